From an optimization exercise on the open Yosys and OpenROAD flow, aimed at small area; shortcuts taken in it are not production practice. Where RTL was checked, it was by simulation tests only, not by an equivalence proof against the original. Order is by start time. A run may have started before the one above it ended, and the first run may already hold edits. The series may have gaps, and a smaller design here may also do less where the tests do not look. Function not checked in runs 2 to 4, 7, 8, 15 to 18 and 22: the RTL went through the layout flow alone. No activity file was given, so power comes from the tool's default toggle rates.

--- config.mk ---
export PLATFORM = sky130hd
export DESIGN_NAME = decode_dispatch
export DESIGN_NICKNAME = decode_dispatch
export VERILOG_FILES = /design/flow/design.v
export SDC_FILE = /design/flow/constraint.sdc
export NUM_CORES = 4
export LEC_CHECK = 0
export CAP_MARGIN = 20
export CORE_MARGIN = 2
export CORE_UTILIZATION = 40
export SLEW_MARGIN = 20
--- constraint.sdc ---
create_clock -name core_clock -period 5.0 [get_ports {clk}]
set_input_delay 1.0000 -clock core_clock [delete_from_list [all_inputs] [get_ports {clk}]]
set_output_delay 1.0000 -clock core_clock [all_outputs]
set_load 0.01 [all_outputs]
--- design.v ---
package dispatch_pkg;
  localparam int ROB_IDX_W = 4;
  typedef logic [31:0]          addr_t;
  typedef logic [31:0]          data_t;
  typedef logic [31:0]          instr_t;
  typedef logic [ROB_IDX_W-1:0] rob_idx_t;
  typedef logic [4:0]           reg_idx_t;
  typedef logic [3:0]           rs_op_t;
  typedef logic [1:0]           rob_op_t;
  typedef logic [2:0]           instr_class_t;
  localparam logic [6:0] OPC_R     = 7'b0110011;
  localparam logic [6:0] OPC_I     = 7'b0010011;
  localparam logic [6:0] OPC_B     = 7'b1100011;
  localparam logic [6:0] OPC_LUI   = 7'b0110111;
  localparam logic [6:0] OPC_AUIPC = 7'b0010111;
  localparam logic [6:0] OPC_JAL   = 7'b1101111;
  localparam logic [6:0] OPC_JALR  = 7'b1100111;
  localparam logic [2:0] F3_ADD_SUB = 3'b000;
  localparam logic [2:0] F3_SLL     = 3'b001;
  localparam logic [2:0] F3_SLT     = 3'b010;
  localparam logic [2:0] F3_SLTU    = 3'b011;
  localparam logic [2:0] F3_XOR     = 3'b100;
  localparam logic [2:0] F3_SRL_SRA = 3'b101;
  localparam logic [2:0] F3_OR      = 3'b110;
  localparam logic [2:0] F3_AND     = 3'b111;
  localparam logic [2:0] F3_BEQ  = 3'b000;
  localparam logic [2:0] F3_BNE  = 3'b001;
  localparam logic [2:0] F3_BLT  = 3'b100;
  localparam logic [2:0] F3_BGE  = 3'b101;
  localparam logic [2:0] F3_BLTU = 3'b110;
  localparam logic [2:0] F3_BGEU = 3'b111;
  localparam logic [6:0] F7_BASE = 7'b0000000;
  localparam logic [6:0] F7_ALT  = 7'b0100000;  
  localparam rs_op_t RS_ADD  = 4'd0;
  localparam rs_op_t RS_SUB  = 4'd1;
  localparam rs_op_t RS_SLL  = 4'd2;
  localparam rs_op_t RS_SLT  = 4'd3;
  localparam rs_op_t RS_SLTU = 4'd4;
  localparam rs_op_t RS_XOR  = 4'd5;
  localparam rs_op_t RS_SRL  = 4'd6;
  localparam rs_op_t RS_SRA  = 4'd7;
  localparam rs_op_t RS_OR   = 4'd8;
  localparam rs_op_t RS_AND  = 4'd9;
  localparam rs_op_t RS_BEQ  = 4'd10;
  localparam rs_op_t RS_BNE  = 4'd11;
  localparam rs_op_t RS_BLT  = 4'd12;
  localparam rs_op_t RS_BGE  = 4'd13;
  localparam rs_op_t RS_BLTU = 4'd14;
  localparam rs_op_t RS_BGEU = 4'd15;
  localparam rob_op_t ROB_REG = 2'd0;
  localparam rob_op_t ROB_BR  = 2'd1;
  localparam instr_class_t CLS_NONE   = 3'd0;
  localparam instr_class_t CLS_ALU_R  = 3'd1;
  localparam instr_class_t CLS_ALU_I  = 3'd2;
  localparam instr_class_t CLS_BRANCH = 3'd3;
  localparam instr_class_t CLS_LUI    = 3'd4;
  localparam instr_class_t CLS_AUIPC  = 3'd5;
  localparam instr_class_t CLS_JAL    = 3'd6;
  localparam instr_class_t CLS_JALR   = 3'd7;
endpackage
`timescale 1ns/1ps
module operand_bypass (
  input  logic                   rs1_busy,
  input  dispatch_pkg::rob_idx_t rs1_dep,
  input  dispatch_pkg::data_t    rs1_val,
  input  logic                   rs2_busy,
  input  dispatch_pkg::rob_idx_t rs2_dep,
  input  dispatch_pkg::data_t    rs2_val,
  input  logic                   cdb_en,
  input  dispatch_pkg::rob_idx_t cdb_rob_idx,
  input  dispatch_pkg::data_t    cdb_val,
  output logic                   op1_pend,
  output dispatch_pkg::data_t    op1_val,
  output logic                   op2_pend,
  output dispatch_pkg::data_t    op2_val
);
  function automatic logic [32:0] resolve(input logic busy, input logic [dispatch_pkg::ROB_IDX_W-1:0] dep,
                                          input logic [31:0] val);
    logic hit;
    hit = busy && cdb_en && (dep == cdb_rob_idx);
    if (!busy)
      resolve = {1'b0, val};
    else if (hit)
      resolve = {1'b0, cdb_val};  
    else
      resolve = {1'b1, 32'd0};
  endfunction
  assign {op1_pend, op1_val} = resolve(rs1_busy, rs1_dep, rs1_val);
  assign {op2_pend, op2_val} = resolve(rs2_busy, rs2_dep, rs2_val);
endmodule
`timescale 1ns/1ps
module instr_decode (
  input  dispatch_pkg::instr_t       if_instr,
  input  dispatch_pkg::addr_t        if_pc,
  input  dispatch_pkg::data_t        op1_val,
  output dispatch_pkg::instr_class_t cls,
  output dispatch_pkg::rs_op_t       rs_op,
  output dispatch_pkg::reg_idx_t     rd,
  output dispatch_pkg::data_t        imm,
  output logic                       vk_sel_imm,
  output dispatch_pkg::addr_t        pc_plus4,
  output dispatch_pkg::addr_t        br_target,
  output dispatch_pkg::addr_t        jal_target,
  output dispatch_pkg::addr_t        jalr_target,
  output dispatch_pkg::data_t        result_val
);
  logic [6:0] opcode;
  logic [2:0] funct3;
  logic [6:0] funct7;
  dispatch_pkg::data_t      imm_i;
  dispatch_pkg::data_t      imm_b;
  dispatch_pkg::data_t      imm_j;
  dispatch_pkg::data_t      imm_u;
  dispatch_pkg::addr_t      jalr_sum;
  assign opcode = if_instr[6:0];
  assign funct3 = if_instr[14:12];
  assign funct7 = if_instr[31:25];
  assign rd     = if_instr[11:7];
  assign imm_i = {{20{if_instr[31]}}, if_instr[31:20]};
  assign imm_b = {{19{if_instr[31]}}, if_instr[31], if_instr[7], if_instr[30:25],
                  if_instr[11:8], 1'b0};
  assign imm_j = {{11{if_instr[31]}}, if_instr[31], if_instr[19:12], if_instr[20],
                  if_instr[30:21], 1'b0};
  assign imm_u = {if_instr[31:12], 12'd0};
  always_comb begin
    case (opcode)
      dispatch_pkg::OPC_R:     cls = dispatch_pkg::CLS_ALU_R;
      dispatch_pkg::OPC_I:     cls = dispatch_pkg::CLS_ALU_I;
      dispatch_pkg::OPC_B:     cls = dispatch_pkg::CLS_BRANCH;
      dispatch_pkg::OPC_LUI:   cls = dispatch_pkg::CLS_LUI;
      dispatch_pkg::OPC_AUIPC: cls = dispatch_pkg::CLS_AUIPC;
      dispatch_pkg::OPC_JAL:   cls = dispatch_pkg::CLS_JAL;
      dispatch_pkg::OPC_JALR:  cls = dispatch_pkg::CLS_JALR;
      default:   cls = dispatch_pkg::CLS_NONE;  
    endcase
  end
  always_comb begin
    rs_op = dispatch_pkg::RS_ADD;
    if (cls == dispatch_pkg::CLS_BRANCH) begin
      case (funct3)
        dispatch_pkg::F3_BEQ:  rs_op = dispatch_pkg::RS_BEQ;
        dispatch_pkg::F3_BNE:  rs_op = dispatch_pkg::RS_BNE;
        dispatch_pkg::F3_BLT:  rs_op = dispatch_pkg::RS_BLT;
        dispatch_pkg::F3_BGE:  rs_op = dispatch_pkg::RS_BGE;
        dispatch_pkg::F3_BLTU: rs_op = dispatch_pkg::RS_BLTU;
        dispatch_pkg::F3_BGEU: rs_op = dispatch_pkg::RS_BGEU;
        default: rs_op = dispatch_pkg::RS_BEQ;
      endcase
    end else begin
      case (funct3)
        dispatch_pkg::F3_ADD_SUB: rs_op = (cls == dispatch_pkg::CLS_ALU_R && funct7 == dispatch_pkg::F7_ALT) ? dispatch_pkg::RS_SUB : dispatch_pkg::RS_ADD;
        dispatch_pkg::F3_SLL:     rs_op = dispatch_pkg::RS_SLL;
        dispatch_pkg::F3_SLT:     rs_op = dispatch_pkg::RS_SLT;
        dispatch_pkg::F3_SLTU:    rs_op = dispatch_pkg::RS_SLTU;
        dispatch_pkg::F3_XOR:     rs_op = dispatch_pkg::RS_XOR;
        dispatch_pkg::F3_SRL_SRA: rs_op = (funct7 == dispatch_pkg::F7_ALT) ? dispatch_pkg::RS_SRA : dispatch_pkg::RS_SRL;  
        dispatch_pkg::F3_OR:      rs_op = dispatch_pkg::RS_OR;
        default:    rs_op = dispatch_pkg::RS_AND;
      endcase
    end
  end
  always_comb begin
    imm = imm_i;
    if (cls == dispatch_pkg::CLS_ALU_I) begin
      case (funct3)
        dispatch_pkg::F3_SLTU:           imm = {20'd0, if_instr[31:20]};
        dispatch_pkg::F3_SLL, dispatch_pkg::F3_SRL_SRA: imm = {27'd0, if_instr[24:20]};  
        default:           imm = imm_i;
      endcase
    end
  end
  assign vk_sel_imm = (cls == dispatch_pkg::CLS_ALU_I);
  assign pc_plus4    = if_pc + 32'd4;
  assign br_target   = if_pc + imm_b;
  assign jal_target  = if_pc + imm_j;
  assign jalr_sum    = op1_val + imm_i;
  assign jalr_target = {jalr_sum[31:1], 1'b0};
  always_comb begin
    case (cls)
      dispatch_pkg::CLS_LUI:           result_val = imm_u;
      dispatch_pkg::CLS_AUIPC:         result_val = if_pc + imm_u;
      dispatch_pkg::CLS_JAL, dispatch_pkg::CLS_JALR: result_val = pc_plus4;  
      default:           result_val = 32'd0;
    endcase
  end
endmodule
`timescale 1ns/1ps
module dispatch_regs (
  input  logic                       clk,
  input  logic                       rst,
  input  logic                       roll_back,
  input  logic                       if_in_en,
  input  logic                       jump,
  input  dispatch_pkg::addr_t        if_pc,
  input  dispatch_pkg::instr_class_t cls,
  input  dispatch_pkg::rs_op_t       rs_op,
  input  dispatch_pkg::reg_idx_t     rd,
  input  dispatch_pkg::data_t        imm,
  input  logic                       vk_sel_imm,
  input  dispatch_pkg::addr_t        pc_plus4,
  input  dispatch_pkg::addr_t        br_target,
  input  dispatch_pkg::addr_t        jal_target,
  input  dispatch_pkg::addr_t        jalr_target,
  input  dispatch_pkg::data_t        result_val,
  input  logic                       op1_pend,
  input  logic                       op2_pend,
  input  dispatch_pkg::data_t        op1_val,
  input  dispatch_pkg::data_t        op2_val,
  input  dispatch_pkg::rob_idx_t     rs1_dep,
  input  dispatch_pkg::rob_idx_t     rs2_dep,
  input  dispatch_pkg::rob_idx_t     rob_idx_nxt,
  output logic                       stall_reset,
  output dispatch_pkg::addr_t        new_pc,
  output dispatch_pkg::rob_idx_t     stall_rob_idx,
  output logic                       rf_en,
  output dispatch_pkg::reg_idx_t     rf_dest,
  output dispatch_pkg::rob_idx_t     rf_rob_idx,
  output logic                       rs_en,
  output dispatch_pkg::rs_op_t       rs_op_out,
  output dispatch_pkg::data_t        rs_vj,
  output logic                       rs_qj_en,
  output dispatch_pkg::rob_idx_t     rs_qj,
  output dispatch_pkg::data_t        rs_vk,
  output logic                       rs_qk_en,
  output dispatch_pkg::rob_idx_t     rs_qk,
  output dispatch_pkg::rob_idx_t     rs_rob_idx,
  output logic                       rob_en,
  output dispatch_pkg::rob_idx_t     rob_idx,
  output logic                       rob_ready,
  output dispatch_pkg::rob_op_t      rob_op,
  output dispatch_pkg::reg_idx_t     rob_dest,
  output dispatch_pkg::data_t        rob_val,
  output logic                       rob_jump,
  output dispatch_pkg::addr_t        rob_pc,
  output dispatch_pkg::addr_t        rob_alt_pc
);
  logic  is_rs;
  logic  is_branch;
  logic  has_result;  
  logic  rd_nz;
  logic  redirect;
  logic  jalr_wait;
  dispatch_pkg::addr_t redirect_pc;
  assign is_branch  = (cls == dispatch_pkg::CLS_BRANCH);
  assign is_rs      = (cls == dispatch_pkg::CLS_ALU_R) || (cls == dispatch_pkg::CLS_ALU_I) || is_branch;
  assign has_result = (cls == dispatch_pkg::CLS_LUI) || (cls == dispatch_pkg::CLS_AUIPC) ||
                      (cls == dispatch_pkg::CLS_JAL) || (cls == dispatch_pkg::CLS_JALR);
  assign rd_nz      = (rd != 5'd0);
  always_comb begin
    redirect    = 1'b0;
    jalr_wait   = 1'b0;
    redirect_pc = pc_plus4;
    case (cls)
      dispatch_pkg::CLS_BRANCH: begin
        redirect    = 1'b1;
        redirect_pc = jump ? br_target : pc_plus4;
      end
      dispatch_pkg::CLS_JAL: begin
        redirect    = 1'b1;
        redirect_pc = jal_target;
      end
      dispatch_pkg::CLS_JALR: begin
        if (op1_pend) begin
          jalr_wait = 1'b1;  
        end else begin
          redirect    = 1'b1;
          redirect_pc = jalr_target;
        end
      end
      default: ;
    endcase
  end
  always_ff @(posedge clk) begin
    rob_idx <= rob_idx_nxt;
  end
  always_ff @(posedge clk) begin
    if (rst || roll_back) begin
      stall_reset   <= 1'b0;
      new_pc        <= 32'd0;
      stall_rob_idx <= '0;
      rf_en         <= 1'b0;
      rs_en         <= 1'b0;
      rs_op_out     <= dispatch_pkg::RS_ADD;
      rs_vj         <= 32'd0;
      rs_qj_en      <= 1'b0;
      rs_qj         <= '0;
      rs_vk         <= 32'd0;
      rs_qk_en      <= 1'b0;
      rs_qk         <= '0;
      rs_rob_idx    <= '0;
      rob_en        <= 1'b0;
      rob_ready     <= 1'b0;
      rob_op        <= dispatch_pkg::ROB_REG;
      rob_dest      <= 5'd0;
      rob_val       <= 32'd0;
      rob_jump      <= 1'b0;
      rob_pc        <= 32'd0;
      rob_alt_pc    <= 32'd0;
    end else if (if_in_en && cls != dispatch_pkg::CLS_NONE) begin
      stall_reset <= redirect;
      if (redirect)
        new_pc <= redirect_pc;
      if (jalr_wait)
        stall_rob_idx <= rs1_dep;
      rf_en  <= (is_rs && !is_branch || has_result) && rd_nz;
      rs_en  <= is_rs;
      rob_en <= !has_result || rd_nz;  
      rob_ready <= has_result;
      rob_op    <= is_branch ? dispatch_pkg::ROB_BR : dispatch_pkg::ROB_REG;
      rob_dest  <= rd;
      rob_pc    <= if_pc;
      rob_jump  <= is_branch && jump;
      if (has_result)
        rob_val <= result_val;
      if (is_branch) begin
        rob_val    <= pc_plus4;
        rob_alt_pc <= jump ? pc_plus4 : br_target;  
      end
      if (is_rs) begin
        rs_op_out  <= rs_op;
        rs_vj      <= op1_val;
        rs_qj_en   <= op1_pend;
        rs_qj      <= rs1_dep;
        rs_vk      <= vk_sel_imm ? imm : op2_val;
        rs_qk_en   <= op2_pend && !vk_sel_imm;
        rs_qk      <= rs2_dep;
        rs_rob_idx <= rob_idx_nxt;
      end
    end else begin
      stall_reset <= 1'b0;
      rf_en       <= 1'b0;
      rs_en       <= 1'b0;
      rob_en      <= 1'b0;
    end
  end
  assign rf_dest    = rob_dest;
  assign rf_rob_idx = rob_idx;
endmodule
`timescale 1ns/1ps
module decode_dispatch (
  input  logic                   clk,
  input  logic                   rst,
  input  logic                   roll_back,
  input  logic                   if_in_en,
  input  dispatch_pkg::addr_t    if_pc,
  input  dispatch_pkg::instr_t   if_instr,
  input  logic                   jump,
  input  logic                   rs1_busy,
  input  dispatch_pkg::rob_idx_t rs1_dep,
  input  dispatch_pkg::data_t    rs1_val,
  input  logic                   rs2_busy,
  input  dispatch_pkg::rob_idx_t rs2_dep,
  input  dispatch_pkg::data_t    rs2_val,
  input  logic                   cdb_en,
  input  dispatch_pkg::rob_idx_t cdb_rob_idx,
  input  dispatch_pkg::data_t    cdb_val,
  input  dispatch_pkg::rob_idx_t rob_idx_nxt,
  output logic                   stall_reset,
  output dispatch_pkg::addr_t    new_pc,
  output dispatch_pkg::rob_idx_t stall_rob_idx,
  output logic                   rf_en,
  output dispatch_pkg::reg_idx_t rf_dest,
  output dispatch_pkg::rob_idx_t rf_rob_idx,
  output logic                   rs_en,
  output dispatch_pkg::rs_op_t   rs_op_out,
  output dispatch_pkg::data_t    rs_vj,
  output logic                   rs_qj_en,
  output dispatch_pkg::rob_idx_t rs_qj,
  output dispatch_pkg::data_t    rs_vk,
  output logic                   rs_qk_en,
  output dispatch_pkg::rob_idx_t rs_qk,
  output dispatch_pkg::rob_idx_t rs_rob_idx,
  output logic                   rob_en,
  output dispatch_pkg::rob_idx_t rob_idx,
  output logic                   rob_ready,
  output dispatch_pkg::rob_op_t  rob_op,
  output dispatch_pkg::reg_idx_t rob_dest,
  output dispatch_pkg::data_t    rob_val,
  output logic                   rob_jump,
  output dispatch_pkg::addr_t    rob_pc,
  output dispatch_pkg::addr_t    rob_alt_pc
);
  logic         op1_pend;
  logic         op2_pend;
  dispatch_pkg::data_t        op1_val;
  dispatch_pkg::data_t        op2_val;
  dispatch_pkg::instr_class_t cls;
  dispatch_pkg::rs_op_t       rs_op;
  dispatch_pkg::reg_idx_t     rd;
  dispatch_pkg::data_t        imm;
  logic         vk_sel_imm;
  dispatch_pkg::addr_t        pc_plus4;
  dispatch_pkg::addr_t        br_target;
  dispatch_pkg::addr_t        jal_target;
  dispatch_pkg::addr_t        jalr_target;
  dispatch_pkg::data_t        result_val;
  operand_bypass u_operand_bypass (
    .rs1_busy(rs1_busy), .rs1_dep(rs1_dep), .rs1_val(rs1_val),
    .rs2_busy(rs2_busy), .rs2_dep(rs2_dep), .rs2_val(rs2_val),
    .cdb_en(cdb_en), .cdb_rob_idx(cdb_rob_idx), .cdb_val(cdb_val),
    .op1_pend(op1_pend), .op1_val(op1_val),
    .op2_pend(op2_pend), .op2_val(op2_val)
  );
  instr_decode u_instr_decode (
    .if_instr(if_instr), .if_pc(if_pc), .op1_val(op1_val),
    .cls(cls), .rs_op(rs_op), .rd(rd), .imm(imm), .vk_sel_imm(vk_sel_imm),
    .pc_plus4(pc_plus4), .br_target(br_target), .jal_target(jal_target),
    .jalr_target(jalr_target), .result_val(result_val)
  );
  dispatch_regs u_dispatch_regs (
    .clk(clk), .rst(rst), .roll_back(roll_back), .if_in_en(if_in_en), .jump(jump),
    .if_pc(if_pc), .cls(cls), .rs_op(rs_op), .rd(rd), .imm(imm),
    .vk_sel_imm(vk_sel_imm), .pc_plus4(pc_plus4), .br_target(br_target),
    .jal_target(jal_target), .jalr_target(jalr_target), .result_val(result_val),
    .op1_pend(op1_pend), .op2_pend(op2_pend), .op1_val(op1_val), .op2_val(op2_val),
    .rs1_dep(rs1_dep), .rs2_dep(rs2_dep), .rob_idx_nxt(rob_idx_nxt),
    .stall_reset(stall_reset), .new_pc(new_pc), .stall_rob_idx(stall_rob_idx),
    .rf_en(rf_en), .rf_dest(rf_dest), .rf_rob_idx(rf_rob_idx),
    .rs_en(rs_en), .rs_op_out(rs_op_out), .rs_vj(rs_vj), .rs_qj_en(rs_qj_en),
    .rs_qj(rs_qj), .rs_vk(rs_vk), .rs_qk_en(rs_qk_en), .rs_qk(rs_qk),
    .rs_rob_idx(rs_rob_idx), .rob_en(rob_en), .rob_idx(rob_idx),
    .rob_ready(rob_ready), .rob_op(rob_op), .rob_dest(rob_dest), .rob_val(rob_val),
    .rob_jump(rob_jump), .rob_pc(rob_pc), .rob_alt_pc(rob_alt_pc)
  );
endmodule
--- run.sh ---
#!/bin/bash
# synth_recipe.tcl (not shown) runs the flow's synth.tcl, then flattens the netlist and writes it again
# the make line also repeats each setting of config.mk as NAME=value (left out here)
make -C /OpenROAD-flow-scripts/flow DESIGN_CONFIG=/design/flow/config.mk WORK_HOME=/design/flow/orfs CLKGATE_MAP_FILE= SYNTH_SCRIPT=/design/flow/synth_recipe.tcl finish
==> summary.md, run 1 <==
| Metric | Value |
|---|---|
| R2r startpoint | `u_dispatch_regs.new_pc[15]$_SDFFE_PP0P_` |
| Initial antenna violation count | `2` |
| Combinational power share | `between 20% and 30%` |
| Via density | `between 5 and 6` |
| Clock Skew | `0 ns` |
| Post-synth top area share | `28.5%` |
| Sequential fraction of the synthesis area | `between 20 and 30%` |
| Period utilization | `90.0%` |
| Final Hold Fails | `0` |
| Synth Area per Inst | `7.52 µm²` |
| Pre-Repair DR Iteration Count | `6` |
| CTS clk-pin slew, worst paths | `around 0.06 ns` |
| Pwr Density | `247 nW/µm²` |
| Root buffer cell | `clkbuf_16` |
| Clk sinks | `230` |
| Num CTS Buffers | `28` |
| Hold Crit Start | `u_dispatch_regs.rob_pc[5]$_SDFFE_PP0P_` |
| Dpl hpwl | `a little under 60000 µm` |
| CP startpoint | `rs1_dep[1]` |
| Die width | `approximately 210 µm` |
| CP max FO | `17` |
| Largest net degree at the start of global routing | `81` |
| Total wire length | `roughly 75000 µm` |
| H-Tree Depth | `1` |
| Post-Syn Area | `16200 µm²` |
| CTS Hold Bufs | `0` |
| Cell taking the most area after synthesis | `dfxtp_1` |
| DRT iter0 DRCs | `roughly 2100` |
| Netlist cell types | `95` |
| Yosys warnings | `3` |
| Critical Path Source Type | `primary input` |
| Final Max Tran Viols | `0` |
| Chip height | `just over 200 µm` |
| Switching Power | `between 1.5 and 2 mW` |
| Worst hold slack | `approximately 0.45 ns` |
| GPL Wtd Cong | `slightly below 1` |
| RSZ-0062 raised after global routing | `false` |
| VDD IR max | `~280 µV` |
| Pleak | `8.19 nW` |
| Synth Instances | `2150` |
| Post-synth net total | `roughly 2400` |
| Data arrival, critical path | `slightly below 5 ns` |
| Primary FF master, synth | `dfxtp_1` |
| DR vias | `between 15000 and 20000` |
| FF+latch count, synth | `230` |
| Avg WL per Cell | `approximately 24 µm` |
| Crit end category | `register` |
| Crit Path Category | `primary input to register` |
| Status | `no timing/DRC/antenna violations` |
| Switching share of power | `a little under a third` |
| Sequential Power Share | `between 30% and 40%` |
| CORE AREA | `around 40000 µm²` |
| Max Buffers Root-to-Sink | `3` |
| EDFF count, synth | `0` |
| Layout cell share with drive strength beyond 1 | `just under 9%` |
| Antenna-violating nets left | `0` |
| Area Overhead vs Synth | `37.7%` |
| Clock network fraction of total power | `roughly two fifths` |
| Vias in the first global route | `17300` |
| Final net count | `roughly 2800` |
| Row Count | `73` |
| Most frequent cell after synthesis | `nand2_1` |
| Minimum clock period | `about 4.5 ns` |
| I/O pins | `424` |
| Top routing layer in use | `met4` |
| CTS tree | `built` |
| Placed Cells incl. Taps | `~3000` |
| First-pass GRT wire length | `around 110000 µm` |
| Remaining global-route overflow | `0` |
| Hold Crit Class | `register to register` |
| Rel. slew slack | `between 30% and 40%` |
| Fillers | `around 3800` |
| Slew @ Worst Pin | `approximately 0.96 ns` |
| Non-filler cells, final | `3090` |
| Achievable Freq | `approximately 220 MHz` |
| DRC viols | `0` |
| Cts repair resizes | `0` |
| WL met3 | `6430 µm` |
| Final setup fails | `0` |
| PortBufs | `422` |
| Overall Global Routing Usage | `33.9%` |
| P_int | `3.78 mW` |
| Top cells by area, synth | `dfxtp_1 (28%), ha_1 (7.0%), a21oi_1 (6.9%)` |
| Max-cap violations | `0` |
| Clock latency on the worst-skew pair | `0.58 ns` |
| Worst endpoint required time | `between 5 and 6 ns` |
| Met2 WL post-DR | `32700 µm` |
| M1 wire length | `32400 µm` |
| Post-synthesis async set-or-reset flop share | `0%` |
| Top post-synthesis cells by count | `nand2_1 (268), nor2_1 (257), dfxtp_1 (230)` |
| Initial Util | `40.6%` |
| Setup bufs post-CTS | `0` |
| Total Die Area | `~42000 µm²` |
-- cell usage in the layout (no fill, tap or decap), types with 18 or more instances in the layout --
master / count
nor3_1: 76
a21oi_1: 223
inv_1: 28
o221a_2: 22
clkbuf_16: 28
ha_1: 91
o211ai_1: 25
nand2_1: 268
a31oi_1: 22
xor2_1: 56
and2_1: 18
o2bb2ai_1: 32
nand4_1: 24
a21o_1: 26
clkdlybuf4s50_1: 421
xnor2_1: 64
buf_4: 102
o21ai_0: 142
a22oi_1: 29
a211oi_1: 28
nor2_1: 253
dfxtp_1: 230
o221ai_1: 19
a221oi_1: 37
mux2i_1: 23
nand3_1: 39
-- metrics by stage --
stage | TNS (ns) | util [%] | instance area, µm² | setup slack [ns] | power, mW
after floorplan | 0 | - | 16200 | 0.807 | 2.64
after global placement | 0 | 53.3 | 21200 | 0.113 | 3.20
after detailed placement | -0.0629 | 53.3 | 21200 | -0.0564 | 3.20
after CTS | 0 | 55.9 | 22300 | 0.539 | 5.49
after global routing | 0 | 55.9 | 22300 | 0.287 | 5.68
final | 0 | 55.9 | 22300 | 0.500 | 5.49
-- cell families (layout without fill, tap and decap cells) --
kind of cell	after synthesis	count (layout)	synth area share (%)
simple gates	763	763	20.9
flops	230	230	28.5
buf+inv	197	610	5.04
other cells	1	3	0.0232
fa+ha+maj	95	95	7.54
compound gates	720	720	30.0
mux	24	24	1.49
xor+xnor	120	120	6.50
-- registers in the layout, summed over array words and instances (netlist names), 4 cells and up --
| register | count |
|---|---|
| u_dispatch_regs.rob_val | 32 |
| u_dispatch_regs.stall_rob_idx | 4 |
| u_dispatch_regs.rs_op_out | 4 |
| u_dispatch_regs.rs_rob_idx | 4 |
| u_dispatch_regs.rob_idx | 4 |
| u_dispatch_regs.rob_dest | 5 |
| u_dispatch_regs.rs_qj | 4 |
| u_dispatch_regs.rs_vj | 32 |
| u_dispatch_regs.rs_qk | 4 |
| u_dispatch_regs.rob_alt_pc | 32 |
| u_dispatch_regs.rob_pc | 32 |
| u_dispatch_regs.new_pc | 32 |
| u_dispatch_regs.rs_vk | 32 |
-- final timing paths --
kind                                                                 to  depth (start not counted)  slack (ns)
worst max-delay path            u_dispatch_regs.new_pc[31]$_SDFFE_PP0P_                         17        0.50
worst min-delay path             u_dispatch_regs.rob_pc[5]$_SDFFE_PP0P_                          2        0.45
worst max register to register  u_dispatch_regs.new_pc[15]$_SDFFE_PP0P_                          3        3.84
worst min register to register   u_dispatch_regs.rob_pc[5]$_SDFFE_PP0P_                          2        0.45
-- cell type report --
cell class | count | area [µm²] | share of cell area [%]
Timing Repair Buffer | 528 | 5060 | 22.8
Tap cell | 525 | 657 | 2.95
Inverter | 30 | 113 | 0.506
Sequential cell | 230 | 4600 | 20.7
Clock inverter | 14 | 216 | 0.973
Multi-Input combinational cell | 1723 | 10800 | 48.4
Antenna cell | 2 | 5.00 | 0.0225
Clock buffer | 38 | 818 | 3.68
-- worst max-delay path: stages --
cell             delay (ns)
clkdlybuf4s50_1        0.47
xor2_1                 0.19
nor3_2                 0.25
nand2_2                0.29
buf_4                  0.25
o2bb2ai_1              0.23
ha_1                   0.25
nand4_1                0.15
or2_0                  0.27
or3_1                  0.44
nor3_1                 0.24
nor4b_2                0.10
buf_4                  0.16
nor3_2                 0.16
o221ai_1               0.17
xnor2_1                0.21
o21ai_0                0.11
-- power groups by stage --
stage / clock network (mW) / logic, mW / registers [mW]
3_3_place_gp: 0 / 1.31 / 1.89
6_report: 2.30 / 1.35 / 1.84
5_1_grt: 2.40 / 1.44 / 1.84
4_1_cts: 2.32 / 1.32 / 1.84
2_1_floorplan: 0 / 0.755 / 1.89
3_5_place_dp: 0 / 1.32 / 1.89
-- per-layer routing --
metal | up-vias | global-route usage, %
li1 | 8632 | -
met1 | 8767 | 47.0
met2 | 891 | 52.2
met3 | 149 | 6.19
met4 | 0 | 12.3
met5 | - | 0
==> inputs of run 2 (changes only) <==
==> design.v (replaced) <==
package dispatch_pkg;
  localparam int ROB_IDX_W = 4;
  typedef logic [31:0]          addr_t;
  typedef logic [31:0]          data_t;
  typedef logic [31:0]          instr_t;
  typedef logic [ROB_IDX_W-1:0] rob_idx_t;
  typedef logic [4:0]           reg_idx_t;
  typedef logic [3:0]           rs_op_t;
  typedef logic [1:0]           rob_op_t;
  typedef logic [2:0]           instr_class_t;
  localparam logic [6:0] OPC_R     = 7'b0110011;
  localparam logic [6:0] OPC_I     = 7'b0010011;
  localparam logic [6:0] OPC_B     = 7'b1100011;
  localparam logic [6:0] OPC_LUI   = 7'b0110111;
  localparam logic [6:0] OPC_AUIPC = 7'b0010111;
  localparam logic [6:0] OPC_JAL   = 7'b1101111;
  localparam logic [6:0] OPC_JALR  = 7'b1100111;
  localparam logic [2:0] F3_ADD_SUB = 3'b000;
  localparam logic [2:0] F3_SLL     = 3'b001;
  localparam logic [2:0] F3_SLT     = 3'b010;
  localparam logic [2:0] F3_SLTU    = 3'b011;
  localparam logic [2:0] F3_XOR     = 3'b100;
  localparam logic [2:0] F3_SRL_SRA = 3'b101;
  localparam logic [2:0] F3_OR      = 3'b110;
  localparam logic [2:0] F3_AND     = 3'b111;
  localparam logic [2:0] F3_BEQ  = 3'b000;
  localparam logic [2:0] F3_BNE  = 3'b001;
  localparam logic [2:0] F3_BLT  = 3'b100;
  localparam logic [2:0] F3_BGE  = 3'b101;
  localparam logic [2:0] F3_BLTU = 3'b110;
  localparam logic [2:0] F3_BGEU = 3'b111;
  localparam logic [6:0] F7_BASE = 7'b0000000;
  localparam logic [6:0] F7_ALT  = 7'b0100000;  
  localparam rs_op_t RS_ADD  = 4'd0;
  localparam rs_op_t RS_SUB  = 4'd1;
  localparam rs_op_t RS_SLL  = 4'd2;
  localparam rs_op_t RS_SLT  = 4'd3;
  localparam rs_op_t RS_SLTU = 4'd4;
  localparam rs_op_t RS_XOR  = 4'd5;
  localparam rs_op_t RS_SRL  = 4'd6;
  localparam rs_op_t RS_SRA  = 4'd7;
  localparam rs_op_t RS_OR   = 4'd8;
  localparam rs_op_t RS_AND  = 4'd9;
  localparam rs_op_t RS_BEQ  = 4'd10;
  localparam rs_op_t RS_BNE  = 4'd11;
  localparam rs_op_t RS_BLT  = 4'd12;
  localparam rs_op_t RS_BGE  = 4'd13;
  localparam rs_op_t RS_BLTU = 4'd14;
  localparam rs_op_t RS_BGEU = 4'd15;
  localparam rob_op_t ROB_REG = 2'd0;
  localparam rob_op_t ROB_BR  = 2'd1;
  localparam instr_class_t CLS_NONE   = 3'd0;
  localparam instr_class_t CLS_ALU_R  = 3'd1;
  localparam instr_class_t CLS_ALU_I  = 3'd2;
  localparam instr_class_t CLS_BRANCH = 3'd3;
  localparam instr_class_t CLS_LUI    = 3'd4;
  localparam instr_class_t CLS_AUIPC  = 3'd5;
  localparam instr_class_t CLS_JAL    = 3'd6;
  localparam instr_class_t CLS_JALR   = 3'd7;
endpackage
`timescale 1ns/1ps
module operand_bypass (
  input  logic                   rs1_busy,
  input  dispatch_pkg::rob_idx_t rs1_dep,
  input  dispatch_pkg::data_t    rs1_val,
  input  logic                   rs2_busy,
  input  dispatch_pkg::rob_idx_t rs2_dep,
  input  dispatch_pkg::data_t    rs2_val,
  input  logic                   cdb_en,
  input  dispatch_pkg::rob_idx_t cdb_rob_idx,
  input  dispatch_pkg::data_t    cdb_val,
  output logic                   op1_pend,
  output dispatch_pkg::data_t    op1_val,
  output logic                   op2_pend,
  output dispatch_pkg::data_t    op2_val
);
  logic hit1, hit2;
  assign hit1 = cdb_en && (rs1_dep == cdb_rob_idx);
  assign hit2 = cdb_en && (rs2_dep == cdb_rob_idx);
  assign op1_pend = rs1_busy && !hit1;
  assign op2_pend = rs2_busy && !hit2;
  assign op1_val = ({32{!rs1_busy}} & rs1_val) | ({32{rs1_busy && hit1}} & cdb_val);
  assign op2_val = ({32{!rs2_busy}} & rs2_val) | ({32{rs2_busy && hit2}} & cdb_val);
endmodule
`timescale 1ns/1ps
module instr_decode (
  input  dispatch_pkg::instr_t if_instr,
  input  dispatch_pkg::addr_t  if_pc,
  input  dispatch_pkg::data_t  op1_val,
  output logic                 is_alu_r,
  output logic                 is_alu_i,
  output logic                 is_branch,
  output logic                 is_lui,
  output logic                 is_auipc,
  output logic                 is_jal,
  output logic                 is_jalr,
  output dispatch_pkg::rs_op_t rs_op,
  output dispatch_pkg::data_t  imm_alu,
  output dispatch_pkg::addr_t  pc_plus4,
  output dispatch_pkg::addr_t  sum
);
  logic [6:0] opcode;
  logic [2:0] funct3;
  logic       f7_alt;
  dispatch_pkg::data_t add_a;
  dispatch_pkg::data_t add_b;
  assign opcode = if_instr[6:0];
  assign funct3 = if_instr[14:12];
  assign f7_alt = (if_instr[31:25] == dispatch_pkg::F7_ALT);
  assign is_alu_r  = (opcode == dispatch_pkg::OPC_R);
  assign is_alu_i  = (opcode == dispatch_pkg::OPC_I);
  assign is_branch = (opcode == dispatch_pkg::OPC_B);
  assign is_lui    = (opcode == dispatch_pkg::OPC_LUI);
  assign is_auipc  = (opcode == dispatch_pkg::OPC_AUIPC);
  assign is_jal    = (opcode == dispatch_pkg::OPC_JAL);
  assign is_jalr   = (opcode == dispatch_pkg::OPC_JALR);
  always_comb begin
    if (is_branch) begin
      case (funct3)
        dispatch_pkg::F3_BNE:  rs_op = dispatch_pkg::RS_BNE;
        dispatch_pkg::F3_BLT:  rs_op = dispatch_pkg::RS_BLT;
        dispatch_pkg::F3_BGE:  rs_op = dispatch_pkg::RS_BGE;
        dispatch_pkg::F3_BLTU: rs_op = dispatch_pkg::RS_BLTU;
        dispatch_pkg::F3_BGEU: rs_op = dispatch_pkg::RS_BGEU;
        default:               rs_op = dispatch_pkg::RS_BEQ;
      endcase
    end else begin
      case (funct3)
        dispatch_pkg::F3_ADD_SUB: rs_op = (is_alu_r && f7_alt) ? dispatch_pkg::RS_SUB : dispatch_pkg::RS_ADD;
        dispatch_pkg::F3_SLL:     rs_op = dispatch_pkg::RS_SLL;
        dispatch_pkg::F3_SLT:     rs_op = dispatch_pkg::RS_SLT;
        dispatch_pkg::F3_SLTU:    rs_op = dispatch_pkg::RS_SLTU;
        dispatch_pkg::F3_XOR:     rs_op = dispatch_pkg::RS_XOR;
        dispatch_pkg::F3_SRL_SRA: rs_op = f7_alt ? dispatch_pkg::RS_SRA : dispatch_pkg::RS_SRL;
        dispatch_pkg::F3_OR:      rs_op = dispatch_pkg::RS_OR;
        default:                  rs_op = dispatch_pkg::RS_AND;
      endcase
    end
  end
  always_comb begin
    case (funct3)
      dispatch_pkg::F3_SLTU:                          imm_alu = {20'd0, if_instr[31:20]};
      dispatch_pkg::F3_SLL, dispatch_pkg::F3_SRL_SRA: imm_alu = {27'd0, if_instr[24:20]};
      default:                                        imm_alu = {{20{if_instr[31]}}, if_instr[31:20]};
    endcase
  end
  assign pc_plus4 = if_pc + 32'd4;
  assign add_a = is_jalr ? op1_val : if_pc;
  always_comb begin
    add_b = {{20{if_instr[31]}}, if_instr[31:20]};                     
    if (is_branch)
      add_b = {{20{if_instr[31]}}, if_instr[7], if_instr[30:25], if_instr[11:8], 1'b0};
    else if (is_jal)
      add_b = {{12{if_instr[31]}}, if_instr[19:12], if_instr[20], if_instr[30:21], 1'b0};
    else if (is_auipc)
      add_b = {if_instr[31:12], 12'd0};
  end
  assign sum = add_a + add_b;
endmodule
`timescale 1ns/1ps
module dispatch_regs (
  input  logic                   clk,
  input  logic                   rst,
  input  logic                   roll_back,
  input  logic                   if_in_en,
  input  logic                   jump,
  input  dispatch_pkg::addr_t    if_pc,
  input  dispatch_pkg::instr_t   if_instr,
  input  logic                   is_alu_r,
  input  logic                   is_alu_i,
  input  logic                   is_branch,
  input  logic                   is_lui,
  input  logic                   is_auipc,
  input  logic                   is_jal,
  input  logic                   is_jalr,
  input  dispatch_pkg::rs_op_t   rs_op,
  input  dispatch_pkg::data_t    imm_alu,
  input  dispatch_pkg::addr_t    pc_plus4,
  input  dispatch_pkg::addr_t    sum,
  input  logic                   op1_pend,
  input  logic                   op2_pend,
  input  dispatch_pkg::data_t    op1_val,
  input  dispatch_pkg::data_t    op2_val,
  input  dispatch_pkg::rob_idx_t rs1_dep,
  input  dispatch_pkg::rob_idx_t rs2_dep,
  input  dispatch_pkg::rob_idx_t rob_idx_nxt,
  output logic                   stall_reset,
  output dispatch_pkg::addr_t    new_pc,
  output dispatch_pkg::rob_idx_t stall_rob_idx,
  output logic                   rf_en,
  output logic                   rs_en,
  output dispatch_pkg::rs_op_t   rs_op_out,
  output dispatch_pkg::data_t    rs_vj,
  output logic                   rs_qj_en,
  output dispatch_pkg::rob_idx_t rs_qj,
  output dispatch_pkg::data_t    rs_vk,
  output logic                   rs_qk_en,
  output dispatch_pkg::rob_idx_t rs_qk,
  output dispatch_pkg::rob_idx_t rs_rob_idx,
  output logic                   rob_en,
  output dispatch_pkg::rob_idx_t rob_idx,
  output logic                   rob_ready,
  output logic                   rob_op_br,
  output dispatch_pkg::reg_idx_t rob_dest,
  output dispatch_pkg::data_t    rob_val,
  output logic                   rob_jump,
  output dispatch_pkg::addr_t    rob_pc,
  output dispatch_pkg::addr_t    rob_alt_pc
);
  logic clr;
  logic disp;
  logic is_rs;
  logic has_result;
  logic rd_nz;
  logic redirect;
  dispatch_pkg::reg_idx_t rd;
  assign rd         = if_instr[11:7];
  assign clr        = rst || roll_back;
  assign is_rs      = is_alu_r || is_alu_i || is_branch;
  assign has_result = is_lui || is_auipc || is_jal || is_jalr;
  assign disp       = if_in_en && (is_rs || has_result);
  assign rd_nz      = (rd != 5'd0);
  assign redirect   = is_branch || is_jal || (is_jalr && !op1_pend);
  always_ff @(posedge clk) begin
    rob_idx <= rob_idx_nxt;
  end
  always_ff @(posedge clk) begin
    if (clr) begin
      stall_reset   <= 1'b0;
      new_pc        <= 32'd0;
      stall_rob_idx <= '0;
      rf_en         <= 1'b0;
      rs_en         <= 1'b0;
      rs_op_out     <= dispatch_pkg::RS_ADD;
      rs_vj         <= 32'd0;
      rs_qj_en      <= 1'b0;
      rs_qj         <= '0;
      rs_vk         <= 32'd0;
      rs_qk_en      <= 1'b0;
      rs_qk         <= '0;
      rs_rob_idx    <= '0;
      rob_en        <= 1'b0;
      rob_ready     <= 1'b0;
      rob_op_br     <= 1'b0;
      rob_dest      <= 5'd0;
      rob_val       <= 32'd0;
      rob_jump      <= 1'b0;
      rob_pc        <= 32'd0;
      rob_alt_pc    <= 32'd0;
    end else if (disp) begin
      stall_reset <= redirect;
      if (redirect)
        new_pc <= (is_branch && !jump) ? pc_plus4 : {sum[31:1], sum[0] && !is_jalr};
      if (is_jalr && op1_pend)
        stall_rob_idx <= rs1_dep;
      rf_en  <= !is_branch && rd_nz;
      rs_en  <= is_rs;
      rob_en <= !has_result || rd_nz;
      rob_ready <= has_result;
      rob_op_br <= is_branch;
      rob_dest  <= rd;
      rob_pc    <= if_pc;
      rob_jump  <= is_branch && jump;
      if (is_lui)
        rob_val <= {if_instr[31:12], 12'd0};
      else if (is_auipc)
        rob_val <= sum;
      else if (is_branch || is_jal || is_jalr)
        rob_val <= pc_plus4;
      if (is_branch)
        rob_alt_pc <= jump ? pc_plus4 : sum;
      if (is_rs) begin
        rs_op_out  <= rs_op;
        rs_vj      <= op1_val;
        rs_qj_en   <= op1_pend;
        rs_qj      <= rs1_dep;
        rs_vk      <= is_alu_i ? imm_alu : op2_val;
        rs_qk_en   <= op2_pend && !is_alu_i;
        rs_qk      <= rs2_dep;
        rs_rob_idx <= rob_idx_nxt;
      end
    end else begin
      stall_reset <= 1'b0;
      rf_en       <= 1'b0;
      rs_en       <= 1'b0;
      rob_en      <= 1'b0;
    end
  end
endmodule
`timescale 1ns/1ps
module decode_dispatch (
  input  logic                   clk,
  input  logic                   rst,
  input  logic                   roll_back,
  input  logic                   if_in_en,
  input  dispatch_pkg::addr_t    if_pc,
  input  dispatch_pkg::instr_t   if_instr,
  input  logic                   jump,
  input  logic                   rs1_busy,
  input  dispatch_pkg::rob_idx_t rs1_dep,
  input  dispatch_pkg::data_t    rs1_val,
  input  logic                   rs2_busy,
  input  dispatch_pkg::rob_idx_t rs2_dep,
  input  dispatch_pkg::data_t    rs2_val,
  input  logic                   cdb_en,
  input  dispatch_pkg::rob_idx_t cdb_rob_idx,
  input  dispatch_pkg::data_t    cdb_val,
  input  dispatch_pkg::rob_idx_t rob_idx_nxt,
  output logic                   stall_reset,
  output dispatch_pkg::addr_t    new_pc,
  output dispatch_pkg::rob_idx_t stall_rob_idx,
  output logic                   rf_en,
  output dispatch_pkg::reg_idx_t rf_dest,
  output dispatch_pkg::rob_idx_t rf_rob_idx,
  output logic                   rs_en,
  output dispatch_pkg::rs_op_t   rs_op_out,
  output dispatch_pkg::data_t    rs_vj,
  output logic                   rs_qj_en,
  output dispatch_pkg::rob_idx_t rs_qj,
  output dispatch_pkg::data_t    rs_vk,
  output logic                   rs_qk_en,
  output dispatch_pkg::rob_idx_t rs_qk,
  output dispatch_pkg::rob_idx_t rs_rob_idx,
  output logic                   rob_en,
  output dispatch_pkg::rob_idx_t rob_idx,
  output logic                   rob_ready,
  output dispatch_pkg::rob_op_t  rob_op,
  output dispatch_pkg::reg_idx_t rob_dest,
  output dispatch_pkg::data_t    rob_val,
  output logic                   rob_jump,
  output dispatch_pkg::addr_t    rob_pc,
  output dispatch_pkg::addr_t    rob_alt_pc
);
  logic                 op1_pend;
  logic                 op2_pend;
  dispatch_pkg::data_t  op1_val;
  dispatch_pkg::data_t  op2_val;
  logic                 is_alu_r, is_alu_i, is_branch, is_lui, is_auipc, is_jal, is_jalr;
  dispatch_pkg::rs_op_t rs_op;
  dispatch_pkg::data_t  imm_alu;
  dispatch_pkg::addr_t  pc_plus4;
  dispatch_pkg::addr_t  sum;
  logic                 rob_op_br;
  operand_bypass u_operand_bypass (
    .rs1_busy(rs1_busy), .rs1_dep(rs1_dep), .rs1_val(rs1_val),
    .rs2_busy(rs2_busy), .rs2_dep(rs2_dep), .rs2_val(rs2_val),
    .cdb_en(cdb_en), .cdb_rob_idx(cdb_rob_idx), .cdb_val(cdb_val),
    .op1_pend(op1_pend), .op1_val(op1_val),
    .op2_pend(op2_pend), .op2_val(op2_val)
  );
  instr_decode u_instr_decode (
    .if_instr(if_instr), .if_pc(if_pc), .op1_val(op1_val),
    .is_alu_r(is_alu_r), .is_alu_i(is_alu_i), .is_branch(is_branch), .is_lui(is_lui),
    .is_auipc(is_auipc), .is_jal(is_jal), .is_jalr(is_jalr),
    .rs_op(rs_op), .imm_alu(imm_alu), .pc_plus4(pc_plus4), .sum(sum)
  );
  dispatch_regs u_dispatch_regs (
    .clk(clk), .rst(rst), .roll_back(roll_back), .if_in_en(if_in_en), .jump(jump),
    .if_pc(if_pc), .if_instr(if_instr),
    .is_alu_r(is_alu_r), .is_alu_i(is_alu_i), .is_branch(is_branch), .is_lui(is_lui),
    .is_auipc(is_auipc), .is_jal(is_jal), .is_jalr(is_jalr),
    .rs_op(rs_op), .imm_alu(imm_alu), .pc_plus4(pc_plus4), .sum(sum),
    .op1_pend(op1_pend), .op2_pend(op2_pend), .op1_val(op1_val), .op2_val(op2_val),
    .rs1_dep(rs1_dep), .rs2_dep(rs2_dep), .rob_idx_nxt(rob_idx_nxt),
    .stall_reset(stall_reset), .new_pc(new_pc), .stall_rob_idx(stall_rob_idx),
    .rf_en(rf_en), .rs_en(rs_en), .rs_op_out(rs_op_out), .rs_vj(rs_vj), .rs_qj_en(rs_qj_en),
    .rs_qj(rs_qj), .rs_vk(rs_vk), .rs_qk_en(rs_qk_en), .rs_qk(rs_qk),
    .rs_rob_idx(rs_rob_idx), .rob_en(rob_en), .rob_idx(rob_idx),
    .rob_ready(rob_ready), .rob_op_br(rob_op_br), .rob_dest(rob_dest), .rob_val(rob_val),
    .rob_jump(rob_jump), .rob_pc(rob_pc), .rob_alt_pc(rob_alt_pc)
  );
  assign rob_op     = {1'b0, rob_op_br};
  assign rf_dest    = rob_dest;
  assign rf_rob_idx = rob_idx;
endmodule
==> flow/run.sh (new file) <==
#!/bin/bash
# Standard ORFS layout; the port buffers use the smallest buffer cell.
export BUFFER_PORTS_ARGS="-buffer_cell sky130_fd_sc_hd__buf_1"
bash standard.sh > standard.log 2>&1
==> standard.sh (new file) <==
#!/bin/bash
# synth_recipe.tcl (not shown) runs the flow's synth.tcl, then flattens the netlist and writes it again
# the make line also repeats each setting of config.mk as NAME=value (left out here)
make -C /OpenROAD-flow-scripts/flow DESIGN_CONFIG=/design/flow/config.mk WORK_HOME=/design/flow/orfs CLKGATE_MAP_FILE= SYNTH_SCRIPT=/design/flow/synth_recipe.tcl "${@:-finish}"
removed: run.sh
==> summary.md, run 2 <==
| Metric | Value |
|---|---|
| Max-cap violations | `0` |
| CTS tree | `built` |
| Period utilization | `~94%` |
| First-pass GRT wire length | `between 80000 and 90000 µm` |
| Row Count | `65` |
| Pwr Density | `299 nW/µm²` |
| Largest net degree at the start of global routing | `between 70 and 80` |
| Sequential fraction of the synthesis area | `a little over a third` |
| Cell taking the most area after synthesis | `dfxtp_1` |
| Post-synth top area share | `between 30 and 40%` |
| Post-synth net total | `1958` |
| Achievable Freq | `roughly 210 MHz` |
| Pre-Repair DR Iteration Count | `7` |
| Top cells by area, synth | `dfxtp_1 (36%), a21oi_1 (7.3%), nand2_1 (7.3%)` |
| EDFF count, synth | `0` |
| Top post-synthesis cells by count | `nand2_1 (250), dfxtp_1 (230), nor2_1 (210)` |
| Overall Global Routing Usage | `31.9%` |
| Post-Syn Area | `12900 µm²` |
| Primary FF master, synth | `dfxtp_1` |
| Total Die Area | `33800 µm²` |
| H-Tree Depth | `1` |
| Most frequent cells in the layout | `buf_1 (420), nand2_1 (250), dfxtp_1 (230)` |
| Most common cell after layout, fill and taps aside | `buf_1` |
| Total wire length | `about 57000 µm` |
| Synth Instances | `roughly 1700` |
| Sequential Power Share | `38.4%` |
| Combinational power share | `17.1%` |
| Antenna-violating nets left | `0` |
| Via density | `about 5.8` |
| Pleak | `just under 6 nW` |
| CORE AREA | `about 32000 µm²` |
| Slew @ Worst Pin | `roughly 0.99 ns` |
| Design area | `16100 µm²` |
| Setup bufs post-CTS | `0` |
| GPL Wtd Cong | `0.984` |
| VDD IR max | `about 230 µV` |
| Data arrival, critical path | `about 5.1 ns` |
| Final Hold Fails | `0` |
| Chip height | `184 µm` |
| Layout cell share with drive strength beyond 1 | `under 10%` |
| Minimum clock period | `between 4 and 5 ns` |
| Critical Path Source Type | `primary input` |
| Clock network fraction of total power | `approximately 45%` |
| Final setup fails | `0` |
| Switching Power | `around 1.4 mW` |
| DRC viols | `0` |
| Yosys warnings | `2` |
| Max Buffers Root-to-Sink | `3` |
| Avg WL per Cell | `22.4 µm` |
| Rel. slew slack | `about a third` |
| Num CTS Buffers | `27` |
| Placed Cells incl. Taps | `between 2000 and 3000` |
| Most frequent cell after synthesis | `nand2_1` |
| DR vias | `14800` |
| I/O pins | `around 420` |
| Switching share of power | `roughly 29%` |
| Remaining global-route overflow | `0` |
| P_int | `about 3.4 mW` |
| RSZ-0062 raised after global routing | `false` |
| Cts repair resizes | `0` |
| Status | `no timing/DRC/antenna violations` |
| DRT iter0 DRCs | `about 1200` |
| CP max FO | `32` |
| FF+latch count, synth | `230` |
| Worst endpoint required time | `around 5.4 ns` |
| Hold Crit Class | `register to register` |
| Synth Area per Inst | `~7.4 µm²` |
| Netlist cell types | `69` |
| Worst hold slack | `0.449 ns` |
| Vias in the first global route | `approximately 14000` |
| Clock Skew | `0 ns` |
| Clk sinks | `230` |
| Post-synthesis async set-or-reset flop share | `0%` |
| CTS clk-pin slew, worst paths | `0.06 ns` |
| Final Max Tran Viols | `0` |
| Initial antenna violation count | `1` |
| Final net count | `~2300` |
| Dpl hpwl | `about 44000 µm` |
| PortBufs | `around 420` |
| Area Overhead vs Synth | `24.3%` |
| CTS Hold Bufs | `0` |
| Clock latency on the worst-skew pair | `~0.54 ns` |
| Initial Util | `between 40% and 50%` |
| Crit end category | `register` |
| Root buffer cell | `clkbuf_16` |
| Die width | `~180 µm` |
| Non-filler cells, final | `2553` |
| Crit Path Category | `primary input to register` |
| Placed inst area | `roughly 15000 µm²` |
## run 2: cell types whose count changed in the layout (fill, tap and decap cells not counted), moves of 32 or more
cell / previous run / this run
ha_1: 91 / 32
o21ai_0: 142 / 79
nor3_1: 76 / 38
clkdlybuf4s50_1: 421 / 0
nor2_1: 253 / 208
o2bb2ai_1: 32 / 0
xnor2_1: 64 / 32
a21oi_1: 223 / 188
nor2b_1: 6 / 41
buf_1: 0 / 420
## run 2: final timing paths
kind | cells past startpoint | slack [ns] | to | from
worst min register to register | 2 | 0.45 | u_dispatch_regs.rob_val[24]$_SDFFE_PP0P_ | u_dispatch_regs.rob_val[24]$_SDFFE_PP0P_
worst min-delay path | 2 | 0.45 | u_dispatch_regs.rob_val[24]$_SDFFE_PP0P_ | u_dispatch_regs.rob_val[24]$_SDFFE_PP0P_
worst max-delay path | 17 | 0.30 | u_dispatch_regs.rob_val[23]$_SDFFE_PP0P_ | rs1_dep[2]
worst max register to register | 2 | 4.11 | u_dispatch_regs.rob_val[23]$_SDFFE_PP0P_ | u_dispatch_regs.rob_val[23]$_SDFFE_PP0P_
## run 2: worst max-delay path, stage by stage
cell	delay, ns
buf_1	0.11
xor2_1	0.17
nor3_1	0.34
and2_1	0.24
buf_12	0.19
a31oi_1	0.14
a21oi_1	0.31
ha_1	0.20
a21o_1	0.11
nand4_1	0.12
a21o_1	0.26
a2111oi_1	0.64
o21ai_0	0.33
nand2_1	0.24
xor2_1	0.28
mux2i_1	0.12
a221oi_1	0.31
## run 2: cells by family (layout without fill, tap and decap cells)
group	Yosys count	in the layout	share of synthesized area, %
AND/OR/NAND/NOR	651	651	22.2
adder cells (fa/ha/maj)	33	33	3.25
other	1	3	0.0290
AO/OA/AOI/OAI	559	559	27.7
multiplexers	15	15	1.17
XOR/XNOR	60	60	4.07
flip-flops	230	230	35.6
buffers and inverters	192	600	5.98
## run 2: area by class of cell
type | instances | area, µm²
Fill cell | 3293 | 15700
Tap cell | 402 | 503
Antenna cell | 2 | 5.00
Sequential cell | 230 | 4600
Clock inverter | 13 | 183
Timing Repair Buffer | 504 | 2240
Multi-Input combinational cell | 1319 | 7580
Inverter | 46 | 173
Clock buffer | 37 | 783
## run 2: metrics by stage
step / utilization (%) / power, mW / setup TNS [ns] / worst slack (ns)
finish: 50.7 / 4.80 / 0 / 0.304
global route: 50.6 / 4.96 / 0 / 0.0489
CTS: 50.6 / 4.82 / 0 / 0.434
detailed placement: 47.6 / 2.68 / -0.296 / -0.0972
global placement: 47.6 / 2.69 / -0.0224 / -0.0224
floorplan: - / 2.35 / 0 / 0.356
## run 2: power groups by stage
stage | registers (mW) | logic (mW) | clock network, mW
after global placement | 1.88 | 0.805 | 0
final | 1.84 | 0.819 | 2.14
after CTS | 1.84 | 0.806 | 2.17
after detailed placement | 1.88 | 0.800 | 0
after global routing | 1.84 | 0.873 | 2.24
after floorplan | 1.89 | 0.459 | 0
## run 2: layer usage
layer  vias to the layer above  track usage (%)  share of wire [%]
met5                         -                0                  0
met4                         0             13.7                4.7
met3                       162             4.50                6.7
met2                       718             54.4                 48
met1                      6977             40.4                 41
li1                       6953                -                  -
==> inputs of run 3 (changes only) <==
--- a/design.v
+++ b/design.v
@@ -65,22 +65,27 @@
   input  dispatch_pkg::data_t    rs1_val,
   input  logic                   rs2_busy,
   input  dispatch_pkg::rob_idx_t rs2_dep,
-  input  dispatch_pkg::data_t    rs2_val,
   input  logic                   cdb_en,
   input  dispatch_pkg::rob_idx_t cdb_rob_idx,
   input  dispatch_pkg::data_t    cdb_val,
   output logic                   op1_pend,
   output dispatch_pkg::data_t    op1_val,
   output logic                   op2_pend,
-  output dispatch_pkg::data_t    op2_val
+  output logic                   op2_use_reg,   
+  output logic                   op2_use_cdb    
 );
   logic hit1, hit2;
   assign hit1 = cdb_en && (rs1_dep == cdb_rob_idx);
   assign hit2 = cdb_en && (rs2_dep == cdb_rob_idx);
-  assign op1_pend = rs1_busy && !hit1;
-  assign op2_pend = rs2_busy && !hit2;
-  assign op1_val = ({32{!rs1_busy}} & rs1_val) | ({32{rs1_busy && hit1}} & cdb_val);
-  assign op2_val = ({32{!rs2_busy}} & rs2_val) | ({32{rs2_busy && hit2}} & cdb_val);
+  assign op1_pend    = rs1_busy && !hit1;
+  assign op2_pend    = rs2_busy && !hit2;
+  assign op2_use_reg = !rs2_busy;
+  assign op2_use_cdb = rs2_busy && hit2;
+  ao22 #(.W(32)) u_op1 (
+    .s0(!rs1_busy), .d0(rs1_val),
+    .s1(rs1_busy && hit1), .d1(cdb_val),
+    .y(op1_val)
+  );
 endmodule
 `timescale 1ns/1ps
 module instr_decode (
@@ -95,13 +100,15 @@
   output logic                 is_jal,
   output logic                 is_jalr,
   output dispatch_pkg::rs_op_t rs_op,
-  output dispatch_pkg::data_t  imm_alu,
+  output logic                 imm_sx,      
+  output logic                 imm_mid,     
   output dispatch_pkg::addr_t  pc_plus4,
   output dispatch_pkg::addr_t  sum
 );
   logic [6:0] opcode;
   logic [2:0] funct3;
   logic       f7_alt;
+  logic       shift;
   dispatch_pkg::data_t add_a;
   dispatch_pkg::data_t add_b;
   assign opcode = if_instr[6:0];
@@ -137,27 +144,75 @@
       endcase
     end
   end
-  always_comb begin
-    case (funct3)
-      dispatch_pkg::F3_SLTU:                          imm_alu = {20'd0, if_instr[31:20]};
-      dispatch_pkg::F3_SLL, dispatch_pkg::F3_SRL_SRA: imm_alu = {27'd0, if_instr[24:20]};
-      default:                                        imm_alu = {{20{if_instr[31]}}, if_instr[31:20]};
-    endcase
-  end
-  assign pc_plus4 = if_pc + 32'd4;
-  assign add_a = is_jalr ? op1_val : if_pc;
+  assign shift   = (funct3 == dispatch_pkg::F3_SLL) || (funct3 == dispatch_pkg::F3_SRL_SRA);
+  assign imm_mid = !shift;
+  assign imm_sx  = !shift && (funct3 != dispatch_pkg::F3_SLTU) && if_instr[31];
+  assign pc_plus4 = {if_pc[31:2] + 30'd1, if_pc[1:0]};
+  ao22 #(.W(32)) u_add_a (
+    .s0(is_jalr), .d0(op1_val),
+    .s1(!is_jalr && !is_lui), .d1(if_pc),
+    .y(add_a)
+  );
   always_comb begin
     add_b = {{20{if_instr[31]}}, if_instr[31:20]};                     
     if (is_branch)
       add_b = {{20{if_instr[31]}}, if_instr[7], if_instr[30:25], if_instr[11:8], 1'b0};
     else if (is_jal)
       add_b = {{12{if_instr[31]}}, if_instr[19:12], if_instr[20], if_instr[30:21], 1'b0};
-    else if (is_auipc)
+    else if (is_auipc || is_lui)
       add_b = {if_instr[31:12], 12'd0};
   end
   assign sum = add_a + add_b;
 endmodule
 `timescale 1ns/1ps
+module ao22_1 (
+  input  logic s0, d0, s1, d1,
+  output logic y
+);
+  assign y = (s0 && d0) || (s1 && d1);
+endmodule
+module ao222_1 (
+  input  logic s0, d0, s1, d1, s2, d2,
+  output logic y
+);
+  assign y = (s0 && d0) || (s1 && d1) || (s2 && d2);
+endmodule
+module ao2222_1 (
+  input  logic s0, d0, s1, d1, s2, d2, s3, d3,
+  output logic y
+);
+  assign y = (s0 && d0) || (s1 && d1) || (s2 && d2) || (s3 && d3);
+endmodule
+module ao2212_1 (
+  input  logic s0, d0, s1, d1, t2, s3, d3,
+  output logic y
+);
+  assign y = (s0 && d0) || (s1 && d1) || t2 || (s3 && d3);
+endmodule
+module ao22 #(parameter int W = 32) (
+  input  logic         s0,
+  input  logic [W-1:0] d0,
+  input  logic         s1,
+  input  logic [W-1:0] d1,
+  output logic [W-1:0] y
+);
+  for (genvar i = 0; i < W; i++) begin : g
+    ao22_1 u (.s0(s0), .d0(d0[i]), .s1(s1), .d1(d1[i]), .y(y[i]));
+  end
+endmodule
+module ao222 #(parameter int W = 32) (
+  input  logic         s0,
+  input  logic [W-1:0] d0,
+  input  logic         s1,
+  input  logic [W-1:0] d1,
+  input  logic         s2,
+  input  logic [W-1:0] d2,
+  output logic [W-1:0] y
+);
+  for (genvar i = 0; i < W; i++) begin : g
+    ao222_1 u (.s0(s0), .d0(d0[i]), .s1(s1), .d1(d1[i]), .s2(s2), .d2(d2[i]), .y(y[i]));
+  end
+endmodule
 module dispatch_regs (
   input  logic                   clk,
   input  logic                   rst,
@@ -174,13 +229,17 @@
   input  logic                   is_jal,
   input  logic                   is_jalr,
   input  dispatch_pkg::rs_op_t   rs_op,
-  input  dispatch_pkg::data_t    imm_alu,
+  input  logic                   imm_sx,
+  input  logic                   imm_mid,
   input  dispatch_pkg::addr_t    pc_plus4,
   input  dispatch_pkg::addr_t    sum,
   input  logic                   op1_pend,
   input  logic                   op2_pend,
   input  dispatch_pkg::data_t    op1_val,
-  input  dispatch_pkg::data_t    op2_val,
+  input  logic                   op2_use_reg,
+  input  logic                   op2_use_cdb,
+  input  dispatch_pkg::data_t    rs2_val,
+  input  dispatch_pkg::data_t    cdb_val,
   input  dispatch_pkg::rob_idx_t rs1_dep,
   input  dispatch_pkg::rob_idx_t rs2_dep,
   input  dispatch_pkg::rob_idx_t rob_idx_nxt,
@@ -207,84 +266,115 @@
   output dispatch_pkg::addr_t    rob_pc,
   output dispatch_pkg::addr_t    rob_alt_pc
 );
-  logic clr;
-  logic disp;
+  logic run;           
+  logic disp;          
   logic is_rs;
   logic has_result;
   logic rd_nz;
   logic redirect;
   dispatch_pkg::reg_idx_t rd;
+  logic ld_any, kp_any;      
+  logic ld_rs, kp_rs;        
+  logic ld_vk_reg, ld_vk_cdb, ld_vk_lo, ld_vk_mid, ld_vk_hi;
+  logic ld_npc_p4, ld_npc_sum, kp_npc;
+  logic ld_stall, kp_stall;
+  logic ld_val_p4, ld_val_sum, kp_val;
+  logic ld_alt_p4, ld_alt_sum, kp_alt;
   assign rd         = if_instr[11:7];
-  assign clr        = rst || roll_back;
+  assign run        = !(rst || roll_back);
   assign is_rs      = is_alu_r || is_alu_i || is_branch;
   assign has_result = is_lui || is_auipc || is_jal || is_jalr;
   assign disp       = if_in_en && (is_rs || has_result);
   assign rd_nz      = (rd != 5'd0);
   assign redirect   = is_branch || is_jal || (is_jalr && !op1_pend);
+  assign ld_any     = run && disp;
+  assign kp_any     = run && !disp;
+  assign ld_rs      = ld_any && is_rs;
+  assign kp_rs      = run && !(disp && is_rs);
+  assign ld_vk_reg  = ld_rs && !is_alu_i && op2_use_reg;
+  assign ld_vk_cdb  = ld_rs && !is_alu_i && op2_use_cdb;
+  assign ld_vk_lo   = ld_rs && is_alu_i;
+  assign ld_vk_mid  = ld_rs && is_alu_i && imm_mid;
+  assign ld_vk_hi   = ld_rs && is_alu_i && imm_sx;
+  assign ld_npc_p4  = ld_any && is_branch && !jump;
+  assign ld_npc_sum = ld_any && redirect && !(is_branch && !jump);
+  assign kp_npc     = run && !(disp && redirect);
+  assign ld_stall   = ld_any && is_jalr && op1_pend;
+  assign kp_stall   = run && !(disp && is_jalr && op1_pend);
+  assign ld_val_p4  = ld_any && (is_branch || is_jal || is_jalr);
+  assign ld_val_sum = ld_any && (is_lui || is_auipc);
+  assign kp_val     = run && !(disp && !is_alu_r && !is_alu_i);
+  assign ld_alt_p4  = ld_any && is_branch && jump;
+  assign ld_alt_sum = ld_any && is_branch && !jump;
+  assign kp_alt     = run && !(disp && is_branch);
+  dispatch_pkg::addr_t    new_pc_d, rob_pc_d, rob_val_d, rob_alt_pc_d;
+  dispatch_pkg::data_t    rs_vj_d, rs_vk_d;
+  dispatch_pkg::rob_idx_t stall_rob_idx_d, rs_qj_d, rs_qk_d, rs_rob_idx_d;
+  dispatch_pkg::rs_op_t   rs_op_d;
+  dispatch_pkg::reg_idx_t rob_dest_d;
+  logic                   rob_ready_d, rob_op_br_d, rob_jump_d, rs_qj_en_d, rs_qk_en_d;
+  ao222 #(.W(32)) u_new_pc (
+    .s0(ld_npc_p4), .d0(pc_plus4), .s1(ld_npc_sum), .d1({sum[31:1], sum[0] && !is_jalr}),
+    .s2(kp_npc), .d2(new_pc), .y(new_pc_d));
+  ao222 #(.W(32)) u_rob_val (
+    .s0(ld_val_p4), .d0(pc_plus4), .s1(ld_val_sum), .d1(sum), .s2(kp_val), .d2(rob_val),
+    .y(rob_val_d));
+  ao222 #(.W(32)) u_rob_alt_pc (
+    .s0(ld_alt_p4), .d0(pc_plus4), .s1(ld_alt_sum), .d1(sum), .s2(kp_alt), .d2(rob_alt_pc),
+    .y(rob_alt_pc_d));
+  ao22 #(.W(32)) u_rob_pc (
+    .s0(ld_any), .d0(if_pc), .s1(kp_any), .d1(rob_pc), .y(rob_pc_d));
+  ao22 #(.W(5)) u_rob_dest (
+    .s0(ld_any), .d0(rd), .s1(kp_any), .d1(rob_dest), .y(rob_dest_d));
+  ao22 #(.W(3)) u_rob_flags (
+    .s0(ld_any), .d0({has_result, is_branch, is_branch && jump}),
+    .s1(kp_any), .d1({rob_ready, rob_op_br, rob_jump}),
+    .y({rob_ready_d, rob_op_br_d, rob_jump_d}));
+  ao22 #(.W(4)) u_stall_rob_idx (
+    .s0(ld_stall), .d0(rs1_dep), .s1(kp_stall), .d1(stall_rob_idx), .y(stall_rob_idx_d));
+  ao22 #(.W(32)) u_rs_vj (
+    .s0(ld_rs), .d0(op1_val), .s1(kp_rs), .d1(rs_vj), .y(rs_vj_d));
+  ao22 #(.W(17)) u_rs_small (
+    .s0(ld_rs), .d0({rs_op, rs1_dep, rs2_dep, rob_idx_nxt, op1_pend}),
+    .s1(kp_rs), .d1({rs_op_out, rs_qj, rs_qk, rs_rob_idx, rs_qj_en}),
+    .y({rs_op_d, rs_qj_d, rs_qk_d, rs_rob_idx_d, rs_qj_en_d}));
+  ao22_1 u_rs_qk_en (
+    .s0(ld_rs && !is_alu_i), .d0(op2_pend), .s1(kp_rs), .d1(rs_qk_en), .y(rs_qk_en_d));
+  for (genvar i = 0; i < 32; i++) begin : g_vk
+    if (i >= 12) begin : g_hi
+      ao2212_1 u (.s0(ld_vk_reg), .d0(rs2_val[i]), .s1(ld_vk_cdb), .d1(cdb_val[i]),
+                  .t2(ld_vk_hi), .s3(kp_rs), .d3(rs_vk[i]), .y(rs_vk_d[i]));
+    end else begin : g_lo
+      ao2222_1 u (.s0(ld_vk_reg), .d0(rs2_val[i]), .s1(ld_vk_cdb), .d1(cdb_val[i]),
+                  .s2(i >= 5 ? ld_vk_mid : ld_vk_lo), .d2(if_instr[20+i]),
+                  .s3(kp_rs), .d3(rs_vk[i]), .y(rs_vk_d[i]));
+    end
+  end
   always_ff @(posedge clk) begin
     rob_idx <= rob_idx_nxt;
   end
   always_ff @(posedge clk) begin
-    if (clr) begin
-      stall_reset   <= 1'b0;
-      new_pc        <= 32'd0;
-      stall_rob_idx <= '0;
-      rf_en         <= 1'b0;
-      rs_en         <= 1'b0;
-      rs_op_out     <= dispatch_pkg::RS_ADD;
-      rs_vj         <= 32'd0;
-      rs_qj_en      <= 1'b0;
-      rs_qj         <= '0;
-      rs_vk         <= 32'd0;
-      rs_qk_en      <= 1'b0;
-      rs_qk         <= '0;
-      rs_rob_idx    <= '0;
-      rob_en        <= 1'b0;
-      rob_ready     <= 1'b0;
-      rob_op_br     <= 1'b0;
-      rob_dest      <= 5'd0;
-      rob_val       <= 32'd0;
-      rob_jump      <= 1'b0;
-      rob_pc        <= 32'd0;
-      rob_alt_pc    <= 32'd0;
-    end else if (disp) begin
-      stall_reset <= redirect;
-      if (redirect)
-        new_pc <= (is_branch && !jump) ? pc_plus4 : {sum[31:1], sum[0] && !is_jalr};
-      if (is_jalr && op1_pend)
-        stall_rob_idx <= rs1_dep;
-      rf_en  <= !is_branch && rd_nz;
-      rs_en  <= is_rs;
-      rob_en <= !has_result || rd_nz;
-      rob_ready <= has_result;
-      rob_op_br <= is_branch;
-      rob_dest  <= rd;
-      rob_pc    <= if_pc;
-      rob_jump  <= is_branch && jump;
-      if (is_lui)
-        rob_val <= {if_instr[31:12], 12'd0};
-      else if (is_auipc)
-        rob_val <= sum;
-      else if (is_branch || is_jal || is_jalr)
-        rob_val <= pc_plus4;
-      if (is_branch)
-        rob_alt_pc <= jump ? pc_plus4 : sum;
-      if (is_rs) begin
-        rs_op_out  <= rs_op;
-        rs_vj      <= op1_val;
-        rs_qj_en   <= op1_pend;
-        rs_qj      <= rs1_dep;
-        rs_vk      <= is_alu_i ? imm_alu : op2_val;
-        rs_qk_en   <= op2_pend && !is_alu_i;
-        rs_qk      <= rs2_dep;
-        rs_rob_idx <= rob_idx_nxt;
-      end
-    end else begin
-      stall_reset <= 1'b0;
-      rf_en       <= 1'b0;
-      rs_en       <= 1'b0;
-      rob_en      <= 1'b0;
-    end
+    stall_reset   <= ld_any && redirect;
+    rf_en         <= ld_any && !is_branch && rd_nz;
+    rs_en         <= ld_rs;
+    rob_en        <= ld_any && (!has_result || rd_nz);
+    new_pc        <= new_pc_d;
+    stall_rob_idx <= stall_rob_idx_d;
+    rob_ready     <= rob_ready_d;
+    rob_op_br     <= rob_op_br_d;
+    rob_jump      <= rob_jump_d;
+    rob_dest      <= rob_dest_d;
+    rob_pc        <= rob_pc_d;
+    rob_val       <= rob_val_d;
+    rob_alt_pc    <= rob_alt_pc_d;
+    rs_op_out     <= rs_op_d;
+    rs_vj         <= rs_vj_d;
+    rs_qj_en      <= rs_qj_en_d;
+    rs_qj         <= rs_qj_d;
+    rs_vk         <= rs_vk_d;
+    rs_qk_en      <= rs_qk_en_d;
+    rs_qk         <= rs_qk_d;
+    rs_rob_idx    <= rs_rob_idx_d;
   end
 endmodule
 `timescale 1ns/1ps
@@ -334,33 +424,34 @@
   logic                 op1_pend;
   logic                 op2_pend;
   dispatch_pkg::data_t  op1_val;
-  dispatch_pkg::data_t  op2_val;
+  logic                 op2_use_reg, op2_use_cdb;
+  logic                 imm_sx, imm_mid;
   logic                 is_alu_r, is_alu_i, is_branch, is_lui, is_auipc, is_jal, is_jalr;
   dispatch_pkg::rs_op_t rs_op;
-  dispatch_pkg::data_t  imm_alu;
-  dispatch_pkg::addr_t  pc_plus4;
+    dispatch_pkg::addr_t  pc_plus4;
   dispatch_pkg::addr_t  sum;
   logic                 rob_op_br;
   operand_bypass u_operand_bypass (
     .rs1_busy(rs1_busy), .rs1_dep(rs1_dep), .rs1_val(rs1_val),
-    .rs2_busy(rs2_busy), .rs2_dep(rs2_dep), .rs2_val(rs2_val),
+    .rs2_busy(rs2_busy), .rs2_dep(rs2_dep),
     .cdb_en(cdb_en), .cdb_rob_idx(cdb_rob_idx), .cdb_val(cdb_val),
     .op1_pend(op1_pend), .op1_val(op1_val),
-    .op2_pend(op2_pend), .op2_val(op2_val)
+    .op2_pend(op2_pend), .op2_use_reg(op2_use_reg), .op2_use_cdb(op2_use_cdb)
   );
   instr_decode u_instr_decode (
     .if_instr(if_instr), .if_pc(if_pc), .op1_val(op1_val),
     .is_alu_r(is_alu_r), .is_alu_i(is_alu_i), .is_branch(is_branch), .is_lui(is_lui),
     .is_auipc(is_auipc), .is_jal(is_jal), .is_jalr(is_jalr),
-    .rs_op(rs_op), .imm_alu(imm_alu), .pc_plus4(pc_plus4), .sum(sum)
+    .rs_op(rs_op), .imm_sx(imm_sx), .imm_mid(imm_mid), .pc_plus4(pc_plus4), .sum(sum)
   );
   dispatch_regs u_dispatch_regs (
     .clk(clk), .rst(rst), .roll_back(roll_back), .if_in_en(if_in_en), .jump(jump),
     .if_pc(if_pc), .if_instr(if_instr),
     .is_alu_r(is_alu_r), .is_alu_i(is_alu_i), .is_branch(is_branch), .is_lui(is_lui),
     .is_auipc(is_auipc), .is_jal(is_jal), .is_jalr(is_jalr),
-    .rs_op(rs_op), .imm_alu(imm_alu), .pc_plus4(pc_plus4), .sum(sum),
-    .op1_pend(op1_pend), .op2_pend(op2_pend), .op1_val(op1_val), .op2_val(op2_val),
+    .rs_op(rs_op), .imm_sx(imm_sx), .imm_mid(imm_mid), .pc_plus4(pc_plus4), .sum(sum),
+    .op1_pend(op1_pend), .op2_pend(op2_pend), .op1_val(op1_val),
+    .op2_use_reg(op2_use_reg), .op2_use_cdb(op2_use_cdb), .rs2_val(rs2_val), .cdb_val(cdb_val),
     .rs1_dep(rs1_dep), .rs2_dep(rs2_dep), .rob_idx_nxt(rob_idx_nxt),
     .stall_reset(stall_reset), .new_pc(new_pc), .stall_rob_idx(stall_rob_idx),
     .rf_en(rf_en), .rs_en(rs_en), .rs_op_out(rs_op_out), .rs_vj(rs_vj), .rs_qj_en(rs_qj_en),
==> summary.md, run 3 <==
| Metric | Value |
|---|---|
| Sequential fraction of the synthesis area | `between 30% and 40%` |
| Crit Path Category | `primary input to register` |
| Root buffer cell | `clkbuf_16` |
| Worst hold slack | `roughly 0.45 ns` |
| Total wire length | `50900 µm` |
| Avg WL per Cell | `between 20 and 25 µm` |
| Primary FF master, synth | `dfxtp_1` |
| Placed inst area | `~14000 µm²` |
| First-pass GRT wire length | `74300 µm` |
| Pwr Density | `around 320 nW/µm²` |
| RSZ-0062 raised after global routing | `false` |
| Setup ws final | `0.749 ns` |
| CP max FO | `36` |
| PortBufs | `422` |
| Reg-to-Reg End | `u_dispatch_regs.new_pc[30]$_DFF_P_` |
| Pre-Repair DR Iteration Count | `6` |
| Initial antenna violation count | `0` |
| CTS clk-pin slew, worst paths | `0.06 ns` |
| Antenna-violating nets left | `0` |
| Netlist cell types | `70` |
| Dpl hpwl | `roughly 39000 µm` |
| Vias in the first global route | `around 12000` |
| Worst path slowest cell | `fa_1` |
| Top cells by area, synth | `dfxtp_1 (35%), buf_4 (13%), a22o_1 (7.9%)` |
| Final core occ | `a little under half` |
| Rel. slew slack | `between 20% and 30%` |
| Crit path buf inv count | `2` |
| Final setup fails | `0` |
| CP startpoint | `rs1_dep[2]` |
| Post-synth net total | `1735` |
| DRC viols | `0` |
| Layout cell share with drive strength beyond 1 | `under 10%` |
| Worst Setup Slack post-DPL | `~0.26 ns` |
| Synth Instances | `about 1500` |
| Die width | `185 µm` |
| Post-Syn Area | `approximately 13000 µm²` |
| Period utilization | `between 80% and 90%` |
| CORE AREA | `roughly 32000 µm²` |
| Final Hold Fails | `0` |
| Achievable Freq | `235 MHz` |
| Top post-synthesis cells by count | `dfxtp_1 (230), buf_4 (229), nand2_1 (192)` |
| Worst endpoint required time | `5.44 ns` |
| Max-cap violations | `0` |
| Largest net degree at the start of global routing | `47` |
| Crit path cell chain | `buf_1 -> xor2_1 -> nor3_1 -> nand3_2 -> buf_12 -> o22ai_1 -> a22o_1 -> ha_1 -> fa_1 -> a211oi_1 -> o211ai_1 -> nand4_1 -> nand3_2 -> a311o_1 -> a21o_1 -> xor2_1 -> a221o_1` |
| GPL Wtd Cong | `0.951` |
| Clock latency on the worst-skew pair | `roughly 0.55 ns` |
| Yosys warnings | `2` |
| DRT iter0 DRCs | `1088` |
| Final TNS setup | `0 ns` |
| # diodes | `0` |
| Num CTS Buffers | `27` |
| EDFF count, synth | `0` |
| Final Max Tran Viols | `0` |
| Setup bufs post-CTS | `0` |
| Crit end category | `register` |
| Clk sinks | `230` |
| Family with the most delay on the worst path | `compound AO/OA/AOI/OAI gates` |
| Most frequent cell after synthesis | `dfxtp_1` |
| VDD IR max | `~250 µV` |
| Synth Area per Inst | `8.60 µm²` |
| Post-synthesis async set-or-reset flop share | `0%` |
| Pleak | `between 5 and 6 nW` |
| Total Die Area | `about 34000 µm²` |
| Via density | `around 5.6` |
| DR vias | `between 10000 and 15000` |
| Status | `no timing/DRC/antenna violations` |
| Cts repair resizes | `0` |
| CP max stage delay | `roughly 0.40 ns` |
| Slew @ Worst Pin | `roughly 1.1 ns` |
| Row Count | `66` |
| Most common cell after layout, fill and taps aside | `buf_1` |
| Clock Skew | `0 ns` |
| Final net count | `1938` |
| Initial Util | `40.3%` |
| I/O pins | `between 400 and 500` |
| R2r startpoint | `u_dispatch_regs.new_pc[30]$_DFF_P_` |
| Area Overhead vs Synth | `13.0%` |
| R2R setup slack | `between 4 and 5 ns` |
| Design area | `about 15000 µm²` |
| Critical Path Sink | `u_dispatch_regs.rob_alt_pc[24]$_DFF_P_` |
| FF+latch count, synth | `230` |
| R2R depth | `2` |
| Worst path depth | `17` |
| H-Tree Depth | `1` |
| CTS Hold Bufs | `0` |
| Remaining global-route overflow | `0` |
| Overall Global Routing Usage | `around 29%` |
| Data arrival, critical path | `between 4 and 5 ns` |
| CTS tree | `built` |
| Hold Crit Class | `register to register` |
| Chip height | `around 180 µm` |
| Cell taking the most area after synthesis | `dfxtp_1` |
| Post-synth top area share | `roughly a third` |
| Hold Path Depth | `2` |
| Most frequent cells in the layout | `buf_1 (421), dfxtp_1 (230), nand2_1 (192)` |
| Critical Path Source Type | `primary input` |
| Minimum clock period | `4.25 ns` |
| Max Buffers Root-to-Sink | `3` |
## run 3: cell families (layout without fill, tap and decap cells)
logic type                 Yosys count  after routing  share of synthesized area [%]
muxes                                2              2                          0.163
other                                1              1                         0.0287
AOI/OAI and AO/OA                  433            433                           26.3
buffers and inverters              369            591                           17.3
DFF                                230            230                           35.3
adders and majority gates           33             33                           3.22
and+or+nand+nor                    385            385                           13.4
xor gates and xnor gates            65             65                           4.36
## run 3: layout make-up
cell class | instances | area (µm²)
sequential | 230 | 4600
clock inverter | 9 | 210
timing repair buffer | 491 | 2140
fill | 3314 | 17600
tap | 442 | 553
multi-input combinational | 919 | 6270
inverter | 52 | 195
clock buffer | 39 | 781
## run 3: worst min-delay path by stage
| stage | start | to | slack [ns] |
|---|---|---|---|
| 5_1_grt | u_dispatch_regs.rob_pc[4]$_DFF_P_ | u_dispatch_regs.rob_pc[4]$_DFF_P_ | 0.48 |
| 3_3_place_gp | u_dispatch_regs.rs_op_out[3]$_DFF_P_ | u_dispatch_regs.rs_op_out[3]$_DFF_P_ | 0.44 |
| 3_5_place_dp | u_dispatch_regs.rs_op_out[3]$_DFF_P_ | u_dispatch_regs.rs_op_out[3]$_DFF_P_ | 0.44 |
| 2_1_floorplan | u_dispatch_regs.rob_op_br$_DFF_P_ | u_dispatch_regs.rob_op_br$_DFF_P_ | 0.43 |
| 4_1_cts | u_dispatch_regs.rs_op_out[3]$_DFF_P_ | u_dispatch_regs.rs_op_out[3]$_DFF_P_ | 0.45 |
| 6_report | u_dispatch_regs.rs_op_out[2]$_DFF_P_ | u_dispatch_regs.rs_op_out[2]$_DFF_P_ | 0.45 |
## run 3: tightest hold or removal path: stages, from the launching register on
cell	delay [ns]
dfxtp_1	0.32
nand2_1	0.05
o21ai_0	0.05
## run 3: report_power, final
group / switching [mW] / internal [mW]
Combinational: 0.475 / 0.236
Clock: 0.817 / 1.39
Sequential: 0.00318 / 1.84
## run 3: per-stage QoR
step	total power, mW	cells
after global placement	2.58	2134
after global routing	4.91	2182
after detailed placement	2.58	2134
after floorplan	2.26	1518
after CTS	4.77	2182
final	4.76	2182
## run 3: per-layer routing
layer | global-route usage, % | vias to the layer above | share of wire [%] | routed length, µm
met5 | 0 | - | 0 | 0
met4 | 9.97 | 0 | 3.7 | 1890
met3 | 5.18 | 94 | 7.7 | 3910
met2 | 48.7 | 563 | 46 | 23600
met1 | 37.3 | 5950 | 42 | 21500
li1 | - | 5692 | - | -
==> inputs of run 4 (changes only) <==
--- a/config.mk
+++ b/config.mk
@@ -8,4 +8,7 @@
 export CAP_MARGIN = 20
 export CORE_MARGIN = 2
 export CORE_UTILIZATION = 40
+export CTS_BUF_LIST = sky130_fd_sc_hd__clkbuf_4 sky130_fd_sc_hd__clkbuf_8
 export SLEW_MARGIN = 20
+export SYNTH_HIERARCHICAL = 1
+export SYNTH_MINIMUM_KEEP_SIZE = 0
==> summary.md, run 4 <==
| Metric | Value |
|---|---|
| Crit Path Category | `primary input to register` |
| Synth Instances | `around 1200` |
| Vias in the first global route | `11500` |
| Final TNS setup | `0 ns` |
| Worst hold slack | `around 0.47 ns` |
| Dpl hpwl | `roughly 35000 µm` |
| Max-cap violations | `0` |
| Pleak | `6.43 nW` |
| Data arrival, critical path | `4.72 ns` |
| Achievable Freq | `233 MHz` |
| Post-synth net total | `around 1400` |
| Clock latency on the worst-skew pair | `0.55 ns` |
| Final Hold Fails | `0` |
| PortBufs | `422` |
| Largest net degree at the start of global routing | `between 40 and 50` |
| CTS Hold Bufs | `0` |
| Hold Crit Class | `register to register` |
| Most frequent cells in the layout | `buf_1 (422), dfxtp_1 (230), a22o_1 (158)` |
| Worst path slowest cell | `fa_1` |
| Total Die Area | `29500 µm²` |
| CORE AREA | `about 28000 µm²` |
| Critical Path Source Type | `primary input` |
| Non-filler cells, final | `~2100` |
| Status | `no timing/DRC/antenna violations` |
| Area of the multi-input gates | `roughly 6000 µm²` |
| Num CTS Buffers | `between 40 and 50` |
| Clock Skew | `0 ns` |
| EDFF count, synth | `0` |
| H-Tree Depth | `2` |
| Max Buffers Root-to-Sink | `3` |
| Rel. slew slack | `about 33%` |
| Sequential cell area | `roughly 4600 µm²` |
| Layout cell share with drive strength beyond 1 | `slightly below 10%` |
| DRC viols | `0` |
| Setup bufs post-CTS | `0` |
| DRT iter0 DRCs | `1542` |
| CTS tree | `built` |
| Initial antenna violation count | `0` |
| Worst endpoint required time | `between 5 and 6 ns` |
| Most common cell after layout, fill and taps aside | `buf_1` |
| Primary FF master, synth | `dfxtp_1` |
| Period utilization | `85.7%` |
| Minimum clock period | `between 4 and 5 ns` |
| Overall Global Routing Usage | `just over 30%` |
| Crit end category | `register` |
| Final net count | `around 1900` |
| I/O pins | `around 420` |
| Total Power | `about 4.4 mW` |
| Total wire length | `47400 µm` |
| CTS clk-pin slew, worst paths | `around 0.06 ns` |
| Sequential fraction of the synthesis area | `40.9%` |
| Final core occ | `a little over half` |
| Via density | `approximately 5.9` |
| Yosys warnings | `8` |
| Remaining global-route overflow | `0` |
| Post-Syn Area | `11300 µm²` |
| Most frequent cell after synthesis | `dfxtp_1` |
| Die width | `around 170 µm` |
| Clk sinks | `230` |
| Netlist cell types | `75` |
| Cts repair resizes | `0` |
| # diodes | `0` |
| Final Max Tran Viols | `0` |
| Root buffer cell | `clkbuf_8` |
| Final setup fails | `0` |
| Top post-synthesis cells by count | `dfxtp_1 (230), a22o_1 (158), inv_1 (115)` |
| GPL Wtd Cong | `slightly above 0.9` |
| CP max stage delay | `0.46 ns` |
| Pre-Repair DR Iteration Count | `7` |
| FF+latch count, synth | `230` |
| Crit path cell chain | `buf_1 -> xor2_1 -> nor3_2 -> and4_2 -> buf_12 -> a22o_1 -> a22o_1 -> inv_1 -> fa_1 -> nand2b_1 -> a21oi_2 -> o2111ai_1 -> a21oi_1 -> o211ai_1 -> a221oi_2 -> xor2_1 -> a222oi_1 -> inv_1` |
| Antenna-violating nets left | `0` |
| Area Overhead vs Synth | `28.6%` |
| Slew @ Worst Pin | `between 1 and 1.5 ns` |
| Crit path buf inv count | `4` |
| Post-synth top area share | `between 40% and 50%` |
| Placed Cells incl. Taps | `between 1500 and 2000` |
| Cell taking the most area after synthesis | `dfxtp_1` |
| RSZ-0062 raised after global routing | `false` |
| Pwr Density | `between 300 and 400 nW/µm²` |
| Fillers | `2754` |
| Family with the most delay on the worst path | `compound AO/OA/AOI/OAI gates` |
| Avg WL per Cell | `about 23 µm` |
| Synth Area per Inst | `approximately 9.6 µm²` |
| Top cells by area, synth | `dfxtp_1 (41%), a22o_1 (12%), a222oi_1 (8.5%)` |
| VDD IR max | `between 150 and 200 µV` |
| Row Count | `between 60 and 70` |
| DR vias | `12000` |
| Chip height | `172 µm` |
| CP max FO | `19` |
| Post-synthesis async set-or-reset flop share | `0%` |
| First-pass GRT wire length | `between 60000 and 70000 µm` |
| Initial Util | `40.6%` |
## run 4: path summary, 6_finish.rpt
check                                      from                                 end  slack, ns  cells past startpoint
max                                  rs1_dep[1]  u_dispatch_regs.new_pc[28]$_DFF_P_       0.71                     18
min          u_dispatch_regs.rob_pc[17]$_DFF_P_  u_dispatch_regs.rob_pc[17]$_DFF_P_       0.47                      1
max reg2reg  u_dispatch_regs.new_pc[26]$_DFF_P_  u_dispatch_regs.new_pc[26]$_DFF_P_       4.18                      2
min reg2reg  u_dispatch_regs.rob_pc[17]$_DFF_P_  u_dispatch_regs.rob_pc[17]$_DFF_P_       0.47                      1
## run 4: cell families after synthesis
| family | share of synthesized area, % |
|---|---|
| XOR/XNOR | 5.13 |
| other | 0.0333 |
| buffers and inverters | 5.74 |
| adder cells (fa/ha/maj) | 3.73 |
| AO/OA/AOI/OAI | 34.6 |
| multiplexers | 0.0888 |
| AND/OR/NAND/NOR | 9.79 |
| flip-flops | 40.9 |
## run 4: modules after synthesis, one instance, submodules excluded, excerpt
| module | area, µm² | cells inside |
|---|---|---|
| ao222_1 | 13.8 | 2 |
| ao22_1 | 8.76 | 1 |
| operand_bypass | 128 | 16 |
| ao2222_1 | 18.8 | 3 |
| dispatch_regs | 4900 | 279 |
| decode_dispatch | 86.3 | 12 |
| instr_decode | 2900 | 417 |
| ao2212_1 | 16.3 | 3 |
## run 4: per-stage QoR
stage,cell area [µm²],setup slack (ns)
after floorplan,11300,0.124
after global placement,13600,0.237
after detailed placement,13600,0.182
after CTS,14500,0.744
after global routing,14500,0.444
final,14500,0.715
## run 4: layout make-up
type                       instances  share of cell area (%)
inverter                         115                    2.98
clock inverter                     7                   0.466
clock buffer                      68                    5.81
timing repair buffer             464                    13.5
sequential                       230                    31.8
tap                              378                    3.26
multi-input combinational        789                    42.2
## run 4: metal layers
metal | vias up | wire (µm) | global-route usage [%]
li1 | 5512 | - | -
met1 | 5796 | 19300 | 37.7
met2 | 622 | 22600 | 52.4
met3 | 82 | 4220 | 6.80
met4 | 0 | 1300 | 9.97
met5 | - | 0 | 0
## run 4: power by group
part / internal [mW] / total (mW) / switching, mW
sequential: 1.84 / 1.84 / 0.00349
combinational: 0.241 / 0.678 / 0.436
clock: 1.12 / 1.93 / 0.810
total: 3.20 / 4.45 / 1.25
==> inputs of run 5 (changes only) <==
--- a/design.v
+++ b/design.v
@@ -69,7 +69,7 @@
   input  dispatch_pkg::rob_idx_t cdb_rob_idx,
   input  dispatch_pkg::data_t    cdb_val,
   output logic                   op1_pend,
-  output dispatch_pkg::data_t    op1_val,
+  output dispatch_pkg::data_t    op1_raw,       
   output logic                   op2_pend,
   output logic                   op2_use_reg,   
   output logic                   op2_use_cdb    
@@ -81,17 +81,13 @@
   assign op2_pend    = rs2_busy && !hit2;
   assign op2_use_reg = !rs2_busy;
   assign op2_use_cdb = rs2_busy && hit2;
-  ao22 #(.W(32)) u_op1 (
-    .s0(!rs1_busy), .d0(rs1_val),
-    .s1(rs1_busy && hit1), .d1(cdb_val),
-    .y(op1_val)
-  );
+  assign op1_raw = rs1_busy ? cdb_val : rs1_val;
 endmodule
 `timescale 1ns/1ps
 module instr_decode (
   input  dispatch_pkg::instr_t if_instr,
   input  dispatch_pkg::addr_t  if_pc,
-  input  dispatch_pkg::data_t  op1_val,
+  input  dispatch_pkg::data_t  op1_raw,     
   output logic                 is_alu_r,
   output logic                 is_alu_i,
   output logic                 is_branch,
@@ -147,22 +143,62 @@
   assign shift   = (funct3 == dispatch_pkg::F3_SLL) || (funct3 == dispatch_pkg::F3_SRL_SRA);
   assign imm_mid = !shift;
   assign imm_sx  = !shift && (funct3 != dispatch_pkg::F3_SLTU) && if_instr[31];
-  assign pc_plus4 = {if_pc[31:2] + 30'd1, if_pc[1:0]};
+  logic [29:0] inc_in;
+  logic [29:0] inc_c;
+  assign inc_in = if_pc[31:2];
+  always_comb begin
+    logic cb;
+    cb = 1'b1;
+    for (int j = 0; j < 30; j += 4) begin
+      logic cr, ba;
+      cr = cb;
+      ba = 1'b1;
+      for (int i = j; i < j + 4 && i < 30; i++) begin
+        inc_c[i] = cr;
+        cr = cr & inc_in[i];
+        ba = ba & inc_in[i];
+      end
+      cb = cb & ba;
+    end
+  end
+  assign pc_plus4 = {inc_in ^ inc_c, if_pc[1:0]};
+  logic u_type, j_type, b_type, i_type;
+  assign u_type = !opcode[6];                            
+  assign j_type = opcode[3];                             
+  assign b_type = !opcode[2];                            
+  assign i_type = opcode[6] && !opcode[3] && opcode[2];  
   ao22 #(.W(32)) u_add_a (
-    .s0(is_jalr), .d0(op1_val),
-    .s1(!is_jalr && !is_lui), .d1(if_pc),
+    .s0(i_type), .d0(op1_raw),
+    .s1(!i_type && !(u_type && opcode[5])), .d1(if_pc),
     .y(add_a)
   );
+  assign add_b[0]     = i_type && if_instr[20];
+  assign add_b[4:1]   = !opcode[6] ? 4'd0 : (b_type ? if_instr[11:8] : if_instr[24:21]);
+  assign add_b[10:5]  = {6{opcode[6]}} & if_instr[30:25];
+  assign add_b[11]    = u_type ? 1'b0 : b_type ? if_instr[7] : j_type ? if_instr[20] : if_instr[31];
+  assign add_b[19:12] = (u_type || j_type) ? if_instr[19:12] : {8{if_instr[31]}};
+  assign add_b[30:20] = u_type ? if_instr[30:20] : {11{if_instr[31]}};
+  assign add_b[31]    = if_instr[31];
+  dispatch_pkg::data_t ap, ag, cg, cp;
+  assign ap = add_a ^ add_b;
+  assign ag = add_a & add_b;
   always_comb begin
-    add_b = {{20{if_instr[31]}}, if_instr[31:20]};                     
-    if (is_branch)
-      add_b = {{20{if_instr[31]}}, if_instr[7], if_instr[30:25], if_instr[11:8], 1'b0};
-    else if (is_jal)
-      add_b = {{12{if_instr[31]}}, if_instr[19:12], if_instr[20], if_instr[30:21], 1'b0};
-    else if (is_auipc || is_lui)
-      add_b = {if_instr[31:12], 12'd0};
+    cg = ag;
+    cp = ap;
+    for (int d = 1; d < 32; d = d * 2) begin
+      for (int i = 2 * d - 1; i < 32; i += 2 * d) begin
+        cg[i] = cg[i] | (cp[i] & cg[i-d]);
+        cp[i] = cp[i] & cp[i-d];
+      end
+    end
+    for (int d = 8; d >= 1; d = d / 2) begin
+      for (int i = 3 * d - 1; i < 32; i += 2 * d) begin
+        cg[i] = cg[i] | (cp[i] & cg[i-d]);
+        cp[i] = cp[i] & cp[i-d];
+      end
+    end
   end
-  assign sum = add_a + add_b;
+  assign sum = ap ^ {cg[30:0], 1'b0};
 endmodule
 `timescale 1ns/1ps
 module ao22_1 (
@@ -235,7 +271,7 @@
   input  dispatch_pkg::addr_t    sum,
   input  logic                   op1_pend,
   input  logic                   op2_pend,
-  input  dispatch_pkg::data_t    op1_val,
+  input  dispatch_pkg::data_t    op1_raw,
   input  logic                   op2_use_reg,
   input  logic                   op2_use_cdb,
   input  dispatch_pkg::data_t    rs2_val,
@@ -333,7 +369,7 @@
   ao22 #(.W(4)) u_stall_rob_idx (
     .s0(ld_stall), .d0(rs1_dep), .s1(kp_stall), .d1(stall_rob_idx), .y(stall_rob_idx_d));
   ao22 #(.W(32)) u_rs_vj (
-    .s0(ld_rs), .d0(op1_val), .s1(kp_rs), .d1(rs_vj), .y(rs_vj_d));
+    .s0(ld_rs && !op1_pend), .d0(op1_raw), .s1(kp_rs), .d1(rs_vj), .y(rs_vj_d));
   ao22 #(.W(17)) u_rs_small (
     .s0(ld_rs), .d0({rs_op, rs1_dep, rs2_dep, rob_idx_nxt, op1_pend}),
     .s1(kp_rs), .d1({rs_op_out, rs_qj, rs_qk, rs_rob_idx, rs_qj_en}),
@@ -423,7 +459,7 @@
 );
   logic                 op1_pend;
   logic                 op2_pend;
-  dispatch_pkg::data_t  op1_val;
+  dispatch_pkg::data_t  op1_raw;
   logic                 op2_use_reg, op2_use_cdb;
   logic                 imm_sx, imm_mid;
   logic                 is_alu_r, is_alu_i, is_branch, is_lui, is_auipc, is_jal, is_jalr;
@@ -435,11 +471,11 @@
     .rs1_busy(rs1_busy), .rs1_dep(rs1_dep), .rs1_val(rs1_val),
     .rs2_busy(rs2_busy), .rs2_dep(rs2_dep),
     .cdb_en(cdb_en), .cdb_rob_idx(cdb_rob_idx), .cdb_val(cdb_val),
-    .op1_pend(op1_pend), .op1_val(op1_val),
+    .op1_pend(op1_pend), .op1_raw(op1_raw),
     .op2_pend(op2_pend), .op2_use_reg(op2_use_reg), .op2_use_cdb(op2_use_cdb)
   );
   instr_decode u_instr_decode (
-    .if_instr(if_instr), .if_pc(if_pc), .op1_val(op1_val),
+    .if_instr(if_instr), .if_pc(if_pc), .op1_raw(op1_raw),
     .is_alu_r(is_alu_r), .is_alu_i(is_alu_i), .is_branch(is_branch), .is_lui(is_lui),
     .is_auipc(is_auipc), .is_jal(is_jal), .is_jalr(is_jalr),
     .rs_op(rs_op), .imm_sx(imm_sx), .imm_mid(imm_mid), .pc_plus4(pc_plus4), .sum(sum)
@@ -450,7 +486,7 @@
     .is_alu_r(is_alu_r), .is_alu_i(is_alu_i), .is_branch(is_branch), .is_lui(is_lui),
     .is_auipc(is_auipc), .is_jal(is_jal), .is_jalr(is_jalr),
     .rs_op(rs_op), .imm_sx(imm_sx), .imm_mid(imm_mid), .pc_plus4(pc_plus4), .sum(sum),
-    .op1_pend(op1_pend), .op2_pend(op2_pend), .op1_val(op1_val),
+    .op1_pend(op1_pend), .op2_pend(op2_pend), .op1_raw(op1_raw),
     .op2_use_reg(op2_use_reg), .op2_use_cdb(op2_use_cdb), .rs2_val(rs2_val), .cdb_val(cdb_val),
     .rs1_dep(rs1_dep), .rs2_dep(rs2_dep), .rob_idx_nxt(rob_idx_nxt),
     .stall_reset(stall_reset), .new_pc(new_pc), .stall_rob_idx(stall_rob_idx),
==> flow/run.sh (replaced) <==
#!/bin/bash
# Standard ORFS layout with two changes: the port buffers use the smallest
# buffer cell, and the clock tree uses few, large sink clusters and no dummy loads.
export BUFFER_PORTS_ARGS="-buffer_cell sky130_fd_sc_hd__buf_1"
export CTS_ARGS="-sink_clustering_enable -repair_clock_nets -dont_use_dummy_load -sink_clustering_size 16 -sink_clustering_max_diameter 60 -buf_list {sky130_fd_sc_hd__clkbuf_4 sky130_fd_sc_hd__clkbuf_8}"
bash standard.sh > standard.log 2>&1
==> config.mk (replaced) <==
export PLATFORM = sky130hd
export DESIGN_NAME = decode_dispatch
export DESIGN_NICKNAME = decode_dispatch
export VERILOG_FILES = /design/flow/design.v
export SDC_FILE = /design/flow/constraint.sdc
export NUM_CORES = 4
export LEC_CHECK = 0
export CAP_MARGIN = 20
export CORE_MARGIN = 2
export CORE_UTILIZATION = 65
export PLACE_DENSITY = 0.75
export SLEW_MARGIN = 20
==> summary.md, run 5 <==
| Metric | Value |
|---|---|
| Status | `no timing/DRC/antenna violations` |
| Antenna-violating nets left | `0` |
| Synth Instances | `1437` |
| WL met3 | `~4800 µm` |
| DRT iter0 DRCs | `about 1300` |
| VDD IR max | `approximately 220 µV` |
| Clock Skew | `0 ns` |
| M1 wire length | `between 15000 and 20000 µm` |
| Worst endpoint required time | `approximately 5.4 ns` |
| Final setup fails | `0` |
| Period utilization | `approximately 90%` |
| Layout cell share with drive strength beyond 1 | `between 4 and 5%` |
| Max-cap violations | `0` |
| Data arrival, critical path | `roughly 4.9 ns` |
| Design area | `roughly 13000 µm²` |
| CP max FO | `19` |
| Share of synthesized cell area in and, or, nand and nor gates | `13.7%` |
| Area Overhead vs Synth | `3.70%` |
| Post-synthesis async set-or-reset flop share | `0%` |
| Row Count | `50` |
| Netlist cell types | `between 60 and 70` |
| Final Max Tran Viols | `0` |
| Via density | `between 6 and 7` |
| XOR/XNOR Fraction of Synth Area | `under 10%` |
| DR vias | `11400` |
| CTS clk-pin slew, worst paths | `0.10 ns` |
| Avg WL per Cell | `~23 µm` |
| Final net count | `around 1900` |
| CTS Hold Bufs | `0` |
| Cell taking the most area after synthesis | `dfxtp_1` |
| Cts repair resizes | `0` |
| Post-Syn Area | `between 10000 and 15000 µm²` |
| FF+latch count, synth | `230` |
| Top cells by area, synth | `dfxtp_1 (37%), buf_4 (14%), nand2_1 (7.0%)` |
| I/O pins | `about 420` |
| Yosys warnings | `2` |
| PortBufs | `422` |
| Pwr Density | `261 nW/µm²` |
| Fillers | `1643` |
| Combinational power share | `a little under a fifth` |
| Setup bufs post-CTS | `0` |
| Synth Area per Inst | `8.76 µm²` |
| CORE AREA | `~19000 µm²` |
| Max Buffers Root-to-Sink | `3` |
| Achievable Freq | `223 MHz` |
| Top routing layer in use | `met4` |
| Total Power | `between 3 and 4 mW` |
| Minimum clock period | `roughly 4.5 ns` |
| Final Hold Fails | `0` |
| Sequential Power Share | `a little over half` |
| Remaining global-route overflow | `0` |
| Final core occ | `69.4%` |
| Overall Global Routing Usage | `between 30% and 40%` |
| First-pass GRT wire length | `between 60000 and 70000 µm` |
| Final TNS setup | `0 ns` |
| Most common cell after layout, fill and taps aside | `buf_1` |
| Compound-cell area share of the yosys netlist | `about a fifth` |
| Initial Util | `66.9%` |
| Largest net degree at the start of global routing | `43` |
| Switching Power | `around 1.0 mW` |
| Post-synthesis mux area share | `under 10%` |
| Area share of fa/ha/maj cells after synthesis | `~7.6%` |
| Largest family of logic cells by synthesized area | `compound AO/OA/AOI/OAI gates` |
| Top post-synthesis cells by count | `nand2_1 (234), dfxtp_1 (230), buf_4 (228)` |
| Crit Path Category | `primary input to register` |
| Placed inst area | `~13000 µm²` |
| EDFF count, synth | `0` |
| Initial antenna violation count | `2` |
| Slew @ Worst Pin | `between 1 and 1.5 ns` |
| Most frequent cells in the layout | `buf_1 (421), nand2_1 (234), dfxtp_1 (230)` |
| Vias in the first global route | `~10000` |
| Die width | `about 140 µm` |
| RSZ-0062 raised after global routing | `false` |
| Most frequent cell after synthesis | `nand2_1` |
| Clock network fraction of total power | `27.7%` |
| Chip height | `around 140 µm` |
| CTS tree | `built` |
| Root buffer cell | `clkbuf_8` |
| Num CTS Buffers | `19` |
| Primary FF master, synth | `dfxtp_1` |
| Total wire length | `about 42000 µm` |
| Sequential fraction of the synthesis area | `a little over a third` |
| Critical Path Source Type | `primary input` |
| Post-synth top area share | `between 30 and 40%` |
| Pleak | `roughly 5.3 nW` |
| Crit end category | `register` |
| Post-synth net total | `about 1700` |
| P_int | `2.40 mW` |
| Met2 WL post-DR | `around 19000 µm` |
| Total Die Area | `slightly above 20000 µm²` |
| Dpl hpwl | `~32000 µm` |
| Clock latency on the worst-skew pair | `approximately 0.53 ns` |
| H-Tree Depth | `1` |
| Pre-Repair DR Iteration Count | `8` |
| DRC viols | `0` |
| Switching share of power | `between 20 and 30%` |
| Clk sinks | `230` |
| Hold Crit Class | `register to register` |
| Rel. slew slack | `a little under a quarter` |
| GPL Wtd Cong | `about 1.0` |
-- run 5: changes by cell type in the layout (fill, tap and decap cells not counted), moves of 16 or more --
| cell | before | now |
|---|---|---|
| a222oi_1 | 96 | 12 |
| a22o_1 | 158 | 57 |
| ha_1 | 32 | 51 |
| clkbuf_8 | 53 | 19 |
| a21o_1 | 36 | 4 |
| inv_1 | 115 | 30 |
| a22oi_1 | 44 | 70 |
| a221o_1 | 1 | 40 |
| a21oi_1 | 44 | 24 |
| nand2_1 | 76 | 234 |
| o21ai_0 | 17 | 90 |
| mux2i_1 | 1 | 35 |
| nor3b_1 | 1 | 17 |
| xnor2_1 | 44 | 16 |
-- run 5: layout make-up --
class / count / area [µm²] / area share, %
multi-input cells: 868 / 5880 / 45.0
flip-flops and latches: 230 / 4600 / 35.3
repair buffers: 452 / 1860 / 14.3
well taps: 260 / 325 / 2.49
clock buffers: 19 / 262 / 2.00
inverters: 32 / 120 / 0.920
diodes: 1 / 2.50 / 0.0192
-- run 5: path summary, 6_finish.rpt --
path,from,end,slack [ns],cells past startpoint
min,u_dispatch_regs.rob_val[23]$_DFF_P_,u_dispatch_regs.rob_val[23]$_DFF_P_,0.44,2
min reg2reg,u_dispatch_regs.rob_val[23]$_DFF_P_,u_dispatch_regs.rob_val[23]$_DFF_P_,0.44,2
max,if_instr[3],u_dispatch_regs.new_pc[22]$_DFF_P_,0.52,16
max reg2reg,u_dispatch_regs.rs_vk[9]$_DFF_P_,u_dispatch_regs.rs_vk[9]$_DFF_P_,4.19,2
-- run 5: power groups by stage --
stage / Combinational, mW / Sequential [mW] / Clock [mW]
floorplan: 0.349 / 1.88 / 0
global placement: 0.593 / 1.88 / 0
detailed placement: 0.600 / 1.88 / 0
CTS: 0.602 / 1.84 / 0.950
global route: 0.673 / 1.84 / 1.01
finish: 0.628 / 1.84 / 0.944
-- run 5: routing by layer --
metal | up-vias | GRT usage [%]
li1 | 5155 | -
met1 | 5337 | 53.5
met2 | 788 | 61.6
met3 | 110 | 7.08
met4 | 0 | 16.3
met5 | - | 0
-- run 5: logic make-up (layout without fill, tap and decap cells) --
| group | count (synthesis) | count (layout) |
|---|---|---|
| and+or+nand+nor | 387 | 387 |
| AOI/OAI and AO/OA | 345 | 345 |
| buffers and inverters | 339 | 503 |
| DFF | 230 | 230 |
| adders and majority gates | 67 | 67 |
| muxes | 37 | 37 |
| xor gates and xnor gates | 31 | 31 |
| other | 1 | 2 |
-- run 5: worst max-delay path, cell delays in order --
cell and delay [ns]:
buf_1 0.10, inv_1 0.07, nand3_1 0.12, a21boi_2 0.28, buf_4 0.29, a21oi_1 0.13
fa_1 0.45, nand2b_1 0.17, a21oi_1 0.20, o21ai_0 0.16, a22oi_1 0.43, a21oi_1 0.21
o21ai_0 0.33, fa_1 0.53, nor3b_1 0.17, a221o_1 0.27
-- run 5: metrics by stage --
step | setup WS, ns | std cells | hold WS (ns)
final | 0.520 | 1862 | 0.441
after CTS | 0.590 | 1859 | 0.445
after floorplan | 0.179 | 1437 | 0.417
after global routing | 0.232 | 1862 | 0.456
after global placement | 0.125 | 1840 | 0.424
after detailed placement | 0.0292 | 1840 | 0.431
==> inputs of run 6 (changes only) <==
--- a/config.mk
+++ b/config.mk
@@ -5,8 +5,8 @@
 export SDC_FILE = /design/flow/constraint.sdc
 export NUM_CORES = 4
 export LEC_CHECK = 0
-export CAP_MARGIN = 20
+export CAP_MARGIN = 0
 export CORE_MARGIN = 2
 export CORE_UTILIZATION = 65
 export PLACE_DENSITY = 0.75
-export SLEW_MARGIN = 20
+export SLEW_MARGIN = 0
==> summary.md, run 6 <==
| Metric | Value |
|---|---|
| DR vias | `approximately 11000` |
| Largest net degree at the start of global routing | `between 40 and 50` |
| I/O pins | `between 400 and 500` |
| EDFF count, synth | `0` |
| Crit end category | `register` |
| Post-synth net total | `about 1700` |
| Final TNS setup | `0 ns` |
| Largest family of logic cells by synthesized area | `compound AO/OA/AOI/OAI gates` |
| Total wire length | `42100 µm` |
| Yosys warnings | `2` |
| Clock Skew | `0 ns` |
| Most frequent cell after synthesis | `nand2_1` |
| XOR/XNOR Fraction of Synth Area | `2.16%` |
| Share of synthesized cell area in and, or, nand and nor gates | `between 10% and 20%` |
| Post-Syn Area | `~13000 µm²` |
| Netlist cell types | `between 60 and 70` |
| Max-cap violations | `0` |
| Dpl hpwl | `between 30000 and 40000 µm` |
| CTS tree | `built` |
| Data arrival, critical path | `4.94 ns` |
| Sequential fraction of the synthesis area | `36.6%` |
| First-pass GRT wire length | `61100 µm` |
| R2r startpoint | `u_dispatch_regs.rs_vk[8]$_DFF_P_` |
| Cts repair resizes | `0` |
| Remaining global-route overflow | `0` |
| Period utilization | `between 80% and 90%` |
| Most frequent cells in the layout | `buf_1 (421), nand2_1 (234), dfxtp_1 (230)` |
| CTS Hold Bufs | `0` |
| Cell taking the most area after synthesis | `dfxtp_1` |
| Num CTS Buffers | `19` |
| RSZ-0062 raised after global routing | `false` |
| Chip height | `143 µm` |
| PortBufs | `422` |
| Status | `no timing/DRC/antenna violations` |
| Pre-Repair DR Iteration Count | `6` |
| Worst path depth | `16` |
| R2R setup slack | `4.18 ns` |
| CORE AREA | `18800 µm²` |
| Total Die Area | `between 20000 and 25000 µm²` |
| Final net count | `~1900` |
| Worst endpoint required time | `roughly 5.4 ns` |
| Cell mode on critical path | `a21oi_1` |
| CP max stage delay | `0.53 ns` |
| GPL Wtd Cong | `1.00` |
| Minimum clock period | `4.50 ns` |
| Clk sinks | `230` |
| Antenna-violating nets left | `0` |
| Final Max Tran Viols | `0` |
| CTS clk-pin slew, worst paths | `approximately 0.1 ns` |
| Layout cell share with drive strength beyond 1 | `between 4 and 5%` |
| Final setup fails | `0` |
| Overall Global Routing Usage | `39.3%` |
| Row Count | `50` |
| Area Overhead vs Synth | `3.20%` |
| Rel. slew slack | `between 15 and 20%` |
| Die width | `about 140 µm` |
| VDD IR max | `between 200 and 250 µV` |
| Synth Area per Inst | `8.76 µm²` |
| Pwr Density | `roughly 260 nW/µm²` |
| Crit Path Category | `primary input to register` |
| Reg-to-Reg End | `u_dispatch_regs.rs_vk[8]$_DFF_P_` |
| Compound-cell area share of the yosys netlist | `about a fifth` |
| DRC viols | `0` |
| Final core occ | `69.0%` |
| Post-synthesis async set-or-reset flop share | `0%` |
| DRT iter0 DRCs | `around 1100` |
| Critical Path Source Type | `primary input` |
| Hold Crit Start | `u_dispatch_regs.rob_val[7]$_DFF_P_` |
| Max Buffers Root-to-Sink | `3` |
| Final Hold Fails | `0` |
| R2R depth | `2` |
| Achievable Freq | `222 MHz` |
| Initial Util | `66.9%` |
| CP max FO | `19` |
| Via density | `between 6 and 7` |
| Crit path buf inv count | `3` |
| Pleak | `around 5.3 nW` |
| Post-synth top area share | `between 30% and 40%` |
| Avg WL per Cell | `roughly 23 µm` |
| Slew @ Worst Pin | `between 1 and 1.5 ns` |
| CP startpoint | `if_instr[3]` |
| Area share of fa/ha/maj cells after synthesis | `7.61%` |
| Worst path slowest cell | `fa_1` |
| Vias in the first global route | `roughly 10000` |
| Primary FF master, synth | `dfxtp_1` |
| FF+latch count, synth | `230` |
| Critical Path Sink | `u_dispatch_regs.new_pc[22]$_DFF_P_` |
| Hold Crit Class | `register to register` |
| H-Tree Depth | `1` |
| Family with the most delay on the worst path | `compound AO/OA/AOI/OAI gates` |
| Crit path cell chain | `buf_1 -> inv_1 -> nand3_1 -> a21boi_2 -> buf_4 -> a21oi_1 -> fa_1 -> nand2b_1 -> a21oi_1 -> o21ai_0 -> a22oi_1 -> a21oi_1 -> o21ai_0 -> fa_1 -> nor3b_1 -> a221o_1` |
| Root buffer cell | `clkbuf_8` |
| Setup bufs post-CTS | `0` |
| Top post-synthesis cells by count | `nand2_1 (234), dfxtp_1 (230), buf_4 (228)` |
| Synth Instances | `between 1000 and 1500` |
| Post-synthesis mux area share | `roughly 3.0%` |
| Initial antenna violation count | `2` |
| Clock latency on the worst-skew pair | `around 0.53 ns` |
| Most common cell after layout, fill and taps aside | `buf_1` |
| Top cells by area, synth | `dfxtp_1 (37%), buf_4 (14%), nand2_1 (7.0%)` |
==> run 6: cell counts after synthesis <==
No cell type changed its count.
==> run 6: report_power, final <==
part / switching, mW / total (mW) / internal (mW)
registers: 0.00373 / 1.84 / 1.84
clock network: 0.603 / 0.946 / 0.343
logic: 0.408 / 0.622 / 0.214
==> run 6: stage by stage <==
stage               hold WS (ns)  std cells  area [µm²]  power [mW]  setup WS (ns)
CTS                        0.445       1859       13000        3.39          0.590
global route               0.456       1860       13000        3.51          0.232
floorplan                  0.417       1437       12600        2.23          0.179
detailed placement         0.431       1840       12700        2.48         0.0292
global placement           0.424       1840       12700        2.48          0.125
finish                     0.441       1860       13000        3.41          0.505
==> run 6: how the worst min path moves through the flow <==
stage	end	cells after the start	slack, ns
floorplan	u_dispatch_regs.rob_val[0]$_DFF_P_	2	0.42
global placement	u_dispatch_regs.rob_val[5]$_DFF_P_	2	0.42
detailed placement	u_dispatch_regs.rob_val[23]$_DFF_P_	2	0.43
CTS	u_dispatch_regs.rob_val[23]$_DFF_P_	2	0.44
global route	u_dispatch_regs.rob_val[23]$_DFF_P_	2	0.46
finish	u_dispatch_regs.rob_val[7]$_DFF_P_	2	0.44
==> run 6: area by class of cell <==
type | count | area, µm²
multi-input cells | 868 | 5880
fillers | 1648 | 5830
flip-flops and latches | 230 | 4600
repair buffers | 450 | 1810
well taps | 260 | 325
clock buffers | 19 | 262
inverters | 32 | 120
diodes | 1 | 2.50
==> run 6: worst min-delay path, stage by stage, from the launching register on <==
cell     delay, ns
dfxtp_1       0.32
nand2_1       0.05
nand2_1       0.04
==> run 6: kinds of logic after synthesis <==
group           count (synthesis)
flops                         230
simple gates                  387
fa+ha+maj                      67
buf+inv                       339
mux                            37
compound gates                345
xor+xnor                       31
other cells                     1
==> run 6: metal layers <==
| layer | global-route usage, % | vias to the layer above | routed length, µm |
|---|---|---|---|
| li1 | - | 5152 | - |
| met1 | 53.5 | 5301 | 16900 |
| met2 | 61.6 | 765 | 18800 |
| met3 | 7.08 | 124 | 4680 |
| met4 | 16.3 | 0 | 1810 |
| met5 | 0 | - | 0 |
==> inputs of run 7 (changes only) <==
--- a/design.v
+++ b/design.v
@@ -81,7 +81,11 @@
   assign op2_pend    = rs2_busy && !hit2;
   assign op2_use_reg = !rs2_busy;
   assign op2_use_cdb = rs2_busy && hit2;
-  assign op1_raw = rs1_busy ? cdb_val : rs1_val;
+  ao22 #(.W(32)) u_op1_raw (
+    .s0(!rs1_busy), .d0(rs1_val),
+    .s1(rs1_busy), .d1(cdb_val),
+    .y(op1_raw)
+  );
 endmodule
 `timescale 1ns/1ps
 module instr_decode (
@@ -143,25 +147,8 @@
   assign shift   = (funct3 == dispatch_pkg::F3_SLL) || (funct3 == dispatch_pkg::F3_SRL_SRA);
   assign imm_mid = !shift;
   assign imm_sx  = !shift && (funct3 != dispatch_pkg::F3_SLTU) && if_instr[31];
-  logic [29:0] inc_in;
-  logic [29:0] inc_c;
-  assign inc_in = if_pc[31:2];
-  always_comb begin
-    logic cb;
-    cb = 1'b1;
-    for (int j = 0; j < 30; j += 4) begin
-      logic cr, ba;
-      cr = cb;
-      ba = 1'b1;
-      for (int i = j; i < j + 4 && i < 30; i++) begin
-        inc_c[i] = cr;
-        cr = cr & inc_in[i];
-        ba = ba & inc_in[i];
-      end
-      cb = cb & ba;
-    end
-  end
-  assign pc_plus4 = {inc_in ^ inc_c, if_pc[1:0]};
+  inc30 u_inc (.a(if_pc[31:2]), .y(pc_plus4[31:2]));
+  assign pc_plus4[1:0] = if_pc[1:0];
   logic u_type, j_type, b_type, i_type;
   assign u_type = !opcode[6];                            
   assign j_type = opcode[3];                             
@@ -172,16 +159,34 @@
     .s1(!i_type && !(u_type && opcode[5])), .d1(if_pc),
     .y(add_a)
   );
+  logic b_uj, b_i;
+  assign b_uj = u_type || j_type;
   assign add_b[0]     = i_type && if_instr[20];
-  assign add_b[4:1]   = !opcode[6] ? 4'd0 : (b_type ? if_instr[11:8] : if_instr[24:21]);
+  ao22 #(.W(4)) u_b4 (
+    .s0(opcode[6] && b_type), .d0(if_instr[11:8]),
+    .s1(opcode[6] && !b_type), .d1(if_instr[24:21]),
+    .y(add_b[4:1]));
   assign add_b[10:5]  = {6{opcode[6]}} & if_instr[30:25];
   assign add_b[11]    = u_type ? 1'b0 : b_type ? if_instr[7] : j_type ? if_instr[20] : if_instr[31];
-  assign add_b[19:12] = (u_type || j_type) ? if_instr[19:12] : {8{if_instr[31]}};
-  assign add_b[30:20] = u_type ? if_instr[30:20] : {11{if_instr[31]}};
+  ao22 #(.W(8)) u_b12 (
+    .s0(b_uj), .d0(if_instr[19:12]),
+    .s1(!b_uj), .d1({8{if_instr[31]}}),
+    .y(add_b[19:12]));
+  ao22 #(.W(11)) u_b20 (
+    .s0(u_type), .d0(if_instr[30:20]),
+    .s1(!u_type), .d1({11{if_instr[31]}}),
+    .y(add_b[30:20]));
   assign add_b[31]    = if_instr[31];
-  dispatch_pkg::data_t ap, ag, cg, cp;
-  assign ap = add_a ^ add_b;
-  assign ag = add_a & add_b;
+  add32 u_add (.a(add_a), .b(add_b), .s(sum));
+endmodule
+module add32 (
+  input  logic [31:0] a,
+  input  logic [31:0] b,
+  output logic [31:0] s
+);
+  logic [31:0] ap, ag, cg, cp;
+  assign ap = a ^ b;
+  assign ag = a & b;
   always_comb begin
     cg = ag;
     cp = ap;
@@ -198,7 +203,29 @@
       end
     end
   end
-  assign sum = ap ^ {cg[30:0], 1'b0};
+  assign s = ap ^ {cg[30:0], 1'b0};
+endmodule
+module inc30 (
+  input  logic [29:0] a,
+  output logic [29:0] y
+);
+  logic [29:0] c;
+  always_comb begin
+    logic cb;
+    cb = 1'b1;
+    for (int j = 0; j < 30; j += 4) begin
+      logic cr, ba;
+      cr = cb;
+      ba = 1'b1;
+      for (int i = j; i < j + 4 && i < 30; i++) begin
+        c[i] = cr;
+        cr = cr & a[i];
+        ba = ba & a[i];
+      end
+      cb = cb & ba;
+    end
+  end
+  assign y = a ^ c;
 endmodule
 `timescale 1ns/1ps
 module ao22_1 (
@@ -225,6 +252,22 @@
 );
   assign y = (s0 && d0) || (s1 && d1) || t2 || (s3 && d3);
 endmodule
+module mux2_1 (
+  input  logic s, d0, d1,
+  output logic y
+);
+  assign y = s ? d1 : d0;
+endmodule
+module mux2 #(parameter int W = 32) (
+  input  logic         s,
+  input  logic [W-1:0] d0,
+  input  logic [W-1:0] d1,
+  output logic [W-1:0] y
+);
+  for (genvar i = 0; i < W; i++) begin : g
+    mux2_1 u (.s(s), .d0(d0[i]), .d1(d1[i]), .y(y[i]));
+  end
+endmodule
 module ao22 #(parameter int W = 32) (
   input  logic         s0,
   input  logic [W-1:0] d0,
--- a/config.mk
+++ b/config.mk
@@ -10,3 +10,5 @@
 export CORE_UTILIZATION = 65
 export PLACE_DENSITY = 0.75
 export SLEW_MARGIN = 0
+export SYNTH_HIERARCHICAL = 1
+export SYNTH_MINIMUM_KEEP_SIZE = 0
==> summary.md, run 7 <==
| Metric | Value |
|---|---|
| Period utilization | `between 80% and 90%` |
| Worst Setup Slack post-DPL | `around 0.34 ns` |
| EDFF count, synth | `0` |
| Worst endpoint required time | `about 5.4 ns` |
| First-pass GRT wire length | `61600 µm` |
| Area Overhead vs Synth | `21.2%` |
| # diodes | `0` |
| Pwr Density | `~260 nW/µm²` |
| Crit path buf inv count | `3` |
| DRC viols | `0` |
| CP max FO | `16` |
| Status | `no timing/DRC/antenna violations` |
| Minimum clock period | `approximately 4.2 ns` |
| Clock latency on the worst-skew pair | `0.54 ns` |
| Final TNS setup | `0 ns` |
| Avg WL per Cell | `~24 µm` |
| Antenna-violating nets left | `0` |
| Hold Crit Class | `register to register` |
| Cts repair resizes | `0` |
| Final net count | `~1700` |
| Most frequent cells in the layout | `buf_1 (421), dfxtp_1 (230), a22o_1 (181)` |
| Largest net degree at the start of global routing | `65` |
| Num CTS Buffers | `18` |
| Post-synth net total | `approximately 1300` |
| Vias in the first global route | `around 11000` |
| Max-cap violations | `0` |
| CTS Hold Bufs | `0` |
| Crit path cell chain | `buf_1 -> and3_2 -> a21oi_4 -> buf_4 -> a22o_1 -> fa_1 -> a211oi_1 -> o211ai_4 -> a21oi_1 -> o211a_1 -> o21ai_0 -> fa_1 -> xor2_1 -> a222oi_1 -> inv_1` |
| Slew @ Worst Pin | `approximately 1.2 ns` |
| Post-Syn Area | `10700 µm²` |
| Initial Util | `67.0%` |
| Final setup fails | `0` |
| CTS clk-pin slew, worst paths | `0.09 ns` |
| Post-synth top area share | `between 40% and 50%` |
| Final Max Tran Viols | `0` |
| Max Buffers Root-to-Sink | `3` |
| Most frequent cell after synthesis | `dfxtp_1` |
| Pleak | `5.89 nW` |
| Netlist cell types | `59` |
| Primary FF master, synth | `dfxtp_1` |
| I/O pins | `~420` |
| Synth Area per Inst | `roughly 10 µm²` |
| H-Tree Depth | `1` |
| Achievable Freq | `approximately 240 MHz` |
| Most common cell after layout, fill and taps aside | `buf_1` |
| Crit Path Category | `primary input to register` |
| Critical Path Source Type | `primary input` |
| Root buffer cell | `clkbuf_8` |
| GPL Wtd Cong | `between 0.9 and 1` |
| PortBufs | `between 400 and 500` |
| Top post-synthesis cells by count | `dfxtp_1 (230), a22o_1 (181), inv_1 (140)` |
| Final Hold Fails | `0` |
| FF+latch count, synth | `230` |
| Setup bufs post-CTS | `0` |
| Clk sinks | `230` |
| Rel. slew slack | `between 10% and 20%` |
| RSZ-0062 raised after global routing | `false` |
| CORE AREA | `around 16000 µm²` |
| Data arrival, critical path | `4.57 ns` |
| Dpl hpwl | `just over 30000 µm` |
| Worst path slowest cell | `fa_1` |
| DRT iter0 DRCs | `about 1900` |
| Total Die Area | `17500 µm²` |
| Crit end category | `register` |
| Overall Global Routing Usage | `approximately 45%` |
| CTS tree | `built` |
| Remaining global-route overflow | `0` |
| Sequential fraction of the synthesis area | `between 40 and 50%` |
| CP max stage delay | `approximately 0.46 ns` |
| DR vias | `approximately 11000` |
| VDD IR max | `217 µV` |
| Row Count | `46` |
| Clock Skew | `0 ns` |
| Layout cell share with drive strength beyond 1 | `under 10%` |
| Chip height | `around 130 µm` |
| Via density | `approximately 6.8` |
| Post-synthesis async set-or-reset flop share | `0%` |
| Setup ws final | `slightly above 0.8 ns` |
| Family with the most delay on the worst path | `compound AO/OA/AOI/OAI gates` |
| Total wire length | `about 40000 µm` |
| Cell mode on critical path | `fa_1` |
| Initial antenna violation count | `0` |
| Yosys warnings | `10` |
| Pre-Repair DR Iteration Count | `13` |
| Die width | `approximately 130 µm` |
| Synth Instances | `a little over 1000` |
| Top cells by area, synth | `dfxtp_1 (43%), a22o_1 (15%), a222oi_1 (9.0%)` |
| Cell taking the most area after synthesis | `dfxtp_1` |
==> run 7: cell count changes in the layout (fill, tap and decap cells not counted), sizes merged, moves of 34 or more <==
cell / previous run / this run
a22o: 57 / 181
a221o: 40 / 0
o21ai: 101 / 11
inv: 31 / 140
a222oi: 12 / 96
mux2i: 35 / 1
nand2: 234 / 47
==> run 7: area by class of cell <==
| type | instances | area, µm² |
|---|---|---|
| inverters | 140 | 526 |
| multi-input cells | 648 | 5550 |
| repair buffers | 444 | 1790 |
| flip-flops and latches | 230 | 4600 |
| well taps | 216 | 270 |
| clock buffers | 18 | 248 |
| fillers | 1084 | 3020 |
==> run 7: cells by family (layout without fill, tap and decap cells) <==
kind of cell | count (synthesis) | after routing | synth area share [%]
AO/OA/AOI/OAI | 410 | 410 | 32.3
XOR/XNOR | 31 | 31 | 2.53
AND/OR/NAND/NOR | 138 | 138 | 6.96
buffers and inverters | 160 | 602 | 6.20
adder cells (fa/ha/maj) | 67 | 67 | 8.94
other | 1 | 1 | 0.0350
multiplexers | 1 | 1 | 0.0934
flip-flops | 230 | 230 | 43.0
==> run 7: path summary, 6_finish.rpt <==
check / start / to / slack [ns] / cells after the start
worst max register to register: u_dispatch_regs.rob_val[31]$_DFF_P_ / u_dispatch_regs.rob_val[31]$_DFF_P_ / 4.11 / 2
worst min register to register: u_dispatch_regs.rs_qj[1]$_DFF_P_ / u_dispatch_regs.rs_qj[1]$_DFF_P_ / 0.47 / 1
worst max-delay path: if_instr[2] / u_dispatch_regs.rob_alt_pc[25]$_DFF_P_ / 0.82 / 15
worst min-delay path: u_dispatch_regs.rs_qj[1]$_DFF_P_ / u_dispatch_regs.rs_qj[1]$_DFF_P_ / 0.47 / 1
==> run 7: power breakdown <==
group / total [mW] / internal [mW] / switching, mW
Sequential: 1.84 / 1.84 / 0.00415
Combinational: 0.624 / 0.221 / 0.403
Clock: 0.907 / 0.326 / 0.581
Total: 3.37 / 2.38 / 0.988
==> run 7: through the flow <==
stage | instances | area, µm² | hold WS, ns | power, mW | utilization, %
final | 1696 | 13000 | 0.474 | 3.37 | 81.2
after CTS | 1696 | 13000 | 0.474 | 3.34 | 81.2
after global placement | 1678 | 12700 | 0.450 | 2.47 | 79.6
after global routing | 1696 | 13000 | 0.492 | 3.47 | 81.2
after detailed placement | 1678 | 12700 | 0.451 | 2.48 | 79.6
after floorplan | 1038 | 10700 | 0.441 | 2.24 | -
==> run 7: per-module statistics from Yosys, one instance, submodules excluded, excerpt <==
module / flip-flops and latches / times used
instr_decode: 0 / 1
ao2222_1: 0 / 12
dispatch_regs: 230 / 1
ao22_1: 0 / 181
ao2212_1: 0 / 20
add32: 0 / 1
ao222_1: 0 / 96
operand_bypass: 0 / 1
inc30: 0 / 1
decode_dispatch: 0 / 1
==> run 7: layer usage <==
metal	routed length (µm)	up-vias	GRT usage [%]
met5	0	-	0
met4	2190	0	23.4
met3	5240	167	12.1
met2	19200	972	73.5
met1	14500	5380	53.1
li1	-	4938	-
==> run 7: worst reg2reg max path: cells and delay by family (launching register included) <==
| family | cells | cell delay [ns] |
|---|---|---|
| compound gates | 1 | 0.32 |
| flops | 1 | 0.37 |
| buf+inv | 1 | 0.08 |
==> inputs of run 8 (changes only) <==
--- a/config.mk
+++ b/config.mk
@@ -10,5 +10,3 @@
 export CORE_UTILIZATION = 65
 export PLACE_DENSITY = 0.75
 export SLEW_MARGIN = 0
-export SYNTH_HIERARCHICAL = 1
-export SYNTH_MINIMUM_KEEP_SIZE = 0
==> summary.md, run 8 <==
| Metric | Value |
|---|---|
| Status | `no timing/DRC/antenna violations` |
| Hold Crit Class | `register to register` |
| Max-cap violations | `0` |
| Minimum clock period | `4.50 ns` |
| Most frequent cells in the layout | `buf_1 (421), dfxtp_1 (230), nand2_1 (212)` |
| Layout cell share with drive strength beyond 1 | `between 6 and 7%` |
| Most frequent cell after synthesis | `dfxtp_1` |
| Die width | `roughly 140 µm` |
| CTS clk-pin slew, worst paths | `approximately 0.070 ns` |
| Synth Area per Inst | `just under 9 µm²` |
| Total wire length | `between 40000 and 50000 µm` |
| PortBufs | `422` |
| Vias in the first global route | `about 10000` |
| Post-synthesis async set-or-reset flop share | `0%` |
| Worst hold slack | `around 0.46 ns` |
| DRC viols | `0` |
| Data arrival, critical path | `about 4.9 ns` |
| Slew @ Worst Pin | `1.03 ns` |
| Primary FF master, synth | `dfxtp_1` |
| VDD IR max | `about 250 µV` |
| Worst endpoint required time | `around 5.4 ns` |
| CTS Hold Bufs | `0` |
| Crit Path Category | `primary input to register` |
| Final Max Tran Viols | `0` |
| Clock latency on the worst-skew pair | `about 0.52 ns` |
| Yosys warnings | `4` |
| # diodes | `0` |
| Chip height | `~140 µm` |
| Post-synth net total | `between 1500 and 2000` |
| Final TNS setup | `0 ns` |
| GPL Wtd Cong | `approximately 0.97` |
| Post-synth top area share | `36.6%` |
| RSZ-0062 raised after global routing | `false` |
| Clock network fraction of total power | `roughly 28%` |
| CORE AREA | `18800 µm²` |
| Remaining global-route overflow | `0` |
| EDFF count, synth | `0` |
| Sequential fraction of the synthesis area | `between 30 and 40%` |
| P_int | `approximately 2.4 mW` |
| Post-Syn Area | `about 13000 µm²` |
| Achievable Freq | `222 MHz` |
| First-pass GRT wire length | `roughly 60000 µm` |
| Via density | `just over 6` |
| DRT iter0 DRCs | `between 1000 and 1500` |
| Initial Util | `between 60 and 70%` |
| Num CTS Buffers | `21` |
| FF+latch count, synth | `between 200 and 250` |
| Final net count | `between 1500 and 2000` |
| Initial antenna violation count | `0` |
| Most common cell after layout, fill and taps aside | `buf_1` |
| Final setup fails | `0` |
| Netlist cell types | `57` |
| I/O pins | `424` |
| Pwr Density | `~260 nW/µm²` |
| Cell taking the most area after synthesis | `dfxtp_1` |
| Antenna-violating nets left | `0` |
| Setup bufs post-CTS | `0` |
| Top post-synthesis cells by count | `dfxtp_1 (230), buf_4 (228), nand2_1 (212)` |
| Critical Path Source Type | `primary input` |
| Final Hold Fails | `0` |
| CTS tree | `built` |
| Root buffer cell | `clkbuf_8` |
| Total Die Area | `roughly 20000 µm²` |
| Avg WL per Cell | `21.8 µm` |
| Fillers | `~1600` |
| Crit end category | `register` |
| Synth Instances | `roughly 1400` |
| H-Tree Depth | `1` |
| Switching share of power | `around 30%` |
| Pleak | `5.57 nW` |
| Rel. slew slack | `31.1%` |
| Row Count | `50` |
| DR vias | `between 10000 and 15000` |
| CP max FO | `21` |
| Combinational power share | `roughly a fifth` |
| Period utilization | `between 90% and 100%` |
| Switching Power | `~1.0 mW` |
| Clock Skew | `0 ns` |
| Area Overhead vs Synth | `5.21%` |
| Overall Global Routing Usage | `38.2%` |
| Pre-Repair DR Iteration Count | `6` |
| Top cells by area, synth | `dfxtp_1 (37%), buf_4 (14%), nand2_1 (6.3%)` |
| Largest net degree at the start of global routing | `54` |
| Sequential Power Share | `between 50% and 60%` |
| Clk sinks | `between 200 and 250` |
| Cts repair resizes | `0` |
| Dpl hpwl | `~32000 µm` |
| Max Buffers Root-to-Sink | `3` |
[run 8: cell types whose count changed in the layout (fill, tap and decap cells not counted), sizes merged, moves of 15 or more]
cell / before / now
a221oi: 1 / 21
mux2i: 1 / 34
a22oi: 45 / 1
o221ai: 1 / 16
a22o: 181 / 42
a221o: 0 / 54
a222oi: 96 / 30
buf: 443 / 476
nand2: 47 / 212
inv: 140 / 58
nor2: 22 / 107
o21ai: 11 / 87
[run 8: cell type report]
type / count / area [µm²] / area share, %
well taps: 260 / 325 / 2.46
clock buffers: 21 / 289 / 2.19
inverters: 58 / 218 / 1.65
flip-flops and latches: 230 / 4600 / 34.8
multi-input cells: 844 / 5770 / 43.7
repair buffers: 477 / 2010 / 15.2
[run 8: final timing paths]
check	start	to	slack, ns	cells past startpoint
worst min-delay path	u_dispatch_regs.rs_vj[1]$_DFF_P_	u_dispatch_regs.rs_vj[1]$_DFF_P_	0.46	2
worst max-delay path	rs1_busy	u_dispatch_regs.new_pc[31]$_DFF_P_	0.50	18
worst min register to register	u_dispatch_regs.rs_vj[1]$_DFF_P_	u_dispatch_regs.rs_vj[1]$_DFF_P_	0.46	2
worst max register to register	u_dispatch_regs.rob_val[22]$_DFF_P_	u_dispatch_regs.rob_val[22]$_DFF_P_	4.12	2
[run 8: kinds of logic after synthesis]
group | share of synthesized area [%]
simple gates | 12.5
buf+inv | 18.1
compound gates | 19.8
flops | 36.6
fa+ha+maj | 7.63
mux | 2.98
xor+xnor | 2.23
other cells | 0.0298
[run 8: power groups by stage]
stage                     Sequential, mW  Clock [mW]  Combinational, mW
after floorplan                     1.88           0              0.349
after global placement              1.88           0              0.620
after detailed placement            1.88           0              0.630
after CTS                           1.84       0.984              0.633
after global routing                1.84        1.05              0.700
final                               1.84       0.992              0.654
[run 8: worst max-delay path, cell delays in order]
cell,delay [ns]
clkbuf_2,0.13
buf_12,0.19
mux2i_1,0.40
o21ai_0,0.23
ha_1,0.36
o21ai_0,0.11
a211oi_1,0.28
o21ai_1,0.18
a211oi_2,0.23
a2111oi_0,0.14
buf_4,0.16
o31ai_1,0.24
a31oi_1,0.15
fa_1,0.39
xnor2_1,0.14
xnor2_1,0.26
nor2_1,0.07
a211o_1,0.23
[run 8: through the flow]
step           setup WS [ns]  instance area, µm²  total power, mW  utilization, %  cells
2_1_floorplan         0.0138               12600             2.23               -   1442
3_3_place_gp           0.120               12900             2.50            68.7   1869
3_5_place_dp          0.0830               12900             2.51            68.7   1869
4_1_cts                0.615               13200             3.46            70.2   1890
5_1_grt                0.213               13200             3.59            70.2   1890
6_report               0.498               13200             3.48            70.2   1890
[run 8: metal layers]
metal  up-vias  GRT usage (%)  part of all wire, %
li1       5197              -                    -
met1      5418           52.1                   39
met2       850           60.5                   45
met3       117           7.51                   11
met4         0           13.4                  4.0
met5         -              0                    0
==> inputs of run 9 (changes only) <==
==> design.v: back to that of run 5 <==
--- a/flow/run.sh
+++ b/flow/run.sh
@@ -3,4 +3,5 @@
 # buffer cell, and the clock tree uses few, large sink clusters and no dummy loads.
 export BUFFER_PORTS_ARGS="-buffer_cell sky130_fd_sc_hd__buf_1"
 export CTS_ARGS="-sink_clustering_enable -repair_clock_nets -dont_use_dummy_load -sink_clustering_size 16 -sink_clustering_max_diameter 60 -buf_list {sky130_fd_sc_hd__clkbuf_4 sky130_fd_sc_hd__clkbuf_8}"
+export RECOVER_POWER=100
 bash standard.sh > standard.log 2>&1
==> summary.md, run 9 <==
| Metric | Value |
|---|---|
| Status | `complete, but fails checks` |
| SO Faults | `capacitance limit, slew limit` |
| Crit Path Category | `primary input to register` |
| Max-cap violations | `7` |
| First-pass GRT wire length | `just over 60000 µm` |
| Crit end category | `register` |
| Cell mode on critical path | `clkbuf_1` |
| Reg-to-Reg End | `u_dispatch_regs.rs_vk[8]$_DFF_P_` |
| Clk sinks | `230` |
| Top cells by area, synth | `dfxtp_1 (37%), buf_4 (14%), nand2_1 (7.0%)` |
| Worst endpoint required time | `5.45 ns` |
| Worst path depth | `8` |
| Largest net degree at the start of global routing | `43` |
| Period utilization | `approximately 93%` |
| Post-synth top area share | `a little over a third` |
| Placed inst area | `between 10000 and 15000 µm²` |
| GR Layer Usage met3 | `under 10%` |
| I/O pins | `about 420` |
| CTS clk-pin slew, worst paths | `about 0.1 ns` |
| Netlist cell types | `between 60 and 70` |
| Pre-Repair DR Iteration Count | `6` |
| Total Power | `about 3.4 mW` |
| Root buffer cell | `clkbuf_8` |
| Hold Crit Class | `register to register` |
| Initial Util | `roughly 67%` |
| Area Overhead vs Synth | `2.66%` |
| Synth Instances | `1437` |
| Most frequent cells in the layout | `buf_1 (419), nand2_1 (234), dfxtp_1 (230)` |
| CORE AREA | `18800 µm²` |
| Overall Global Routing Usage | `between 30% and 40%` |
| Cell taking the most area after synthesis | `dfxtp_1` |
| Hold Path Depth | `2` |
| Top post-synthesis cells by count | `nand2_1 (234), dfxtp_1 (230), buf_4 (228)` |
| Total wire length | `42100 µm` |
| EDFF count, synth | `0` |
| Primary FF master, synth | `dfxtp_1` |
| Dpl hpwl | `around 32000 µm` |
| Post-synth net total | `approximately 1700` |
| Final Hold Fails | `0` |
| Most common cell after layout, fill and taps aside | `buf_1` |
| Yosys warnings | `2` |
| Cts repair resizes | `0` |
| Crit path cell chain | `buf_1 -> clkbuf_1 -> nand4b_1 -> o21ai_0 -> a31oi_2 -> clkbuf_1 -> a22oi_1 -> nand3_1` |
| R2R setup slack | `~4.2 ns` |
| Family with the most delay on the worst path | `compound AO/OA/AOI/OAI gates` |
| Crit path buf inv count | `3` |
| DRC viols | `0` |
| R2R depth | `2` |
| Sequential Power Share | `a little over half` |
| Via density | `6.11` |
| Slew @ Worst Pin | `around 2.2 ns` |
| Worst hold slack | `between 0.4 and 0.5 ns` |
| Data arrival, critical path | `5.08 ns` |
| Clock Skew | `0 ns` |
| CTS Hold Bufs | `0` |
| Achievable Freq | `about 220 MHz` |
| Antenna-violating nets left | `0` |
| GRT busiest layer | `met2` |
| Pleak | `around 5.3 nW` |
| Num CTS Buffers | `19` |
| Vias in the first global route | `10400` |
| Switching Power | `between 1 and 1.5 mW` |
| Chip height | `between 100 and 150 µm` |
| PortBufs | `between 400 and 500` |
| Die width | `143 µm` |
| Design area | `12900 µm²` |
| Post-synthesis async set-or-reset flop share | `0%` |
| Remaining global-route overflow | `0` |
| DRT iter0 DRCs | `between 1000 and 1500` |
| RSZ-0062 raised after global routing | `false` |
| Switching share of power | `roughly 30%` |
| Rel. slew slack | `-44.7%` |
| CP max stage delay | `about 1.7 ns` |
| Clock latency on the worst-skew pair | `between 0.5 and 0.6 ns` |
| Combinational power share | `18.1%` |
| GPL Wtd Cong | `around 1.0` |
| Final TNS setup | `0 ns` |
| FF+latch count, synth | `230` |
| Row Count | `50` |
| Avg WL per Cell | `between 20 and 25 µm` |
| Layout cell share with drive strength beyond 1 | `roughly 3.6%` |
| Max Buffers Root-to-Sink | `3` |
| CP startpoint | `if_instr[6]` |
| Met2 Use GR | `about three fifths` |
| Clock network fraction of total power | `roughly 28%` |
| Total Die Area | `around 20000 µm²` |
| R2r startpoint | `u_dispatch_regs.rs_vk[8]$_DFF_P_` |
| VDD IR max | `roughly 220 µV` |
| P_int | `around 2.4 mW` |
| Met1 usage | `a little over half` |
| Final setup fails | `0` |
| H-Tree Depth | `1` |
| Final Max Tran Viols | `204` |
| Critical Path Source Type | `primary input` |
| Pwr Density | `around 260 nW/µm²` |
| Synth Area per Inst | `about 8.8 µm²` |
| Most frequent cell after synthesis | `nand2_1` |
| Worst path slowest cell | `a31oi_2` |
| Minimum clock period | `4.63 ns` |
| Sequential fraction of the synthesis area | `about 37%` |
| Setup bufs post-CTS | `0` |
| DR vias | `11400` |
| CP max FO | `42` |
| Initial antenna violation count | `2` |
| Critical Path Sink | `u_dispatch_regs.rs_vk[27]$_DFF_P_` |
| Post-Syn Area | `approximately 13000 µm²` |
| CTS tree | `built` |
| Final net count | `around 1900` |
## run 9: cell types whose count changed in the layout (fill, tap and decap cells not counted), sizes merged, moves of 14 or more
cell    before  now
a22oi        1   71
nor2       107   47
buf        476  439
inv         58   31
nand3        6   29
nand2      212  234
a221oi      21    1
a222oi      30   12
nor3b        0   17
o221ai      16    0
a22o        42   57
a221o       54   40
o21ai       87  101
## run 9: worst min-delay path by stage
stage,from,end,slack (ns)
2_1_floorplan,u_dispatch_regs.rob_val[0]$_DFF_P_,u_dispatch_regs.rob_val[0]$_DFF_P_,0.42
3_3_place_gp,u_dispatch_regs.rob_val[5]$_DFF_P_,u_dispatch_regs.rob_val[5]$_DFF_P_,0.42
3_5_place_dp,u_dispatch_regs.rob_val[23]$_DFF_P_,u_dispatch_regs.rob_val[23]$_DFF_P_,0.43
4_1_cts,u_dispatch_regs.rob_val[23]$_DFF_P_,u_dispatch_regs.rob_val[23]$_DFF_P_,0.44
5_1_grt,u_dispatch_regs.rob_val[23]$_DFF_P_,u_dispatch_regs.rob_val[23]$_DFF_P_,0.46
6_report,u_dispatch_regs.rob_val[7]$_DFF_P_,u_dispatch_regs.rob_val[7]$_DFF_P_,0.44
## run 9: per-layer routing
layer | vias up | wire length [µm]
li1 | 5144 | -
met1 | 5312 | 16600
met2 | 797 | 19000
met3 | 108 | 4870
met4 | 0 | 1690
met5 | - | 0
## run 9: logic make-up after synthesis
| family | share of synthesized area, % |
|---|---|
| adders and majority gates | 7.61 |
| buffers and inverters | 17.2 |
| and+or+nand+nor | 13.7 |
| AOI/OAI and AO/OA | 19.8 |
| other | 0.0298 |
| xor gates and xnor gates | 2.16 |
| DFF | 36.6 |
| muxes | 2.96 |
## run 9: per-stage QoR
step	std cells	setup WS [ns]	utilization, %
after floorplan	1437	0.179	-
after global placement	1840	0.125	67.6
after detailed placement	1840	0.0292	67.6
after CTS	1859	0.590	69.0
after global routing	1860	0.190	68.7
final	1860	0.371	68.7
## run 9: cell type report
cell class | instances | area [µm²]
timing repair buffer | 450 | 1780
multi-input combinational | 868 | 5840
antenna | 1 | 2.50
fill | 1664 | 5900
tap | 260 | 325
clock buffer | 19 | 262
inverter | 32 | 120
sequential | 230 | 4600
## run 9: power by group through the flow
stage,combinational (mW),clock (mW),sequential (mW)
after CTS,0.602,0.950,1.84
final,0.615,0.945,1.84
after global routing,0.659,1.00,1.84
after detailed placement,0.600,0,1.88
after floorplan,0.349,0,1.88
after global placement,0.593,0,1.88
## run 9: worst register-to-register path: cells and delay by family (launching register included)
| family | cells | cell delay [ns] |
|---|---|---|
| DFF | 1 | 0.32 |
| AOI/OAI and AO/OA | 1 | 0.31 |
| and+or+nand+nor | 1 | 0.09 |
==> inputs of run 10 (changes only) <==
==> flow/run.sh (replaced) <==
#!/bin/bash
# Standard ORFS layout with two changes: the port buffers use the smallest
# buffer cell, and the clock tree uses few, large sink clusters and no dummy loads.
export BUFFER_PORTS_ARGS="-buffer_cell sky130_fd_sc_hd__buf_1"
export CTS_ARGS="-sink_clustering_enable -repair_clock_nets -dont_use_dummy_load -sink_clustering_size 10 -sink_clustering_max_diameter 40 -buf_list {sky130_fd_sc_hd__clkbuf_4}"
bash standard.sh > standard.log 2>&1
==> summary.md, run 10 <==
| Metric | Value |
|---|---|
| Sequential fraction of the synthesis area | `36.6%` |
| Total Die Area | `just over 20000 µm²` |
| Max-cap violations | `0` |
| Total Power | `around 3.4 mW` |
| Remaining global-route overflow | `0` |
| Initial antenna violation count | `3` |
| Post-synth net total | `roughly 1700` |
| Final net count | `roughly 1900` |
| Period utilization | `88.6%` |
| Top post-synthesis cells by count | `nand2_1 (234), dfxtp_1 (230), buf_4 (228)` |
| Max Buffers Root-to-Sink | `3` |
| Setup ws final | `roughly 0.57 ns` |
| Overall Global Routing Usage | `about 40%` |
| DRC viols | `0` |
| Reg-to-Reg End | `u_dispatch_regs.rs_vk[8]$_DFF_P_` |
| R2R setup slack | `4.19 ns` |
| Setup bufs post-CTS | `0` |
| Synth Area per Inst | `between 8 and 9 µm²` |
| Area Overhead vs Synth | `3.17%` |
| Initial Util | `between 60 and 70%` |
| Placed inst area | `about 13000 µm²` |
| R2R depth | `2` |
| Num CTS Buffers | `34` |
| Minimum clock period | `4.43 ns` |
| Worst Setup Slack post-DPL | `roughly 0.029 ns` |
| Hold Crit Start | `u_dispatch_regs.rob_val[23]$_DFF_P_` |
| Final Max Tran Viols | `0` |
| CORE AREA | `about 19000 µm²` |
| Synth Instances | `~1400` |
| PortBufs | `422` |
| CTS tree | `built` |
| CP startpoint | `if_instr[3]` |
| Post-Syn Area | `between 10000 and 15000 µm²` |
| Total wire length | `approximately 42000 µm` |
| Pleak | `5.31 nW` |
| Endpoint, Worst Hold | `u_dispatch_regs.rob_val[23]$_DFF_P_` |
| H-Tree Depth | `2` |
| RSZ-0062 raised after global routing | `false` |
| Netlist cell types | `64` |
| Root buffer cell | `clkbuf_4` |
| Status | `no timing/DRC/antenna violations` |
| GPL Wtd Cong | `roughly 1.0` |
| EDFF count, synth | `0` |
| CP max FO | `19` |
| Largest net degree at the start of global routing | `43` |
| Vias in the first global route | `approximately 11000` |
| Layout cell share with drive strength beyond 1 | `~5.3%` |
| CTS clk-pin slew, worst paths | `0.10 ns` |
| Dpl hpwl | `about 32000 µm` |
| Cell taking the most area after synthesis | `dfxtp_1` |
| Cts repair resizes | `0` |
| Most common cell after layout, fill and taps aside | `buf_1` |
| Achievable Freq | `roughly 230 MHz` |
| Yosys warnings | `2` |
| Hold Crit Class | `register to register` |
| Data arrival, critical path | `between 4 and 5 ns` |
| Row Count | `50` |
| Primary FF master, synth | `dfxtp_1` |
| VDD IR max | `approximately 190 µV` |
| Hold Path Depth | `2` |
| Most frequent cell after synthesis | `nand2_1` |
| Final Hold Fails | `0` |
| Clk sinks | `230` |
| Pwr Density | `between 200 and 300 nW/µm²` |
| Clock latency on the worst-skew pair | `~0.65 ns` |
| Antenna-violating nets left | `0` |
| Final setup fails | `0` |
| Worst endpoint required time | `approximately 5.5 ns` |
| CTS Hold Bufs | `0` |
| First-pass GRT wire length | `between 60000 and 70000 µm` |
| Non-filler cells, final | `~1900` |
| FF+latch count, synth | `230` |
| Placed Cells incl. Taps | `between 1500 and 2000` |
| Post-synthesis async set-or-reset flop share | `0%` |
| Via density | `about 6.1` |
| Slew @ Worst Pin | `roughly 1.2 ns` |
| Post-synth top area share | `36.6%` |
| R2r startpoint | `u_dispatch_regs.rs_vk[8]$_DFF_P_` |
| Final TNS setup | `0 ns` |
| DRT iter0 DRCs | `1236` |
| Critical Path Source Type | `primary input` |
| Top cells by area, synth | `dfxtp_1 (37%), buf_4 (14%), nand2_1 (7.0%)` |
| I/O pins | `between 400 and 500` |
| Avg WL per Cell | `between 20 and 25 µm` |
| Clock Skew | `0 ns` |
| Chip height | `roughly 140 µm` |
| Crit end category | `register` |
| Die width | `approximately 140 µm` |
| Most frequent cells in the layout | `buf_1 (421), nand2_1 (234), dfxtp_1 (230)` |
| Design area | `about 13000 µm²` |
| DR vias | `roughly 11000` |
| Pre-Repair DR Iteration Count | `5` |
| Crit Path Category | `primary input to register` |
| Rel. slew slack | `a little under a fifth` |
-- run 10: cell counts after synthesis --
No cell type changed its count.
-- run 10: worst max-delay path, stage by stage --
cell and delay [ns]:
buf_1 0.10, inv_1 0.06, nand3_1 0.12, a21boi_2 0.28
buf_4 0.30, a21oi_1 0.13, fa_1 0.45, nand2b_1 0.18
a21oi_1 0.20, o21ai_0 0.16, a22oi_1 0.45, a21oi_1 0.21
o21ai_0 0.35, fa_1 0.53, nor3b_1 0.17, a221o_1 0.27
-- run 10: stage by stage --
stage	hold WS (ns)	util [%]
6_report	0.442	69.0
5_1_grt	0.456	69.0
4_1_cts	0.441	69.0
3_5_place_dp	0.431	67.6
3_3_place_gp	0.424	67.6
2_1_floorplan	0.417	-
-- run 10: logic make-up after synthesis --
logic type      count (synthesis)  share of synthesized area (%)
simple gates                  387                           13.7
compound gates                345                           19.8
buf+inv                       339                           17.2
flops                         230                           36.6
fa+ha+maj                      67                           7.61
mux                            37                           2.96
xor+xnor                       31                           2.16
other cells                     1                         0.0298
-- run 10: worst max path at each step --
stage | cells after the start | end
5_1_grt | 16 | u_dispatch_regs.new_pc[22]$_DFF_P_
6_report | 16 | u_dispatch_regs.new_pc[22]$_DFF_P_
3_5_place_dp | 16 | u_dispatch_regs.new_pc[22]$_DFF_P_
2_1_floorplan | 19 | u_dispatch_regs.rob_alt_pc[31]$_DFF_P_
4_1_cts | 16 | u_dispatch_regs.new_pc[22]$_DFF_P_
3_3_place_gp | 16 | u_dispatch_regs.new_pc[22]$_DFF_P_
-- run 10: metal layers --
layer | share of wire [%] | track usage (%) | up-vias
met5 | 0 | 0 | -
li1 | - | - | 5193
met1 | 41 | 53.3 | 5456
met3 | 10 | 8.42 | 101
met4 | 3.5 | 15.1 | 0
met2 | 45 | 62.5 | 744
-- run 10: report_power, final --
group / leakage [nW] / internal (mW) / switching, mW
Combinational: 3.30 / 0.214 / 0.410
Clock: 0.156 / 0.314 / 0.621
Sequential: 1.85 / 1.84 / 0.00378
Total: 5.31 / 2.37 / 1.03
-- run 10: cell type report --
class                           instances  area, µm²
Fill cell                            1675       5840
Sequential cell                       230       4600
Antenna cell                            2       5.00
Tap cell                              260        325
Inverter                               32        120
Clock buffer                           34        255
Multi-Input combinational cell        868       5880
Timing Repair Buffer                  450       1810
==> inputs of run 11 (changes only) <==
==> flow/run.sh (replaced) <==
#!/bin/bash
# Standard ORFS layout with two changes: the port buffers use the smallest
# buffer cell, and the clock tree uses few, large sink clusters and no dummy loads.
export BUFFER_PORTS_ARGS="-buffer_cell sky130_fd_sc_hd__buf_1"
export CTS_ARGS="-sink_clustering_enable -repair_clock_nets -dont_use_dummy_load -sink_clustering_size 16 -sink_clustering_max_diameter 60 -buf_list {sky130_fd_sc_hd__clkbuf_4 sky130_fd_sc_hd__clkbuf_8}"
bash standard.sh > standard.log 2>&1
--- a/config.mk
+++ b/config.mk
@@ -7,6 +7,6 @@
 export LEC_CHECK = 0
 export CAP_MARGIN = 0
 export CORE_MARGIN = 2
-export CORE_UTILIZATION = 65
-export PLACE_DENSITY = 0.75
+export CORE_UTILIZATION = 75
+export PLACE_DENSITY = 0.85
 export SLEW_MARGIN = 0
==> summary.md, run 11 <==
| Metric | Value |
|---|---|
| # diodes | `0` |
| Final setup fails | `0` |
| CTS Hold Bufs | `0` |
| Most frequent cell after synthesis | `nand2_1` |
| Overall Global Routing Usage | `44.5%` |
| CP max FO | `16` |
| CTS clk-pin slew, worst paths | `approximately 0.10 ns` |
| Hold Crit Class | `register to register` |
| Total wire length | `around 41000 µm` |
| Cell mode on critical path | `a21oi_1` |
| Pwr Density | `about 260 nW/µm²` |
| Most frequent cells in the layout | `buf_1 (421), nand2_1 (234), dfxtp_1 (230)` |
| Synth Area per Inst | `8.76 µm²` |
| Setup ws final | `0.583 ns` |
| Post-synth top area share | `~37%` |
| CP max stage delay | `around 0.5 ns` |
| Max Buffers Root-to-Sink | `3` |
| Worst path slowest cell | `fa_1` |
| DR vias | `between 10000 and 15000` |
| Netlist cell types | `between 60 and 70` |
| Remaining global-route overflow | `0` |
| First-pass GRT wire length | `62100 µm` |
| Status | `no timing/DRC/antenna violations` |
| Worst Setup Slack post-DPL | `about 0.11 ns` |
| Max-cap violations | `0` |
| Top post-synthesis cells by count | `nand2_1 (234), dfxtp_1 (230), buf_4 (228)` |
| EDFF count, synth | `0` |
| Cts repair resizes | `0` |
| Area of the multi-input gates | `about 5900 µm²` |
| CTS tree | `built` |
| FF+latch count, synth | `230` |
| Area Overhead vs Synth | `2.81%` |
| Final TNS setup | `0 ns` |
| Placed Cells incl. Taps | `between 1500 and 2000` |
| VDD IR max | `about 250 µV` |
| Chip height | `~130 µm` |
| Initial antenna violation count | `0` |
| Antenna-violating nets left | `0` |
| Period utilization | `about nine tenths` |
| Critical Path Source Type | `primary input` |
| Family with the most delay on the worst path | `compound AO/OA/AOI/OAI gates` |
| Worst endpoint required time | `between 5 and 6 ns` |
| Yosys warnings | `2` |
| PortBufs | `422` |
| Top cells by area, synth | `dfxtp_1 (37%), buf_4 (14%), nand2_1 (7.0%)` |
| Cell taking the most area after synthesis | `dfxtp_1` |
| Minimum clock period | `4.42 ns` |
| Dpl hpwl | `between 30000 and 40000 µm` |
| Via density | `between 6 and 7` |
| I/O pins | `424` |
| Rel. slew slack | `between 20% and 30%` |
| Pre-Repair DR Iteration Count | `8` |
| Total Die Area | `~18000 µm²` |
| Die width | `~130 µm` |
| Setup bufs post-CTS | `0` |
| Synth Instances | `1437` |
| Post-synth net total | `about 1700` |
| Num CTS Buffers | `18` |
| CORE AREA | `around 17000 µm²` |
| Pleak | `5.30 nW` |
| Crit Path Category | `primary input to register` |
| Non-filler cells, final | `1822` |
| Sequential fraction of the synthesis area | `a little over a third` |
| Row Count | `between 40 and 50` |
| DRT iter0 DRCs | `approximately 1500` |
| Crit path cell chain | `buf_1 -> inv_1 -> nand3_1 -> a21boi_2 -> buf_4 -> a21oi_1 -> fa_1 -> nand2b_1 -> a21oi_1 -> o21ai_0 -> a22oi_1 -> buf_4 -> a21oi_1 -> o21ai_0 -> fa_1 -> nor3b_1 -> a221o_1` |
| Avg WL per Cell | `22.6 µm` |
| Final Hold Fails | `0` |
| Clock Skew | `0 ns` |
| Final net count | `1855` |
| Primary FF master, synth | `dfxtp_1` |
| Clk sinks | `230` |
| GPL Wtd Cong | `roughly 0.97` |
| Fillers | `around 1300` |
| Most common cell after layout, fill and taps aside | `buf_1` |
| Slew @ Worst Pin | `around 1.2 ns` |
| Achievable Freq | `around 230 MHz` |
| Vias in the first global route | `approximately 11000` |
| Crit path buf inv count | `4` |
| Final core occ | `slightly below 80%` |
| DRC viols | `0` |
| Largest net degree at the start of global routing | `83` |
| RSZ-0062 raised after global routing | `false` |
| Post-synthesis async set-or-reset flop share | `0%` |
| Data arrival, critical path | `about 4.9 ns` |
| Final Max Tran Viols | `0` |
| Root buffer cell | `clkbuf_8` |
| Post-Syn Area | `~13000 µm²` |
| Sequential cell area | `between 4000 and 5000 µm²` |
| H-Tree Depth | `1` |
| Crit end category | `register` |
| Clock latency on the worst-skew pair | `0.51 ns` |
| Layout cell share with drive strength beyond 1 | `around 4.6%` |
| Initial Util | `~76%` |
[run 11: cell families (layout without fill, tap and decap cells)]
kind of cell	Yosys count	after routing	share of synthesized area [%]
AO/OA/AOI/OAI	345	345	19.8
XOR/XNOR	31	31	2.16
adder cells (fa/ha/maj)	67	67	7.61
AND/OR/NAND/NOR	387	387	13.7
multiplexers	37	37	2.96
other	1	1	0.0298
flip-flops	230	230	36.6
buffers and inverters	339	504	17.2
[run 11: final cells by class]
class	count	share of cell area, %
Sequential cell	230	35.6
Timing Repair Buffer	454	14.1
Multi-Input combinational cell	868	45.4
Inverter	32	0.928
Clock buffer	18	1.91
Tap cell	220	2.13
[run 11: worst register-to-register path, delay by kind of cell (launching register included)]
family | cells | cell delay (ns)
simple gates | 1 | 0.10
compound gates | 1 | 0.30
flops | 1 | 0.33
[run 11: final timing paths]
check	start	endpoint	slack (ns)	depth (start not counted)
max	if_instr[3]	u_dispatch_regs.new_pc[22]$_DFF_P_	0.58	17
min	u_dispatch_regs.rob_val[7]$_DFF_P_	u_dispatch_regs.rob_val[7]$_DFF_P_	0.44	2
max reg2reg	u_dispatch_regs.rs_vk[9]$_DFF_P_	u_dispatch_regs.rs_vk[9]$_DFF_P_	4.15	2
min reg2reg	u_dispatch_regs.rob_val[7]$_DFF_P_	u_dispatch_regs.rob_val[7]$_DFF_P_	0.44	2
[run 11: stage by stage]
step	instance area, µm²	total power [mW]	hold WS, ns
detailed placement	12700	2.47	0.428
global route	12900	3.47	0.449
floorplan	12600	2.23	0.417
CTS	12900	3.34	0.442
global placement	12700	2.46	0.424
finish	12900	3.37	0.439
[run 11: where the power goes]
group | switching (mW) | total, mW | internal [mW] | leakage (nW)
registers | 0.00388 | 1.84 | 1.84 | 1.85
clock network | 0.588 | 0.913 | 0.325 | 0.129
logic | 0.404 | 0.617 | 0.213 | 3.32
total | 0.995 | 3.37 | 2.38 | 5.30
[run 11: layer usage]
metal	track usage, %	share of wire, %	wire length [µm]
met1	59.9	38	15700
met2	67.5	44	18200
met3	9.86	12	5100
met4	23.0	5.7	2360
met5	0	0	0
==> inputs of run 12 (changes only) <==
--- a/config.mk
+++ b/config.mk
@@ -7,6 +7,7 @@
 export LEC_CHECK = 0
 export CAP_MARGIN = 0
 export CORE_MARGIN = 2
-export CORE_UTILIZATION = 75
-export PLACE_DENSITY = 0.85
+export CORE_UTILIZATION = 65
+export GPL_TIMING_DRIVEN = 0
+export PLACE_DENSITY = 0.75
 export SLEW_MARGIN = 0
==> summary.md, run 12 <==
| Metric | Value |
|---|---|
| DRC viols | `0` |
| Met2 WL post-DR | `around 21000 µm` |
| Final core occ | `around 80%` |
| Post-synthesis mux area share | `~3.0%` |
| Slew @ Worst Pin | `approximately 1.2 ns` |
| Reg-to-Reg End | `u_dispatch_regs.rs_vk[20]$_DFF_P_` |
| Period utilization | `96.2%` |
| CTS tree | `built` |
| Yosys warnings | `2` |
| Synth Instances | `between 1000 and 1500` |
| Switching share of power | `30.2%` |
| Initial Util | `66.9%` |
| Netlist cell types | `between 60 and 70` |
| GPL Wtd Cong | `about 1.0` |
| Area Overhead vs Synth | `17.5%` |
| CORE AREA | `around 19000 µm²` |
| Overall Global Routing Usage | `a little over two fifths` |
| Antenna-violating nets left | `0` |
| R2r startpoint | `u_dispatch_regs.rs_vk[20]$_DFF_P_` |
| Initial antenna violation count | `2` |
| Post-synthesis async set-or-reset flop share | `0%` |
| First-pass GRT wire length | `roughly 66000 µm` |
| Combinational power share | `18.8%` |
| Remaining global-route overflow | `0` |
| Most frequent cells in the layout | `buf_1 (416), nand2_1 (234), dfxtp_1 (230)` |
| Worst endpoint required time | `~5.4 ns` |
| DRT iter0 DRCs | `~1400` |
| I/O pins | `roughly 420` |
| R2R setup slack | `around 4.2 ns` |
| Post-synth top area share | `between 30 and 40%` |
| Avg WL per Cell | `~21 µm` |
| Row Count | `50` |
| PortBufs | `around 420` |
| Dpl hpwl | `36300 µm` |
| Most frequent cell after synthesis | `nand2_1` |
| Sequential fraction of the synthesis area | `36.6%` |
| VDD IR max | `about 230 µV` |
| Clock latency on the worst-skew pair | `roughly 0.54 ns` |
| CTS clk-pin slew, worst paths | `approximately 0.090 ns` |
| Compound-cell area share of the yosys netlist | `between 10% and 20%` |
| Rel. slew slack | `a little under a fifth` |
| Top post-synthesis cells by count | `nand2_1 (234), dfxtp_1 (230), buf_4 (228)` |
| Clk sinks | `between 200 and 250` |
| P_int | `around 2.4 mW` |
| Pwr Density | `232 nW/µm²` |
| Pleak | `about 6.6 nW` |
| Data arrival, critical path | `about 5.3 ns` |
| DR vias | `approximately 13000` |
| Critical Path Source Type | `primary input` |
| Clock network fraction of total power | `about 28%` |
| Hold Path Depth | `2` |
| FF+latch count, synth | `230` |
| R2R depth | `2` |
| Most common cell after layout, fill and taps aside | `buf_1` |
| Synth Area per Inst | `around 8.8 µm²` |
| Minimum clock period | `about 4.8 ns` |
| Cell taking the most area after synthesis | `dfxtp_1` |
| XOR/XNOR Fraction of Synth Area | `2.16%` |
| Sequential Power Share | `53.6%` |
| Final setup fails | `0` |
| Root buffer cell | `clkbuf_8` |
| WL met3 | `between 4000 and 5000 µm` |
| Achievable Freq | `between 200 and 250 MHz` |
| Hold Crit Start | `u_dispatch_regs.rob_val[24]$_DFF_P_` |
| Final Max Tran Viols | `0` |
| Endpoint, Worst Hold | `u_dispatch_regs.rob_val[24]$_DFF_P_` |
| Total Die Area | `between 20000 and 25000 µm²` |
| Final Hold Fails | `0` |
| CP max FO | `10` |
| Post-Syn Area | `roughly 13000 µm²` |
| Post-synth net total | `roughly 1700` |
| Clock Skew | `0 ns` |
| RSZ-0062 raised after global routing | `false` |
| Area share of fa/ha/maj cells after synthesis | `approximately 7.6%` |
| Share of synthesized cell area in and, or, nand and nor gates | `between 10% and 20%` |
| H-Tree Depth | `1` |
| Primary FF master, synth | `dfxtp_1` |
| Max Buffers Root-to-Sink | `3` |
| Pre-Repair DR Iteration Count | `8` |
| Total wire length | `roughly 45000 µm` |
| Top cells by area, synth | `dfxtp_1 (37%), buf_4 (14%), nand2_1 (7.0%)` |
| Final TNS setup | `0 ns` |
| Crit Path Category | `primary input to register` |
| Status | `no timing/DRC/antenna violations` |
| Chip height | `143 µm` |
| Layout cell share with drive strength beyond 1 | `between 15 and 20%` |
| Max-cap violations | `0` |
| Largest net degree at the start of global routing | `17` |
| Vias in the first global route | `11800` |
| Num CTS Buffers | `19` |
| Largest family of logic cells by synthesized area | `compound AO/OA/AOI/OAI gates` |
| EDFF count, synth | `0` |
| Top routing layer in use | `met4` |
| Via density | `5.93` |
| Die width | `~140 µm` |
| Hold Crit Class | `register to register` |
| Switching Power | `roughly 1.0 mW` |
| CTS Hold Bufs | `0` |
| Final net count | `approximately 2100` |
| Crit end category | `register` |
| M1 wire length | `between 15000 and 20000 µm` |
==> run 12: cell count changes in the layout (fill, tap and decap cells not counted), sizes merged <==
cell and change:
buf +225, clkbuf +46, diode +3
==> run 12: through the flow <==
stage               instance area (µm²)  power, mW  std cells  hold WS [ns]  setup WS, ns
global placement                  14500       2.48       2113         0.426         -1.17
floorplan                         12600       2.23       1437         0.417         0.179
CTS                               14800       3.39       2132         0.445        0.0568
detailed placement                14500       2.49       2113         0.431         -1.26
global route                      14800       3.52       2135         0.470        0.0432
finish                            14800       3.43       2136         0.441         0.191
==> run 12: per-layer routing <==
| layer | global-route usage (%) | vias to the layer above |
|---|---|---|
| met5 | 0 | - |
| met4 | 22.7 | 0 |
| met3 | 7.08 | 187 |
| met2 | 70.4 | 984 |
| met1 | 52.2 | 5814 |
| li1 | - | 5685 |
==> run 12: critical path, stage by stage <==
cell      delay, ns
buf_2          0.21
inv_1          0.21
nand3_2        0.21
a21boi_4       0.26
clkbuf_4       0.25
nand2_1        0.07
o21ai_0        0.10
ha_1           0.17
inv_1          0.05
fa_1           0.38
nand2b_1       0.18
a21oi_1        0.27
o21ai_1        0.17
a22oi_2        0.29
a21oi_1        0.17
o211ai_1       0.24
fa_1           0.55
nor3b_1        0.19
a221o_1        0.28
==> run 12: power by group through the flow <==
stage	clock (mW)	sequential, mW	combinational (mW)
CTS	0.931	1.84	0.613
floorplan	0	1.88	0.349
global placement	0	1.88	0.598
detailed placement	0	1.88	0.607
finish	0.945	1.84	0.646
global route	0.996	1.84	0.687
==> run 12: layout make-up <==
type	count	area, µm²
flip-flops and latches	230	4600
repair buffers	417	1570
fillers	1426	4030
clock buffers	19	262
inverters	32	121
diodes	3	7.51
multi-input cells	868	5850
plain buffers	307	2060
well taps	260	325
==> run 12: cell families (layout without fill, tap and decap cells) <==
| logic type | Yosys count | count (layout) |
|---|---|---|
| xor+xnor | 31 | 31 |
| simple gates | 387 | 387 |
| mux | 37 | 37 |
| other cells | 1 | 4 |
| fa+ha+maj | 67 | 67 |
| compound gates | 345 | 345 |
| flops | 230 | 230 |
| buf+inv | 339 | 775 |
==> run 12: worst max-delay path by stage <==
stage | from | to | slack (ns)
after floorplan | if_instr[6] | u_dispatch_regs.rob_alt_pc[31]$_DFF_P_ | 0.18
after global placement | if_instr[3] | u_dispatch_regs.new_pc[22]$_DFF_P_ | -1.17
after detailed placement | if_instr[3] | u_dispatch_regs.new_pc[22]$_DFF_P_ | -1.26
after CTS | rs1_busy | u_dispatch_regs.new_pc[22]$_DFF_P_ | 0.06
after global routing | if_instr[3] | u_dispatch_regs.new_pc[24]$_DFF_P_ | 0.04
final | if_instr[3] | u_dispatch_regs.new_pc[24]$_DFF_P_ | 0.19
==> run 12: repair_timing <==
action / in CTS / in global routing
hold endpoints to repair: 0 / 0
pin swaps: 0 / 1
setup endpoints to repair: 46 / 24
gates resized for setup: 9 / 10
setup buffers: 0 / 1
==> inputs of run 13 (changes only) <==
--- a/design.v
+++ b/design.v
@@ -81,7 +81,11 @@
   assign op2_pend    = rs2_busy && !hit2;
   assign op2_use_reg = !rs2_busy;
   assign op2_use_cdb = rs2_busy && hit2;
-  assign op1_raw = rs1_busy ? cdb_val : rs1_val;
+  ao22 #(.W(32)) u_op1_raw (
+    .s0(!rs1_busy), .d0(rs1_val),
+    .s1(rs1_busy), .d1(cdb_val),
+    .y(op1_raw)
+  );
 endmodule
 `timescale 1ns/1ps
 module instr_decode (
@@ -143,25 +147,8 @@
   assign shift   = (funct3 == dispatch_pkg::F3_SLL) || (funct3 == dispatch_pkg::F3_SRL_SRA);
   assign imm_mid = !shift;
   assign imm_sx  = !shift && (funct3 != dispatch_pkg::F3_SLTU) && if_instr[31];
-  logic [29:0] inc_in;
-  logic [29:0] inc_c;
-  assign inc_in = if_pc[31:2];
-  always_comb begin
-    logic cb;
-    cb = 1'b1;
-    for (int j = 0; j < 30; j += 4) begin
-      logic cr, ba;
-      cr = cb;
-      ba = 1'b1;
-      for (int i = j; i < j + 4 && i < 30; i++) begin
-        inc_c[i] = cr;
-        cr = cr & inc_in[i];
-        ba = ba & inc_in[i];
-      end
-      cb = cb & ba;
-    end
-  end
-  assign pc_plus4 = {inc_in ^ inc_c, if_pc[1:0]};
+  inc30 u_inc (.a(if_pc[31:2]), .y(pc_plus4[31:2]));
+  assign pc_plus4[1:0] = if_pc[1:0];
   logic u_type, j_type, b_type, i_type;
   assign u_type = !opcode[6];                            
   assign j_type = opcode[3];                             
@@ -172,33 +159,74 @@
     .s1(!i_type && !(u_type && opcode[5])), .d1(if_pc),
     .y(add_a)
   );
+  logic b_uj, b_i;
+  assign b_uj = u_type || j_type;
   assign add_b[0]     = i_type && if_instr[20];
-  assign add_b[4:1]   = !opcode[6] ? 4'd0 : (b_type ? if_instr[11:8] : if_instr[24:21]);
+  ao22 #(.W(4)) u_b4 (
+    .s0(opcode[6] && b_type), .d0(if_instr[11:8]),
+    .s1(opcode[6] && !b_type), .d1(if_instr[24:21]),
+    .y(add_b[4:1]));
   assign add_b[10:5]  = {6{opcode[6]}} & if_instr[30:25];
   assign add_b[11]    = u_type ? 1'b0 : b_type ? if_instr[7] : j_type ? if_instr[20] : if_instr[31];
-  assign add_b[19:12] = (u_type || j_type) ? if_instr[19:12] : {8{if_instr[31]}};
-  assign add_b[30:20] = u_type ? if_instr[30:20] : {11{if_instr[31]}};
+  ao22 #(.W(8)) u_b12 (
+    .s0(b_uj), .d0(if_instr[19:12]),
+    .s1(!b_uj), .d1({8{if_instr[31]}}),
+    .y(add_b[19:12]));
+  ao22 #(.W(11)) u_b20 (
+    .s0(u_type), .d0(if_instr[30:20]),
+    .s1(!u_type), .d1({11{if_instr[31]}}),
+    .y(add_b[30:20]));
   assign add_b[31]    = if_instr[31];
-  dispatch_pkg::data_t ap, ag, cg, cp;
-  assign ap = add_a ^ add_b;
-  assign ag = add_a & add_b;
+  add32 u_add (.a(add_a), .b(add_b), .s(sum));
+endmodule
+module add32 (
+  input  logic [31:0] a,
+  input  logic [31:0] b,
+  output logic [31:0] s
+);
+  logic [31:0] ap, ag, c;
+  assign ap = a ^ b;
+  assign ag = a & b;
   always_comb begin
-    cg = ag;
-    cp = ap;
-    for (int d = 1; d < 32; d = d * 2) begin
-      for (int i = 2 * d - 1; i < 32; i += 2 * d) begin
-        cg[i] = cg[i] | (cp[i] & cg[i-d]);
-        cp[i] = cp[i] & cp[i-d];
+    logic cb;
+    cb = 1'b0;
+    for (int j = 0; j < 32; j += 3) begin
+      logic gg, pp, cr;
+      gg = 1'b0;
+      pp = 1'b1;
+      cr = cb;
+      for (int i = j; i < j + 3 && i < 32; i++) begin
+        c[i] = cr;
+        cr = ag[i] | (ap[i] & cr);
+        gg = ag[i] | (ap[i] & gg);
+        pp = pp & ap[i];
       end
+      cb = gg | (pp & cb);
     end
-    for (int d = 8; d >= 1; d = d / 2) begin
-      for (int i = 3 * d - 1; i < 32; i += 2 * d) begin
-        cg[i] = cg[i] | (cp[i] & cg[i-d]);
-        cp[i] = cp[i] & cp[i-d];
+  end
+  assign s = ap ^ c;
+endmodule
+module inc30 (
+  input  logic [29:0] a,
+  output logic [29:0] y
+);
+  logic [29:0] c;
+  always_comb begin
+    logic cb;
+    cb = 1'b1;
+    for (int j = 0; j < 30; j += 4) begin
+      logic cr, ba;
+      cr = cb;
+      ba = 1'b1;
+      for (int i = j; i < j + 4 && i < 30; i++) begin
+        c[i] = cr;
+        cr = cr & a[i];
+        ba = ba & a[i];
       end
+      cb = cb & ba;
     end
   end
-  assign sum = ap ^ {cg[30:0], 1'b0};
+  assign y = a ^ c;
 endmodule
 `timescale 1ns/1ps
 module ao22_1 (
@@ -225,6 +253,22 @@
 );
   assign y = (s0 && d0) || (s1 && d1) || t2 || (s3 && d3);
 endmodule
+module mux2_1 (
+  input  logic s, d0, d1,
+  output logic y
+);
+  assign y = s ? d1 : d0;
+endmodule
+module mux2 #(parameter int W = 32) (
+  input  logic         s,
+  input  logic [W-1:0] d0,
+  input  logic [W-1:0] d1,
+  output logic [W-1:0] y
+);
+  for (genvar i = 0; i < W; i++) begin : g
+    mux2_1 u (.s(s), .d0(d0[i]), .d1(d1[i]), .y(y[i]));
+  end
+endmodule
 module ao22 #(parameter int W = 32) (
   input  logic         s0,
   input  logic [W-1:0] d0,
==> flow/run.sh (replaced) <==
#!/bin/bash
# Standard ORFS layout with two changes: the port buffers use the smallest
# buffer cell, and the clock tree uses few, large sink clusters and no dummy loads.
export BUFFER_PORTS_ARGS="-buffer_cell sky130_fd_sc_hd__buf_1"
export CTS_ARGS="-sink_clustering_enable -repair_clock_nets -dont_use_dummy_load -sink_clustering_size 35 -sink_clustering_max_diameter 70 -buf_list {sky130_fd_sc_hd__clkbuf_16}"
bash standard.sh > standard.log 2>&1
--- a/config.mk
+++ b/config.mk
@@ -8,6 +8,7 @@
 export CAP_MARGIN = 0
 export CORE_MARGIN = 2
 export CORE_UTILIZATION = 65
-export GPL_TIMING_DRIVEN = 0
 export PLACE_DENSITY = 0.75
 export SLEW_MARGIN = 0
+export SYNTH_HIERARCHICAL = 1
+export SYNTH_MINIMUM_KEEP_SIZE = 0
==> summary.md, run 13 <==
| Metric | Value |
|---|---|
| Status | `no timing/DRC/antenna violations` |
| R2r startpoint | `u_dispatch_regs.rob_val[14]$_DFF_P_` |
| CP max FO | `3` |
| Chip height | `~130 µm` |
| Primary FF master, synth | `dfxtp_1` |
| Most common cell after layout, fill and taps aside | `buf_1` |
| Worst hold slack | `~0.48 ns` |
| Die width | `131 µm` |
| Layout cell share with drive strength beyond 1 | `roughly 5.9%` |
| Most frequent cells in the layout | `buf_1 (421), dfxtp_1 (230), a22o_1 (181)` |
| CORE AREA | `15900 µm²` |
| Final TNS setup | `0 ns` |
| Final Max Tran Viols | `0` |
| Overall Global Routing Usage | `around 44%` |
| PortBufs | `around 420` |
| First-pass GRT wire length | `about 60000 µm` |
| Vias in the first global route | `10700` |
| Final setup fails | `0` |
| Initial antenna violation count | `3` |
| GPL Wtd Cong | `just over 1` |
| Crit path cell chain | `clkbuf_2 -> inv_1 -> a22o_1 -> a22o_1 -> ha_1 -> fa_2 -> fa_2 -> a21oi_1 -> o21a_1 -> buf_4 -> o21ai_0 -> a21bo_2 -> fa_1 -> fa_1 -> xor2_1 -> a222oi_1 -> inv_1` |
| Post-synthesis async set-or-reset flop share | `0%` |
| I/O pins | `about 420` |
| Total wire length | `between 40000 and 50000 µm` |
| Post-Syn Area | `approximately 11000 µm²` |
| Critical Path Sink | `u_dispatch_regs.rob_val[14]$_DFF_P_` |
| Dpl hpwl | `approximately 30000 µm` |
| Worst path depth | `17` |
| FF+latch count, synth | `230` |
| Via density | `6.71` |
| Critical Path Source Type | `primary input` |
| Post-synth top area share | `43.6%` |
| Final Hold Fails | `0` |
| Cell taking the most area after synthesis | `dfxtp_1` |
| Family with the most delay on the worst path | `adder cells` |
| Final net count | `~1700` |
| Worst endpoint required time | `5.34 ns` |
| Most frequent cell after synthesis | `dfxtp_1` |
| Placed inst area | `around 13000 µm²` |
| Top post-synthesis cells by count | `dfxtp_1 (230), a22o_1 (181), inv_1 (114)` |
| Cts repair resizes | `0` |
| DRC viols | `0` |
| Total Die Area | `roughly 17000 µm²` |
| Reg-to-Reg End | `u_dispatch_regs.rob_val[14]$_DFF_P_` |
| P_int | `between 2 and 2.5 mW` |
| Pwr Density | `266 nW/µm²` |
| Sequential Power Share | `a little over half` |
| Crit end category | `register` |
| Sequential fraction of the synthesis area | `between 40% and 50%` |
| DRT iter0 DRCs | `roughly 1800` |
| EDFF count, synth | `0` |
| CP max stage delay | `between 0.3 and 0.4 ns` |
| Achievable Freq | `around 220 MHz` |
| CTS clk-pin slew, worst paths | `0.06 ns` |
| Initial Util | `66.4%` |
| H-Tree Depth | `1` |
| Clock network fraction of total power | `approximately 30%` |
| Crit path buf inv count | `4` |
| Design area | `between 10000 and 15000 µm²` |
| Root buffer cell | `clkbuf_16` |
| Hold Crit Class | `register to register` |
| Switching Power | `around 0.96 mW` |
| Avg WL per Cell | `between 20 and 25 µm` |
| DR vias | `between 10000 and 15000` |
| VDD IR max | `~220 µV` |
| Clock Skew | `0 ns` |
| Switching share of power | `between 20% and 30%` |
| Antenna-violating nets left | `0` |
| Pre-Repair DR Iteration Count | `10` |
| Crit Path Category | `primary input to register` |
| Combinational power share | `17.5%` |
| Row Count | `46` |
| Yosys warnings | `10` |
| R2R depth | `2` |
| Synth Instances | `just under 1000` |
| RSZ-0062 raised after global routing | `false` |
| CTS Hold Bufs | `0` |
| Total Power | `roughly 3.5 mW` |
| CP startpoint | `rs1_busy` |
| Post-synth net total | `roughly 1200` |
| Rel. slew slack | `between 20% and 30%` |
| Synth Area per Inst | `between 10 and 15 µm²` |
| Top cells by area, synth | `dfxtp_1 (44%), a22o_1 (15%), a222oi_1 (9.1%)` |
| Netlist cell types | `57` |
| Clock latency on the worst-skew pair | `0.46 ns` |
| Clk sinks | `230` |
| Max Buffers Root-to-Sink | `3` |
| Data arrival, critical path | `approximately 5.0 ns` |
| Setup bufs post-CTS | `0` |
| Area Overhead vs Synth | `23.1%` |
| Slew @ Worst Pin | `about 1.1 ns` |
| R2R setup slack | `4.13 ns` |
| Largest net degree at the start of global routing | `between 60 and 70` |
| Worst path slowest cell | `fa_1` |
| Period utilization | `between 90% and 100%` |
| Remaining global-route overflow | `0` |
| Num CTS Buffers | `12` |
| CTS tree | `built` |
| Max-cap violations | `0` |
| Pleak | `roughly 6 nW` |
| Minimum clock period | `4.62 ns` |
run 13: cell count changes after synthesis, moves of 80 or more:
cell and change:
a222oi_1 +84, a22o_1 +124, buf_4 -215, inv_1 +84, nand2_1 -195, o21ai_0 -80
run 13: power by group through the flow:
stage	combinational (mW)	clock [mW]	sequential (mW)
after floorplan	0.329	0	1.89
after global placement	0.564	0	1.88
after detailed placement	0.579	0	1.88
after CTS	0.584	1.01	1.84
after global routing	0.642	1.08	1.84
final	0.606	1.01	1.84
run 13: cells by family (layout without fill, tap and decap cells):
group | after synthesis | in the layout | synth area share [%]
buffers and inverters | 133 | 587 | 5.30
AO/OA/AOI/OAI | 400 | 400 | 32.2
XOR/XNOR | 26 | 26 | 2.16
adder cells (fa/ha/maj) | 71 | 71 | 9.91
other | 1 | 4 | 0.0355
AND/OR/NAND/NOR | 132 | 132 | 6.72
flip-flops | 230 | 230 | 43.6
multiplexers | 1 | 1 | 0.0948
run 13: metrics by stage:
step	instances	util [%]	setup slack (ns)
2_1_floorplan	994	-	0.0000986
3_3_place_gp	1652	79.9	0.0755
3_5_place_dp	1652	79.9	-0.0944
4_1_cts	1664	81.7	0.360
5_1_grt	1667	81.8	0.203
6_report	1667	81.8	0.379
run 13: modules after synthesis, one instance, submodules excluded, excerpt:
module	cells inside	area, µm²
ao2212_1	3	16.3
ao2222_1	3	18.8
dispatch_regs	281	4890
inc30	46	440
instr_decode	55	342
operand_bypass	15	114
ao222_1	2	13.8
add32	116	1220
ao22_1	1	8.76
run 13: area by class of cell:
| cell class | instances | area [µm²] |
|---|---|---|
| sequential | 230 | 4600 |
| clock buffer | 12 | 300 |
| fill | 1081 | 2890 |
| antenna | 3 | 7.51 |
| timing repair buffer | 461 | 1900 |
| multi-input combinational | 631 | 5480 |
| tap | 216 | 270 |
| inverter | 114 | 428 |
run 13: worst min path at each step:
stage / startpoint / endpoint / slack (ns) / cells after the start
global placement: u_dispatch_regs.rob_pc[10]$_DFF_P_ / u_dispatch_regs.rob_pc[10]$_DFF_P_ / 0.45 / 1
global route: u_dispatch_regs.rs_vj[16]$_DFF_P_ / u_dispatch_regs.rs_vj[16]$_DFF_P_ / 0.50 / 1
finish: u_dispatch_regs.rob_pc[30]$_DFF_P_ / u_dispatch_regs.rob_pc[30]$_DFF_P_ / 0.48 / 1
floorplan: u_dispatch_regs.rob_op_br$_DFF_P_ / u_dispatch_regs.rob_op_br$_DFF_P_ / 0.44 / 1
CTS: u_dispatch_regs.rob_pc[30]$_DFF_P_ / u_dispatch_regs.rob_pc[30]$_DFF_P_ / 0.47 / 1
detailed placement: u_dispatch_regs.rob_pc[26]$_DFF_P_ / u_dispatch_regs.rob_pc[26]$_DFF_P_ / 0.45 / 1
run 13: per-layer routing:
layer  track usage, %  share of wire, %  vias up
met3             7.72                12      169
met2             71.1                46      930
met4             24.9               6.5        0
met1             55.9                36     5253
li1                 -                 -     4833
met5                0                 0        -
==> inputs of run 14 (changes only) <==
==> flow/run.sh (replaced) <==
#!/bin/bash
# Standard ORFS layout with two changes: the port buffers use the smallest
# buffer cell, and the clock tree uses few, large sink clusters and no dummy loads.
export BUFFER_PORTS_ARGS="-buffer_cell sky130_fd_sc_hd__buf_1"
export CTS_ARGS="-sink_clustering_enable -repair_clock_nets -dont_use_dummy_load -sink_clustering_size 16 -sink_clustering_max_diameter 60 -buf_list {sky130_fd_sc_hd__clkbuf_4 sky130_fd_sc_hd__clkbuf_8}"
bash standard.sh > standard.log 2>&1
==> summary.md, run 14 <==
| Metric | Value |
|---|---|
| Hold Path Depth | `1` |
| Crit Path Category | `primary input to register` |
| Remaining global-route overflow | `0` |
| Most frequent cell after synthesis | `dfxtp_1` |
| Yosys warnings | `10` |
| Fillers | `1098` |
| Largest net degree at the start of global routing | `65` |
| P_int | `2.39 mW` |
| Endpoint, Worst Hold | `u_dispatch_regs.rob_pc[25]$_DFF_P_` |
| Final net count | `between 1500 and 2000` |
| Hold Crit Start | `u_dispatch_regs.rob_pc[25]$_DFF_P_` |
| Netlist cell types | `57` |
| FF+latch count, synth | `230` |
| Top cells by area, synth | `dfxtp_1 (44%), a22o_1 (15%), a222oi_1 (9.1%)` |
| Layout cell share with drive strength beyond 1 | `6.26%` |
| DRC viols | `0` |
| Die width | `131 µm` |
| DRT iter0 DRCs | `around 1800` |
| Switching Power | `0.973 mW` |
| Reg-to-Reg End | `u_dispatch_regs.new_pc[30]$_DFF_P_` |
| Post-synthesis async set-or-reset flop share | `0%` |
| CP max FO | `3` |
| Status | `no timing/DRC/antenna violations` |
| Row Count | `between 40 and 50` |
| Primary FF master, synth | `dfxtp_1` |
| Post-synth top area share | `between 40% and 50%` |
| Antenna-violating nets left | `0` |
| Final Hold Fails | `0` |
| Post-Syn Area | `10600 µm²` |
| Critical Path Source Type | `primary input` |
| Avg WL per Cell | `24.1 µm` |
| Clock Skew | `0 ns` |
| I/O pins | `~420` |
| Cell taking the most area after synthesis | `dfxtp_1` |
| Combinational power share | `18.0%` |
| Pre-Repair DR Iteration Count | `10` |
| CORE AREA | `15900 µm²` |
| PortBufs | `around 420` |
| Data arrival, critical path | `4.97 ns` |
| Rel. slew slack | `28.4%` |
| H-Tree Depth | `1` |
| Non-filler cells, final | `approximately 1700` |
| Clock network fraction of total power | `between 20% and 30%` |
| Met2 WL post-DR | `approximately 18000 µm` |
| Minimum clock period | `between 4 and 5 ns` |
| Sequential fraction of the synthesis area | `between 40% and 50%` |
| Final TNS setup | `0 ns` |
| VDD IR max | `around 210 µV` |
| Synth Instances | `roughly 990` |
| GPL Wtd Cong | `1.01` |
| R2R depth | `2` |
| Top routing layer in use | `met4` |
| M1 wire length | `~14000 µm` |
| Sequential Power Share | `about 55%` |
| Post-synth net total | `around 1200` |
| WL met3 | `between 4000 and 5000 µm` |
| Total wire length | `roughly 40000 µm` |
| Synth Area per Inst | `~11 µm²` |
| Final setup fails | `0` |
| Initial Util | `~66%` |
| R2R setup slack | `approximately 4.1 ns` |
| Worst endpoint required time | `about 5.4 ns` |
| Crit end category | `register` |
| Final Max Tran Viols | `0` |
| Max Buffers Root-to-Sink | `3` |
| Setup bufs post-CTS | `0` |
| Placed Cells incl. Taps | `1652` |
| Most common cell after layout, fill and taps aside | `buf_1` |
| Initial antenna violation count | `3` |
| Area Overhead vs Synth | `22.6%` |
| CP startpoint | `rs1_busy` |
| DR vias | `11200` |
| R2r startpoint | `u_dispatch_regs.new_pc[30]$_DFF_P_` |
| Achievable Freq | `between 200 and 250 MHz` |
| Dpl hpwl | `between 20000 and 30000 µm` |
| Chip height | `approximately 130 µm` |
| Hold Crit Class | `register to register` |
| Pwr Density | `~260 nW/µm²` |
| First-pass GRT wire length | `60600 µm` |
| Clock latency on the worst-skew pair | `0.52 ns` |
| CTS clk-pin slew, worst paths | `about 0.1 ns` |
| RSZ-0062 raised after global routing | `false` |
| Period utilization | `91.1%` |
| CTS tree | `built` |
| Pleak | `approximately 5.9 nW` |
| Switching share of power | `roughly 29%` |
| EDFF count, synth | `0` |
| Vias in the first global route | `approximately 11000` |
| Overall Global Routing Usage | `~44%` |
| Max-cap violations | `0` |
| Via density | `roughly 6.7` |
| Cts repair resizes | `0` |
| Top post-synthesis cells by count | `dfxtp_1 (230), a22o_1 (181), inv_1 (114)` |
| CTS Hold Bufs | `0` |
| Total Die Area | `approximately 17000 µm²` |
| Most frequent cells in the layout | `buf_1 (421), dfxtp_1 (230), a22o_1 (181)` |
| Root buffer cell | `clkbuf_8` |
| Clk sinks | `230` |
| Slew @ Worst Pin | `1.07 ns` |
| Num CTS Buffers | `18` |
[run 14: cell count changes in the layout (fill, tap and decap cells not counted), sizes merged]
cell / delta
clkbuf: +6
[run 14: worst max path at each step]
stage / to / slack [ns]
finish: u_dispatch_regs.rob_val[14]$_DFF_P_ / 0.45
global route: u_dispatch_regs.rob_alt_pc[20]$_DFF_P_ / 0.28
CTS: u_dispatch_regs.rob_val[14]$_DFF_P_ / 0.45
detailed placement: u_dispatch_regs.rob_val[14]$_DFF_P_ / -0.09
global placement: u_dispatch_regs.rob_val[20]$_DFF_P_ / 0.08
floorplan: u_dispatch_regs.rob_alt_pc[20]$_DFF_P_ / 0.0001
[run 14: cell type report]
class,instances,area [µm²],share of cell area (%)
multi-input cells,631,5480,42.3
flip-flops and latches,230,4600,35.6
clock buffers,18,248,1.91
inverters,114,428,3.31
repair buffers,461,1900,14.7
well taps,216,270,2.09
diodes,3,7.51,0.0580
[run 14: power by group through the flow]
stage               clock network [mW]  registers, mW  logic, mW
floorplan                            0           1.89      0.329
global placement                     0           1.88      0.564
detailed placement                   0           1.88      0.579
CTS                              0.904           1.84      0.584
global route                     0.980           1.84      0.641
finish                           0.916           1.84      0.606
[run 14: per-layer routing]
layer / vias to the layer above / global-route usage, %
li1: 4855 / -
met1: 5278 / 55.8
met2: 917 / 71.3
met3: 187 / 7.33
met4: 0 / 25.7
met5: - / 0
[run 14: per-stage QoR]
stage / hold WS [ns] / util, % / power, mW / area [µm²] / worst slack (ns)
floorplan: 0.441 / - / 2.22 / 10600 / 0.0000986
global placement: 0.450 / 79.9 / 2.45 / 12700 / 0.0755
detailed placement: 0.452 / 79.9 / 2.46 / 12700 / -0.0944
CTS: 0.479 / 81.4 / 3.33 / 12900 / 0.448
global route: 0.495 / 81.5 / 3.46 / 12900 / 0.282
finish: 0.474 / 81.5 / 3.36 / 12900 / 0.446
[run 14: cells by family (layout without fill, tap and decap cells)]
kind of cell / count (synthesis) / in the layout / synth area share (%)
buffers and inverters: 133 / 593 / 5.30
AOI/OAI and AO/OA: 400 / 400 / 32.2
adders and majority gates: 71 / 71 / 9.91
DFF: 230 / 230 / 43.6
other: 1 / 4 / 0.0355
and+or+nand+nor: 132 / 132 / 6.72
muxes: 1 / 1 / 0.0948
xor gates and xnor gates: 26 / 26 / 2.16
[run 14: worst max-delay path: stages]
cell	delay, ns
clkbuf_2	0.19
inv_1	0.14
a22o_1	0.27
a22o_1	0.22
ha_1	0.21
fa_2	0.36
fa_2	0.37
a21oi_1	0.14
o21a_1	0.21
buf_4	0.13
o21ai_0	0.10
a21bo_2	0.25
fa_1	0.37
fa_1	0.38
xor2_1	0.21
a222oi_1	0.30
inv_1	0.09
[run 14: modules after synthesis, one instance, submodules excluded, a selection]
module	copies in the design	cell area, µm²
add32	1	1220
ao2212_1	20	16.3
ao2222_1	12	18.8
ao222_1	96	13.8
ao22_1	181	8.76
decode_dispatch	1	86.3
dispatch_regs	1	4890
inc30	1	440
instr_decode	1	342
operand_bypass	1	114
==> inputs of run 15 (changes only) <==
--- a/design.v
+++ b/design.v
@@ -393,15 +393,24 @@
   dispatch_pkg::rs_op_t   rs_op_d;
   dispatch_pkg::reg_idx_t rob_dest_d;
   logic                   rob_ready_d, rob_op_br_d, rob_jump_d, rs_qj_en_d, rs_qk_en_d;
-  ao222 #(.W(32)) u_new_pc (
-    .s0(ld_npc_p4), .d0(pc_plus4), .s1(ld_npc_sum), .d1({sum[31:1], sum[0] && !is_jalr}),
-    .s2(kp_npc), .d2(new_pc), .y(new_pc_d));
-  ao222 #(.W(32)) u_rob_val (
-    .s0(ld_val_p4), .d0(pc_plus4), .s1(ld_val_sum), .d1(sum), .s2(kp_val), .d2(rob_val),
-    .y(rob_val_d));
-  ao222 #(.W(32)) u_rob_alt_pc (
-    .s0(ld_alt_p4), .d0(pc_plus4), .s1(ld_alt_sum), .d1(sum), .s2(kp_alt), .d2(rob_alt_pc),
-    .y(rob_alt_pc_d));
+  ao222 #(.W(31)) u_new_pc (
+    .s0(ld_npc_p4), .d0(pc_plus4[31:1]), .s1(ld_npc_sum), .d1(sum[31:1]),
+    .s2(kp_npc), .d2(new_pc[31:1]), .y(new_pc_d[31:1]));
+  ao22_1 u_new_pc0 (
+    .s0(ld_npc_p4 || (ld_npc_sum && !is_jalr)), .d0(if_pc[0]),
+    .s1(kp_npc), .d1(new_pc[0]), .y(new_pc_d[0]));
+  ao222 #(.W(30)) u_rob_val (
+    .s0(ld_val_p4), .d0(pc_plus4[31:2]), .s1(ld_val_sum), .d1(sum[31:2]),
+    .s2(kp_val), .d2(rob_val[31:2]), .y(rob_val_d[31:2]));
+  ao22 #(.W(2)) u_rob_val_lo (
+    .s0(ld_val_p4 || (ld_val_sum && is_auipc)), .d0(if_pc[1:0]),
+    .s1(kp_val), .d1(rob_val[1:0]), .y(rob_val_d[1:0]));
+  ao222 #(.W(31)) u_rob_alt_pc (
+    .s0(ld_alt_p4), .d0(pc_plus4[31:1]), .s1(ld_alt_sum), .d1(sum[31:1]),
+    .s2(kp_alt), .d2(rob_alt_pc[31:1]), .y(rob_alt_pc_d[31:1]));
+  ao22_1 u_rob_alt_pc0 (
+    .s0(ld_alt_p4 || ld_alt_sum), .d0(if_pc[0]),
+    .s1(kp_alt), .d1(rob_alt_pc[0]), .y(rob_alt_pc_d[0]));
   ao22 #(.W(32)) u_rob_pc (
     .s0(ld_any), .d0(if_pc), .s1(kp_any), .d1(rob_pc), .y(rob_pc_d));
   ao22 #(.W(5)) u_rob_dest (
==> summary.md, run 15 <==
| Metric | Value |
|---|---|
| Clk sinks | `230` |
| Layout cell share with drive strength beyond 1 | `~6.6%` |
| Initial antenna violation count | `0` |
| Via density | `slightly below 7` |
| CTS Hold Bufs | `0` |
| Fillers | `1099` |
| Slew @ Worst Pin | `0.963 ns` |
| Cts repair resizes | `0` |
| Pwr Density | `approximately 260 nW/µm²` |
| Row Count | `46` |
| Endpoint, Worst Hold | `u_dispatch_regs.rob_pc[18]$_DFF_P_` |
| Cell mode on critical path | `fa_2` |
| Crit path buf inv count | `3` |
| Max-cap violations | `0` |
| DR vias | `roughly 11000` |
| DRT iter0 DRCs | `a little over 2000` |
| Synth Instances | `around 990` |
| DRC viols | `0` |
| CP max FO | `4` |
| Final Max Tran Viols | `0` |
| Yosys warnings | `10` |
| Family with the most delay on the worst path | `adder cells` |
| Dpl hpwl | `29000 µm` |
| Clock latency on the worst-skew pair | `roughly 0.52 ns` |
| Reg-to-Reg End | `u_dispatch_regs.rob_val[22]$_DFF_P_` |
| Hold Crit Start | `u_dispatch_regs.rob_pc[18]$_DFF_P_` |
| CTS tree | `built` |
| Total Die Area | `between 15000 and 20000 µm²` |
| Data arrival, critical path | `approximately 5.0 ns` |
| Area Overhead vs Synth | `22.9%` |
| GPL Wtd Cong | `between 0.9 and 1` |
| R2R setup slack | `between 4 and 5 ns` |
| Remaining global-route overflow | `0` |
| Final Hold Fails | `0` |
| Post-synth net total | `around 1200` |
| Crit end category | `register` |
| VDD IR max | `~210 µV` |
| Initial Util | `66.3%` |
| Max Buffers Root-to-Sink | `3` |
| Antenna-violating nets left | `0` |
| Worst path slowest cell | `fa_2` |
| Synth Area per Inst | `between 10 and 15 µm²` |
| Largest net degree at the start of global routing | `53` |
| Final TNS setup | `0 ns` |
| Minimum clock period | `around 4.6 ns` |
| Final net count | `~1700` |
| CP max stage delay | `between 0.3 and 0.4 ns` |
| Post-Syn Area | `roughly 11000 µm²` |
| Period utilization | `between 90% and 100%` |
| RSZ-0062 raised after global routing | `false` |
| R2R depth | `2` |
| Critical Path Source Type | `primary input` |
| Worst hold slack | `between 0.4 and 0.5 ns` |
| Crit path cell chain | `clkbuf_2 -> inv_1 -> a22o_1 -> a22o_1 -> ha_2 -> fa_2 -> fa_2 -> a21oi_2 -> o21a_1 -> o31ai_2 -> or3_1 -> a221o_1 -> fa_2 -> fa_2 -> xor2_2 -> a222oi_1 -> inv_1` |
| PortBufs | `422` |
| Rel. slew slack | `between 30% and 40%` |
| Root buffer cell | `clkbuf_8` |
| Status | `no timing/DRC/antenna violations` |
| CTS clk-pin slew, worst paths | `around 0.10 ns` |
| Vias in the first global route | `between 10000 and 15000` |
| Most common cell after layout, fill and taps aside | `buf_1` |
| Worst endpoint required time | `between 5 and 6 ns` |
| First-pass GRT wire length | `~59000 µm` |
| Final setup fails | `0` |
| Total wire length | `a little under 40000 µm` |
| R2r startpoint | `u_dispatch_regs.rob_val[22]$_DFF_P_` |
| Pleak | `between 5 and 6 nW` |
| Hold Path Depth | `1` |
| Hold Crit Class | `register to register` |
| Clock Skew | `0 ns` |
| Crit Path Category | `primary input to register` |
| Most frequent cells in the layout | `buf_1 (421), dfxtp_1 (230), a22o_1 (185)` |
| Pre-Repair DR Iteration Count | `13` |
| Setup bufs post-CTS | `0` |
| I/O pins | `around 420` |
| H-Tree Depth | `1` |
| CORE AREA | `15900 µm²` |
| Avg WL per Cell | `23.5 µm` |
| Achievable Freq | `between 200 and 250 MHz` |
| # diodes | `0` |
| Overall Global Routing Usage | `~43%` |
| Die width | `about 130 µm` |
| Chip height | `approximately 130 µm` |
| Num CTS Buffers | `18` |
==> run 15: per-layer routing <==
metal	routed length, µm	track usage, %	part of all wire, %
met2	17900	69.9	46
met5	0	0	0
met1	14100	54.3	36
met3	4930	7.79	13
met4	2280	22.6	5.8
==> run 15: worst max-delay path by stage <==
stage	to	slack (ns)	cells past startpoint	startpoint
6_report	u_dispatch_regs.rob_val[26]$_DFF_P_	0.42	17	rs1_busy
5_1_grt	u_dispatch_regs.rob_val[26]$_DFF_P_	0.23	17	if_instr[6]
4_1_cts	u_dispatch_regs.rob_val[26]$_DFF_P_	0.44	17	rs1_busy
3_5_place_dp	u_dispatch_regs.rob_val[26]$_DFF_P_	-0.07	17	rs1_busy
3_3_place_gp	u_dispatch_regs.rob_val[26]$_DFF_P_	0.02	17	rs1_busy
2_1_floorplan	u_dispatch_regs.new_pc[26]$_DFF_P_	-0.09	18	if_instr[3]
==> run 15: cell type report <==
| type | instances | area (µm²) | share of cell area [%] |
|---|---|---|---|
| clock buffer | 18 | 248 | 1.91 |
| inverter | 111 | 419 | 3.24 |
| multi-input combinational | 634 | 5490 | 42.4 |
| sequential | 230 | 4600 | 35.6 |
| tap | 216 | 270 | 2.09 |
| timing repair buffer | 462 | 1910 | 14.8 |
==> run 15: power breakdown <==
group	switching, mW	internal [mW]
Clock	0.584	0.326
Combinational	0.375	0.229
Sequential	0.00366	1.84
==> run 15: metrics by stage <==
| stage | cells | util [%] | power [mW] | instance area [µm²] | worst slack [ns] |
|---|---|---|---|---|---|
| global route | 1671 | 81.5 | 3.45 | 12900 | 0.234 |
| floorplan | 991 | - | 2.22 | 10600 | -0.0902 |
| detailed placement | 1653 | 79.9 | 2.46 | 12700 | -0.0655 |
| CTS | 1671 | 81.5 | 3.32 | 12900 | 0.440 |
| global placement | 1653 | 79.9 | 2.45 | 12700 | 0.0232 |
| finish | 1671 | 81.5 | 3.35 | 12900 | 0.417 |
==> inputs of run 16 (changes only) <==
--- a/config.mk
+++ b/config.mk
@@ -9,6 +9,7 @@
 export CORE_MARGIN = 2
 export CORE_UTILIZATION = 65
 export PLACE_DENSITY = 0.75
+export SETUP_SLACK_MARGIN = -0.3
 export SLEW_MARGIN = 0
 export SYNTH_HIERARCHICAL = 1
 export SYNTH_MINIMUM_KEEP_SIZE = 0
==> summary.md, run 16 <==
| Metric | Value |
|---|---|
| CP max FO | `4` |
| Setup bufs post-CTS | `0` |
| Worst hold slack | `between 0.4 and 0.5 ns` |
| Root buffer cell | `clkbuf_8` |
| Remaining global-route overflow | `0` |
| Hold Crit Class | `register to register` |
| Final Hold Fails | `0` |
| Sequential cell area | `approximately 4600 µm²` |
| R2R setup slack | `between 4 and 5 ns` |
| Area Overhead vs Synth | `22.8%` |
| DRT iter0 DRCs | `around 1900` |
| Period utilization | `95.6%` |
| GPL Wtd Cong | `0.979` |
| Total Die Area | `around 17000 µm²` |
| DR vias | `around 11000` |
| Antenna-violating nets left | `0` |
| Critical Path Source Type | `primary input` |
| Die width | `about 130 µm` |
| Dpl hpwl | `29300 µm` |
| Num CTS Buffers | `18` |
| Synth Area per Inst | `around 11 µm²` |
| Avg WL per Cell | `between 20 and 25 µm` |
| Pleak | `about 5.9 nW` |
| Pwr Density | `259 nW/µm²` |
| Slew @ Worst Pin | `1.47 ns` |
| Fillers | `1089` |
| Clock Skew | `0 ns` |
| Minimum clock period | `between 4 and 5 ns` |
| Via density | `slightly below 7` |
| Achievable Freq | `~210 MHz` |
| Synth Instances | `~1000` |
| Clock latency on the worst-skew pair | `about 0.52 ns` |
| CTS clk-pin slew, worst paths | `roughly 0.10 ns` |
| Overall Global Routing Usage | `43.6%` |
| RSZ-0062 raised after global routing | `false` |
| Crit end category | `register` |
| Area of the multi-input gates | `about 5500 µm²` |
| Non-filler cells, final | `roughly 1700` |
| Cts repair resizes | `0` |
| Initial antenna violation count | `0` |
| First-pass GRT wire length | `approximately 60000 µm` |
| Row Count | `46` |
| Final net count | `1715` |
| Final core occ | `about four fifths` |
| Placed Cells incl. Taps | `roughly 1700` |
| Total wire length | `around 39000 µm` |
| PortBufs | `422` |
| Largest net degree at the start of global routing | `between 50 and 60` |
| Worst endpoint required time | `around 5.4 ns` |
| Yosys warnings | `10` |
| DRC viols | `0` |
| CTS Hold Bufs | `0` |
| # diodes | `0` |
| H-Tree Depth | `1` |
| Final Max Tran Viols | `0` |
| I/O pins | `about 420` |
| Final setup fails | `0` |
| Clk sinks | `between 200 and 250` |
| Pre-Repair DR Iteration Count | `10` |
| Data arrival, critical path | `5.20 ns` |
| Initial Util | `66.3%` |
| CTS tree | `built` |
| Crit Path Category | `primary input to register` |
| CORE AREA | `roughly 16000 µm²` |
| Most common cell after layout, fill and taps aside | `buf_1` |
| Max-cap violations | `0` |
| Layout cell share with drive strength beyond 1 | `under 10%` |
| VDD IR max | `~250 µV` |
| Rel. slew slack | `1.85%` |
| Most frequent cells in the layout | `buf_1 (421), dfxtp_1 (230), a22o_1 (185)` |
| Vias in the first global route | `about 11000` |
| Post-Syn Area | `about 11000 µm²` |
| Chip height | `around 130 µm` |
| Max Buffers Root-to-Sink | `3` |
| Status | `no timing/DRC/antenna violations` |
| Post-synth net total | `about 1200` |
## run 16: power breakdown
group	internal [mW]	leakage [nW]	switching (mW)	total (mW)
logic	0.228	3.95	0.374	0.602
registers	1.84	1.85	0.00356	1.84
clock network	0.326	0.129	0.587	0.913
## run 16: cell type report
cell class              count  area share, %
well taps                 216           2.09
multi-input cells         634           42.3
repair buffers            465           14.9
flip-flops and latches    230           35.6
inverters                 111           3.22
clock buffers              18           1.91
## run 16: per-stage QoR
step | setup TNS (ns) | cell area, µm² | worst slack, ns | power (mW)
5_1_grt | 0 | 12900 | 0.0153 | 3.45
2_1_floorplan | -1.52 | 10600 | -0.291 | 2.21
3_3_place_gp | -0.538 | 12700 | -0.132 | 2.44
3_5_place_dp | -1.35 | 12700 | -0.227 | 2.46
4_1_cts | 0 | 12900 | 0.296 | 3.34
6_report | 0 | 12900 | 0.218 | 3.36
## run 16: per-layer routing
layer,vias up,global-route usage (%),wire [µm]
li1,4866,-,-
met1,5380,53.8,13900
met5,-,0,0
met4,0,23.5,2360
met3,170,8.45,4730
met2,891,72.3,18400
## run 16: final timing paths
kind | to | start | cells past startpoint
min | u_dispatch_regs.rob_pc[21]$_DFF_P_ | u_dispatch_regs.rob_pc[21]$_DFF_P_ | 1
min reg2reg | u_dispatch_regs.rob_pc[21]$_DFF_P_ | u_dispatch_regs.rob_pc[21]$_DFF_P_ | 1
max reg2reg | u_dispatch_regs.new_pc[7]$_DFF_P_ | u_dispatch_regs.new_pc[7]$_DFF_P_ | 2
max | u_dispatch_regs.rob_alt_pc[26]$_DFF_P_ | rs1_busy | 17
## run 16: critical path, cell delays in order
cell and delay, ns:
clkbuf_2 0.14, inv_1 0.10, a22o_1 0.27, a22o_1 0.23, ha_1 0.21, fa_1 0.41, fa_1 0.41, a21oi_1 0.16
o21a_1 0.20, o31ai_1 0.10, or3_1 0.32, a221o_1 0.35, fa_1 0.39, fa_1 0.38, xor2_1 0.18, a222oi_1 0.26
inv_1 0.08
==> inputs of run 17 (changes only) <==
--- a/config.mk
+++ b/config.mk
@@ -7,9 +7,8 @@
 export LEC_CHECK = 0
 export CAP_MARGIN = 0
 export CORE_MARGIN = 2
-export CORE_UTILIZATION = 65
-export PLACE_DENSITY = 0.75
-export SETUP_SLACK_MARGIN = -0.3
+export CORE_UTILIZATION = 55
+export PLACE_DENSITY = 0.7
 export SLEW_MARGIN = 0
 export SYNTH_HIERARCHICAL = 1
 export SYNTH_MINIMUM_KEEP_SIZE = 0
==> summary.md, run 17 <==
| Metric | Value |
|---|---|
| Row Count | `50` |
| Status | `no timing/DRC/antenna violations` |
| VDD IR max | `around 220 µV` |
| Remaining global-route overflow | `0` |
| # diodes | `0` |
| Layout cell share with drive strength beyond 1 | `a little under 7%` |
| Cts repair resizes | `0` |
| Root buffer cell | `clkbuf_8` |
| Avg WL per Cell | `23.6 µm` |
| CTS tree | `built` |
| Hold Path Depth | `1` |
| Final Hold Fails | `0` |
| Achievable Freq | `221 MHz` |
| Endpoint, Worst Hold | `u_dispatch_regs.rob_pc[7]$_DFF_P_` |
| Crit Path Category | `primary input to register` |
| Worst Setup Slack post-DPL | `-0.0266 ns` |
| Clk sinks | `230` |
| Total wire length | `roughly 40000 µm` |
| Pre-Repair DR Iteration Count | `8` |
| Area Overhead vs Synth | `23.4%` |
| PortBufs | `~420` |
| Most common cell after layout, fill and taps aside | `buf_1` |
| Synth Instances | `991` |
| Pwr Density | `approximately 260 nW/µm²` |
| Pleak | `5.94 nW` |
| CORE AREA | `between 15000 and 20000 µm²` |
| Worst endpoint required time | `5.41 ns` |
| Overall Global Routing Usage | `a little under two fifths` |
| Vias in the first global route | `between 9000 and 10000` |
| Switching share of power | `29.0%` |
| R2R depth | `2` |
| DRC viols | `0` |
| Non-filler cells, final | `approximately 1700` |
| Minimum clock period | `between 4 and 5 ns` |
| R2R setup slack | `4.15 ns` |
| Clock network fraction of total power | `between 20 and 30%` |
| Rel. slew slack | `about 18%` |
| Final setup fails | `0` |
| P_int | `between 2 and 2.5 mW` |
| Clock Skew | `0 ns` |
| Chip height | `roughly 140 µm` |
| Dpl hpwl | `between 20000 and 30000 µm` |
| Total Power | `roughly 3.4 mW` |
| Initial antenna violation count | `0` |
| Yosys warnings | `10` |
| Sequential Power Share | `a little over half` |
| CP max FO | `4` |
| H-Tree Depth | `1` |
| Slew @ Worst Pin | `between 1 and 1.5 ns` |
| Synth Area per Inst | `10.6 µm²` |
| Most frequent cells in the layout | `buf_1 (421), dfxtp_1 (230), a22o_1 (185)` |
| Final Max Tran Viols | `0` |
| Post-synth net total | `1246` |
| First-pass GRT wire length | `57500 µm` |
| DRT iter0 DRCs | `approximately 1500` |
| Total Die Area | `~20000 µm²` |
| Final net count | `between 1500 and 2000` |
| Die width | `about 140 µm` |
| Via density | `roughly 6.4` |
| Antenna-violating nets left | `0` |
| Crit end category | `register` |
| Area of the multi-input gates | `approximately 5500 µm²` |
| Clock latency on the worst-skew pair | `0.53 ns` |
| Period utilization | `90.7%` |
| RSZ-0062 raised after global routing | `false` |
| Reg-to-Reg End | `u_dispatch_regs.new_pc[28]$_DFF_P_` |
| Setup bufs post-CTS | `0` |
| Placed Cells incl. Taps | `around 1700` |
| Initial Util | `roughly 56%` |
| Hold Crit Class | `register to register` |
| Switching Power | `a little under 1 mW` |
| Critical Path Source Type | `primary input` |
| Max-cap violations | `0` |
| CTS clk-pin slew, worst paths | `approximately 0.09 ns` |
| Combinational power share | `~18%` |
| Max Buffers Root-to-Sink | `3` |
| Fillers | `between 1500 and 2000` |
| Largest net degree at the start of global routing | `83` |
| Hold Crit Start | `u_dispatch_regs.rob_pc[7]$_DFF_P_` |
| Worst hold slack | `around 0.47 ns` |
| I/O pins | `around 420` |
| Sequential cell area | `about 4600 µm²` |
| DR vias | `~11000` |
| Data arrival, critical path | `slightly below 5 ns` |
| Post-Syn Area | `between 10000 and 15000 µm²` |
| R2r startpoint | `u_dispatch_regs.new_pc[28]$_DFF_P_` |
| GPL Wtd Cong | `0.925` |
| CTS Hold Bufs | `0` |
| Setup ws final | `0.465 ns` |
| Num CTS Buffers | `19` |
## run 17: worst max path at each step
stage                           start                                     end  slack (ns)  cells after the start
after floorplan           if_instr[3]      u_dispatch_regs.new_pc[26]$_DFF_P_       -0.09                     18
after global placement       rs1_busy      u_dispatch_regs.new_pc[26]$_DFF_P_        0.03                     17
after detailed placement     rs1_busy     u_dispatch_regs.rob_val[26]$_DFF_P_       -0.03                     17
after CTS                    rs1_busy     u_dispatch_regs.rob_val[26]$_DFF_P_        0.50                     17
after global routing         rs1_busy  u_dispatch_regs.rob_alt_pc[29]$_DFF_P_        0.32                     19
final                        rs1_busy     u_dispatch_regs.rob_val[26]$_DFF_P_        0.47                     17
## run 17: worst max-delay path, cell delays in order
cell and delay, ns:
clkbuf_2 0.15, inv_1 0.11, a22o_1 0.26, a22o_1 0.23, ha_2 0.19, fa_2 0.37
fa_2 0.38, a21oi_2 0.12, o21a_1 0.19, o31ai_2 0.08, or3_1 0.33, a221o_1 0.32
fa_2 0.34, fa_2 0.36, xor2_2 0.17, a222oi_1 0.26, inv_1 0.06
## run 17: area by class of cell
cell class | count | area share (%)
multi-input combinational | 634 | 42.3
sequential | 230 | 35.4
timing repair buffer | 464 | 14.8
inverter | 111 | 3.22
tap | 234 | 2.25
clock buffer | 19 | 2.01
## run 17: layer usage
metal / part of all wire (%) / global-route usage (%) / vias to the layer above
li1: - / - / 4852
met5: 0 / 0 / -
met2: 48 / 61.1 / 637
met4: 3.1 / 11.7 / 0
met1: 40 / 49.2 / 5296
met3: 9.2 / 5.82 / 90
## run 17: power groups by stage
stage	clock network, mW	registers [mW]	logic, mW
2_1_floorplan	0	1.89	0.336
6_report	0.944	1.84	0.611
3_5_place_dp	0	1.88	0.595
4_1_cts	0.949	1.84	0.598
5_1_grt	1.02	1.84	0.649
3_3_place_gp	0	1.88	0.586
## run 17: metrics by stage
step	utilization (%)	TNS (ns)	area, µm²
floorplan	-	-0.245	10600
global placement	67.9	0	12700
detailed placement	67.9	-0.0346	12700
CTS	69.3	0	13000
global route	69.3	0	13000
finish	69.3	0	13000
==> inputs of run 18 (changes only) <==
--- a/config.mk
+++ b/config.mk
@@ -7,8 +7,9 @@
 export LEC_CHECK = 0
 export CAP_MARGIN = 0
 export CORE_MARGIN = 2
-export CORE_UTILIZATION = 55
-export PLACE_DENSITY = 0.7
+export CORE_UTILIZATION = 65
+export GPL_TIMING_DRIVEN = 0
+export PLACE_DENSITY = 0.75
 export SLEW_MARGIN = 0
 export SYNTH_HIERARCHICAL = 1
 export SYNTH_MINIMUM_KEEP_SIZE = 0
==> summary.md, run 18 <==
| Metric | Value |
|---|---|
| Synth Area per Inst | `about 11 µm²` |
| Total Die Area | `about 17000 µm²` |
| Root buffer cell | `clkbuf_8` |
| CTS Hold Bufs | `0` |
| PortBufs | `421` |
| Switching share of power | `28.8%` |
| Most common cell after layout, fill and taps aside | `buf_1` |
| Most frequent cells in the layout | `buf_1 (418), dfxtp_1 (230), a22o_1 (185)` |
| P_int | `~2.4 mW` |
| Status | `no timing/DRC/antenna violations` |
| Antenna-violating nets left | `0` |
| Row Count | `46` |
| Period utilization | `97.9%` |
| I/O pins | `424` |
| GPL Wtd Cong | `0.906` |
| Crit Path Category | `primary input to register` |
| Post-Syn Area | `approximately 11000 µm²` |
| First-pass GRT wire length | `approximately 59000 µm` |
| VDD IR max | `approximately 240 µV` |
| Overall Global Routing Usage | `approximately 44%` |
| Dpl hpwl | `around 28000 µm` |
| Die width | `around 130 µm` |
| Synth Instances | `~1000` |
| Max Buffers Root-to-Sink | `3` |
| Yosys warnings | `10` |
| Slew @ Worst Pin | `1.26 ns` |
| Initial antenna violation count | `1` |
| Family with the most delay on the worst path | `adder cells` |
| Worst path slowest cell | `fa_2` |
| Critical Path Source Type | `primary input` |
| Worst endpoint required time | `~5.4 ns` |
| R2r startpoint | `u_dispatch_regs.rob_alt_pc[4]$_DFF_P_` |
| RSZ-0062 raised after global routing | `false` |
| CP max stage delay | `~0.4 ns` |
| Num CTS Buffers | `18` |
| DR vias | `between 10000 and 15000` |
| DRT iter0 DRCs | `1915` |
| Clk sinks | `230` |
| Final Hold Fails | `0` |
| DRC viols | `0` |
| Non-filler cells, final | `1661` |
| Final setup fails | `0` |
| Total Power | `about 3.4 mW` |
| Pre-Repair DR Iteration Count | `10` |
| Hold Crit Start | `u_dispatch_regs.rob_pc[11]$_DFF_P_` |
| Sequential Power Share | `between 50% and 60%` |
| Via density | `about 6.8` |
| Pwr Density | `between 200 and 300 nW/µm²` |
| Switching Power | `between 0.9 and 1 mW` |
| Chip height | `between 100 and 150 µm` |
| Post-synth net total | `about 1200` |
| Clock latency on the worst-skew pair | `~0.53 ns` |
| H-Tree Depth | `1` |
| Largest net degree at the start of global routing | `43` |
| Remaining global-route overflow | `0` |
| Avg WL per Cell | `between 20 and 25 µm` |
| Rel. slew slack | `between 15 and 20%` |
| Max-cap violations | `0` |
| Cell mode on critical path | `fa_2` |
| CP startpoint | `rs1_busy` |
| Hold Crit Class | `register to register` |
| Final net count | `around 1700` |
| CTS clk-pin slew, worst paths | `0.10 ns` |
| Final core occ | `about four fifths` |
| Combinational power share | `18.1%` |
| Data arrival, critical path | `about 5.3 ns` |
| Worst Setup Slack post-DPL | `-1.67 ns` |
| Placed Cells incl. Taps | `1636` |
| Layout cell share with drive strength beyond 1 | `~6.6%` |
| Setup ws final | `0.105 ns` |
| Final TNS setup | `0 ns` |
| Crit path buf inv count | `3` |
| Crit end category | `register` |
| Final Max Tran Viols | `0` |
| CTS tree | `built` |
| Clock network fraction of total power | `between 20% and 30%` |
| Total wire length | `approximately 40000 µm` |
| Clock Skew | `0 ns` |
| Area Overhead vs Synth | `23.3%` |
| Minimum clock period | `approximately 4.9 ns` |
| CORE AREA | `15900 µm²` |
| Crit path cell chain | `buf_12 -> clkinvlp_4 -> a22o_1 -> a22o_1 -> ha_2 -> fa_2 -> fa_2 -> a21oi_2 -> o21a_1 -> o31ai_2 -> or3_1 -> a221o_1 -> fa_2 -> fa_2 -> xor2_2 -> a222oi_1 -> inv_1` |
| Initial Util | `66.3%` |
| Achievable Freq | `204 MHz` |
| CP max FO | `34` |
| Vias in the first global route | `roughly 11000` |
| Pleak | `5.88 nW` |
==> run 18: through the flow <==
step / cell area [µm²] / hold slack (ns)
after floorplan: 10600 / 0.441
after global placement: 12500 / 0.450
after detailed placement: 12600 / 0.451
after CTS: 13000 / 0.479
after global routing: 13000 / 0.487
final: 13000 / 0.476
==> run 18: final timing paths <==
kind	slack (ns)	cells after the start	endpoint
worst max-delay path	0.10	17	u_dispatch_regs.rob_val[26]$_DFF_P_
worst min-delay path	0.48	1	u_dispatch_regs.rob_pc[11]$_DFF_P_
worst max register to register	4.09	2	u_dispatch_regs.rob_alt_pc[4]$_DFF_P_
worst min register to register	0.48	1	u_dispatch_regs.rob_pc[11]$_DFF_P_
==> run 18: per-layer routing <==
| metal | part of all wire [%] | wire (µm) | track usage [%] |
|---|---|---|---|
| met2 | 46 | 18300 | 70.9 |
| met3 | 13 | 5020 | 7.87 |
| met5 | 0 | 0 | 0 |
| met1 | 35 | 14000 | 54.2 |
| met4 | 6.4 | 2560 | 26.3 |
==> run 18: power by group through the flow <==
stage	Sequential, mW	Clock (mW)	Combinational (mW)
3_5_place_dp	1.88	0	0.573
3_3_place_gp	1.88	0	0.547
4_1_cts	1.84	0.903	0.587
5_1_grt	1.84	0.962	0.644
6_report	1.84	0.909	0.608
2_1_floorplan	1.89	0	0.336
==> run 18: repair_timing <==
item                                    in CTS  in global routing
pin swaps                                    2                  0
gates cloned                                 3                  0
setup buffers                                4                  0
resized for setup                            9                  4
endpoints found under the setup margin      76                  8
==> run 18: cell type report <==
| cell class | count | area, µm² |
|---|---|---|
| Sequential cell | 230 | 4600 |
| Timing Repair Buffer | 433 | 1760 |
| Antenna cell | 1 | 2.50 |
| Tap cell | 216 | 270 |
| Inverter | 111 | 427 |
| Clock buffer | 18 | 248 |
| Timing Repair inverter | 1 | 7.51 |
| Multi-Input combinational cell | 636 | 5540 |
| Buffer | 15 | 124 |
| Fill cell | 1087 | 2890 |
==> inputs of run 19 (changes only) <==
--- a/design.v
+++ b/design.v
@@ -393,24 +393,15 @@
   dispatch_pkg::rs_op_t   rs_op_d;
   dispatch_pkg::reg_idx_t rob_dest_d;
   logic                   rob_ready_d, rob_op_br_d, rob_jump_d, rs_qj_en_d, rs_qk_en_d;
-  ao222 #(.W(31)) u_new_pc (
-    .s0(ld_npc_p4), .d0(pc_plus4[31:1]), .s1(ld_npc_sum), .d1(sum[31:1]),
-    .s2(kp_npc), .d2(new_pc[31:1]), .y(new_pc_d[31:1]));
-  ao22_1 u_new_pc0 (
-    .s0(ld_npc_p4 || (ld_npc_sum && !is_jalr)), .d0(if_pc[0]),
-    .s1(kp_npc), .d1(new_pc[0]), .y(new_pc_d[0]));
-  ao222 #(.W(30)) u_rob_val (
-    .s0(ld_val_p4), .d0(pc_plus4[31:2]), .s1(ld_val_sum), .d1(sum[31:2]),
-    .s2(kp_val), .d2(rob_val[31:2]), .y(rob_val_d[31:2]));
-  ao22 #(.W(2)) u_rob_val_lo (
-    .s0(ld_val_p4 || (ld_val_sum && is_auipc)), .d0(if_pc[1:0]),
-    .s1(kp_val), .d1(rob_val[1:0]), .y(rob_val_d[1:0]));
-  ao222 #(.W(31)) u_rob_alt_pc (
-    .s0(ld_alt_p4), .d0(pc_plus4[31:1]), .s1(ld_alt_sum), .d1(sum[31:1]),
-    .s2(kp_alt), .d2(rob_alt_pc[31:1]), .y(rob_alt_pc_d[31:1]));
-  ao22_1 u_rob_alt_pc0 (
-    .s0(ld_alt_p4 || ld_alt_sum), .d0(if_pc[0]),
-    .s1(kp_alt), .d1(rob_alt_pc[0]), .y(rob_alt_pc_d[0]));
+  ao222 #(.W(32)) u_new_pc (
+    .s0(ld_npc_p4), .d0(pc_plus4), .s1(ld_npc_sum), .d1({sum[31:1], sum[0] && !is_jalr}),
+    .s2(kp_npc), .d2(new_pc), .y(new_pc_d));
+  ao222 #(.W(32)) u_rob_val (
+    .s0(ld_val_p4), .d0(pc_plus4), .s1(ld_val_sum), .d1(sum), .s2(kp_val), .d2(rob_val),
+    .y(rob_val_d));
+  ao222 #(.W(32)) u_rob_alt_pc (
+    .s0(ld_alt_p4), .d0(pc_plus4), .s1(ld_alt_sum), .d1(sum), .s2(kp_alt), .d2(rob_alt_pc),
+    .y(rob_alt_pc_d));
   ao22 #(.W(32)) u_rob_pc (
     .s0(ld_any), .d0(if_pc), .s1(kp_any), .d1(rob_pc), .y(rob_pc_d));
   ao22 #(.W(5)) u_rob_dest (
==> flow/run.sh (replaced) <==
#!/bin/bash
# Standard ORFS layout with two changes: the port buffers use the smallest
# buffer cell, and the clock tree uses few, large sink clusters and no dummy loads.
export BUFFER_PORTS_ARGS="-buffer_cell sky130_fd_sc_hd__buf_1"
export CTS_ARGS="-sink_clustering_enable -repair_clock_nets -dont_use_dummy_load -sink_clustering_size 20 -sink_clustering_max_diameter 60 -buf_list {sky130_fd_sc_hd__clkbuf_8}"
bash standard.sh > standard.log 2>&1
--- a/config.mk
+++ b/config.mk
@@ -8,7 +8,6 @@
 export CAP_MARGIN = 0
 export CORE_MARGIN = 2
 export CORE_UTILIZATION = 65
-export GPL_TIMING_DRIVEN = 0
 export PLACE_DENSITY = 0.75
 export SLEW_MARGIN = 0
 export SYNTH_HIERARCHICAL = 1
==> summary.md, run 19 <==
| Metric | Value |
|---|---|
| CORE AREA | `15900 µm²` |
| Switching Power | `approximately 0.96 mW` |
| Vias in the first global route | `between 10000 and 15000` |
| CTS clk-pin slew, worst paths | `around 0.11 ns` |
| P_int | `about 2.4 mW` |
| Critical Path Source Type | `primary input` |
| GPL Wtd Cong | `1.01` |
| Top post-synthesis cells by count | `dfxtp_1 (230), a22o_1 (181), inv_1 (114)` |
| Pwr Density | `roughly 260 nW/µm²` |
| Remaining global-route overflow | `0` |
| Synth Area per Inst | `10.6 µm²` |
| Worst Setup Slack post-DPL | `-0.0944 ns` |
| Status | `no timing/DRC/antenna violations` |
| Yosys warnings | `10` |
| Initial antenna violation count | `2` |
| Sequential Power Share | `55.5%` |
| Most common cell after layout, fill and taps aside | `buf_1` |
| WL met3 | `approximately 4600 µm` |
| Data arrival, critical path | `a little under 5 ns` |
| CTS Hold Bufs | `0` |
| EDFF count, synth | `0` |
| Row Count | `46` |
| Dpl hpwl | `around 30000 µm` |
| M1 wire length | `roughly 14000 µm` |
| Layout cell share with drive strength beyond 1 | `under 10%` |
| FF+latch count, synth | `230` |
| Placed Cells incl. Taps | `between 1500 and 2000` |
| Slew @ Worst Pin | `about 1.1 ns` |
| Final Max Tran Viols | `0` |
| Combinational power share | `18.3%` |
| Antenna-violating nets left | `0` |
| Top routing layer in use | `met4` |
| PortBufs | `422` |
| Post-synth top area share | `between 40 and 50%` |
| Netlist cell types | `57` |
| Non-filler cells, final | `~1700` |
| Switching share of power | `about 29%` |
| Area Overhead vs Synth | `22.3%` |
| Total wire length | `40400 µm` |
| Final TNS setup | `0 ns` |
| Clk sinks | `230` |
| Root buffer cell | `clkbuf_8` |
| Num CTS Buffers | `16` |
| Final core occ | `~81%` |
| Sequential fraction of the synthesis area | `43.6%` |
| Primary FF master, synth | `dfxtp_1` |
| Post-Syn Area | `around 11000 µm²` |
| Worst endpoint required time | `approximately 5.4 ns` |
| Pre-Repair DR Iteration Count | `11` |
| Most frequent cell after synthesis | `dfxtp_1` |
| Pleak | `between 5 and 6 nW` |
| Fillers | `about 1100` |
| Post-synth net total | `roughly 1200` |
| Final setup fails | `0` |
| Minimum clock period | `~4.6 ns` |
| Clock network fraction of total power | `about a quarter` |
| Setup bufs post-CTS | `0` |
| Avg WL per Cell | `around 24 µm` |
| Initial Util | `roughly two thirds` |
| First-pass GRT wire length | `about 61000 µm` |
| VDD IR max | `about 250 µV` |
| Top cells by area, synth | `dfxtp_1 (44%), a22o_1 (15%), a222oi_1 (9.1%)` |
| Met2 WL post-DR | `roughly 19000 µm` |
| Via density | `about 6.8` |
| Post-synthesis async set-or-reset flop share | `0%` |
| DRC viols | `0` |
| Clock Skew | `0 ns` |
| CP max FO | `3` |
| CTS tree | `built` |
| Max Buffers Root-to-Sink | `3` |
| Largest net degree at the start of global routing | `between 60 and 70` |
| Overall Global Routing Usage | `between 40% and 50%` |
| Crit end category | `register` |
| H-Tree Depth | `1` |
| DRT iter0 DRCs | `roughly 1900` |
| Chip height | `about 130 µm` |
| Final net count | `between 1500 and 2000` |
| Achievable Freq | `roughly 220 MHz` |
| Clock latency on the worst-skew pair | `0.50 ns` |
| Cts repair resizes | `0` |
| Max-cap violations | `0` |
| Hold Crit Class | `register to register` |
| Rel. slew slack | `a little over a quarter` |
| Synth Instances | `994` |
| Die width | `about 130 µm` |
| Period utilization | `between 90% and 100%` |
| RSZ-0062 raised after global routing | `false` |
| Most frequent cells in the layout | `buf_1 (421), dfxtp_1 (230), a22o_1 (181)` |
| Cell taking the most area after synthesis | `dfxtp_1` |
| Setup ws final | `0.439 ns` |
| Crit Path Category | `primary input to register` |
| Total Die Area | `17300 µm²` |
| I/O pins | `between 400 and 500` |
| DR vias | `11300` |
| Final Hold Fails | `0` |
-- run 19: routing by layer --
metal | GRT usage (%) | vias to the layer above
li1 | - | 4851
met1 | 55.6 | 5396
met2 | 71.6 | 899
met3 | 7.41 | 176
met4 | 26.1 | 0
met5 | 0 | -
-- run 19: final cells by class --
cell class | count | area, µm² | area share (%)
clock buffers | 16 | 220 | 1.71
repair buffers | 461 | 1900 | 14.7
inverters | 114 | 428 | 3.31
diodes | 2 | 5.00 | 0.0388
well taps | 216 | 270 | 2.09
flip-flops and latches | 230 | 4600 | 35.7
multi-input cells | 631 | 5480 | 42.4
-- run 19: worst max-delay path: stages --
cell and delay (ns):
clkbuf_2 0.19, inv_1 0.13, a22o_1 0.27, a22o_1 0.22
ha_1 0.21, fa_2 0.36, fa_2 0.37, a21oi_1 0.15
o21a_1 0.21, buf_4 0.13, o21ai_0 0.10, a21bo_2 0.25
fa_1 0.38, fa_1 0.38, xor2_1 0.20, a222oi_1 0.31
inv_1 0.09
-- run 19: per-module statistics from Yosys, one instance, submodules excluded, a selection --
module | times used | cells | flops+latches
ao222_1 | 96 | 2 | 0
ao2212_1 | 20 | 3 | 0
ao22_1 | 181 | 1 | 0
instr_decode | 1 | 55 | 0
decode_dispatch | 1 | 12 | 0
add32 | 1 | 116 | 0
ao2222_1 | 12 | 3 | 0
operand_bypass | 1 | 15 | 0
inc30 | 1 | 46 | 0
dispatch_regs | 1 | 281 | 230
-- run 19: through the flow --
| step | power [mW] | instance area (µm²) | hold slack, ns |
|---|---|---|---|
| 6_report | 3.32 | 12900 | 0.481 |
| 5_1_grt | 3.41 | 12900 | 0.499 |
| 4_1_cts | 3.29 | 12900 | 0.482 |
| 3_5_place_dp | 2.46 | 12700 | 0.452 |
| 3_3_place_gp | 2.45 | 12700 | 0.450 |
| 2_1_floorplan | 2.22 | 10600 | 0.441 |
-- run 19: path summary, 6_finish.rpt --
| check | start | end | slack [ns] | depth (start not counted) |
|---|---|---|---|---|
| worst max-delay path | rs1_busy | u_dispatch_regs.rob_val[14]$_DFF_P_ | 0.44 | 17 |
| worst min register to register | u_dispatch_regs.rob_pc[25]$_DFF_P_ | u_dispatch_regs.rob_pc[25]$_DFF_P_ | 0.48 | 1 |
| worst min-delay path | u_dispatch_regs.rob_pc[25]$_DFF_P_ | u_dispatch_regs.rob_pc[25]$_DFF_P_ | 0.48 | 1 |
| worst max register to register | u_dispatch_regs.rob_val[14]$_DFF_P_ | u_dispatch_regs.rob_val[14]$_DFF_P_ | 4.11 | 2 |
-- run 19: cells by family (layout without fill, tap and decap cells) --
logic type	count (synthesis)	in the layout	share of synthesized area [%]
AND/OR/NAND/NOR	132	132	6.72
other	1	3	0.0355
buffers and inverters	133	591	5.30
flip-flops	230	230	43.6
XOR/XNOR	26	26	2.16
multiplexers	1	1	0.0948
AO/OA/AOI/OAI	400	400	32.2
adder cells (fa/ha/maj)	71	71	9.91
-- run 19: power groups by stage --
stage	logic [mW]	clock network [mW]	registers [mW]
floorplan	0.329	0	1.89
CTS	0.584	0.863	1.84
finish	0.608	0.871	1.84
global route	0.642	0.922	1.84
detailed placement	0.579	0	1.88
global placement	0.564	0	1.88
==> inputs of run 20 (changes only) <==
==> flow/run.sh (replaced) <==
#!/bin/bash
# Standard ORFS layout with two changes: the port buffers use the smallest
# buffer cell, and the clock tree uses few, large sink clusters and no dummy loads.
export BUFFER_PORTS_ARGS="-buffer_cell sky130_fd_sc_hd__buf_1"
export CTS_ARGS="-sink_clustering_enable -repair_clock_nets -dont_use_dummy_load -sink_clustering_size 18 -sink_clustering_max_diameter 60 -buf_list {sky130_fd_sc_hd__clkbuf_8}"
bash standard.sh > standard.log 2>&1
==> summary.md, run 20 <==
| Metric | Value |
|---|---|
| DRC viols | `0` |
| Initial antenna violation count | `2` |
| Antenna-violating nets left | `0` |
| Cts repair resizes | `0` |
| Clock latency on the worst-skew pair | `0.53 ns` |
| Placed Cells incl. Taps | `roughly 1700` |
| Achievable Freq | `220 MHz` |
| Most frequent cells in the layout | `buf_1 (421), dfxtp_1 (230), a22o_1 (181)` |
| Final core occ | `81.3%` |
| Design area | `about 13000 µm²` |
| Setup bufs post-CTS | `0` |
| Final setup fails | `0` |
| Cell taking the most area after synthesis | `dfxtp_1` |
| CTS clk-pin slew, worst paths | `approximately 0.11 ns` |
| Combinational power share | `a little under a fifth` |
| Total wire length | `~40000 µm` |
| Post-synthesis async set-or-reset flop share | `0%` |
| PortBufs | `about 420` |
| Top post-synthesis cells by count | `dfxtp_1 (230), a22o_1 (181), inv_1 (114)` |
| Clk sinks | `230` |
| Via density | `around 6.7` |
| Vias in the first global route | `10700` |
| Netlist cell types | `between 50 and 60` |
| Num CTS Buffers | `16` |
| Final net count | `about 1700` |
| Period utilization | `a little over 90%` |
| Total Die Area | `between 15000 and 20000 µm²` |
| FF+latch count, synth | `230` |
| VDD IR max | `264 µV` |
| Row Count | `46` |
| Pre-Repair DR Iteration Count | `9` |
| Top cells by area, synth | `dfxtp_1 (44%), a22o_1 (15%), a222oi_1 (9.1%)` |
| Final TNS setup | `0 ns` |
| Final Max Tran Viols | `0` |
| CTS Hold Bufs | `0` |
| RSZ-0062 raised after global routing | `false` |
| Max Buffers Root-to-Sink | `3` |
| Hold Crit Class | `register to register` |
| Status | `no timing/DRC/antenna violations` |
| Area Overhead vs Synth | `22.3%` |
| Largest net degree at the start of global routing | `65` |
| Most common cell after layout, fill and taps aside | `buf_1` |
| Pwr Density | `around 260 nW/µm²` |
| Sequential Power Share | `55.6%` |
| Post-synth top area share | `43.6%` |
| Layout cell share with drive strength beyond 1 | `6.13%` |
| Chip height | `131 µm` |
| Switching Power | `0.957 mW` |
| I/O pins | `424` |
| Initial Util | `66.4%` |
| First-pass GRT wire length | `about 60000 µm` |
| Final Hold Fails | `0` |
| Synth Instances | `around 1000` |
| Max-cap violations | `0` |
| Critical Path Source Type | `primary input` |
| Crit end category | `register` |
| Data arrival, critical path | `about 5 ns` |
| DR vias | `11200` |
| Yosys warnings | `10` |
| Pleak | `5.91 nW` |
| P_int | `2.36 mW` |
| Sequential fraction of the synthesis area | `between 40% and 50%` |
| Crit Path Category | `primary input to register` |
| Root buffer cell | `clkbuf_8` |
| CP max FO | `3` |
| Slew @ Worst Pin | `roughly 1.1 ns` |
| Switching share of power | `28.9%` |
| Worst endpoint required time | `about 5.4 ns` |
| Total Power | `3.31 mW` |
| Post-synth net total | `~1200` |
| Avg WL per Cell | `24.0 µm` |
| Synth Area per Inst | `approximately 11 µm²` |
| Minimum clock period | `around 4.5 ns` |
| Die width | `131 µm` |
| EDFF count, synth | `0` |
| Placed inst area | `approximately 13000 µm²` |
| GPL Wtd Cong | `between 1 and 1.5` |
| DRT iter0 DRCs | `approximately 1900` |
| Rel. slew slack | `between 20% and 30%` |
| Worst hold slack | `0.479 ns` |
| Clock Skew | `0 ns` |
| Primary FF master, synth | `dfxtp_1` |
| Clock network fraction of total power | `26.1%` |
| Setup ws final | `~0.45 ns` |
| H-Tree Depth | `1` |
| Post-Syn Area | `around 11000 µm²` |
| Most frequent cell after synthesis | `dfxtp_1` |
| CTS tree | `built` |
| Remaining global-route overflow | `0` |
| Overall Global Routing Usage | `a little over two fifths` |
| CORE AREA | `15900 µm²` |
| Non-filler cells, final | `approximately 1700` |
| Worst Setup Slack post-DPL | `-0.0944 ns` |
| Dpl hpwl | `29900 µm` |
## run 20: cells by family (layout without fill, tap and decap cells)
| group | count (synthesis) | count (layout) | share of synthesized area [%] |
|---|---|---|---|
| multiplexers | 1 | 1 | 0.0948 |
| XOR/XNOR | 26 | 26 | 2.16 |
| flip-flops | 230 | 230 | 43.6 |
| AND/OR/NAND/NOR | 132 | 132 | 6.72 |
| adder cells (fa/ha/maj) | 71 | 71 | 9.91 |
| AO/OA/AOI/OAI | 400 | 400 | 32.2 |
| buffers and inverters | 133 | 591 | 5.30 |
| other | 1 | 3 | 0.0355 |
## run 20: final timing paths
kind,from,endpoint,slack [ns],depth (start not counted)
setup / recovery,rs1_busy,u_dispatch_regs.rob_val[14]$_DFF_P_,0.45,17
hold / removal,u_dispatch_regs.rob_pc[25]$_DFF_P_,u_dispatch_regs.rob_pc[25]$_DFF_P_,0.48,1
setup reg to reg,u_dispatch_regs.rob_val[14]$_DFF_P_,u_dispatch_regs.rob_val[14]$_DFF_P_,4.13,2
hold reg to reg,u_dispatch_regs.rob_pc[25]$_DFF_P_,u_dispatch_regs.rob_pc[25]$_DFF_P_,0.48,1
## run 20: layout make-up
class                   instances  area, µm²
multi-input cells             631       5480
flip-flops and latches        230       4600
fillers                      1098       2980
repair buffers                461       1900
inverters                     114        428
well taps                     216        270
clock buffers                  16        220
diodes                          2       5.00
## run 20: metal layers
metal | track usage, % | wire [µm] | share of wire [%] | vias to the layer above
met5 | 0 | 0 | 0 | -
met4 | 24.2 | 2550 | 6.4 | 0
met3 | 6.87 | 4630 | 12 | 177
met2 | 71.5 | 18400 | 46 | 931
met1 | 56.0 | 14500 | 36 | 5284
li1 | - | - | - | 4843
## run 20: power by group through the flow
stage	clock network, mW	logic [mW]	registers (mW)
2_1_floorplan	0	0.329	1.89
3_3_place_gp	0	0.564	1.88
3_5_place_dp	0	0.579	1.88
4_1_cts	0.858	0.583	1.84
5_1_grt	0.930	0.640	1.84
6_report	0.866	0.606	1.84
## run 20: Yosys stat by module, one instance, submodules excluded, excerpt
module | cells inside | cell area [µm²] | copies in the design
ao2212_1 | 3 | 16.3 | 20
instr_decode | 55 | 342 | 1
ao22_1 | 1 | 8.76 | 181
dispatch_regs | 281 | 4890 | 1
decode_dispatch | 12 | 86.3 | 1
inc30 | 46 | 440 | 1
ao222_1 | 2 | 13.8 | 96
operand_bypass | 15 | 114 | 1
add32 | 116 | 1220 | 1
ao2222_1 | 3 | 18.8 | 12
## run 20: critical path, cell delays in order
cell and delay [ns]:
clkbuf_2 0.19, inv_1 0.14, a22o_1 0.27, a22o_1 0.22, ha_1 0.21, fa_2 0.36
fa_2 0.37, a21oi_1 0.15, o21a_1 0.21, buf_4 0.13, o21ai_0 0.10, a21bo_2 0.25
fa_1 0.38, fa_1 0.39, xor2_1 0.20, a222oi_1 0.30, inv_1 0.09
==> inputs of run 21 (changes only) <==
==> flow/run.sh (replaced) <==
#!/bin/bash
# The standard ORFS layout (standard.sh, unchanged synthesis) with two
# settings passed through the environment:
#  - the port buffers use the smallest buffer cell (buf_1);
#  - the clock tree clusters up to 18 flip-flops per clkbuf_8 leaf buffer and
#    adds no dummy loads.
# make's output goes to standard.log; each ORFS step writes its own log under
# orfs/logs/.
export BUFFER_PORTS_ARGS="-buffer_cell sky130_fd_sc_hd__buf_1"
export CTS_ARGS="-sink_clustering_enable -repair_clock_nets -dont_use_dummy_load -sink_clustering_size 18 -sink_clustering_max_diameter 60 -buf_list {sky130_fd_sc_hd__clkbuf_8}"
bash standard.sh > standard.log 2>&1
==> summary.md, run 21 <==
| Metric | Value |
|---|---|
| Avg WL per Cell | `24.0 µm` |
| Sequential Power Share | `a little under three fifths` |
| Setup bufs post-CTS | `0` |
| Post-synthesis async set-or-reset flop share | `0%` |
| Crit Path Category | `primary input to register` |
| Synth Instances | `between 900 and 1000` |
| Sequential fraction of the synthesis area | `a little over two fifths` |
| RSZ-0062 raised after global routing | `false` |
| Die width | `between 100 and 150 µm` |
| Worst Setup Slack post-DPL | `-0.0944 ns` |
| DRC viols | `0` |
| Layout cell share with drive strength beyond 1 | `between 6 and 7%` |
| Worst hold slack | `approximately 0.48 ns` |
| Synth Area per Inst | `~11 µm²` |
| Row Count | `between 40 and 50` |
| Largest net degree at the start of global routing | `65` |
| Clock network fraction of total power | `26.1%` |
| Root buffer cell | `clkbuf_8` |
| VDD IR max | `around 260 µV` |
| Clock latency on the worst-skew pair | `about 0.53 ns` |
| Final Max Tran Viols | `0` |
| Primary FF master, synth | `dfxtp_1` |
| Initial Util | `around 66%` |
| Post-Syn Area | `between 10000 and 15000 µm²` |
| Num CTS Buffers | `16` |
| Overall Global Routing Usage | `between 40% and 50%` |
| GPL Wtd Cong | `1.01` |
| Via density | `around 6.7` |
| I/O pins | `~420` |
| Achievable Freq | `roughly 220 MHz` |
| Placed Cells incl. Taps | `approximately 1700` |
| H-Tree Depth | `1` |
| Setup ws final | `0.453 ns` |
| Vias in the first global route | `10700` |
| Total wire length | `roughly 40000 µm` |
| Worst endpoint required time | `around 5.4 ns` |
| FF+latch count, synth | `230` |
| DRT iter0 DRCs | `between 1500 and 2000` |
| Final net count | `1709` |
| R2R depth | `2` |
| Hold Crit Class | `register to register` |
| Crit end category | `register` |
| Status | `no timing/DRC/antenna violations` |
| Total Die Area | `approximately 17000 µm²` |
| P_int | `around 2.4 mW` |
| CTS tree | `built` |
| Final setup fails | `0` |
| Top post-synthesis cells by count | `dfxtp_1 (230), a22o_1 (181), inv_1 (114)` |
| CTS clk-pin slew, worst paths | `about 0.11 ns` |
| Slew @ Worst Pin | `~1.1 ns` |
| Clk sinks | `230` |
| DR vias | `roughly 11000` |
| Most frequent cells in the layout | `buf_1 (421), dfxtp_1 (230), a22o_1 (181)` |
| Pwr Density | `approximately 260 nW/µm²` |
| Final Hold Fails | `0` |
| Yosys warnings | `10` |
| Netlist cell types | `57` |
| CORE AREA | `roughly 16000 µm²` |
| Post-synth net total | `between 1000 and 1500` |
| Most frequent cell after synthesis | `dfxtp_1` |
| Cts repair resizes | `0` |
| Post-synth top area share | `a little over two fifths` |
| Dpl hpwl | `approximately 30000 µm` |
| Cell taking the most area after synthesis | `dfxtp_1` |
| CP max FO | `3` |
| Switching Power | `~0.96 mW` |
| Combinational power share | `18.3%` |
| Antenna-violating nets left | `0` |
| PortBufs | `422` |
| Period utilization | `between 90% and 100%` |
| CTS Hold Bufs | `0` |
| Clock Skew | `0 ns` |
| R2r startpoint | `u_dispatch_regs.rob_val[14]$_DFF_P_` |
| Pre-Repair DR Iteration Count | `9` |
| Hold Crit Start | `u_dispatch_regs.rob_pc[25]$_DFF_P_` |
| Critical Path Source Type | `primary input` |
| Top cells by area, synth | `dfxtp_1 (44%), a22o_1 (15%), a222oi_1 (9.1%)` |
| Initial antenna violation count | `2` |
| CP startpoint | `rs1_busy` |
| Minimum clock period | `roughly 4.5 ns` |
| Pleak | `around 6 nW` |
| Most common cell after layout, fill and taps aside | `buf_1` |
| Switching share of power | `a little under 30%` |
| EDFF count, synth | `0` |
| Area Overhead vs Synth | `22.3%` |
| Rel. slew slack | `between 20% and 30%` |
| Remaining global-route overflow | `0` |
| Hold Path Depth | `1` |
| Non-filler cells, final | `~1700` |
| First-pass GRT wire length | `60200 µm` |
| Max Buffers Root-to-Sink | `3` |
| Data arrival, critical path | `around 5.0 ns` |
| Max-cap violations | `0` |
| Chip height | `roughly 130 µm` |
[run 21: final cells by class]
| class | count | area (µm²) |
|---|---|---|
| fillers | 1098 | 2980 |
| flip-flops and latches | 230 | 4600 |
| well taps | 216 | 270 |
| repair buffers | 461 | 1900 |
| multi-input cells | 631 | 5480 |
| diodes | 2 | 5.00 |
| inverters | 114 | 428 |
| clock buffers | 16 | 220 |
[run 21: path summary, 6_finish.rpt]
check	slack, ns	endpoint
worst max-delay path	0.45	u_dispatch_regs.rob_val[14]$_DFF_P_
worst min-delay path	0.48	u_dispatch_regs.rob_pc[25]$_DFF_P_
worst max register to register	4.13	u_dispatch_regs.rob_val[14]$_DFF_P_
worst min register to register	0.48	u_dispatch_regs.rob_pc[25]$_DFF_P_
[run 21: critical path, cell delays in order]
cell and delay [ns]:
clkbuf_2 0.19, inv_1 0.14, a22o_1 0.27, a22o_1 0.22, ha_1 0.21, fa_2 0.36
fa_2 0.37, a21oi_1 0.15, o21a_1 0.21, buf_4 0.13, o21ai_0 0.10, a21bo_2 0.25
fa_1 0.38, fa_1 0.39, xor2_1 0.20, a222oi_1 0.30, inv_1 0.09
[run 21: power groups by stage]
stage / logic, mW / registers, mW / clock network [mW]
floorplan: 0.329 / 1.89 / 0
global placement: 0.564 / 1.88 / 0
detailed placement: 0.579 / 1.88 / 0
CTS: 0.583 / 1.84 / 0.858
global route: 0.640 / 1.84 / 0.930
finish: 0.606 / 1.84 / 0.866
[run 21: logic make-up (layout without fill, tap and decap cells)]
group | Yosys count | after routing | synth area share (%)
adders and majority gates | 71 | 71 | 9.91
and+or+nand+nor | 132 | 132 | 6.72
AOI/OAI and AO/OA | 400 | 400 | 32.2
buffers and inverters | 133 | 591 | 5.30
DFF | 230 | 230 | 43.6
other | 1 | 3 | 0.0355
muxes | 1 | 1 | 0.0948
xor gates and xnor gates | 26 | 26 | 2.16
[run 21: metrics by stage]
stage	area [µm²]	utilization (%)	power (mW)	TNS [ns]
floorplan	10600	-	2.22	0
global placement	12700	79.9	2.45	0
detailed placement	12700	79.9	2.46	-0.124
CTS	12900	81.2	3.28	0
global route	12900	81.3	3.41	0
finish	12900	81.3	3.31	0
[run 21: per-module statistics from Yosys (local to each module, per instance), a selection]
| module | flip-flops and latches | cells | cell area, µm² |
|---|---|---|---|
| dispatch_regs | 230 | 281 | 4890 |
| add32 | 0 | 116 | 1220 |
| inc30 | 0 | 46 | 440 |
| operand_bypass | 0 | 15 | 114 |
| ao2222_1 | 0 | 3 | 18.8 |
| ao2212_1 | 0 | 3 | 16.3 |
| ao22_1 | 0 | 1 | 8.76 |
[run 21: layer usage]
metal	vias to the layer above	global-route usage, %	wire length, µm
li1	4843	-	-
met2	931	71.5	18400
met5	-	0	0
met1	5284	56.0	14500
met4	0	24.2	2550
met3	177	6.87	4630
==> inputs of run 22 (changes only) <==
--- a/design.v
+++ b/design.v
@@ -393,15 +393,24 @@
   dispatch_pkg::rs_op_t   rs_op_d;
   dispatch_pkg::reg_idx_t rob_dest_d;
   logic                   rob_ready_d, rob_op_br_d, rob_jump_d, rs_qj_en_d, rs_qk_en_d;
-  ao222 #(.W(32)) u_new_pc (
-    .s0(ld_npc_p4), .d0(pc_plus4), .s1(ld_npc_sum), .d1({sum[31:1], sum[0] && !is_jalr}),
-    .s2(kp_npc), .d2(new_pc), .y(new_pc_d));
-  ao222 #(.W(32)) u_rob_val (
-    .s0(ld_val_p4), .d0(pc_plus4), .s1(ld_val_sum), .d1(sum), .s2(kp_val), .d2(rob_val),
-    .y(rob_val_d));
-  ao222 #(.W(32)) u_rob_alt_pc (
-    .s0(ld_alt_p4), .d0(pc_plus4), .s1(ld_alt_sum), .d1(sum), .s2(kp_alt), .d2(rob_alt_pc),
-    .y(rob_alt_pc_d));
+  ao222 #(.W(31)) u_new_pc (
+    .s0(ld_npc_p4), .d0(pc_plus4[31:1]), .s1(ld_npc_sum), .d1(sum[31:1]),
+    .s2(kp_npc), .d2(new_pc[31:1]), .y(new_pc_d[31:1]));
+  ao22_1 u_new_pc0 (
+    .s0(ld_npc_p4 || (ld_npc_sum && !is_jalr)), .d0(if_pc[0]),
+    .s1(kp_npc), .d1(new_pc[0]), .y(new_pc_d[0]));
+  ao222 #(.W(30)) u_rob_val (
+    .s0(ld_val_p4), .d0(pc_plus4[31:2]), .s1(ld_val_sum), .d1(sum[31:2]),
+    .s2(kp_val), .d2(rob_val[31:2]), .y(rob_val_d[31:2]));
+  ao22 #(.W(2)) u_rob_val_lo (
+    .s0(ld_val_p4 || (ld_val_sum && is_auipc)), .d0(if_pc[1:0]),
+    .s1(kp_val), .d1(rob_val[1:0]), .y(rob_val_d[1:0]));
+  ao222 #(.W(31)) u_rob_alt_pc (
+    .s0(ld_alt_p4), .d0(pc_plus4[31:1]), .s1(ld_alt_sum), .d1(sum[31:1]),
+    .s2(kp_alt), .d2(rob_alt_pc[31:1]), .y(rob_alt_pc_d[31:1]));
+  ao22_1 u_rob_alt_pc0 (
+    .s0(ld_alt_p4 || ld_alt_sum), .d0(if_pc[0]),
+    .s1(kp_alt), .d1(rob_alt_pc[0]), .y(rob_alt_pc_d[0]));
   ao22 #(.W(32)) u_rob_pc (
     .s0(ld_any), .d0(if_pc), .s1(kp_any), .d1(rob_pc), .y(rob_pc_d));
   ao22 #(.W(5)) u_rob_dest (
==> summary.md, run 22 <==
| Metric | Value |
|---|---|
| Clk sinks | `230` |
| Yosys warnings | `10` |
| Data arrival, critical path | `4.97 ns` |
| CP max FO | `9` |
| Switching Power | `between 0.9 and 1 mW` |
| CTS tree | `built` |
| Synth Area per Inst | `about 11 µm²` |
| Most common cell after layout, fill and taps aside | `buf_1` |
| Placed Cells incl. Taps | `roughly 1700` |
| Achievable Freq | `between 200 and 250 MHz` |
| Vias in the first global route | `around 11000` |
| I/O pins | `~420` |
| Met2 Use GR | `69.8%` |
| Die width | `approximately 130 µm` |
| P_int | `~2.4 mW` |
| Clock network fraction of total power | `26.7%` |
| GRT busiest layer | `met2` |
| Placed inst area | `12700 µm²` |
| RSZ-0062 raised after global routing | `false` |
| Post-Syn Area | `roughly 11000 µm²` |
| R2R setup slack | `4.15 ns` |
| Avg WL per Cell | `approximately 23 µm` |
| DR vias | `roughly 11000` |
| Crit Path Category | `primary input to register` |
| Design area | `roughly 13000 µm²` |
| Num CTS Buffers | `17` |
| GR Layer Usage met3 | `8.33%` |
| Rel. slew slack | `~37%` |
| Synth Instances | `approximately 1000` |
| H-Tree Depth | `1` |
| Minimum clock period | `around 4.6 ns` |
| Max Buffers Root-to-Sink | `3` |
| Root buffer cell | `clkbuf_8` |
| Clock latency on the worst-skew pair | `about 0.53 ns` |
| CTS Hold Bufs | `0` |
| DRC viols | `0` |
| Final core occ | `between 80% and 90%` |
| Cts repair resizes | `0` |
| # diodes | `0` |
| Setup bufs post-CTS | `0` |
| CTS clk-pin slew, worst paths | `about 0.1 ns` |
| Total Power | `between 3 and 4 mW` |
| Pwr Density | `roughly 260 nW/µm²` |
| Switching share of power | `between 20% and 30%` |
| Worst hold slack | `between 0.4 and 0.5 ns` |
| GPL Wtd Cong | `about 0.96` |
| Dpl hpwl | `29000 µm` |
| Final Hold Fails | `0` |
| Crit end category | `register` |
| Final Max Tran Viols | `0` |
| Antenna-violating nets left | `0` |
| Non-filler cells, final | `1670` |
| Remaining global-route overflow | `0` |
| Initial Util | `approximately two thirds` |
| CORE AREA | `~16000 µm²` |
| Sequential Power Share | `between 50% and 60%` |
| Status | `no timing/DRC/antenna violations` |
| Most frequent cells in the layout | `buf_1 (421), dfxtp_1 (230), a22o_1 (185)` |
| Combinational power share | `about 18%` |
| Final setup fails | `0` |
| Max-cap violations | `0` |
| VDD IR max | `222 µV` |
| Met1 usage | `53.5%` |
| Pre-Repair DR Iteration Count | `10` |
| Slew @ Worst Pin | `between 0.9 and 1 ns` |
| Post-synth net total | `roughly 1200` |
| Overall Global Routing Usage | `a little over two fifths` |
| PortBufs | `422` |
| Critical Path Source Type | `primary input` |
| Row Count | `46` |
| Final net count | `about 1700` |
| Pleak | `slightly below 6 nW` |
| Hold Crit Class | `register to register` |
| Area Overhead vs Synth | `22.7%` |
| First-pass GRT wire length | `58700 µm` |
| Via density | `roughly 6.7` |
| Worst endpoint required time | `between 5 and 6 ns` |
| Total wire length | `39000 µm` |
| Initial antenna violation count | `0` |
| Layout cell share with drive strength beyond 1 | `under 10%` |
| Period utilization | `91.3%` |
| DRT iter0 DRCs | `2046` |
| Largest net degree at the start of global routing | `53` |
| Clock Skew | `0 ns` |
| Chip height | `131 µm` |
| Total Die Area | `between 15000 and 20000 µm²` |
## run 22: worst paths after layout
kind,from,endpoint,cells after the start
setup reg to reg,u_dispatch_regs.rob_val[22]$_DFF_P_,u_dispatch_regs.rob_val[22]$_DFF_P_,2
hold / removal,u_dispatch_regs.rob_pc[18]$_DFF_P_,u_dispatch_regs.rob_pc[18]$_DFF_P_,1
hold reg to reg,u_dispatch_regs.rob_pc[18]$_DFF_P_,u_dispatch_regs.rob_pc[18]$_DFF_P_,1
setup / recovery,if_instr[6],u_dispatch_regs.rob_val[26]$_DFF_P_,17
## run 22: power groups by stage
| stage | registers, mW | logic [mW] | clock network, mW |
|---|---|---|---|
| final | 1.84 | 0.603 | 0.888 |
| after global routing | 1.84 | 0.641 | 0.944 |
| after CTS | 1.84 | 0.584 | 0.887 |
| after detailed placement | 1.88 | 0.579 | 0 |
| after global placement | 1.88 | 0.565 | 0 |
| after floorplan | 1.89 | 0.336 | 0 |
## run 22: layer usage
metal | wire length (µm) | part of all wire, %
met3 | 4940 | 13
met5 | 0 | 0
met1 | 13800 | 35
met4 | 2470 | 6.3
met2 | 17800 | 46
## run 22: metrics by stage
step                      TNS (ns)  worst slack [ns]
after detailed placement    -0.132           -0.0655
after floorplan             -0.245           -0.0902
after global placement           0            0.0232
after CTS                        0             0.465
final                            0             0.437
after global routing             0             0.272
## run 22: final cells by class
type,instances,area [µm²]
Inverter,111,419
Clock buffer,17,234
Multi-Input combinational cell,634,5490
Sequential cell,230,4600
Timing Repair Buffer,462,1910
Tap cell,216,270
Fill cell,1107,2960
## run 22: worst max-delay path, stage by stage
cell	delay, ns
buf_1	0.17
inv_1	0.16
nor2_1	0.25
buf_4	0.22
inv_1	0.17
a22o_1	0.28
ha_1	0.36
a21o_1	0.20
a31oi_2	0.17
nand2_1	0.08
or3_1	0.39
a221o_1	0.32
fa_2	0.34
fa_2	0.36
xor2_2	0.17
a222oi_1	0.27
inv_1	0.08

-- static timing again, ports no longer ideal --
Ports are ideal in the flow. The routed layouts listed here were re-timed in OpenROAD.
Step 1: set_driving_cell puts a clkbuf_16 on clk and a buf_2 on each other input, an assumption about the parent block.
Step 2, shift: input delay + t, output delay - t, t = (earliest + latest rising clock arrival at the registers) / 2. This alone moves slack from input paths to output paths.
Slacks: ideal / step 1 / step 2; pairs: ideal / step 1.
run | t (ns) | slack for setup (ns) | worst register clock-pin slew, ns
run 1 | 0.643 | 0.500 / 0.530 / -0.113 | 0.07 / 0.07
run 2 | 0.595 | 0.304 / 0.334 / -0.261 | 0.07 / 0.07
run 3 | 0.607 | 0.749 / 0.782 / 0.174 | 0.06 / 0.06
run 4 | 0.591 | 0.715 / 0.740 / 0.149 | 0.06 / 0.06
run 5 | 0.567 | 0.520 / 0.544 / -0.023 | 0.10 / 0.10
run 6 | 0.572 | 0.505 / 0.528 / -0.044 | 0.10 / 0.10
run 7 | 0.561 | 0.822 / 0.804 / 0.243 | 0.11 / 0.11
run 8 | 0.566 | 0.498 / 0.522 / -0.044 | 0.11 / 0.11
run 9 | 0.570 | 0.371 / 0.384 / -0.186 | 0.10 / 0.10
run 10 | 0.653 | 0.571 / 0.593 / -0.060 | 0.11 / 0.11
run 11 | 0.560 | 0.583 / 0.596 / 0.036 | 0.11 / 0.11
run 12 | 0.570 | 0.191 / 0.212 / -0.357 | 0.11 / 0.11
run 13 | 0.514 | 0.379 / 0.397 / -0.117 | 0.12 / 0.12
run 14 | 0.556 | 0.446 / 0.462 / -0.095 | 0.11 / 0.11
run 15 | 0.550 | 0.417 / 0.416 / -0.135 | 0.11 / 0.11
run 16 | 0.556 | 0.218 / 0.230 / -0.327 | 0.11 / 0.11
run 17 | 0.565 | 0.465 / 0.488 / -0.077 | 0.11 / 0.11
run 18 | 0.564 | 0.105 / 0.085 / -0.478 | 0.11 / 0.11
run 19 | 0.548 | 0.439 / 0.453 / -0.095 | 0.13 / 0.13
run 20 | 0.558 | 0.453 / 0.467 / -0.091 | 0.12 / 0.12
run 21 | 0.558 | 0.453 / 0.467 / -0.091 | 0.12 / 0.12
run 22 | 0.560 | 0.437 / 0.427 / -0.134 | 0.11 / 0.11
The setup slack of run 10, which loses most, moves by +0.022 ns with the drivers and by -0.631 ns with both steps.
